Source: an optimization exercise on an open RTL-to-GDS flow (aim: small area and a short achievable clock period). Production flows keep margins and buffers that such runs may drop. Where RTL was checked, it was by simulation tests only, not by an equivalence proof against the original. Order is by start time. A run may have started before the one above it ended, and the first run may already hold edits. Some runs may be left out. An edit can pass the tests and still lose a function that they never use. Only the layout flow was run in runs 2, 3, 5, 8, 11 to 13 and 16; the RTL was not checked for function there. Power and IR drop assume default switching activity.

--- flow/design.v ---
package xpmwrap_pkg;
  typedef enum logic {
    CLEAR = 1'b0,
    READY = 1'b1
  } state_e;
  function automatic integer nb_calc(input integer data_width, input integer byte_width);
    nb_calc = data_width / byte_width;
  endfunction
  function automatic logic params_ok(input integer read_latency, input integer data_width,
                                     input integer byte_width);
    params_ok = (read_latency >= 1) && (read_latency <= 3) && (byte_width > 0) &&
                ((data_width % byte_width) == 0);
  endfunction
endpackage
module xpmwrap_delay #(
  parameter int STAGES = 1,
  parameter int WIDTH  = 32
) (
  input  logic             clk,
  input  logic             rstn,
  input  logic             valid_i,
  input  logic [WIDTH-1:0] data_i,
  output logic             valid_o,
  output logic [WIDTH-1:0] data_o
);
  logic [STAGES-1:0] vld_q;
  logic [WIDTH-1:0]  dat_q [STAGES];
  always_ff @(posedge clk) begin
    if (!rstn) begin
      vld_q <= '0;
      for (int i = 0; i < STAGES; i++) dat_q[i] <= '0;
    end else begin
      vld_q[0] <= valid_i;
      dat_q[0] <= data_i;
      for (int i = 1; i < STAGES; i++) begin
        vld_q[i] <= vld_q[i-1];
        dat_q[i] <= dat_q[i-1];
      end
    end
  end
  assign valid_o = vld_q[STAGES-1];
  assign data_o  = dat_q[STAGES-1];
endmodule
module xpmwrap_sdpram_be #(
  parameter int                  ADDR_WIDTH     = 6,
  parameter int                  DATA_WIDTH     = 32,
  parameter int                  BYTE_WIDTH     = 8,
  parameter int                  READ_LATENCY   = 2,
  parameter int                  CLEAR_ON_RESET = 1,
  parameter logic [DATA_WIDTH-1:0] CLEAR_VALUE  = '0
) (
  input  logic                                          clk,
  input  logic                                          rstn,
  input  logic                                          wr_en,
  input  logic [ADDR_WIDTH-1:0]                         wr_addr,
  input  logic [xpmwrap_pkg::nb_calc(DATA_WIDTH, BYTE_WIDTH)-1:0] wr_be,
  input  logic [DATA_WIDTH-1:0]                         wr_data,
  input  logic                                          rd_en,
  input  logic [ADDR_WIDTH-1:0]                         rd_addr,
  output logic [DATA_WIDTH-1:0]                         rd_data,
  output logic                                          rd_valid,
  output logic                                          busy,
  output logic                                          drop_err
);
  localparam int NB    = xpmwrap_pkg::nb_calc(DATA_WIDTH, BYTE_WIDTH);
  localparam int DEPTH = 2 ** ADDR_WIDTH;
  localparam logic [ADDR_WIDTH-1:0] LAST_ADDR = '1;
  if (!xpmwrap_pkg::params_ok(READ_LATENCY, DATA_WIDTH, BYTE_WIDTH)) begin : g_bad_params
    $error("xpmwrap_sdpram_be: READ_LATENCY must be 1..3 and DATA_WIDTH a multiple of BYTE_WIDTH");
  end
  xpmwrap_pkg::state_e              state_q, state_d;
  logic [ADDR_WIDTH-1:0] sweep_q, sweep_d;
  logic                  drop_q;
  logic                  rd_valid_q;
  logic [DATA_WIDTH-1:0] rd_data_q;
  logic [DATA_WIDTH-1:0] mem_q [DEPTH];
  logic                  rd_acc, wr_acc, mem_we;
  logic [ADDR_WIDTH-1:0] mem_addr;
  logic [NB-1:0]         mem_be;
  logic [DATA_WIDTH-1:0] mem_wdata, rd_word;
  logic                  dl_valid;
  logic [DATA_WIDTH-1:0] dl_data;
  always_comb begin
    state_d = state_q;
    sweep_d = sweep_q;
    if (!rstn) begin
      state_d = (CLEAR_ON_RESET != 0) ? xpmwrap_pkg::CLEAR : xpmwrap_pkg::READY;
      sweep_d = '0;
    end else if (state_q == xpmwrap_pkg::CLEAR) begin
      if (sweep_q == LAST_ADDR) state_d = xpmwrap_pkg::READY;
      else                      sweep_d = sweep_q + ADDR_WIDTH'(1);
    end
  end
  always_ff @(posedge clk) begin
    state_q <= state_d;
    sweep_q <= sweep_d;
  end
  assign busy   = (state_q == xpmwrap_pkg::CLEAR);
  assign rd_acc = rstn && (state_q == xpmwrap_pkg::READY) && rd_en;
  assign wr_acc = rstn && (state_q == xpmwrap_pkg::READY) && wr_en;
  always_comb begin
    mem_we    = wr_acc;
    mem_addr  = wr_addr;
    mem_be    = wr_be;
    mem_wdata = wr_data;
    if (rstn && (state_q == xpmwrap_pkg::CLEAR)) begin
      mem_we    = 1'b1;
      mem_addr  = sweep_q;
      mem_be    = '1;
      mem_wdata = CLEAR_VALUE;
    end
  end
  always_ff @(posedge clk) begin
    if (mem_we) begin
      for (int i = 0; i < NB; i++) begin
        if (mem_be[i]) mem_q[mem_addr][i*BYTE_WIDTH +: BYTE_WIDTH] <= mem_wdata[i*BYTE_WIDTH +: BYTE_WIDTH];
      end
    end
  end
  always_comb begin
    rd_word = mem_q[rd_addr];
  end
  if (READ_LATENCY > 1) begin : g_delay
    xpmwrap_delay #(
      .STAGES (READ_LATENCY - 1),
      .WIDTH  (DATA_WIDTH)
    ) u_delay (
      .clk     (clk),
      .rstn    (rstn),
      .valid_i (rd_acc),
      .data_i  (rd_word),
      .valid_o (dl_valid),
      .data_o  (dl_data)
    );
  end else begin : g_nodelay
    assign dl_valid = rd_acc;
    assign dl_data  = rd_word;
  end
  always_ff @(posedge clk) begin
    if (!rstn) begin
      rd_valid_q <= 1'b0;
      rd_data_q  <= '0;
      drop_q     <= 1'b0;
    end else begin
      rd_valid_q <= dl_valid;
      if (dl_valid) rd_data_q <= dl_data;
      if ((state_q == xpmwrap_pkg::CLEAR) && (rd_en || wr_en)) drop_q <= 1'b1;
    end
  end
  assign rd_valid = rd_valid_q;
  assign rd_data  = rd_data_q;
  assign drop_err = drop_q;
endmodule
--- flow/run.sh ---
#!/bin/bash
# synth_recipe.tcl (not shown) runs the flow's synth.tcl, then flattens the netlist and writes it again
# the make line also repeats each setting of config.mk as NAME=value (left out here)
make -C /OpenROAD-flow-scripts/flow DESIGN_CONFIG=/design/flow/config.mk WORK_HOME=/design/flow/orfs CLKGATE_MAP_FILE= SYNTH_SCRIPT=/design/flow/synth_recipe.tcl finish
--- flow/config.mk ---
export PLATFORM = sky130hd
export DESIGN_NAME = xpmwrap_sdpram_be
export DESIGN_NICKNAME = xpmwrap_sdpram_be
export VERILOG_FILES = /design/flow/design.v
export SDC_FILE = /design/flow/constraint.sdc
export NUM_CORES = 4
export LEC_CHECK = 0
export CAP_MARGIN = 20
export CORE_MARGIN = 2
export CORE_UTILIZATION = 40
export SLEW_MARGIN = 20
--- flow/constraint.sdc ---
create_clock -name core_clock -period 2.8 [get_ports {clk}]
set_input_delay 0.5600 -clock core_clock [delete_from_list [all_inputs] [get_ports {clk}]]
set_output_delay 0.5600 -clock core_clock [all_outputs]
set_load 0.01 [all_outputs]
==> out/qor.txt, run 1 <==
=======================================================================================
Worst path arrival time                                                         3.16 ns
Y dimension of the die                                                           457 um
Worst-case vdd ir drop                                                         0.664 mV
Postcts setup bufs                                                                    0
Top flip-flop cell by instance count after synthesis                           edfxtp_1
Largest net degree at the start of global routing                                    65
Number of H-tree levels                                                               4
Achievable frequency                                                          0.385 GHz
Combined global-route utilization of all metal layers                             21.3%
CP Max Fanout                                                                         7
Kind of end point of the critical path                                         register
Routed via count                                                                 42,513
TritonCTS Buffers                                                                   209
Path class of the lowest-slack min-delay path                              primary input to register
Root Buffer Master                                                            clkbuf_16
Relative max-transition margin                                                    19.2%
Clock Tree Buf Depth                                                                  3
Post-synthesis simple-gate area fraction                                          2.88%
Cell count after synthesis                                                        3,816
Final Instance Area                                                           0.100 mm2
Area share of xor/xnor cells in the synthesized design                          0.0533%
Total of flip-flops plus latches after synthesis                                  2,122
Via count of the first global-routing pass                                       42,713
Power per Cell Area                                                          675 mW/mm2
Detailed-route wire length per cell                                             29.3 um
Worst setup skew after layout                                                 0.0287 ns
Global-route congestion overflow total                                                0
Final net count                                                                   4,802
Number of sinks handled by clock tree synthesis                                   2,122
I/O pin cnt                                                                          87
Worst reg2reg startpoint                                                        state_q
Standard cell area after detailed placement                                  0.0935 mm2
DRC                                                                                   0
1st-pass router iterations                                                            6
Number of violations reported at the end of detailed-routing iteration 0          4,899
Transition time at the pin with the least slew margin                           1.21 ns
Post-CTS Hold Fix Bufs                                                                0
Hold Vio Cnt, Final                                                                   0
Footprint of the flip-flops and latches                                      0.0630 mm2
CTS tree                                                                           done
Number of synthesized flops with an enable pin                                    2,048
Number of gates resized after cts                                                     0
Area grow syn2layout                                                              22.1%
Overall die area                                                              0.209 mm2
Compound-Gate Fraction of Synth Area                                              1.44%
Distinct cells, synth                                                                60
Area of combinational cells with multiple inputs                             0.0180 mm2
Most common cell after layout, fill and taps aside                             edfxtp_1
Part of the cycle the worst path needs                                            92.7%
Placed wire-length estimate after detailed placement                         151,000 um
Adder-cell share of the synthesized area                                        0.0152%
Vias per std cell                                                                  5.58
Total of fill cells in the finished design                                       16,452
Clk Latency, worst-skew pair                                                    0.87 ns
Number of port buffers                                                               86
Initial standard-cell utilization of the core                                     40.2%
RSZ-0062 raised after global routing                                              false
Lkg Pwr                                                                         33.6 nW
Share of synthesized flip-flops with an asynchronous set or reset                    0%
Clock slew at reported path FFs                                                 0.06 ns
Portion of netlist area occupied by mux cells                                     17.5%
Initial antenna violation count                                                       7
Clock period minus final worst setup slack                                      2.60 ns
Proportion of synthesized chip area in sequential cells                           76.6%
Critical path type                                                         register to register
Number of max-slew violations in the final report                                     0
Global-route wire length before repair                                       319,000 um
Hold slack final                                                               0.333 ns
Commonest cells after routing, fill and taps aside                         edfxtp_1 (2,048), buf_4 (693), mux4_2 (547)
Floorplan die width                                                              457 um
Site Rows                                                                           166
Wire length after detailed routing                                           224,000 um
Setup crit start                                                                state_q
Routability-driven placement congestion ratio                                     0.883
MaxCap Viol Count                                                                     0
Start point of the worst hold path                                                rd_en
Avg Inst Size Synth                                                            21.5 um2
Post-detailed-route count of antenna-violating nets                                   0
Area of the mapped netlist                                                   0.0822 mm2
Ys Warns                                                                              3
Run status                                                                 complete, no violations
Setup-failing EPs final                                                               0
Core Footprint                                                                0.204 mm2
Nature of the critical path startpoint                                         register
Setup slack, reg-to-reg                                                         0.20 ns
Fraction of final layout cells with drive strength greater than 1                 35.9%
Dominant combinational cell family by area after synthesis                 multiplexers
Required @ worst endpoint                                                       3.36 ns
Post-Synthesis Net Count                                                          3,869
=======================================================================================
cells in the mapped netlist, types with 3 or more instances:
| cell | count | area share [%] |
|---|---|---|
| mux2_2 | 20 | 0.27 |
| and2_1 | 44 | 0.33 |
| o311ai_0 | 3 | 0.032 |
| a31oi_1 | 8 | 0.061 |
| inv_1 | 7 | 0.032 |
| nand4_1 | 3 | 0.023 |
| buf_4 | 50 | 0.46 |
| a211oi_1 | 8 | 0.073 |
| buf_2 | 65 | 0.40 |
| nor4bb_1 | 3 | 0.037 |
| clkbuf_1 | 42 | 0.19 |
| a22oi_1 | 24 | 0.22 |
| a221oi_1 | 8 | 0.085 |
| a21oi_1 | 23 | 0.14 |
| o21ai_0 | 14 | 0.085 |
| nand2b_1 | 8 | 0.061 |
| a31o_2 | 4 | 0.043 |
| a2111oi_0 | 3 | 0.032 |
| o2111ai_1 | 4 | 0.043 |
| buf_6 | 20 | 0.27 |
| dfxtp_1 | 74 | 1.8 |
| o31a_1 | 3 | 0.032 |
| mux4_2 | 547 | 15 |
| o22ai_1 | 17 | 0.13 |
| o211ai_1 | 12 | 0.11 |
| nor2_1 | 330 | 1.5 |
| a32oi_1 | 5 | 0.053 |
| or2_2 | 3 | 0.023 |
| buf_1 | 26 | 0.12 |
| nand3_1 | 22 | 0.13 |
| edfxtp_1 | 2048 | 75 |
| nand2_1 | 121 | 0.55 |
| a22o_1 | 4 | 0.043 |
| nor2b_1 | 13 | 0.099 |
| mux2i_1 | 183 | 2.2 |
| xnor2_1 | 5 | 0.053 |
| nor3_1 | 10 | 0.061 |
logic make-up after synthesis:
kind of cell               after synthesis
muxes                                  750
DFF                                   2122
xor gates and xnor gates                 5
buffers and inverters                  213
and+or+nand+nor                        562
adders and majority gates                1
AOI/OAI and AO/OA                      163
path summary, 6_finish.rpt:
path,cells past startpoint,endpoint
worst min register to register,2,rd_data_q[0]
worst max register to register,8,mem_q[31][5]
worst min-delay path,2,g_delay.u_delay.vld_q
worst max-delay path,8,mem_q[31][5]
state kept, by name, summed over array words and instances, names as in the netlist:
signal / cells
sweep_q: 6
state_q: 1
mem_q: 2048
rd_data_q: 32
rd_valid_q: 1
drop_q: 1
g_delay.u_delay.dat_q: 32
g_delay.u_delay.vld_q: 1
area by class of cell:
type	instances	share of cell area, %
clock inverters	125	1.29
flip-flops and latches	2122	62.7
repair buffers	927	9.00
diodes	3	0.00748
well taps	2688	3.35
multi-input cells	1481	18.0
clock buffers	267	5.60
inverters	8	0.0324
worst max-delay path, stage by stage, from the launching register on:
cell and delay (ns):
dfxtp_1 0.45, nand2b_2 0.22, buf_4 0.15, mux2i_1 0.30, and2_1 0.47, nand2_1 0.18
buf_12 0.19, nor2_1 0.15, buf_4 0.19
power by group:
| group | total, mW | leakage [nW] | internal (mW) | switching (mW) |
|---|---|---|---|---|
| registers | 35.1 | 19.3 | 35.0 | 0.0694 |
| clock network | 28.3 | 3.36 | 16.3 | 11.9 |
| logic | 4.40 | 10.9 | 1.87 | 2.53 |
per-layer routing:
layer | vias up | share of wire, % | global-route usage [%]
met5 | - | 0 | 0
met4 | 0 | 4.3 | 8.90
met3 | 329 | 7.0 | 3.45
met2 | 1773 | 48 | 33.7
met1 | 22674 | 41 | 29.6
li1 | 17737 | - | -
metrics by stage:
step	setup WS (ns)	TNS (ns)	power, mW	cells	util (%)
3_3_place_gp	-0.412	-377.17	40.1	7226	45.7
4_1_cts	0.138	0	68.2	7618	49.1
3_5_place_dp	-0.422	-461.12	40.2	7226	45.7
6_report	0.203	0	67.7	7621	49.1
5_1_grt	0.142	0	69.5	7621	49.1
2_1_floorplan	0.0132	0	37.8	3816	-
==> inputs of run 2 (changes only) <==
==> flow/design.v (replaced) <==
package xpmwrap_pkg;
  typedef enum logic {
    CLEAR = 1'b0,
    READY = 1'b1
  } state_e;
  function automatic integer nb_calc(input integer data_width, input integer byte_width);
    nb_calc = data_width / byte_width;
  endfunction
  function automatic logic params_ok(input integer read_latency, input integer data_width,
                                     input integer byte_width);
    params_ok = (read_latency >= 1) && (read_latency <= 3) && (byte_width > 0) &&
                ((data_width % byte_width) == 0);
  endfunction
endpackage
module xpmwrap_sdpram_be #(
  parameter int                  ADDR_WIDTH     = 6,
  parameter int                  DATA_WIDTH     = 32,
  parameter int                  BYTE_WIDTH     = 8,
  parameter int                  READ_LATENCY   = 2,
  parameter int                  CLEAR_ON_RESET = 1,
  parameter logic [DATA_WIDTH-1:0] CLEAR_VALUE  = '0
) (
  input  logic                                          clk,
  input  logic                                          rstn,
  input  logic                                          wr_en,
  input  logic [ADDR_WIDTH-1:0]                         wr_addr,
  input  logic [xpmwrap_pkg::nb_calc(DATA_WIDTH, BYTE_WIDTH)-1:0] wr_be,
  input  logic [DATA_WIDTH-1:0]                         wr_data,
  input  logic                                          rd_en,
  input  logic [ADDR_WIDTH-1:0]                         rd_addr,
  output logic [DATA_WIDTH-1:0]                         rd_data,
  output logic                                          rd_valid,
  output logic                                          busy,
  output logic                                          drop_err
);
  localparam int NB    = xpmwrap_pkg::nb_calc(DATA_WIDTH, BYTE_WIDTH);
  localparam int DEPTH = 2 ** ADDR_WIDTH;
  logic                  busy_q;
  logic [ADDR_WIDTH-1:0] sweep_q;
  logic                  drop_q;
  logic                  vld_q, rd_valid_q;
  logic [DATA_WIDTH-1:0] dat_q, rd_data_q;
  always_ff @(posedge clk) begin
    if (!rstn) begin
      busy_q  <= (CLEAR_ON_RESET != 0);
      sweep_q <= '0;
    end else begin
      sweep_q <= sweep_q + ADDR_WIDTH'(1);
      if (&sweep_q) busy_q <= 1'b0;
    end
  end
  logic [DATA_WIDTH-1:0] wdata;
  logic                  wr_ok;
  assign wdata = busy_q ? CLEAR_VALUE : wr_data;
  assign wr_ok = wr_en & ~busy_q;
  logic [DATA_WIDTH-1:0] mem_q [DEPTH];
  logic [DEPTH-1:0]      rsel;
  for (genvar w = 0; w < DEPTH; w++) begin : g_word
    logic wsel, csel;
    assign wsel = wr_ok & (wr_addr == ADDR_WIDTH'(w));
    assign csel = busy_q & (sweep_q == ADDR_WIDTH'(w));
    for (genvar b = 0; b < NB; b++) begin : g_byte
      always_ff @(posedge clk) begin
        if (csel | (wsel & wr_be[b]))
          mem_q[w][b*BYTE_WIDTH +: BYTE_WIDTH] <= wdata[b*BYTE_WIDTH +: BYTE_WIDTH];
      end
    end
    assign rsel[w] = (rd_addr == ADDR_WIDTH'(w));
  end
  logic [DATA_WIDTH-1:0] rd_word;
  always_comb begin
    rd_word = '0;
    for (int w = 0; w < DEPTH; w++) rd_word = rd_word | ({DATA_WIDTH{rsel[w]}} & mem_q[w]);
  end
  always_ff @(posedge clk) begin
    dat_q <= rd_word;
    vld_q <= rstn & ~busy_q & rd_en;
  end
  always_ff @(posedge clk) begin
    if (!rstn) begin
      rd_valid_q <= 1'b0;
      rd_data_q  <= '0;
      drop_q     <= 1'b0;
    end else begin
      rd_valid_q <= vld_q;
      if (vld_q) rd_data_q <= dat_q;
      if (busy_q & (rd_en | wr_en)) drop_q <= 1'b1;
    end
  end
  assign rd_valid = rd_valid_q;
  assign rd_data  = rd_data_q;
  assign busy     = busy_q;
  assign drop_err = drop_q;
endmodule
==> run 2 against run 1 <==
The layout now fails its checks (setup timing). Sequential share of layout area shrank 0.16 points. Core utilization grew 2.0 points. First-iteration DRC count grew 46%. Register-to-register slack improved by 0.17 ns. Non-clock buffer count unchanged. Maximum frequency shrank 7.9%. Flip-flop and latch count unchanged. Combinational power is 58% lower. Clock power is 5% lower. Sequential power shrank 1%. Area after synthesis is 4.0% lower. Synthesized cell count is 18% higher. Largest cell class unchanged.
==> out/qor.txt, run 2 <==
=======================================================================================
Run status                                                                 complete, but fails checks
Violated Checks                                                            setup timing
Initial standard-cell utilization of the core                                     40.1%   -0.12 points
Number of H-tree levels                                                               4   unchanged
Setup slack, reg-to-reg                                                         0.37 ns   +0.17 ns
Part of the cycle the worst path needs                                             101%   +7.9 points
Worst path arrival time                                                         3.54 ns   +0.38 ns
DRC                                                                                   0   unchanged
Switching part of the total                                                       20.8%   -0.63 points
R2R depth                                                                             5   -3
Commonest cells after routing, fill and taps aside                         edfxtp_1 (2,048), a22oi_1 (901), buf_4 (421)
Portion of netlist area occupied by mux cells                                     1.37%   -16 points
Critical path type                                                         primary input to register
Psw                                                                             13.2 mW   -9.2%
Worst setup skew after layout                                                 0.0384 ns   +0.00970 ns
Adder-cell share of the synthesized area                                        0.0634%   +0.048 points
Critical Path, Cell by Cell                                                clkdlybuf4s50_1 > buf_6 > nand2b_2 > buf_4 > buf_4 > nor2_4 > buf_12 > a22oi_1 > nand4_1 > or4_1
Via count of the first global-routing pass                                       47,768   +12%
Floorplan die width                                                              448 um   -2.0%
Lkg Pwr                                                                         35.3 nW   +5.1%
Required @ worst endpoint                                                       3.52 ns   +0.16 ns
Post-detailed-route count of antenna-violating nets                                   0   unchanged
Worst reg2reg startpoint                                                     sweep_q[0]
Global-route wire length before repair                                       396,000 um   +24%
Most common cell after layout, fill and taps aside                             edfxtp_1
Kind of end point of the critical path                                         register
Area leader, netlist                                                           edfxtp_1
Routed via count                                                                 49,800   +17%
Post-synthesis simple-gate area fraction                                          5.05%   +2.2 points
Y dimension of the die                                                           448 um   -2.0%
Most repeated library cell on the critical path                                   buf_4
Total power after layout                                                        63.3 mW   -6.5%
Most used standard cell by instance count after synthesis                      edfxtp_1
Share of total power in the clock network                                         42.3%   +0.6 points
Initial antenna violation count                                                      20   +13
Cell count after synthesis                                                        4,517   +18%
Number of sinks handled by clock tree synthesis                                   2,122   unchanged
Share of synthesized flip-flops with an asynchronous set or reset                    0%   unchanged
Max reg flops                                                                     2,048   unchanged
Final net count                                                                   5,439   +13%
Register bank with the most flops                                                 mem_q
RR Endpoint                                                                mem_q[33][2]
Detailed-route wire length per cell                                             35.8 um   +22%
1st-pass router iterations                                                            6   unchanged
Total of fill cells in the finished design                                       15,846   -3.7%
Global-route congestion overflow total                                                0   unchanged
Share of Yosys cell area claimed by the top area cell type                        77.9%   +3.1 points
Number of violations reported at the end of detailed-routing iteration 0          7,174   +46%
Site Rows                                                                           163   -1.8%
Nature of the critical path startpoint                                     primary input
Fraction of final layout cells with drive strength greater than 1                 23.6%   -12 points
Post-CTS Hold Fix Bufs                                                                0   unchanged
Logic pwr share                                                                    2.9%   -3.6 points
Dominant combinational cell family by area after synthesis                 compound AO/OA/AOI/OAI gates
Clock slew at reported path FFs                                                 0.06 ns   about the same
Ys Warns                                                                              2   -1
Routability-driven placement congestion ratio                                      1.02   +16%
Total of flip-flops plus latches after synthesis                                  2,122   unchanged
Most area-consuming cells after synthesis                                  edfxtp_1 (78%), a22oi_1 (8.6%), a21o_1 (2.4%)
Clk Latency, worst-skew pair                                                    0.88 ns   about the same
Area of the mapped netlist                                                   0.0789 mm2   -4.0%
Core Footprint                                                                0.197 mm2   -3.7%
Worst-case vdd ir drop                                                         0.547 mV   -18%
Top flip-flop cell by instance count after synthesis                           edfxtp_1
Critical path's largest stage delay                                             0.72 ns   +0.25 ns
Number of port buffers                                                               86   unchanged
I/O pin cnt                                                                          87   unchanged
Power per Cell Area                                                          629 mW/mm2   -6.7%
Hold Path Stages                                                                      3   +1
Overall die area                                                              0.201 mm2   -4.0%
Avg Inst Size Synth                                                            17.5 um2   -19%
Top post-synthesis cells by count                                          edfxtp_1 (2,048), a22oi_1 (903), a21o_1 (256)
Wire length after detailed routing                                           294,000 um   +31%
Start point of the worst hold path                                                rd_en
Cell-internal power                                                             50.1 mW   -5.7%
Area share of xor/xnor cells in the synthesized design                          0.0444%   -0.0089 points
Root Buffer Master                                                            clkbuf_16
CP Max Fanout                                                                        20   +13
Number of max-slew violations in the final report                                     0   unchanged
Worst Hold End                                                                    vld_q
Relative max-transition margin                                                    12.4%   -6.7 points
Number of synthesized flops with an enable pin                                    2,048   unchanged
Hold slack final                                                               0.256 ns   -0.0774 ns
Combined global-route utilization of all metal layers                             29.0%   +7.7 points
Share of total power in sequential cells                                          54.8%   +3.0 points
Vias per std cell                                                                  6.07   +8.8%
Path class of the lowest-slack min-delay path                              primary input to register
Critical path's slowest cell                                                      or4_1
Post-Synthesis Net Count                                                          4,573   +18%
Compound-Gate Fraction of Synth Area                                              12.2%   +11 points
Proportion of synthesized chip area in sequential cells                           79.8%   +3.2 points
Transition time at the pin with the least slew margin                           1.31 ns   +0.104 ns
Hold Vio Cnt, Final                                                                   0   unchanged
Setup-failing EPs final                                                               2   +2
Setup slack after layout                                                     -0.0185 ns   -0.222 ns
Achievable frequency                                                          0.355 GHz   -7.9%
Largest net degree at the start of global routing                                    65   unchanged
Area grow syn2layout                                                              27.5%
TritonCTS Buffers                                                                   201   -3.8%
Distinct cells, synth                                                                48   -20%
Leading registers by flop count                                            mem_q x2048, dat_q x32, rd_data_q x32
CTS tree                                                                           done
Placed wire-length estimate after detailed placement                         210,000 um   +39%
MaxCap Viol Count                                                                     0   unchanged
Clock Tree Buf Depth                                                                  3   unchanged
Clock period minus final worst setup slack                                      2.82 ns   +0.222 ns
=======================================================================================
[run 2: layout make-up]
class	instances	area [um2]	area share, %
timing repair buffer	927	12400	12.3
clock inverter	110	1020	1.01
tap	2640	3300	3.28
sequential	2122	63000	62.6
antenna	12	30.0	0.0298
multi-input combinational	2129	15500	15.4
clock buffer	265	5390	5.36
inverter	2	7.51	0.00746
[run 2: logic make-up after synthesis]
logic type / after synthesis
muxes: 96
DFF: 2122
buffers and inverters: 266
and+or+nand+nor: 755
AOI/OAI and AO/OA: 1270
xor gates and xnor gates: 4
adders and majority gates: 4
[run 2: metrics by stage]
step | area, um2 | TNS, ns | util, % | worst slack [ns] | instances
2_1_floorplan | 78900 | -167.18 | - | -0.0944 | 4517
3_3_place_gp | 94000 | -49.66 | 47.8 | -1.00 | 7816
3_5_place_dp | 94100 | -37.46 | 47.8 | -1.02 | 7818
4_1_cts | 101000 | 0 | 51.1 | 0.0158 | 8194
5_1_grt | 101000 | -0.0143 | 51.1 | -0.0143 | 8196
6_report | 101000 | -0.0255 | 51.1 | -0.0185 | 8207
[run 2: power by group through the flow]
stage / Clock (mW) / Combinational (mW) / Sequential, mW
3_3_place_gp: 0 / 1.79 / 35.4
6_report: 26.8 / 1.86 / 34.7
2_1_floorplan: 0 / 0.675 / 35.3
5_1_grt: 28.1 / 1.90 / 34.7
3_5_place_dp: 0 / 1.80 / 35.4
4_1_cts: 26.9 / 1.81 / 34.7
[run 2: worst max-delay path by stage]
stage,from,end,cells after the start
5_1_grt,rd_addr[5],dat_q[23],10
2_1_floorplan,busy_q,mem_q[0][10],3
3_5_place_dp,rd_addr[4],dat_q[6],11
4_1_cts,rd_addr[4],dat_q[6],11
3_3_place_gp,rd_addr[4],dat_q[6],11
6_report,rd_addr[4],dat_q[7],10
[run 2: what timing repair did]
item	4_1_cts	5_1_grt
setup endpoints to repair	7	10
resized for setup	12	8
endpoints found under the hold margin	0	0
pin swaps	3	4
setup buffers	1	0
[run 2: worst max-delay path, delay by kind of cell]
family,cells,cell delay (ns)
compound gates,1,0.23
simple gates,4,1.55
buf+inv,5,1.17
[run 2: metal layers]
layer  up-vias  track usage (%)  share of wire, %
met5         -                0             0.044
met4        18             12.4               4.9
met3       613             5.98                10
met1     25732             39.5                39
met2      3032             45.3                46
li1      20405                -                 -
==> inputs of run 3 (changes only) <==
--- a/flow/design.v
+++ b/flow/design.v
@@ -35,18 +35,22 @@
 );
   localparam int NB    = xpmwrap_pkg::nb_calc(DATA_WIDTH, BYTE_WIDTH);
   localparam int DEPTH = 2 ** ADDR_WIDTH;
-  logic                  busy_q;
+  logic                  busy_q, busy_o_q;
   logic [ADDR_WIDTH-1:0] sweep_q;
   logic                  drop_q;
   logic                  vld_q, rd_valid_q;
   logic [DATA_WIDTH-1:0] dat_q, rd_data_q;
   always_ff @(posedge clk) begin
     if (!rstn) begin
-      busy_q  <= (CLEAR_ON_RESET != 0);
-      sweep_q <= '0;
+      busy_q   <= (CLEAR_ON_RESET != 0);
+      busy_o_q <= (CLEAR_ON_RESET != 0);
+      sweep_q  <= '0;
     end else begin
       sweep_q <= sweep_q + ADDR_WIDTH'(1);
-      if (&sweep_q) busy_q <= 1'b0;
+      if (&sweep_q) begin
+        busy_q   <= 1'b0;
+        busy_o_q <= 1'b0;
+      end
     end
   end
   logic [DATA_WIDTH-1:0] wdata;
@@ -89,6 +93,6 @@
   end
   assign rd_valid = rd_valid_q;
   assign rd_data  = rd_data_q;
-  assign busy     = busy_q;
+  assign busy     = busy_o_q;   
   assign drop_err = drop_q;
 endmodule
--- a/flow/config.mk
+++ b/flow/config.mk
@@ -7,5 +7,6 @@
 export LEC_CHECK = 0
 export CAP_MARGIN = 20
 export CORE_MARGIN = 2
-export CORE_UTILIZATION = 40
+export CORE_UTILIZATION = 55
+export SETUP_SLACK_MARGIN = 0.6
 export SLEW_MARGIN = 20
==> run 3 against run 2 <==
The run now finishes clean. Register-to-register slack better by 0.18 ns. Non-clock buffer count up 132. Worst hold slack worse by 0.080 ns. Via count up 4.8%. Clock skew down 0.0022 ns. Global-route usage up 12 points. Largest cell class unchanged.
==> out/qor.txt, run 3 <==
=======================================================================================
Worst path arrival time                                                         3.16 ns   -0.38 ns
R2R depth                                                                             5   unchanged
Standard cell area after detailed placement                                  0.0933 mm2   -0.80%
Post-Synthesis Net Count                                                          4,573   unchanged
Most congested layer reported by global routing                                    met2
Largest net degree at the start of global routing                                    65   unchanged
Ys Warns                                                                              2   unchanged
Global-route wire length before repair                                       405,000 um   +2.3%
Portion of netlist area occupied by mux cells                                     1.37%   about the same
Overall die area                                                              0.147 mm2   -27%
Part of the cycle the worst path needs                                            84.3%   -16 points
Relative max-transition margin                                                    21.9%   +9.5 points
Total of flip-flops plus latches after synthesis                                  2,122   unchanged
Distinct cells, synth                                                                51   +6.3%
Detailed-route wire length per cell                                             39.9 um   +11%
Critical path's largest stage delay                                             0.74 ns   +0.02 ns
Final Instance Area                                                           0.102 mm2   +1.2%
Nature of the critical path startpoint                                     primary input
Share of synthesized flip-flops with an asynchronous set or reset                    0%   unchanged
Share of Yosys cell area claimed by the top area cell type                        77.9%   about the same
Setup crit start                                                             rd_addr[1]
Achievable frequency                                                          0.424 GHz   +19%
Post-detailed-route count of antenna-violating nets                                   0   unchanged
Commonest cells after routing, fill and taps aside                         edfxtp_1 (2,048), a22oi_1 (845), buf_4 (490)
Share of total power in sequential cells                                          54.9%   about the same
Run status                                                                 complete, no violations
Clock slew at reported path FFs                                                 0.06 ns   about the same
1st-pass router iterations                                                            9   +3
Hold slack final                                                               0.176 ns   -0.0803 ns
Met2 global-route usage                                                           60.9%   +16 points
Core Footprint                                                                0.142 mm2   -28%
Number of sinks handled by clock tree synthesis                                   2,122   unchanged
Psw                                                                             13.3 mW   +0.50%
Critical path type                                                         primary input to register
Cell-internal power                                                             50.1 mW   about the same
Final net count                                                                   5,583   +2.6%
Met1 Resource Use GR                                                              57.0%   +17 points
Required @ worst endpoint                                                       3.60 ns   +0.08 ns
Worst setup skew after layout                                                 0.0362 ns   -0.00224 ns
Y dimension of the die                                                           383 um   -15%
DRC                                                                                   0   unchanged
Area leader, netlist                                                           edfxtp_1
Total power after layout                                                        63.3 mW   about the same
Wire length after detailed routing                                           303,000 um   +3.3%
Clk Latency, worst-skew pair                                                    0.86 ns   -0.02 ns
Global-route congestion overflow total                                                0   unchanged
Number of synthesized flops with an enable pin                                    2,048   unchanged
Area grow syn2layout                                                              29.1%
CP Max Fanout                                                                         7   -65%
Vias per std cell                                                                  6.86   +13%
Final Non-Filler Cells                                                            7,602   -7.4%
GRT met3 Usage                                                                    12.4%   +6.4 points
Transition time at the pin with the least slew margin                           1.17 ns   -0.144 ns
Number of violations reported at the end of detailed-routing iteration 0          9,091   +27%
Kind of end point of the critical path                                         register
Power per Cell Area                                                          622 mW/mm2   -1.2%
Post-Place Cells                                                                  7,101   -9.2%
Area share of xor/xnor cells in the synthesized design                          0.0444%   about the same
Leading registers by flop count                                            mem_q x2048, dat_q x32, rd_data_q x32
Routability-driven placement congestion ratio                                      1.03   +0.86%
Post-synthesis simple-gate area fraction                                          5.06%   +0.013 points
Critical path's slowest cell                                                     nor2_2
Top post-synthesis cells by count                                          edfxtp_1 (2,048), a22oi_1 (907), a21o_1 (256)
RR Endpoint                                                                mem_q[38][12]
Worst-case vdd ir drop                                                         0.663 mV   +21%
Area of the mapped netlist                                                   0.0789 mm2   about the same
Termination of the worst setup path                                            dat_q[2]
Post-CTS Hold Fix Bufs                                                                0   unchanged
Critical Path, Cell by Cell                                                buf_6 > bufbuf_16 > nand4b_1 > buf_4 > nor2_2 > a22oi_1 > buf_4 > nand4_1 > nor4_2 > nand4_1 > buf_4
Max reg flops                                                                     2,048   unchanged
Initial standard-cell utilization of the core                                     55.6%   +15 points
I/O pin cnt                                                                          87   unchanged
Start point of the worst hold path                                                 rstn
Number of H-tree levels                                                               4   unchanged
Dominant combinational cell family by area after synthesis                 compound AO/OA/AOI/OAI gates
Path class of the lowest-slack min-delay path                              primary input to register
Hold Vio Cnt, Final                                                                   0   unchanged
Clock period minus final worst setup slack                                      2.36 ns   -0.458 ns
Worst reg2reg startpoint                                                     sweep_q[2]
Proportion of synthesized chip area in sequential cells                           79.8%   about the same
RSZ-0062 raised after global routing                                               true
Clock Tree Buf Depth                                                                  3   unchanged
Fraction of final layout cells with drive strength greater than 1                 27.7%   +4.1 points
Site Rows                                                                           138   -15%
Switching part of the total                                                       20.9%   +0.096 points
Logic pwr share                                                                    3.3%   +0.4 points
Setup slack, reg-to-reg                                                         0.55 ns   +0.18 ns
MaxCap Viol Count                                                                     0   unchanged
TritonCTS Buffers                                                                   203   +1.0%
Floorplan die width                                                              383 um   -15%
Routed via count                                                                 52,180   +4.8%
Adder-cell share of the synthesized area                                        0.0634%   about the same
Fraction of the core area covered by cells at the end of the flow                 71.8%   +21 points
CTS tree                                                                           done
Combined global-route utilization of all metal layers                             41.2%   +12 points
Register bank with the most flops                                                 mem_q
Share of total power in the clock network                                         41.8%   -0.5 points
Most common cell after layout, fill and taps aside                             edfxtp_1
Avg Inst Size Synth                                                            17.5 um2   about the same
Via count of the first global-routing pass                                       48,786   +2.1%
Placed wire-length estimate after detailed placement                         212,000 um   +1.1%
Compound-Gate Fraction of Synth Area                                              12.2%   -0.022 points
Number of port buffers                                                               86   unchanged
Most area-consuming cells after synthesis                                  edfxtp_1 (78%), a22oi_1 (8.6%), a21o_1 (2.4%)
Top flip-flop cell by instance count after synthesis                           edfxtp_1
Number of max-slew violations in the final report                                     0   unchanged
Root Buffer Master                                                            clkbuf_16
Most repeated library cell on the critical path                                   buf_4
Cell count after synthesis                                                        4,517   unchanged
Lkg Pwr                                                                         36.4 nW   +3.1%
Most used standard cell by instance count after synthesis                      edfxtp_1
Setup-failing EPs final                                                               0   -2
Initial antenna violation count                                                      29   +45%
=======================================================================================
[run 3: through the flow]
| stage | setup TNS, ns | setup slack (ns) |
|---|---|---|
| global route | 0 | 0.518 |
| detailed placement | -33.00 | -0.908 |
| finish | 0 | 0.440 |
| global placement | -37.21 | -0.888 |
| floorplan | -167.18 | -0.0944 |
| CTS | 0 | 0.506 |
[run 3: cell families after synthesis]
group,Yosys count
XOR/XNOR,4
AO/OA/AOI/OAI,1270
multiplexers,96
adder cells (fa/ha/maj),4
AND/OR/NAND/NOR,755
buffers and inverters,266
flip-flops,2122
[run 3: per-layer routing]
metal	part of all wire [%]	wire (um)
met1	36	110000
met2	44	134000
met3	14	42300
met4	5.6	16900
met5	0.11	345
[run 3: power by group through the flow]
stage	sequential (mW)	combinational, mW	clock, mW
finish	34.8	2.10	26.5
global route	34.7	2.12	27.8
CTS	34.8	1.93	26.6
detailed placement	35.4	1.79	0
global placement	35.4	1.78	0
floorplan	35.3	0.676	0
[run 3: area by class of cell]
type | instances | area [um2]
Inverter | 2 | 7.51
Fill cell | 8925 | 40000
Clock inverter | 112 | 978
Multi-Input combinational cell | 2139 | 16200
Tap cell | 1890 | 2360
Antenna cell | 12 | 30.0
Timing Repair Buffer | 1059 | 13900
Clock buffer | 266 | 5440
Sequential cell | 2122 | 63000
[run 3: critical path: cells and delay by family]
kind | cells | cell delay (ns)
and+or+nand+nor | 5 | 1.50
buffers and inverters | 5 | 0.94
AOI/OAI and AO/OA | 1 | 0.15
[run 3: repair_timing]
item,in CTS,in global routing
setup buffers,58,38
gates cloned,9,6
setup endpoints to repair,407,640
pin swaps,51,79
resized for setup,166,137
[run 3: worst min path at each step]
stage | to | slack [ns] | cells after the start
4_1_cts | vld_q | 0.13 | 3
6_report | vld_q | 0.18 | 3
5_1_grt | vld_q | 0.19 | 3
3_3_place_gp | drop_q | 0.45 | 1
2_1_floorplan | rd_data_q[0] | 0.46 | 2
3_5_place_dp | drop_q | 0.45 | 1
==> inputs of run 4 (changes only) <==
--- a/flow/design.v
+++ b/flow/design.v
@@ -12,6 +12,19 @@
                 ((data_width % byte_width) == 0);
   endfunction
 endpackage
+module xpmwrap_andor #(
+  parameter int N     = 64,
+  parameter int WIDTH = 32
+) (
+  input  logic [N-1:0]       sel_i,
+  input  logic [N*WIDTH-1:0] data_i,
+  output logic [WIDTH-1:0]   data_o
+);
+  always_comb begin
+    data_o = '0;
+    for (int i = 0; i < N; i++) data_o = data_o | ({WIDTH{sel_i[i]}} & data_i[i*WIDTH +: WIDTH]);
+  end
+endmodule
 module xpmwrap_sdpram_be #(
   parameter int                  ADDR_WIDTH     = 6,
   parameter int                  DATA_WIDTH     = 32,
@@ -35,47 +48,61 @@
 );
   localparam int NB    = xpmwrap_pkg::nb_calc(DATA_WIDTH, BYTE_WIDTH);
   localparam int DEPTH = 2 ** ADDR_WIDTH;
+  localparam int LOW   = ADDR_WIDTH / 2;
+  localparam int NLO   = 2 ** LOW;
+  localparam int NHI   = DEPTH / NLO;
   logic                  busy_q, busy_o_q;
-  logic [ADDR_WIDTH-1:0] sweep_q;
+  logic [NLO-1:0]        lo_q;
+  logic [NHI-1:0]        hi_q;
   logic                  drop_q;
   logic                  vld_q, rd_valid_q;
   logic [DATA_WIDTH-1:0] dat_q, rd_data_q;
+  logic                  sweep_last;
+  assign sweep_last = lo_q[NLO-1] & hi_q[NHI-1];
   always_ff @(posedge clk) begin
     if (!rstn) begin
-      busy_q   <= (CLEAR_ON_RESET != 0);
-      busy_o_q <= (CLEAR_ON_RESET != 0);
-      sweep_q  <= '0;
+      lo_q <= NLO'(1);
+      hi_q <= (CLEAR_ON_RESET != 0) ? NHI'(1) : '0;
     end else begin
-      sweep_q <= sweep_q + ADDR_WIDTH'(1);
-      if (&sweep_q) begin
-        busy_q   <= 1'b0;
-        busy_o_q <= 1'b0;
-      end
+      lo_q <= {lo_q[NLO-2:0], lo_q[NLO-1]};
+      if (lo_q[NLO-1]) hi_q <= {hi_q[NHI-2:0], 1'b0};
     end
   end
+  always_ff @(posedge clk) begin
+    busy_q   <= ~rstn ? (CLEAR_ON_RESET != 0) : (busy_q & ~sweep_last);
+    busy_o_q <= ~rstn ? (CLEAR_ON_RESET != 0) : (busy_o_q & ~sweep_last);
+  end
   logic [DATA_WIDTH-1:0] wdata;
-  logic                  wr_ok;
+  logic [NB-1:0]         bok;
   assign wdata = busy_q ? CLEAR_VALUE : wr_data;
-  assign wr_ok = wr_en & ~busy_q;
+  assign bok   = wr_be & {NB{wr_en & ~busy_q}};
   logic [DATA_WIDTH-1:0] mem_q [DEPTH];
   logic [DEPTH-1:0]      rsel;
   for (genvar w = 0; w < DEPTH; w++) begin : g_word
     logic wsel, csel;
-    assign wsel = wr_ok & (wr_addr == ADDR_WIDTH'(w));
-    assign csel = busy_q & (sweep_q == ADDR_WIDTH'(w));
+    assign wsel = (wr_addr == ADDR_WIDTH'(w));
+    assign csel = hi_q[w / NLO] & lo_q[w % NLO];
     for (genvar b = 0; b < NB; b++) begin : g_byte
       always_ff @(posedge clk) begin
-        if (csel | (wsel & wr_be[b]))
+        if (csel | (wsel & bok[b]))
           mem_q[w][b*BYTE_WIDTH +: BYTE_WIDTH] <= wdata[b*BYTE_WIDTH +: BYTE_WIDTH];
       end
     end
     assign rsel[w] = (rd_addr == ADDR_WIDTH'(w));
   end
   logic [DATA_WIDTH-1:0] rd_word;
-  always_comb begin
-    rd_word = '0;
-    for (int w = 0; w < DEPTH; w++) rd_word = rd_word | ({DATA_WIDTH{rsel[w]}} & mem_q[w]);
+  logic [DEPTH*DATA_WIDTH-1:0] mem_flat;
+  for (genvar w = 0; w < DEPTH; w++) begin : g_flat
+    assign mem_flat[w*DATA_WIDTH +: DATA_WIDTH] = mem_q[w];
   end
+  xpmwrap_andor #(
+    .N     (DEPTH),
+    .WIDTH (DATA_WIDTH)
+  ) u_rdmux (
+    .sel_i  (rsel),
+    .data_i (mem_flat),
+    .data_o (rd_word)
+  );
   always_ff @(posedge clk) begin
     dat_q <= rd_word;
     vld_q <= rstn & ~busy_q & rd_en;
@@ -93,6 +120,6 @@
   end
   assign rd_valid = rd_valid_q;
   assign rd_data  = rd_data_q;
-  assign busy     = busy_o_q;   
+  assign busy     = busy_o_q;
   assign drop_err = drop_q;
 endmodule
--- a/flow/config.mk
+++ b/flow/config.mk
@@ -8,5 +8,8 @@
 export CAP_MARGIN = 20
 export CORE_MARGIN = 2
 export CORE_UTILIZATION = 55
-export SETUP_SLACK_MARGIN = 0.6
+export GPL_TIMING_DRIVEN = 0
+export SETUP_SLACK_MARGIN = 0.5
 export SLEW_MARGIN = 20
+export SYNTH_HIERARCHICAL = 1
+export SYNTH_MINIMUM_KEEP_SIZE = 0
==> run 4 against run 3 <==
Area after synthesis fell by 0.37%. Sequential power about the same. Sequential share of layout area up 3.4 points. Setup slack got worse by 0.066 ns. Clock skew fell by 0.0020 ns. Cell area shrank 4.9%. Worst hold slack better by 0.14 ns. Combinational power down 28%. Routed wire length down 26%. Maximum frequency decreased by 2.7%. First-iteration DRC count down 54%. Critical path type is now register to register. Largest cell class unchanged.
==> out/qor.txt, run 4 <==
=======================================================================================
Area of the mapped netlist                                                   0.0786 mm2   -0.37%
Placed wire-length estimate after detailed placement                         168,000 um   -21%
Overall die area                                                              0.146 mm2   -0.37%
Hold slack final                                                               0.316 ns   +0.140 ns
I/O pin cnt                                                                          87   unchanged
Distinct cells, synth                                                                32   -37%
Combined global-route utilization of all metal layers                             30.5%   -11 points
Post-Synthesis Net Count                                                          4,242   -7.2%
Path class of the lowest-slack min-delay path                              primary input to register
Area grow syn2layout                                                              23.3%
Vias per std cell                                                                  6.50   -5.2%
Fraction of final layout cells with drive strength greater than 1                 26.6%   -1.1 points
Dpl ws                                                                         -1.98 ns   -1.07 ns
Largest net degree at the start of global routing                                    45   -31%
Share of synthesized flip-flops with an asynchronous set or reset                    0%   unchanged
Clock period minus final worst setup slack                                      2.43 ns   +0.0663 ns
Wire length after detailed routing                                           225,000 um   -26%
Via count of the first global-routing pass                                       44,310   -9.2%
Global-route congestion overflow total                                                0   unchanged
DRC                                                                                   0   unchanged
CTS tree                                                                           done
Initial antenna violation count                                                      22   -24%
Transition time at the pin with the least slew margin                           1.19 ns   +0.0205 ns
Routed via count                                                                 44,500   -15%
Global-route wire length before repair                                       315,000 um   -22%
Clk Latency, worst-skew pair                                                    0.84 ns   -0.02 ns
Worst-case vdd ir drop                                                         0.573 mV   -14%
Routability-driven placement congestion ratio                                      1.05   +1.4%
Setup slack after layout                                                       0.373 ns   -0.0663 ns
Ys Warns                                                                              9   +7
Register bank with the most flops                                                 mem_q
Proportion of synthesized chip area in sequential cells                           80.4%   +0.58 points
Final Instance Area                                                          0.0969 mm2   -4.9%
Detailed-route wire length per cell                                             32.9 um   -18%
Total of fill cells in the finished design                                        9,223   +3.3%
Number of port buffers                                                               86   unchanged
Part of the cycle the worst path needs                                            86.7%   +2.4 points
Run status                                                                 complete, no violations
Number of max-slew violations in the final report                                     0   unchanged
Y dimension of the die                                                           382 um   -0.18%
Final net count                                                                   4,816   -14%
Number of violations reported at the end of detailed-routing iteration 0          4,153   -54%
Setup-failing EPs final                                                               0   unchanged
Top flip-flop cell by instance count after synthesis                           edfxtp_1
Share of Yosys cell area claimed by the top area cell type                        78.2%   +0.29 points
Clock Tree Buf Depth                                                                  3   unchanged
Post-CTS Hold Fix Bufs                                                                0   unchanged
Hold Vio Cnt, Final                                                                   0   unchanged
Initial standard-cell utilization of the core                                     55.5%   -0.14 points
Lkg Pwr                                                                         32.0 nW   -12%
Max reg flops                                                                     2,048   unchanged
Floorplan die width                                                              382 um   -0.18%
Worst setup skew after layout                                                 0.0342 ns   -0.00196 ns
Number of sinks handled by clock tree synthesis                                   2,133   +0.52%
RSZ-0062 raised after global routing                                               true
Required @ worst endpoint                                                       3.33 ns   -0.27 ns
Clock slew at reported path FFs                                                 0.06 ns   about the same
TritonCTS Buffers                                                                   208   +2.5%
Critical path type                                                         register to register
Power per Cell Area                                                          652 mW/mm2   +4.9%
Relative max-transition margin                                                    20.5%   -1.5 points
Root Buffer Master                                                            clkbuf_16
Achievable frequency                                                          0.412 GHz   -2.7%
MaxCap Viol Count                                                                     0   unchanged
Standard cell area after detailed placement                                  0.0852 mm2   -8.7%
Commonest cells after routing, fill and taps aside                         edfxtp_1 (2,048), a22o_1 (510), a221oi_1 (398)
Top post-synthesis cells by count                                          edfxtp_1 (2,048), a221oi_1 (512), a22o_1 (511)
Most area-consuming cells after synthesis                                  edfxtp_1 (78%), a221oi_1 (5.7%), a22o_1 (5.7%)
Number of H-tree levels                                                               4   unchanged
Nature of the critical path startpoint                                         register
Leading registers by flop count                                            mem_q x2048, dat_q x32, rd_data_q x32
Number of synthesized flops with an enable pin                                    2,048   unchanged
Most used standard cell by instance count after synthesis                      edfxtp_1
1st-pass router iterations                                                            5   -4
Site Rows                                                                           138   unchanged
CP Max Fanout                                                                        10   +3
Most common cell after layout, fill and taps aside                             edfxtp_1
Cell count after synthesis                                                        4,190   -7.2%
Avg Inst Size Synth                                                            18.8 um2   +7.4%
Area leader, netlist                                                           edfxtp_1
Total of flip-flops plus latches after synthesis                                  2,133   +0.52%
Kind of end point of the critical path                                         register
Post-detailed-route count of antenna-violating nets                                   0   unchanged
Worst path arrival time                                                         2.96 ns   -0.20 ns
Core Footprint                                                                0.142 mm2   -0.12%
=======================================================================================
-- run 4: cell types whose count changed in the layout (fill, tap and decap cells not counted), moves of 71 or more --
cell      previous run  this run
a22oi_1            845         0
a22o_1              47       510
a221oi_1            15       398
buf_12             433       103
buf_4              490       182
a21o_1             254         0
o31ai_4              0       160
nor2_1             138        11
a221oi_2             6       102
o31ai_2              0        96
clkbuf_1            52       123
-- run 4: critical path, stage by stage, from the launching register on --
cell and delay, ns:
dfxtp_1 0.73, clkbuf_4 0.47, nand2_1 0.40, o31ai_2 0.27
buf_4 0.26
-- run 4: metal layers --
metal  track usage, %  up-vias  share of wire (%)
met1             40.6    23074                 40
li1                 -    19386                  -
met3             8.00      308                8.1
met4             9.06        4                3.0
met2             49.8     1728                 48
met5                0        -              0.057
-- run 4: logic make-up (layout without fill, tap and decap cells) --
| logic type | Yosys count | after routing | share of synthesized area (%) |
|---|---|---|---|
| compound gates | 1292 | 1292 | 14.1 |
| buf+inv | 319 | 1072 | 1.97 |
| flops | 2133 | 2133 | 80.4 |
| mux | 32 | 32 | 0.407 |
| other cells | 0 | 8 | 0 |
| simple gates | 414 | 415 | 3.08 |
-- run 4: timing repair --
action | 4_1_cts | 5_1_grt
gates cloned | 2 | 3
setup endpoints to repair | 3256 | 2075
pin swaps | 100 | 95
resized for setup | 528 | 309
setup buffers | 59 | 50
-- run 4: metrics by stage --
stage / util, % / power, mW / TNS (ns) / instances
floorplan: - / 35.8 / -14.04 / 4190
global placement: 57.7 / 36.4 / -6762.25 / 6166
detailed placement: 60.1 / 36.5 / -1513.22 / 6330
CTS: 67.1 / 63.4 / 0 / 6781
global route: 68.3 / 64.8 / 0 / 6834
finish: 68.4 / 63.2 / 0 / 6842
-- run 4: where the power goes --
| part | switching [mW] | internal [mW] | total [mW] | leakage [nW] |
|---|---|---|---|---|
| logic | 1.00 | 0.511 | 1.51 | 8.98 |
| clock network | 11.7 | 15.3 | 27.0 | 3.24 |
| registers | 0.0433 | 34.6 | 34.6 | 19.7 |
| total | 12.8 | 50.4 | 63.2 | 32.0 |
-- run 4: layout make-up --
| type | count | area [um2] | share of cell area [%] |
|---|---|---|---|
| timing repair buffer | 363 | 4540 | 4.69 |
| antenna | 8 | 20.0 | 0.0207 |
| buffer | 318 | 2160 | 2.22 |
| inverter | 1 | 3.75 | 0.00387 |
| multi-input combinational | 1739 | 18000 | 18.5 |
| sequential | 2133 | 63200 | 65.2 |
| clock inverter | 108 | 1010 | 1.04 |
| clock buffer | 282 | 5630 | 5.81 |
| tap | 1890 | 2360 | 2.44 |
-- run 4: path summary, 6_finish.rpt --
check | to | from | slack [ns] | cells after the start
setup / recovery | mem_q[15][20] | lo_q[7] | 0.37 | 4
hold / removal | vld_q | rd_en | 0.32 | 3
setup reg to reg | mem_q[15][20] | lo_q[7] | 0.37 | 4
hold reg to reg | drop_q | drop_q | 0.47 | 1
==> inputs of run 5 (changes only) <==
--- a/flow/design.v
+++ b/flow/design.v
@@ -12,18 +12,60 @@
                 ((data_width % byte_width) == 0);
   endfunction
 endpackage
-module xpmwrap_andor #(
-  parameter int N     = 64,
-  parameter int WIDTH = 32
-) (
-  input  logic [N-1:0]       sel_i,
-  input  logic [N*WIDTH-1:0] data_i,
-  output logic [WIDTH-1:0]   data_o
+module xpmwrap_aoi222 (
+  input  logic a0, b0, a1, b1, a2, b2,
+  output logic y
 );
-  always_comb begin
-    data_o = '0;
-    for (int i = 0; i < N; i++) data_o = data_o | ({WIDTH{sel_i[i]}} & data_i[i*WIDTH +: WIDTH]);
+  assign y = ~((a0 & b0) | (a1 & b1) | (a2 & b2));
+endmodule
+module xpmwrap_nand2 (
+  input  logic a, b,
+  output logic y
+);
+  assign y = ~(a & b);
+endmodule
+module xpmwrap_nand4 (
+  input  logic a, b, c, d,
+  output logic y
+);
+  assign y = ~(a & b & c & d);
+endmodule
+module xpmwrap_nor3 (
+  input  logic a, b, c,
+  output logic y
+);
+  assign y = ~(a | b | c);
+endmodule
+module xpmwrap_oai21 (
+  input  logic a, b, c,
+  output logic y
+);
+  assign y = ~((a | b) & c);
+endmodule
+module xpmwrap_rdbit (
+  input  logic [63:0] sel,
+  input  logic [63:0] d,
+  output logic        y
+);
+  logic [21:0] t;    
+  logic [5:0]  u;    
+  logic [1:0]  v;    
+  for (genvar k = 0; k < 21; k++) begin : g_t
+    xpmwrap_aoi222 u_t (
+      .a0(sel[3*k]),   .b0(d[3*k]),
+      .a1(sel[3*k+1]), .b1(d[3*k+1]),
+      .a2(sel[3*k+2]), .b2(d[3*k+2]),
+      .y (t[k])
+    );
   end
+  xpmwrap_nand2 u_t21 (.a(sel[63]), .b(d[63]), .y(t[21]));
+  for (genvar k = 0; k < 5; k++) begin : g_u
+    xpmwrap_nand4 u_u (.a(t[4*k]), .b(t[4*k+1]), .c(t[4*k+2]), .d(t[4*k+3]), .y(u[k]));
+  end
+  xpmwrap_nand2 u_u5 (.a(t[20]), .b(t[21]), .y(u[5]));
+  xpmwrap_nor3 u_v0 (.a(u[0]), .b(u[1]), .c(u[2]), .y(v[0]));
+  xpmwrap_nor3 u_v1 (.a(u[3]), .b(u[4]), .c(u[5]), .y(v[1]));
+  xpmwrap_nand2 u_y (.a(v[0]), .b(v[1]), .y(y));
 endmodule
 module xpmwrap_sdpram_be #(
   parameter int                  ADDR_WIDTH     = 6,
@@ -73,36 +115,32 @@
     busy_o_q <= ~rstn ? (CLEAR_ON_RESET != 0) : (busy_o_q & ~sweep_last);
   end
   logic [DATA_WIDTH-1:0] wdata;
-  logic [NB-1:0]         bok;
+  logic [NB-1:0]         bok_n;
   assign wdata = busy_q ? CLEAR_VALUE : wr_data;
-  assign bok   = wr_be & {NB{wr_en & ~busy_q}};
+  assign bok_n = ~(wr_be & {NB{wr_en & ~busy_q}});
   logic [DATA_WIDTH-1:0] mem_q [DEPTH];
   logic [DEPTH-1:0]      rsel;
+  logic [DATA_WIDTH*DEPTH-1:0] mem_t;    
   for (genvar w = 0; w < DEPTH; w++) begin : g_word
-    logic wsel, csel;
-    assign wsel = (wr_addr == ADDR_WIDTH'(w));
-    assign csel = hi_q[w / NLO] & lo_q[w % NLO];
+    logic wsel_n, csel_n;
+    logic [NB-1:0] en;
+    assign wsel_n = ~(wr_addr == ADDR_WIDTH'(w));
+    xpmwrap_nand2 u_csel (.a(hi_q[w / NLO]), .b(lo_q[w % NLO]), .y(csel_n));
     for (genvar b = 0; b < NB; b++) begin : g_byte
+      xpmwrap_oai21 u_en (.a(wsel_n), .b(bok_n[b]), .c(csel_n), .y(en[b]));
       always_ff @(posedge clk) begin
-        if (csel | (wsel & bok[b]))
-          mem_q[w][b*BYTE_WIDTH +: BYTE_WIDTH] <= wdata[b*BYTE_WIDTH +: BYTE_WIDTH];
+        if (en[b]) mem_q[w][b*BYTE_WIDTH +: BYTE_WIDTH] <= wdata[b*BYTE_WIDTH +: BYTE_WIDTH];
       end
     end
     assign rsel[w] = (rd_addr == ADDR_WIDTH'(w));
+    for (genvar i = 0; i < DATA_WIDTH; i++) begin : g_t
+      assign mem_t[i*DEPTH + w] = mem_q[w][i];
+    end
   end
   logic [DATA_WIDTH-1:0] rd_word;
-  logic [DEPTH*DATA_WIDTH-1:0] mem_flat;
-  for (genvar w = 0; w < DEPTH; w++) begin : g_flat
-    assign mem_flat[w*DATA_WIDTH +: DATA_WIDTH] = mem_q[w];
+  for (genvar i = 0; i < DATA_WIDTH; i++) begin : g_rd
+    xpmwrap_rdbit u_rd (.sel(rsel), .d(mem_t[i*DEPTH +: DEPTH]), .y(rd_word[i]));
   end
-  xpmwrap_andor #(
-    .N     (DEPTH),
-    .WIDTH (DATA_WIDTH)
-  ) u_rdmux (
-    .sel_i  (rsel),
-    .data_i (mem_flat),
-    .data_o (rd_word)
-  );
   always_ff @(posedge clk) begin
     dat_q <= rd_word;
     vld_q <= rstn & ~busy_q & rd_en;
==> run 5 against run 4 <==
Still clean on timing, DRC and antenna. Total power shrank 0.22%. Sequential power is essentially flat. Worst hold slack gained 0.11 ns. Critical path type is now primary input to register. Critical endpoint is now mem_q[34][31].
==> out/qor.txt, run 5 <==
=======================================================================================
Number of violations reported at the end of detailed-routing iteration 0          9,400   +130%
Max reg flops                                                                     2,048   unchanged
I/O pin cnt                                                                          87   unchanged
Worst setup skew after layout                                                 0.0255 ns   -0.00869 ns
Top post-synthesis cells by count                                          edfxtp_1 (2,048), a222oi_1 (672), o21ai_1 (256)
Number of synthesized flops with an enable pin                                    2,048   unchanged
Part of the cycle the worst path needs                                            94.8%   +8.1 points
Fraction of the core area covered by cells at the end of the flow                 69.3%   +0.93 points
Nature of the critical path startpoint                                     primary input
Kind of end point of the critical path                                         register
Site Rows                                                                           135   -2.2%
Root Buffer Master                                                            clkbuf_16
Avg Inst Size Synth                                                            19.9 um2   +6.2%
Post-CTS Hold Fix Bufs                                                                0   unchanged
Y dimension of the die                                                           374 um   -2.0%
Lkg Pwr                                                                         29.6 nW   -7.2%
Initial antenna violation count                                                       8   -64%
Cell count after synthesis                                                        3,783   -9.7%
Share of synthesized flip-flops with an asynchronous set or reset                    0%   unchanged
Clk Latency, worst-skew pair                                                    0.83 ns   about the same
Routability-driven placement congestion ratio                                     0.944   -9.7%
MaxCap Viol Count                                                                     0   unchanged
Termination of the worst setup path                                        mem_q[34][31]
Share of Yosys cell area claimed by the top area cell type                        81.6%   +3.3 points
Via count of the first global-routing pass                                       42,216   -4.7%
Worst path arrival time                                                         3.11 ns   +0.15 ns
Hold slack final                                                               0.425 ns   +0.109 ns
Hold Vio Cnt, Final                                                                   0   unchanged
Combined global-route utilization of all metal layers                             33.0%   +2.5 points
Largest net degree at the start of global routing                                    65   +44%
Relative max-transition margin                                                    16.1%   -4.4 points
Clock Tree Buf Depth                                                                  3   unchanged
Number of port buffers                                                               86   unchanged
CP Max Fanout                                                                        10   unchanged
RSZ-0062 raised after global routing                                               true
Routed via count                                                                 45,297   +1.8%
Initial standard-cell utilization of the core                                     55.5%   +0.070 points
Leading registers by flop count                                            mem_q x2048, dat_q x32, rd_data_q x32
Commonest cells after routing, fill and taps aside                         edfxtp_1 (2,048), a222oi_1 (672), clkbuf_16 (220)
Vias per std cell                                                                  7.19   +11%
R2R depth                                                                             4   unchanged
Floorplan die width                                                              374 um   -2.0%
Area grow syn2layout                                                              24.8%
Power per Cell Area                                                          670 mW/mm2   +2.7%
Fraction of final layout cells with drive strength greater than 1                 23.9%   -2.7 points
Setup slack, reg-to-reg                                                         0.24 ns   -0.13 ns
Number of max-slew violations in the final report                                     0   unchanged
Worst reg2reg startpoint                                                         busy_q
Transition time at the pin with the least slew margin                           1.26 ns   +0.0684 ns
Register bank with the most flops                                                 mem_q
Clock period minus final worst setup slack                                      2.65 ns   +0.227 ns
Overall die area                                                              0.140 mm2   -4.0%
Total power after layout                                                        63.0 mW   -0.22%
1st-pass router iterations                                                           10   +5
Post-detailed-route count of antenna-violating nets                                   0   unchanged
Run status                                                                 complete, no violations
Most common cell after layout, fill and taps aside                             edfxtp_1
Detailed-route wire length per cell                                             37.6 um   +14%
Area leader, netlist                                                           edfxtp_1
Distinct cells, synth                                                                28   -13%
Required @ worst endpoint                                                       3.26 ns   -0.07 ns
Clock slew at reported path FFs                                                 0.06 ns   about the same
Wire length after detailed routing                                           237,000 um   +5.1%
Total of fill cells in the finished design                                        8,501   -7.8%
Number of H-tree levels                                                               4   unchanged
TritonCTS Buffers                                                                   205   -1.4%
Most used standard cell by instance count after synthesis                      edfxtp_1
DRC                                                                                   0   unchanged
Proportion of synthesized chip area in sequential cells                           83.8%   +3.4 points
Global-route wire length before repair                                       322,000 um   +2.3%
Global-route congestion overflow total                                                0   unchanged
Final net count                                                                   4,389   -8.9%
Core Footprint                                                                0.136 mm2   -4.2%
Most area-consuming cells after synthesis                                  edfxtp_1 (82%), a222oi_1 (8.9%), dfxtp_1 (2.3%)
Top flip-flop cell by instance count after synthesis                           edfxtp_1
RR Endpoint                                                                mem_q[24][27]
Post-Synthesis Net Count                                                          3,835   -9.6%
Achievable frequency                                                          0.377 GHz   -8.5%
Area of the mapped netlist                                                   0.0754 mm2   -4.1%
Number of sinks handled by clock tree synthesis                                   2,133   unchanged
Placed wire-length estimate after detailed placement                         149,000 um   -12%
Footprint of the flip-flops and latches                                      0.0632 mm2   about the same
Total of flip-flops plus latches after synthesis                                  2,133   unchanged
Total negative slack for setup checks                                              0 ns   unchanged
Area of combinational cells with multiple inputs                             0.0161 mm2   -11%
Ys Warns                                                                              8   -1
Path class of the lowest-slack min-delay path                              primary input to register
Critical path type                                                         primary input to register
Setup crit start                                                             wr_addr[2]
Worst-case vdd ir drop                                                         0.541 mV   -5.5%
CTS tree                                                                           done
Setup-failing EPs final                                                               0   unchanged
=======================================================================================
## run 5: changes by cell type after synthesis, sizes merged, moves of 162 or more
cell / before / now
a221oi: 512 / 0
a222oi: 0 / 672
a22o: 512 / 0
clkbuf: 194 / 29
nand2: 67 / 229
o21ai: 1 / 260
o31ai: 256 / 0
## run 5: final cells by class
cell class	instances	area share (%)
Inverter	3	0.0120
Sequential cell	2133	67.2
Clock inverter	107	0.895
Multi-Input combinational cell	1630	17.1
Timing Repair Buffer	329	6.05
Antenna cell	2	0.00532
Clock buffer	278	6.09
Buffer	35	0.336
Tap cell	1781	2.37
## run 5: worst min path at each step
stage | depth (start not counted) | start | slack, ns | end
2_1_floorplan | 2 | dat_q[0] | 0.46 | rd_data_q[0]
3_3_place_gp | 2 | dat_q[31] | 0.47 | rd_data_q[31]
3_5_place_dp | 2 | dat_q[31] | 0.48 | rd_data_q[31]
4_1_cts | 3 | wr_en | 0.38 | drop_q
5_1_grt | 3 | wr_en | 0.44 | drop_q
6_report | 3 | wr_en | 0.43 | drop_q
## run 5: where the power goes
group / internal [mW] / switching, mW
Clock: 15.5 / 11.5
Combinational: 0.465 / 0.970
Sequential: 34.6 / 0.104
## run 5: critical path, cell delays in order
cell             delay (ns)
clkdlybuf4s50_1        0.52
clkbuf_2               0.27
nor4b_2                0.60
buf_2                  0.34
nand2_1                0.23
o21ai_2                0.58
## run 5: per-module statistics from Yosys (local to each module, per instance), excerpt
module | flops+latches | copies in the design
xpmwrap_oai21 | 0 | 256
xpmwrap_nor3 | 0 | 64
xpmwrap_nand4 | 0 | 160
xpmwrap_nand2 | 0 | 160
xpmwrap_sdpram_be | 2133 | 1
xpmwrap_aoi222 | 0 | 672
## run 5: through the flow
step	std cells	area, um2	worst slack, ns
floorplan	3783	75700	0.0900
global placement	5650	78800	-2.82
detailed placement	5752	81700	-2.07
CTS	6233	91300	-0.0228
global route	6296	94100	0.0520
finish	6298	94100	0.147
## run 5: layer usage
metal  global-route usage, %  vias up  share of wire [%]  wire length, um
li1                        -    18307                  -                -
met1                    47.1    23244                 37            88700
met2                    47.7     3247                 44           105000
met3                    10.4      497                 14            33000
met4                    12.9        2                4.2             9840
met5                   0.823        -             0.0046               11
## run 5: repair_timing
item / CTS / global route
pin swaps: 109 / 69
gates cloned: 18 / 1
endpoints found under the setup margin: 3150 / 2870
setup buffers: 78 / 62
resized for setup: 350 / 301
## run 5: kinds of logic (layout without fill, tap and decap cells)
group / after synthesis / count (layout) / synth area share, %
flops: 2133 / 2133 / 83.8
compound gates: 932 / 932 / 10.6
simple gates: 641 / 659 / 4.82
mux: 39 / 39 / 0.518
buf+inv: 38 / 752 / 0.199
other cells: 0 / 2 / 0
==> inputs of run 6 (changes only) <==
--- a/flow/design.v
+++ b/flow/design.v
@@ -36,11 +36,11 @@
 );
   assign y = ~(a | b | c);
 endmodule
-module xpmwrap_oai21 (
-  input  logic a, b, c,
+module xpmwrap_ao32 (
+  input  logic a0, a1, a2, b0, b1,
   output logic y
 );
-  assign y = ~((a | b) & c);
+  assign y = (a0 & a1 & a2) | (b0 & b1);
 endmodule
 module xpmwrap_rdbit (
   input  logic [63:0] sel,
@@ -115,19 +115,28 @@
     busy_o_q <= ~rstn ? (CLEAR_ON_RESET != 0) : (busy_o_q & ~sweep_last);
   end
   logic [DATA_WIDTH-1:0] wdata;
-  logic [NB-1:0]         bok_n;
+  logic [NB-1:0]         bok;
+  logic [NLO-1:0]        wlo;
+  logic [NHI-1:0]        whi;
   assign wdata = busy_q ? CLEAR_VALUE : wr_data;
-  assign bok_n = ~(wr_be & {NB{wr_en & ~busy_q}});
+  assign bok   = wr_be & {NB{wr_en & ~busy_q}};
+  for (genvar j = 0; j < NLO; j++) begin : g_wlo
+    assign wlo[j] = (wr_addr[LOW-1:0] == LOW'(j));
+  end
+  for (genvar j = 0; j < NHI; j++) begin : g_whi
+    assign whi[j] = (wr_addr[ADDR_WIDTH-1:LOW] == (ADDR_WIDTH-LOW)'(j));
+  end
   logic [DATA_WIDTH-1:0] mem_q [DEPTH];
   logic [DEPTH-1:0]      rsel;
   logic [DATA_WIDTH*DEPTH-1:0] mem_t;    
   for (genvar w = 0; w < DEPTH; w++) begin : g_word
-    logic wsel_n, csel_n;
     logic [NB-1:0] en;
-    assign wsel_n = ~(wr_addr == ADDR_WIDTH'(w));
-    xpmwrap_nand2 u_csel (.a(hi_q[w / NLO]), .b(lo_q[w % NLO]), .y(csel_n));
     for (genvar b = 0; b < NB; b++) begin : g_byte
-      xpmwrap_oai21 u_en (.a(wsel_n), .b(bok_n[b]), .c(csel_n), .y(en[b]));
+      xpmwrap_ao32 u_en (
+        .a0(whi[w / NLO]), .a1(wlo[w % NLO]), .a2(bok[b]),
+        .b0(hi_q[w / NLO]), .b1(lo_q[w % NLO]),
+        .y (en[b])
+      );
       always_ff @(posedge clk) begin
         if (en[b]) mem_q[w][b*BYTE_WIDTH +: BYTE_WIDTH] <= wdata[b*BYTE_WIDTH +: BYTE_WIDTH];
       end
==> flow/flow/run.sh (new file) <==
#!/bin/bash
# Own flow: the standard layout, with the I/O port buffers built from a plain buffer
# cell instead of the delay-cell default. Tool output goes to standard.log here and to
# ORFS's own per-step logs under orfs/logs.
set -euo pipefail
export BUFFER_PORTS_ARGS="-buffer_cell sky130_fd_sc_hd__buf_2"
bash standard.sh > standard.log 2>&1
==> flow/standard.sh (new file) <==
#!/bin/bash
# synth_recipe.tcl (not shown) runs the flow's synth.tcl, then flattens the netlist and writes it again
# the make line also repeats each setting of config.mk as NAME=value (left out here)
make -C /OpenROAD-flow-scripts/flow DESIGN_CONFIG=/design/flow/config.mk WORK_HOME=/design/flow/orfs CLKGATE_MAP_FILE= SYNTH_SCRIPT=/design/flow/synth_recipe.tcl "${@:-finish}"
--- a/flow/config.mk
+++ b/flow/config.mk
@@ -8,6 +8,8 @@
 export CAP_MARGIN = 20
 export CORE_MARGIN = 2
 export CORE_UTILIZATION = 55
+export CTS_CLUSTER_DIAMETER = 80
+export CTS_CLUSTER_SIZE = 30
 export GPL_TIMING_DRIVEN = 0
 export SETUP_SLACK_MARGIN = 0.5
 export SLEW_MARGIN = 20
removed: flow/run.sh
==> run 6 against run 5 <==
Still clean. Via count is 1.9% lower. Clock skew grew 0.017 ns. Flip-flop and latch count did not move. Sequential share of layout area grew 5.1 points. Sequential power about the same. Area after synthesis increased by 0.93%. Clock-buffer cell count shrank 151. First-iteration DRC count decreased by 4.6%. Combinational power grew about 10%. Routed wire length fell by 4.9%. Total power is 17% lower. Critical path type unchanged.
==> out/qor.txt, run 6 <==
=======================================================================================
Relative max-transition margin                                                    39.5%   +23 points
Critical Path, Cell by Cell                                                clkbuf_4 > nand2b_4 > clkbuf_8 > clkbuf_16 > buf_12 > buf_4 > nor2_4 > buf_16 > a222oi_1 > nand4_1 > nor3_4 > nand2_1
Area leader, netlist                                                           edfxtp_1
Final Non-Filler Cells                                                            5,923   -6.0%
Dpl ws                                                                         -1.57 ns   +0.510 ns
Overall die area                                                              0.141 mm2   +0.92%
Clock Tree Buf Depth                                                                  3   unchanged
Clock period minus final worst setup slack                                      2.36 ns   -0.291 ns
Routed length on met3                                                         28,300 um   -14%
Worst-case vdd ir drop                                                         0.463 mV   -14%
Area grow syn2layout                                                              15.1%
Post-Synthesis Net Count                                                          3,694   -3.7%
Clk Latency, worst-skew pair                                                    0.74 ns   -0.09 ns
Register bank with the most flops                                                 mem_q
Most used standard cell by instance count after synthesis                      edfxtp_1
Core Footprint                                                                0.137 mm2   +1.2%
Part of the cycle the worst path needs                                            84.4%   -10 points
Proportion of synthesized chip area in sequential cells                           83.0%   -0.77 points
1st-pass router iterations                                                            9   -1
Post-detailed-route count of antenna-violating nets                                   0   unchanged
Vias per std cell                                                                  7.50   +4.3%
Distinct cells, synth                                                                25   -11%
Initial standard-cell utilization of the core                                     55.4%   -0.17 points
Total of fill cells in the finished design                                        9,131   +7.4%
Placed wire-length estimate after detailed placement                         146,000 um   -1.9%
Via count of the first global-routing pass                                       42,275   +0.14%
Global-route wire length before repair                                       309,000 um   -4.0%
Area of the mapped netlist                                                   0.0761 mm2   +0.93%
Max reg flops                                                                     2,048   unchanged
Number of port buffers                                                               86   unchanged
Site Rows                                                                           136   +0.74%
Worst reg2reg startpoint                                                         busy_q
Worst setup skew after layout                                                 0.0421 ns   +0.0166 ns
TritonCTS Buffers                                                                    88   -57%
Dominant delay contributor by cell family on the critical path             buffers and inverters
Share of synthesized flip-flops with an asynchronous set or reset                    0%   unchanged
Most common cell after layout, fill and taps aside                             edfxtp_1
Final Instance Area                                                          0.0876 mm2   -6.9%
Highest metal layer with signal wires                                              met5
CTS tree                                                                           done
R2R depth                                                                             4   unchanged
Setup crit start                                                             rd_addr[0]
Avg Inst Size Synth                                                            20.9 um2   +4.8%
Critical path's largest stage delay                                             0.51 ns   -0.09 ns
Most area-consuming cells after synthesis                                  edfxtp_1 (81%), a222oi_1 (8.8%), a32o_1 (3.4%)
Share of Yosys cell area claimed by the top area cell type                        80.8%   -0.75 points
Kind of end point of the critical path                                         register
Total of flip-flops plus latches after synthesis                                  2,133   unchanged
Commonest cells after routing, fill and taps aside                         edfxtp_1 (2,048), a222oi_1 (672), a32o_2 (201)
CP Max Fanout                                                                        17   +7
MaxCap Viol Count                                                                     0   unchanged
Floorplan die width                                                              376 um   +0.46%
Hold slack final                                                              0.0886 ns   -0.336 ns
Total power after layout                                                        52.3 mW   -17%
Termination of the worst setup path                                           dat_q[24]
Global-route congestion overflow total                                                0   unchanged
Number of H-tree levels                                                               3   -1
Number of violations reported at the end of detailed-routing iteration 0          8,972   -4.6%
Critical path's slowest cell                                                   a222oi_1
Initial antenna violation count                                                       9   +1
Leading registers by flop count                                            mem_q x2048, dat_q x32, rd_data_q x32
Top post-synthesis cells by count                                          edfxtp_1 (2,048), a222oi_1 (672), a32o_1 (256)
Combined global-route utilization of all metal layers                             30.9%   -2.1 points
Achievable frequency                                                          0.423 GHz   +12%
Detailed-route wire length on metal 1                                         82,000 um   -7.6%
Worst path arrival time                                                         2.97 ns   -0.14 ns
Setup slack, reg-to-reg                                                         0.44 ns   +0.20 ns
Bufs and invs on worst path                                                           6   +3
Lkg Pwr                                                                         28.3 nW   -4.5%
Setup slack after layout                                                       0.438 ns   +0.291 ns
Logic depth of the worst path, buffers included                                      12   +6
Setup-failing EPs final                                                               0   unchanged
Transition time at the pin with the least slew margin                          0.906 ns   -0.351 ns
Run status                                                                 complete, no violations
Top flip-flop cell by instance count after synthesis                           edfxtp_1
Routed length on met2                                                        108,000 um   +2.4%
Required @ worst endpoint                                                       3.41 ns   +0.15 ns
I/O pin cnt                                                                          87   unchanged
Path class of the lowest-slack min-delay path                              primary input to register
Y dimension of the die                                                           376 um   +0.46%
Largest net degree at the start of global routing                                    56   -14%
Routability-driven placement congestion ratio                                     0.845   -11%
Ys Warns                                                                              8   unchanged
RR Endpoint                                                                mem_q[3][12]
Root Buffer Master                                                            clkbuf_16
Number of synthesized flops with an enable pin                                    2,048   unchanged
Detailed-route wire length per cell                                             38.0 um   +1.1%
Number of sinks handled by clock tree synthesis                                   2,133   unchanged
RSZ-0062 raised after global routing                                               true
Routed via count                                                                 44,433   -1.9%
Nature of the critical path startpoint                                     primary input
Hold Vio Cnt, Final                                                                   0   unchanged
DRC                                                                                   0   unchanged
Critical path type                                                         primary input to register
Power per Cell Area                                                          597 mW/mm2   -11%
Final net count                                                                   4,111   -6.3%
Post-Place Cells                                                                  5,681   -1.2%
Cell count after synthesis                                                        3,642   -3.7%
Fraction of final layout cells with drive strength greater than 1                 21.5%   -2.4 points
Clock slew at reported path FFs                                                 0.11 ns   +0.05 ns
Number of max-slew violations in the final report                                     0   unchanged
Standard cell area after detailed placement                                  0.0833 mm2   +2.0%
Wire length after detailed routing                                           225,000 um   -4.9%
=======================================================================================
-- run 6: changes by cell type after synthesis, moves of 3 or more --
cell,delta
clkbuf_1,-11
nor3b_1,+6
and3b_1,+4
and4bb_2,-6
a32o_1,+256
and2_1,+3
and4b_1,-4
o21ai_1,-256
nor4b_1,-4
nand2_1,-130
-- run 6: how the worst min path moves through the flow --
stage                          from             to  cells past startpoint
after floorplan            dat_q[0]   rd_data_q[0]                      2
after global placement    dat_q[22]  rd_data_q[22]                      2
after detailed placement   dat_q[2]   rd_data_q[2]                      2
after CTS                     wr_en         drop_q                      3
after global routing          wr_en         drop_q                      3
final                         wr_en         drop_q                      3
-- run 6: tightest hold or removal path, stage by stage --
cell and delay (ns):
buf_2 0.10, nor3_1 0.04, nor2_1 0.08
-- run 6: kinds of logic (layout without fill, tap and decap cells) --
kind of cell    after synthesis  in the layout  synth area share (%)
compound gates              932            932                  12.2
buf+inv                      27            502                 0.143
flops                      2133           2133                  83.0
mux                          39             39                 0.513
other cells                   0              4                     0
simple gates                511            519                  4.07
-- run 6: area by class of cell --
cell class                      instances  area [um2]  share of cell area [%]
Tap cell                             1794        2240                    2.56
Inverter                                3        11.3                  0.0129
Antenna cell                            4        10.0                  0.0114
Clock inverter                         29         370                   0.423
Clock buffer                          127        2440                    2.78
Timing Repair Buffer                  319        4740                    5.41
Sequential cell                      2133       63200                    72.2
Multi-Input combinational cell       1490       14200                    16.3
Buffer                                 24         273                   0.311
-- run 6: power by group --
part	internal (mW)	leakage (nW)	switching, mW
Clock	6.54	1.36	9.54
Combinational	0.527	7.19	1.05
Sequential	34.5	19.8	0.0892
Total	41.6	28.3	10.7
-- run 6: per-stage QoR --
stage | util, % | TNS [ns]
after floorplan | - | 0
after global placement | 57.4 | -8010.91
after detailed placement | 60.6 | -79.52
after CTS | 63.2 | 0
after global routing | 63.7 | 0
final | 63.7 | 0
-- run 6: modules after synthesis (local to each module, per instance), excerpt --
| module | cell area [um2] | cells inside | copies in the design | flip-flops and latches |
|---|---|---|---|---|
| xpmwrap_nand2 | 3.75 | 1 | 96 | 0 |
| xpmwrap_nand4 | 6.26 | 1 | 160 | 0 |
| xpmwrap_nor3 | 10.0 | 1 | 64 | 0 |
| xpmwrap_aoi222 | 10.0 | 1 | 672 | 0 |
| xpmwrap_sdpram_be | 64800 | 2394 | 1 | 2133 |
| xpmwrap_ao32 | 10.0 | 1 | 256 | 0 |
-- run 6: layer usage --
metal,vias up,global-route usage (%)
li1,17948,-
met5,-,0
met3,377,6.17
met4,8,8.99
met1,22954,43.1
met2,3146,50.0
-- run 6: what timing repair did --
item	4_1_cts	5_1_grt
hold buffers	0	0
pin swaps	36	83
cloned	5	3
gates resized for setup	90	220
setup buffers	31	43
setup endpoints to repair	3865	2029
==> inputs of run 7 (changes only) <==
--- a/flow/config.mk
+++ b/flow/config.mk
@@ -8,8 +8,6 @@
 export CAP_MARGIN = 20
 export CORE_MARGIN = 2
 export CORE_UTILIZATION = 55
-export CTS_CLUSTER_DIAMETER = 80
-export CTS_CLUSTER_SIZE = 30
 export GPL_TIMING_DRIVEN = 0
 export SETUP_SLACK_MARGIN = 0.5
 export SLEW_MARGIN = 20
==> run 7 against run 6 <==
Clock power increased by 65%. Worst hold slack got worse by 0.019 ns. Area after synthesis unchanged. Critical path depth decreased by 2. Cell count increased by 3.0%. Sequential power about the same. Clock skew decreased by 0.0068 ns. Combinational power decreased by 3%. Via count increased by 1.3%.
==> out/qor.txt, run 7 <==
=======================================================================================
Part of the cycle the worst path needs                                            85.1%   +0.75 points
Y dimension of the die                                                           376 um   unchanged
1st-pass router iterations                                                           10   +1
Nature of the critical path startpoint                                     primary input
Number of violations reported at the end of detailed-routing iteration 0          9,129   +1.7%
Clock period minus final worst setup slack                                      2.38 ns   +0.0209 ns
Initial standard-cell utilization of the core                                     55.4%   unchanged
Run status                                                                 complete, no violations
Global-route wire length before repair                                       314,000 um   +1.5%
Final net count                                                                   4,188   +1.9%
Path class of the lowest-slack min-delay path                              primary input to register
CTS tree                                                                           done
Via count of the first global-routing pass                                       43,441   +2.8%
Dpl ws                                                                         -1.57 ns   unchanged
Footprint of the flip-flops and latches                                      0.0632 mm2   about the same
Register bank with the most flops                                                 mem_q
Commonest cells after routing, fill and taps aside                         edfxtp_1 (2,048), a222oi_1 (672), clkbuf_16 (212)
Clock slew at reported path FFs                                                 0.06 ns   -0.05 ns
Standard cell area after detailed placement                                  0.0833 mm2   unchanged
Number of H-tree levels                                                               4   +1
Global-route congestion overflow total                                                0   unchanged
Site Rows                                                                           136   unchanged
Distinct cells, synth                                                                25   unchanged
I/O pin cnt                                                                          87   unchanged
Top post-synthesis cells by count                                          edfxtp_1 (2,048), a222oi_1 (672), a32o_1 (256)
Leading registers by flop count                                            mem_q x2048, dat_q x32, rd_data_q x32
Largest net degree at the start of global routing                                    56   unchanged
Achievable frequency                                                          0.420 GHz   -0.88%
Worst setup skew after layout                                                 0.0353 ns   -0.00684 ns
Worst-case vdd ir drop                                                         0.602 mV   +30%
Cell count after synthesis                                                        3,642   unchanged
Total of flip-flops plus latches after synthesis                                  2,133   unchanged
Fraction of final layout cells with drive strength greater than 1                 21.2%   -0.27 points
RSZ-0062 raised after global routing                                               true
Routability-driven placement congestion ratio                                     0.845   unchanged
Worst path arrival time                                                         3.07 ns   +0.10 ns
Most area-consuming cells after synthesis                                  edfxtp_1 (81%), a222oi_1 (8.8%), a32o_1 (3.4%)
Avg Inst Size Synth                                                            20.9 um2   unchanged
Final Instance Area                                                          0.0907 mm2   +3.6%
Core Footprint                                                                0.137 mm2   unchanged
Number of synthesized flops with an enable pin                                    2,048   unchanged
Relative max-transition margin                                                    38.9%   -0.66 points
Vias per std cell                                                                  7.37   -1.7%
Hold Vio Cnt, Final                                                                   0   unchanged
Setup-failing EPs final                                                               0   unchanged
Area of the mapped netlist                                                   0.0761 mm2   unchanged
TritonCTS Buffers                                                                   204   +130%
Critical path's largest stage delay                                             0.48 ns   -0.03 ns
DRC                                                                                   0   unchanged
Number of sinks handled by clock tree synthesis                                   2,133   unchanged
Power per Cell Area                                                          693 mW/mm2   +16%
Number of port buffers                                                               86   unchanged
Routed via count                                                                 44,999   +1.3%
Most common cell after layout, fill and taps aside                             edfxtp_1
Area leader, netlist                                                           edfxtp_1
Lkg Pwr                                                                         29.3 nW   +3.5%
Overall die area                                                              0.141 mm2   unchanged
Total of fill cells in the finished design                                        8,814   -3.5%
Transition time at the pin with the least slew margin                          0.913 ns   +0.00678 ns
Setup slack after layout                                                       0.417 ns   -0.0209 ns
Post-Synthesis Net Count                                                          3,694   unchanged
Required @ worst endpoint                                                       3.49 ns   +0.08 ns
Placed wire-length estimate after detailed placement                         146,000 um   unchanged
MaxCap Viol Count                                                                     0   unchanged
Proportion of synthesized chip area in sequential cells                           83.0%   unchanged
Kind of end point of the critical path                                         register
Clock Tree Buf Depth                                                                  3   unchanged
CP Max Fanout                                                                        17   unchanged
Critical Path, Cell by Cell                                                buf_2 > nand2b_1 > buf_8 > clkbuf_16 > nor2_4 > buf_16 > a222oi_1 > nand4_1 > nor3_4 > nand2_2
Combined global-route utilization of all metal layers                             31.4%   +0.51 points
Area of combinational cells with multiple inputs                             0.0141 mm2   -1.0%
Post-detailed-route count of antenna-violating nets                                   0   unchanged
Critical path's slowest cell                                                     nor3_4
Clk Latency, worst-skew pair                                                    0.84 ns   +0.10 ns
Most used standard cell by instance count after synthesis                      edfxtp_1
Wire length after detailed routing                                           226,000 um   +0.47%
Area grow syn2layout                                                              19.2%
Floorplan die width                                                              376 um   unchanged
Critical path type                                                         primary input to register
Share of synthesized flip-flops with an asynchronous set or reset                    0%   unchanged
Detailed-route wire length per cell                                             37.0 um   -2.5%
Number of max-slew violations in the final report                                     0   unchanged
Initial antenna violation count                                                       8   -1
Share of Yosys cell area claimed by the top area cell type                        80.8%   unchanged
Root Buffer Master                                                            clkbuf_16
Max reg flops                                                                     2,048   unchanged
Top flip-flop cell by instance count after synthesis                           edfxtp_1
Ys Warns                                                                              8   unchanged
=======================================================================================
==> run 7: final timing paths <==
kind | endpoint | cells past startpoint | slack (ns) | startpoint
max | dat_q[21] | 10 | 0.42 | rd_addr[0]
min | lo_q[0] | 2 | 0.07 | rstn
max reg2reg | mem_q[41][9] | 4 | 0.48 | busy_q
min reg2reg | rd_data_q[8] | 2 | 0.50 | dat_q[8]
==> run 7: cells by family after synthesis <==
family | Yosys count | synth area share, %
muxes | 39 | 0.513
AOI/OAI and AO/OA | 932 | 12.2
and+or+nand+nor | 511 | 4.07
DFF | 2133 | 83.0
buffers and inverters | 27 | 0.143
==> run 7: report_power, final <==
group          internal (mW)  switching (mW)  leakage (nW)  total, mW
Clock                   15.3            11.3          3.19       26.6
Combinational          0.501            1.04          6.33       1.54
Sequential              34.6          0.0884          19.8       34.7
Total                   50.4            12.5          29.3       62.8
==> run 7: critical path: cells and delay by family <==
kind,cells,cell delay [ns]
simple gates,5,1.32
compound gates,1,0.44
buf+inv,4,0.71
==> run 7: cell type report <==
class	instances	area share, %
sequential	2133	69.7
multi-input combinational	1491	15.5
clock buffer	260	6.06
timing repair buffer	279	4.80
tap	1794	2.47
clock inverter	116	1.10
buffer	24	0.279
inverter	3	0.0124
antenna	3	0.00828
==> run 7: per-module statistics from Yosys, one instance, submodules excluded, a selection <==
module / cell area, um2 / flip-flops and latches
xpmwrap_nand2: 3.75 / 0
xpmwrap_sdpram_be: 64800 / 2133
xpmwrap_nand4: 6.26 / 0
xpmwrap_ao32: 10.0 / 0
xpmwrap_aoi222: 10.0 / 0
xpmwrap_nor3: 10.0 / 0
==> run 7: stage by stage <==
stage / hold slack, ns / util [%] / TNS (ns) / instances / total power, mW
after floorplan: 0.463 / - / 0 / 3642 / 35.9
after global placement: 0.476 / 57.4 / -8010.91 / 5522 / 36.5
after CTS: 0.00494 / 65.7 / 0 / 6073 / 63.0
after detailed placement: 0.486 / 60.6 / -79.52 / 5681 / 36.7
after global routing: 0.0287 / 66.0 / 0 / 6100 / 64.4
final: 0.0698 / 66.0 / 0 / 6103 / 62.8
==> run 7: routing by layer <==
metal  vias to the layer above  global-route usage (%)  part of all wire (%)
met2                      3325                    50.2                    48
met4                         6                    10.2                   3.0
li1                      18261                       -                     -
met1                     23010                    43.2                    36
met3                       397                    7.38                    13
met5                         -                       0                 0.066
==> run 7: repair_timing <==
item,CTS,global route
endpoints found under the setup margin,3865,1967
hold endpoints to repair,1,0
hold buffers,1,0
gates resized for setup,73,120
cloned,5,4
pin swaps,27,29
setup buffers,10,23
==> inputs of run 8 (changes only) <==
--- a/flow/design.v
+++ b/flow/design.v
@@ -42,14 +42,19 @@
 );
   assign y = (a0 & a1 & a2) | (b0 & b1);
 endmodule
+module xpmwrap_and2 (
+  input  logic a, b,
+  output logic y
+);
+  assign y = a & b;
+endmodule
 module xpmwrap_rdbit (
   input  logic [63:0] sel,
   input  logic [63:0] d,
-  output logic        y
+  output logic [1:0]  y
 );
   logic [21:0] t;    
   logic [5:0]  u;    
-  logic [1:0]  v;    
   for (genvar k = 0; k < 21; k++) begin : g_t
     xpmwrap_aoi222 u_t (
       .a0(sel[3*k]),   .b0(d[3*k]),
@@ -63,9 +68,8 @@
     xpmwrap_nand4 u_u (.a(t[4*k]), .b(t[4*k+1]), .c(t[4*k+2]), .d(t[4*k+3]), .y(u[k]));
   end
   xpmwrap_nand2 u_u5 (.a(t[20]), .b(t[21]), .y(u[5]));
-  xpmwrap_nor3 u_v0 (.a(u[0]), .b(u[1]), .c(u[2]), .y(v[0]));
-  xpmwrap_nor3 u_v1 (.a(u[3]), .b(u[4]), .c(u[5]), .y(v[1]));
-  xpmwrap_nand2 u_y (.a(v[0]), .b(v[1]), .y(y));
+  xpmwrap_nor3 u_v0 (.a(u[0]), .b(u[1]), .c(u[2]), .y(y[0]));
+  xpmwrap_nor3 u_v1 (.a(u[3]), .b(u[4]), .c(u[5]), .y(y[1]));
 endmodule
 module xpmwrap_sdpram_be #(
   parameter int                  ADDR_WIDTH     = 6,
@@ -98,7 +102,7 @@
   logic [NHI-1:0]        hi_q;
   logic                  drop_q;
   logic                  vld_q, rd_valid_q;
-  logic [DATA_WIDTH-1:0] dat_q, rd_data_q;
+  logic [DATA_WIDTH-1:0] dat0_q, dat1_q, rd_data_q;
   logic                  sweep_last;
   assign sweep_last = lo_q[NLO-1] & hi_q[NHI-1];
   always_ff @(posedge clk) begin
@@ -119,12 +123,20 @@
   logic [NLO-1:0]        wlo;
   logic [NHI-1:0]        whi;
   assign wdata = busy_q ? CLEAR_VALUE : wr_data;
-  assign bok   = wr_be & {NB{wr_en & ~busy_q}};
+  assign bok   = wr_be & {NB{wr_en}};
   for (genvar j = 0; j < NLO; j++) begin : g_wlo
     assign wlo[j] = (wr_addr[LOW-1:0] == LOW'(j));
   end
   for (genvar j = 0; j < NHI; j++) begin : g_whi
     assign whi[j] = (wr_addr[ADDR_WIDTH-1:LOW] == (ADDR_WIDTH-LOW)'(j));
+  end
+  logic [NLO-1:0]        rlo;
+  logic [NHI-1:0]        rhi;
+  for (genvar j = 0; j < NLO; j++) begin : g_rlo
+    assign rlo[j] = (rd_addr[LOW-1:0] == LOW'(j));
+  end
+  for (genvar j = 0; j < NHI; j++) begin : g_rhi
+    assign rhi[j] = (rd_addr[ADDR_WIDTH-1:LOW] == (ADDR_WIDTH-LOW)'(j));
   end
   logic [DATA_WIDTH-1:0] mem_q [DEPTH];
   logic [DEPTH-1:0]      rsel;
@@ -141,18 +153,19 @@
         if (en[b]) mem_q[w][b*BYTE_WIDTH +: BYTE_WIDTH] <= wdata[b*BYTE_WIDTH +: BYTE_WIDTH];
       end
     end
-    assign rsel[w] = (rd_addr == ADDR_WIDTH'(w));
+    xpmwrap_and2 u_rsel (.a(rhi[w / NLO]), .b(rlo[w % NLO]), .y(rsel[w]));
     for (genvar i = 0; i < DATA_WIDTH; i++) begin : g_t
       assign mem_t[i*DEPTH + w] = mem_q[w][i];
     end
   end
-  logic [DATA_WIDTH-1:0] rd_word;
+  logic [DATA_WIDTH-1:0] rd_p0, rd_p1;
   for (genvar i = 0; i < DATA_WIDTH; i++) begin : g_rd
-    xpmwrap_rdbit u_rd (.sel(rsel), .d(mem_t[i*DEPTH +: DEPTH]), .y(rd_word[i]));
+    xpmwrap_rdbit u_rd (.sel(rsel), .d(mem_t[i*DEPTH +: DEPTH]), .y({rd_p1[i], rd_p0[i]}));
   end
   always_ff @(posedge clk) begin
-    dat_q <= rd_word;
-    vld_q <= rstn & ~busy_q & rd_en;
+    dat0_q <= rd_p0;
+    dat1_q <= rd_p1;
+    vld_q  <= rstn & ~busy_q & rd_en;
   end
   always_ff @(posedge clk) begin
     if (!rstn) begin
@@ -161,7 +174,7 @@
       drop_q     <= 1'b0;
     end else begin
       rd_valid_q <= vld_q;
-      if (vld_q) rd_data_q <= dat_q;
+      if (vld_q) rd_data_q <= ~(dat0_q & dat1_q);
       if (busy_q & (rd_en | wr_en)) drop_q <= 1'b1;
     end
   end
--- a/flow/config.mk
+++ b/flow/config.mk
@@ -8,8 +8,10 @@
 export CAP_MARGIN = 20
 export CORE_MARGIN = 2
 export CORE_UTILIZATION = 55
+export CTS_CLUSTER_DIAMETER = 80
+export CTS_CLUSTER_SIZE = 25
 export GPL_TIMING_DRIVEN = 0
-export SETUP_SLACK_MARGIN = 0.5
+export SETUP_SLACK_MARGIN = 0.8
 export SLEW_MARGIN = 20
 export SYNTH_HIERARCHICAL = 1
 export SYNTH_MINIMUM_KEEP_SIZE = 0
==> run 8 against run 7 <==
Cell count fell by 3.7%. Largest power group unchanged. First-iteration DRC count decreased by 3.4%. Area after synthesis up 0.60%. Worst hold slack better by 0.078 ns. Largest cell class unchanged. Critical path depth is 3 lower. Cell area decreased by 4.2%.
==> out/qor.txt, run 8 <==
=======================================================================================
Setup crit start                                                             rd_addr[4]
Global-route wire length before repair                                       312,000 um   -0.44%
Initial standard-cell utilization of the core                                     55.5%   +0.20 points
Clk Latency, worst-skew pair                                                    0.76 ns   -0.08 ns
Area of the mapped netlist                                                   0.0766 mm2   +0.60%
Routability-driven placement congestion ratio                                     0.888   +5.1%
Switching part of the total                                                       20.3%   +0.43 points
1st-pass router iterations                                                            9   -1
Worst-case vdd ir drop                                                         0.537 mV   -11%
Number of synthesized flops with an enable pin                                    2,048   unchanged
Top flip-flop cell by instance count after synthesis                           edfxtp_1
Clock Tree Buf Depth                                                                  3   unchanged
Largest net degree at the start of global routing                                    65   +16%
Final Instance Area                                                          0.0869 mm2   -4.2%
R2R depth                                                                             3   -1
Post-CTS Hold Fix Bufs                                                                0   -1
I/O pin cnt                                                                          87   unchanged
Logic pwr share                                                                    2.6%   about the same
Cell-internal power                                                             42.8 mW   -15%
Top post-synthesis cells by count                                          edfxtp_1 (2,048), a222oi_1 (672), a32o_1 (256)
Routed via count                                                                 44,242   -1.7%
Global-route congestion overflow total                                                0   unchanged
Share of Yosys cell area claimed by the top area cell type                        80.3%   -0.48 points
Y dimension of the die                                                           377 um   +0.30%
Clock period minus final worst setup slack                                      2.10 ns   -0.280 ns
Fraction of the core area covered by cells at the end of the flow                 63.1%   -2.9 points
Number of H-tree levels                                                               3   -1
Cell count after synthesis                                                        3,630   -0.33%
Combined global-route utilization of all metal layers                             31.6%   +0.22 points
Critical path's largest stage delay                                             0.54 ns   +0.06 ns
Overall die area                                                              0.142 mm2   +0.60%
Most area-consuming cells after synthesis                                  edfxtp_1 (80%), a222oi_1 (8.8%), a32o_1 (3.3%)
Number of violations reported at the end of detailed-routing iteration 0          8,817   -3.4%
Area grow syn2layout                                                              13.5%
Required @ worst endpoint                                                       3.43 ns   -0.06 ns
Path class of the lowest-slack min-delay path                              primary input to register
Setup-failing EPs final                                                               0   unchanged
Initial antenna violation count                                                      10   +2
Kind of end point of the critical path                                         register
Share of total power in the clock network                                         31.7%   -11 points
Relative max-transition margin                                                    38.0%   -0.84 points
Critical Path, Cell by Cell                                                buf_2 > and3b_2 > and2_4 > buf_16 > a222oi_1 > nand4_1 > nor3_2
Start point of the worst hold path                                                rd_en
Wire length after detailed routing                                           228,000 um   +0.94%
Psw                                                                             10.9 mW   -13%
Post-detailed-route count of antenna-violating nets                                   0   unchanged
Placed wire-length estimate after detailed placement                         153,000 um   +4.8%
CP Max Fanout                                                                        17   unchanged
Fraction of final layout cells with drive strength greater than 1                 18.5%   -2.7 points
Part of the cycle the worst path needs                                            75.1%   -10 points
Most common cell after layout, fill and taps aside                             edfxtp_1
Distinct cells, synth                                                                25   unchanged
Most used standard cell by instance count after synthesis                      edfxtp_1
Register bank with the most flops                                                 mem_q
Worst setup skew after layout                                                 0.0320 ns   -0.00332 ns
Root Buffer Master                                                            clkbuf_16
Detailed-route wire length per cell                                             38.8 um   +4.8%
Avg Inst Size Synth                                                            21.1 um2   +0.94%
Setup slack, reg-to-reg                                                         0.85 ns   +0.37 ns
Core Footprint                                                                0.138 mm2   +0.25%
Ys Warns                                                                              8   unchanged
RR Endpoint                                                                mem_q[51][24]
Termination of the worst setup path                                           dat1_q[9]
Post-Synthesis Net Count                                                          3,682   -0.32%
TritonCTS Buffers                                                                   103   -50%
Achievable frequency                                                          0.476 GHz   +13%
Commonest cells after routing, fill and taps aside                         edfxtp_1 (2,048), a222oi_1 (672), nand4_1 (160)
Lkg Pwr                                                                         27.9 nW   -4.9%
Run status                                                                 complete, no violations
Hold Vio Cnt, Final                                                                   0   unchanged
Transition time at the pin with the least slew margin                          0.929 ns   +0.0167 ns
CTS tree                                                                           done
Vias per std cell                                                                  7.53   +2.1%
MaxCap Viol Count                                                                     0   unchanged
Worst reg2reg startpoint                                                         busy_q
Power per Cell Area                                                          618 mW/mm2   -11%
Total of flip-flops plus latches after synthesis                                  2,165   +1.5%
Critical path type                                                         primary input to register
Via count of the first global-routing pass                                       42,417   -2.4%
Site Rows                                                                           136   unchanged
Number of sinks handled by clock tree synthesis                                   2,165   +1.5%
Max reg flops                                                                     2,048   unchanged
Share of synthesized flip-flops with an asynchronous set or reset                    0%   unchanged
Area leader, netlist                                                           edfxtp_1
DRC                                                                                   0   unchanged
Final net count                                                                   4,043   -3.5%
Number of max-slew violations in the final report                                     0   unchanged
Share of total power in sequential cells                                          65.7%   +10 points
Clock slew at reported path FFs                                                 0.09 ns   +0.03 ns
Critical path's slowest cell                                                   a222oi_1
Proportion of synthesized chip area in sequential cells                           83.4%   +0.34 points
Number of port buffers                                                               86   unchanged
Worst path arrival time                                                         2.73 ns   -0.34 ns
RSZ-0062 raised after global routing                                               true
Standard cell area after detailed placement                                  0.0836 mm2   +0.28%
Floorplan die width                                                              377 um   +0.30%
Nature of the critical path startpoint                                     primary input
=======================================================================================
==> run 8: cell count changes in the layout (fill, tap and decap cells not counted), sizes merged, moves of 10 or more <==
cell    before  now
clkbuf     272  162
bufinv      16    1
nor2b       76   22
mux2i       39    7
and2b        0   17
dfxtp       85  117
nand2       99   67
nor2        69    4
o21ai        4   36
inv          9   19
a31oi        0   32
clkinv      89   13
and2        16   77
buf        290  269
==> run 8: power by group through the flow <==
stage / registers, mW / clock network, mW / logic, mW
after CTS: 35.3 / 17.3 / 1.33
after global placement: 36.0 / 0 / 1.08
final: 35.3 / 17.0 / 1.39
after floorplan: 35.9 / 0 / 0.555
after detailed placement: 36.0 / 0 / 1.32
after global routing: 35.3 / 18.3 / 1.41
==> run 8: kinds of logic (layout without fill, tap and decap cells) <==
kind of cell | after synthesis | in the layout | synth area share [%]
AOI/OAI and AO/OA | 996 | 996 | 12.6
buffers and inverters | 19 | 465 | 0.124
DFF | 2165 | 2165 | 83.4
muxes | 7 | 7 | 0.0915
other | 0 | 7 | 0
and+or+nand+nor | 443 | 443 | 3.77
==> run 8: worst max-delay path: cells and delay by family <==
family | cells | cell delay, ns
compound gates | 1 | 0.54
simple gates | 4 | 1.21
buf+inv | 2 | 0.40
==> run 8: area by class of cell <==
cell class,count,area (um2)
clock buffers,159,2840
diodes,7,17.5
inverters,3,11.3
well taps,1794,2240
plain buffers,16,88.8
multi-input cells,1446,13300
fillers,9328,50900
clock inverters,31,293
repair buffers,256,4270
flip-flops and latches,2165,63900
==> run 8: per-stage QoR <==
step	setup slack, ns	instances	hold WS, ns	power (mW)	TNS (ns)
floorplan	0.127	3630	0.400	36.4	0
global placement	-2.68	5510	0.410	37.1	-5782.46
detailed placement	-0.238	5671	0.412	37.3	-10.96
CTS	0.744	5861	0.0938	53.9	0
global route	0.796	5871	0.134	55.0	0
finish	0.697	5877	0.148	53.7	0
==> run 8: per-module statistics from Yosys, one instance, submodules excluded, excerpt <==
module             flops+latches  cells inside  times used  area (um2)
xpmwrap_sdpram_be           2165          2350           1       65000
xpmwrap_nand4                  0             1         160        6.26
xpmwrap_nand2                  0             1          64        3.75
xpmwrap_ao32                   0             1         256        10.0
xpmwrap_and2                   0             1          64        6.26
xpmwrap_nor3                   0             1          64        10.0
xpmwrap_aoi222                 0             1         672        10.0
==> run 8: metal layers <==
metal	vias to the layer above	global-route usage [%]	routed length, um
li1	17866	-	-
met3	425	8.47	30000
met1	22829	42.7	82100
met5	-	0	82
met2	3110	50.5	108000
met4	12	10.3	8190
==> run 8: what timing repair did <==
action	CTS	global route
setup buffers	0	9
pin swaps	10	28
hold endpoints to repair	0	0
resized for setup	31	36
setup endpoints to repair	1645	775
==> run 8: worst min path at each step <==
stage | slack [ns] | endpoint | cells past startpoint
after global routing | 0.13 | vld_q | 2
after floorplan | 0.40 | rd_data_q[10] | 1
after detailed placement | 0.41 | rd_data_q[13] | 1
after CTS | 0.09 | drop_q | 3
after global placement | 0.41 | rd_data_q[14] | 1
final | 0.15 | drop_q | 3
==> inputs of run 9 (changes only) <==
--- a/flow/design.v
+++ b/flow/design.v
@@ -97,7 +97,7 @@
   localparam int LOW   = ADDR_WIDTH / 2;
   localparam int NLO   = 2 ** LOW;
   localparam int NHI   = DEPTH / NLO;
-  logic                  busy_q, busy_o_q;
+  logic                  busy_q, busy_o_q, wok_q;
   logic [NLO-1:0]        lo_q;
   logic [NHI-1:0]        hi_q;
   logic                  drop_q;
@@ -117,13 +117,14 @@
   always_ff @(posedge clk) begin
     busy_q   <= ~rstn ? (CLEAR_ON_RESET != 0) : (busy_q & ~sweep_last);
     busy_o_q <= ~rstn ? (CLEAR_ON_RESET != 0) : (busy_o_q & ~sweep_last);
+    wok_q    <= ~rstn ? (CLEAR_ON_RESET == 0) : (wok_q | sweep_last);
   end
   logic [DATA_WIDTH-1:0] wdata;
   logic [NB-1:0]         bok;
   logic [NLO-1:0]        wlo;
   logic [NHI-1:0]        whi;
   assign wdata = busy_q ? CLEAR_VALUE : wr_data;
-  assign bok   = wr_be & {NB{wr_en}};
+  assign bok   = wr_be & {NB{wr_en & wok_q}};
   for (genvar j = 0; j < NLO; j++) begin : g_wlo
     assign wlo[j] = (wr_addr[LOW-1:0] == LOW'(j));
   end
--- a/flow/config.mk
+++ b/flow/config.mk
@@ -11,7 +11,7 @@
 export CTS_CLUSTER_DIAMETER = 80
 export CTS_CLUSTER_SIZE = 25
 export GPL_TIMING_DRIVEN = 0
-export SETUP_SLACK_MARGIN = 0.8
+export SETUP_SLACK_MARGIN = 0.7
 export SLEW_MARGIN = 20
 export SYNTH_HIERARCHICAL = 1
 export SYNTH_MINIMUM_KEEP_SIZE = 0
==> run 9 against run 8 <==
Largest power group unchanged. First-iteration DRC count up 7.2%. Clock power about the same. Flip-flop and latch count up 1. Sequential power about the same. Maximum frequency down 5.6%. Routed wire length up 0.31%. Worst hold slack worse by 0.015 ns. Critical path depth down 4.
==> out/qor.txt, run 9 <==
=======================================================================================
Run status                                                                 complete, no violations
Routed via count                                                                 44,208   -0.077%
Number of synthesized flops with an enable pin                                    2,048   unchanged
Total negative slack for setup checks                                              0 ns   unchanged
Initial antenna violation count                                                      19   +9
Hold Path Stages                                                                      2   -1
Number of H-tree levels                                                               3   unchanged
Y dimension of the die                                                           377 um   about the same
Global-route congestion overflow total                                                0   unchanged
Initial standard-cell utilization of the core                                     55.6%   about the same
Setup slack, reg-to-reg                                                         0.57 ns   -0.28 ns
Post-CTS Hold Fix Bufs                                                                0   unchanged
Share of synthesized flip-flops with an asynchronous set or reset                    0%   unchanged
Total of fill cells in the finished design                                        9,317   -0.12%
Most area-consuming cells after synthesis                                  edfxtp_1 (80%), a222oi_1 (8.8%), a32o_1 (3.3%)
Wire length after detailed routing                                           229,000 um   +0.31%
Site Rows                                                                           136   unchanged
Post-Place Cells                                                                  5,668   -0.053%
Number of sinks handled by clock tree synthesis                                   2,166   +0.046%
Area grow syn2layout                                                              13.1%
Hold slack final                                                               0.133 ns   -0.0151 ns
Fraction of the core area covered by cells at the end of the flow                 62.8%   -0.25 points
Distinct cells, synth                                                                26   +4.0%
Share of Yosys cell area claimed by the top area cell type                        80.3%   about the same
Worst path arrival time                                                         2.62 ns   -0.11 ns
Via count of the first global-routing pass                                       42,501   +0.20%
Floorplan die width                                                              377 um   about the same
Root Buffer Master                                                            clkbuf_16
Core Footprint                                                                0.138 mm2   unchanged
Nature of the critical path startpoint                                         register
Total power after layout                                                        53.6 mW   -0.21%
Most used standard cell by instance count after synthesis                      edfxtp_1
Clock slew at reported path FFs                                                 0.10 ns   about the same
Final Non-Filler Cells                                                            5,852   -0.43%
Register bank with the most flops                                                 mem_q
Clock period minus final worst setup slack                                      2.23 ns   +0.125 ns
Clk Latency, worst-skew pair                                                    0.76 ns   about the same
Clock Tree Buf Depth                                                                  3   unchanged
Overall die area                                                              0.142 mm2   about the same
DRC                                                                                   0   unchanged
Number of port buffers                                                               86   unchanged
MaxCap Viol Count                                                                     0   unchanged
Worst reg2reg startpoint                                                          wok_q
Setup slack after layout                                                       0.572 ns   -0.125 ns
Global-route wire length before repair                                       313,000 um   +0.26%
1st-pass router iterations                                                            9   unchanged
Vias per std cell                                                                  7.55   +0.35%
Standard cell area after detailed placement                                  0.0832 mm2   -0.38%
Required @ worst endpoint                                                       3.20 ns   -0.23 ns
Combined global-route utilization of all metal layers                             31.6%   -0.082 points
Final Instance Area                                                          0.0866 mm2   -0.40%
Max reg flops                                                                     2,048   unchanged
Total of flip-flops plus latches after synthesis                                  2,166   +0.046%
Routability-driven placement congestion ratio                                     0.884   -0.51%
Number of violations reported at the end of detailed-routing iteration 0          9,451   +7.2%
Transition time at the pin with the least slew margin                          0.884 ns   -0.0452 ns
Detailed-route wire length per cell                                             39.1 um   +0.74%
Relative max-transition margin                                                    40.9%   +2.9 points
Part of the cycle the worst path needs                                            79.6%   +4.5 points
Post-Synthesis Net Count                                                          3,684   +0.054%
I/O pin cnt                                                                          87   unchanged
Start point of the worst hold path                                                rd_en
Hold Vio Cnt, Final                                                                   0   unchanged
Worst Hold End                                                                    vld_q
RR Endpoint                                                                mem_q[3][23]
Worst setup skew after layout                                                 0.0298 ns   -0.00214 ns
Avg Inst Size Synth                                                            21.1 um2   about the same
Top flip-flop cell by instance count after synthesis                           edfxtp_1
Largest net degree at the start of global routing                                    65   unchanged
Most common cell after layout, fill and taps aside                             edfxtp_1
Area of the mapped netlist                                                   0.0766 mm2   about the same
Lkg Pwr                                                                         27.4 nW   -1.8%
Setup-failing EPs final                                                               0   unchanged
TritonCTS Buffers                                                                   101   -1.9%
Placed wire-length estimate after detailed placement                         151,000 um   -0.94%
R2R depth                                                                             3   unchanged
Critical path type                                                         register to register
Ys Warns                                                                              8   unchanged
Area leader, netlist                                                           edfxtp_1
CTS tree                                                                           done
CP Max Fanout                                                                        37   +20
Worst-case vdd ir drop                                                         0.459 mV   -15%
Commonest cells after routing, fill and taps aside                         edfxtp_1 (2,048), a222oi_1 (672), a32o_1 (184)
RSZ-0062 raised after global routing                                               true
Top post-synthesis cells by count                                          edfxtp_1 (2,048), a222oi_1 (672), a32o_1 (256)
Achievable frequency                                                          0.449 GHz   -5.6%
Post-detailed-route count of antenna-violating nets                                   0   unchanged
Proportion of synthesized chip area in sequential cells                           83.4%   about the same
Kind of end point of the critical path                                         register
Cell count after synthesis                                                        3,632   +0.055%
Power per Cell Area                                                          619 mW/mm2   +0.19%
Number of max-slew violations in the final report                                     0   unchanged
Path class of the lowest-slack min-delay path                              primary input to register
Final net count                                                                   4,033   -0.25%
Fraction of final layout cells with drive strength greater than 1                 16.5%   -1.9 points
Dpl ws                                                                        -0.521 ns   -0.283 ns
=======================================================================================
==> run 9: cell count changes after synthesis, moves of 3 or more <==
cell,delta
and2_1,-4
and2b_1,-3
nor2b_1,+3
and3_1,+4
==> run 9: per-layer routing <==
| metal | wire (um) | global-route usage (%) | share of wire (%) | vias up |
|---|---|---|---|---|
| met3 | 30200 | 7.22 | 13 | 401 |
| met1 | 82400 | 43.4 | 36 | 22818 |
| met2 | 109000 | 50.1 | 48 | 3152 |
| met5 | 82 | 0 | 0.036 | - |
| li1 | - | - | - | 17823 |
| met4 | 7420 | 11.0 | 3.2 | 14 |
==> run 9: Yosys stat by module, one instance, submodules excluded, a selection <==
module | copies in the design | flops+latches | cells | cell area [um2]
xpmwrap_sdpram_be | 1 | 2166 | 2352 | 65000
xpmwrap_nand4 | 160 | 0 | 1 | 6.26
xpmwrap_and2 | 64 | 0 | 1 | 6.26
xpmwrap_nor3 | 64 | 0 | 1 | 10.0
xpmwrap_ao32 | 256 | 0 | 1 | 10.0
xpmwrap_aoi222 | 672 | 0 | 1 | 10.0
xpmwrap_nand2 | 64 | 0 | 1 | 3.75
==> run 9: final cells by class <==
class                   count  area, um2  area share [%]
clock buffers             144       2830            3.26
flip-flops and latches   2166      63900            73.8
clock inverters            24        290           0.335
diodes                     12       30.0          0.0347
inverters                   3       11.3          0.0130
multi-input cells        1449      13200            15.2
well taps                1794       2240            2.59
repair buffers            244       4000            4.62
plain buffers              16       85.1          0.0983
==> run 9: repair_timing <==
item	4_1_cts	5_1_grt
setup endpoints to repair	2259	1336
gates cloned	0	2
resized for setup	17	91
pin swaps	3	13
setup buffers	0	2
==> run 9: cell families (layout without fill, tap and decap cells) <==
| kind of cell | Yosys count | in the layout | synth area share, % |
|---|---|---|---|
| AOI/OAI and AO/OA | 997 | 997 | 12.6 |
| DFF | 2166 | 2166 | 83.4 |
| other | 0 | 12 | 0 |
| and+or+nand+nor | 443 | 445 | 3.77 |
| buffers and inverters | 19 | 431 | 0.119 |
| muxes | 7 | 7 | 0.0915 |
==> run 9: critical path, cell delays in order, from the launching register on <==
cell and delay [ns]:
dfxtp_2 0.54, and3_4 0.50, buf_12 0.27, a32o_1 0.49
==> run 9: report_power, final <==
group | internal, mW | switching, mW
registers | 35.0 | 0.166
logic | 0.393 | 0.829
clock network | 7.59 | 9.57
total | 43.0 | 10.6
==> run 9: worst max path at each step <==
| stage | depth (start not counted) | start | endpoint |
|---|---|---|---|
| finish | 3 | wok_q | mem_q[3][23] |
| global route | 3 | wok_q | mem_q[32][18] |
| CTS | 2 | wok_q | mem_q[54][31] |
| detailed placement | 6 | rd_addr[1] | dat0_q[17] |
| global placement | 2 | busy_q | mem_q[24][4] |
| floorplan | 1 | wr_data[23] | mem_q[0][23] |
==> inputs of run 10 (changes only) <==
--- a/flow/design.v
+++ b/flow/design.v
@@ -97,7 +97,7 @@
   localparam int LOW   = ADDR_WIDTH / 2;
   localparam int NLO   = 2 ** LOW;
   localparam int NHI   = DEPTH / NLO;
-  logic                  busy_q, busy_o_q, wok_q;
+  logic                  busy_q, busy_o_q;
   logic [NLO-1:0]        lo_q;
   logic [NHI-1:0]        hi_q;
   logic                  drop_q;
@@ -117,14 +117,13 @@
   always_ff @(posedge clk) begin
     busy_q   <= ~rstn ? (CLEAR_ON_RESET != 0) : (busy_q & ~sweep_last);
     busy_o_q <= ~rstn ? (CLEAR_ON_RESET != 0) : (busy_o_q & ~sweep_last);
-    wok_q    <= ~rstn ? (CLEAR_ON_RESET == 0) : (wok_q | sweep_last);
   end
   logic [DATA_WIDTH-1:0] wdata;
   logic [NB-1:0]         bok;
   logic [NLO-1:0]        wlo;
   logic [NHI-1:0]        whi;
   assign wdata = busy_q ? CLEAR_VALUE : wr_data;
-  assign bok   = wr_be & {NB{wr_en & wok_q}};
+  assign bok   = wr_be & {NB{wr_en}};
   for (genvar j = 0; j < NLO; j++) begin : g_wlo
     assign wlo[j] = (wr_addr[LOW-1:0] == LOW'(j));
   end
@@ -140,7 +139,7 @@
     assign rhi[j] = (rd_addr[ADDR_WIDTH-1:LOW] == (ADDR_WIDTH-LOW)'(j));
   end
   logic [DATA_WIDTH-1:0] mem_q [DEPTH];
-  logic [DEPTH-1:0]      rsel;
+  logic [DEPTH-1:0]      rsel_a, rsel_b;    
   logic [DATA_WIDTH*DEPTH-1:0] mem_t;    
   for (genvar w = 0; w < DEPTH; w++) begin : g_word
     logic [NB-1:0] en;
@@ -154,14 +153,15 @@
         if (en[b]) mem_q[w][b*BYTE_WIDTH +: BYTE_WIDTH] <= wdata[b*BYTE_WIDTH +: BYTE_WIDTH];
       end
     end
-    xpmwrap_and2 u_rsel (.a(rhi[w / NLO]), .b(rlo[w % NLO]), .y(rsel[w]));
+    xpmwrap_and2 u_rsel_a (.a(rhi[w / NLO]), .b(rlo[w % NLO]), .y(rsel_a[w]));
+    xpmwrap_and2 u_rsel_b (.a(rhi[w / NLO]), .b(rlo[w % NLO]), .y(rsel_b[w]));
     for (genvar i = 0; i < DATA_WIDTH; i++) begin : g_t
       assign mem_t[i*DEPTH + w] = mem_q[w][i];
     end
   end
   logic [DATA_WIDTH-1:0] rd_p0, rd_p1;
   for (genvar i = 0; i < DATA_WIDTH; i++) begin : g_rd
-    xpmwrap_rdbit u_rd (.sel(rsel), .d(mem_t[i*DEPTH +: DEPTH]), .y({rd_p1[i], rd_p0[i]}));
+    xpmwrap_rdbit u_rd (.sel((i < DATA_WIDTH / 2) ? rsel_a : rsel_b), .d(mem_t[i*DEPTH +: DEPTH]), .y({rd_p1[i], rd_p0[i]}));
   end
   always_ff @(posedge clk) begin
     dat0_q <= rd_p0;
--- a/flow/config.mk
+++ b/flow/config.mk
@@ -11,7 +11,7 @@
 export CTS_CLUSTER_DIAMETER = 80
 export CTS_CLUSTER_SIZE = 25
 export GPL_TIMING_DRIVEN = 0
-export SETUP_SLACK_MARGIN = 0.7
+export SETUP_SLACK_MARGIN = 0.9
 export SLEW_MARGIN = 20
 export SYNTH_HIERARCHICAL = 1
 export SYNTH_MINIMUM_KEEP_SIZE = 0
==> run 10 against run 9 <==
Register-to-register slack gained 0.32 ns. Clock-buffer cell count grew 5. Maximum frequency grew 4.9%. Clock power grew 5%. Sequential share of layout area shrank 0.35 points.
==> out/qor.txt, run 10 <==
=======================================================================================
Fraction of final layout cells with drive strength greater than 1                 20.3%   +3.7 points
Number of sinks handled by clock tree synthesis                                   2,165   -0.046%
Relative max-transition margin                                                    38.3%   -2.6 points
TritonCTS Buffers                                                                   106   +5.0%
Via count of the first global-routing pass                                       42,599   +0.23%
Kind of end point of the critical path                                         register
Initial standard-cell utilization of the core                                     55.3%   -0.27 points
Adder-cell share of the synthesized area                                             0%   unchanged
Routability-driven placement congestion ratio                                     0.837   -5.3%
Final Non-Filler Cells                                                            6,021   +2.9%
Critical path's slowest cell                                                     nor3_4
Most common cell after layout, fill and taps aside                             edfxtp_1
Proportion of synthesized chip area in sequential cells                           82.9%   -0.44 points
Fraction of the core area covered by cells at the end of the flow                 62.5%   -0.28 points
Vias per std cell                                                                  7.44   -1.5%
Clock slew at reported path FFs                                                 0.10 ns   about the same
Nature of the critical path startpoint                                     primary input
Clock period minus final worst setup slack                                      2.12 ns   -0.104 ns
Area grow syn2layout                                                              13.1%   about the same
Critical Path, Cell by Cell                                                buf_6 > and3_4 > buf_16 > and2_2 > a222oi_1 > nand4_1 > nor3_4
Transition time at the pin with the least slew margin                          0.926 ns   +0.0414 ns
CTS tree                                                                           done
Worst path arrival time                                                         2.74 ns   +0.12 ns
Largest net degree at the start of global routing                                    65   unchanged
Top flip-flop cell by instance count after synthesis                           edfxtp_1
Root Buffer Master                                                            clkbuf_16
Number of violations reported at the end of detailed-routing iteration 0          8,927   -5.5%
Number of port buffers                                                               86   unchanged
Y dimension of the die                                                           378 um   +0.25%
Lkg Pwr                                                                         27.9 nW   +2.1%
Distinct cells, synth                                                                25   -3.8%
Worst setup skew after layout                                                 0.0356 ns   +0.00576 ns
Path class of the lowest-slack min-delay path                              primary input to register
Post-Place Cells                                                                  5,763   +1.7%
Detailed-route wire length per cell                                             37.6 um   -3.8%
Site Rows                                                                           137   +0.74%
CP Max Fanout                                                                        16   -57%
Most area-consuming cells after synthesis                                  edfxtp_1 (80%), a222oi_1 (8.7%), a32o_1 (3.3%)
Combined global-route utilization of all metal layers                             31.2%   -0.33 points
Achievable frequency                                                          0.471 GHz   +4.9%
Dominant delay contributor by cell family on the critical path             simple AND/OR/NAND/NOR gates
Placed wire-length estimate after detailed placement                         147,000 um   -2.8%
Wire length after detailed routing                                           227,000 um   -0.98%
Area of the mapped netlist                                                   0.0770 mm2   +0.50%
Final Instance Area                                                          0.0871 mm2   +0.54%
Post-synthesis simple-gate area fraction                                          4.27%   +0.51 points
Max reg flops                                                                     2,048   unchanged
Critical path type                                                         primary input to register
Commonest cells after routing, fill and taps aside                         edfxtp_1 (2,048), a222oi_1 (672), nand4_1 (160)
Hold Vio Cnt, Final                                                                   0   unchanged
1st-pass router iterations                                                           10   +1
Number of H-tree levels                                                               3   unchanged
Global-route congestion overflow total                                                0   unchanged
Area leader, netlist                                                           edfxtp_1
Area share of xor/xnor cells in the synthesized design                               0%   unchanged
Cell count after synthesis                                                        3,694   +1.7%
Worst-case vdd ir drop                                                         0.591 mV   +29%
Setup-failing EPs final                                                               0   unchanged
Share of Yosys cell area claimed by the top area cell type                        79.9%   -0.40 points
RSZ-0062 raised after global routing                                               true
Portion of netlist area occupied by mux cells                                   0.0910%   -0.00045 points
Bufs and invs on worst path                                                           2   +1
Part of the cycle the worst path needs                                            75.9%   -3.7 points
Clock Tree Buf Depth                                                                  3   unchanged
Ys Warns                                                                              8   unchanged
Routed via count                                                                 44,798   +1.3%
Run status                                                                 complete, no violations
Compound-Gate Fraction of Synth Area                                              12.6%   -0.072 points
Number of max-slew violations in the final report                                     0   unchanged
Total of flip-flops plus latches after synthesis                                  2,165   -0.046%
Power per Cell Area                                                          630 mW/mm2   +1.9%
Post-detailed-route count of antenna-violating nets                                   0   unchanged
I/O pin cnt                                                                          87   unchanged
Top post-synthesis cells by count                                          edfxtp_1 (2,048), a222oi_1 (672), a32o_1 (256)
DRC                                                                                   0   unchanged
Critical path's largest stage delay                                             0.48 ns   -0.06 ns
Floorplan die width                                                              378 um   +0.25%
Required @ worst endpoint                                                       3.41 ns   +0.21 ns
Core Footprint                                                                0.139 mm2   +0.98%
Register bank with the most flops                                                 mem_q
Final net count                                                                   4,110   +1.9%
Post-Synthesis Net Count                                                          3,746   +1.7%
Avg Inst Size Synth                                                            20.8 um2   -1.2%
Share of synthesized flip-flops with an asynchronous set or reset                    0%   unchanged
Most used standard cell by instance count after synthesis                      edfxtp_1
Dominant combinational cell family by area after synthesis                 compound AO/OA/AOI/OAI gates
Standard cell area after detailed placement                                  0.0825 mm2   -0.86%
Clk Latency, worst-skew pair                                                    0.77 ns   about the same
Overall die area                                                              0.143 mm2   +0.49%
Number of synthesized flops with an enable pin                                    2,048   unchanged
MaxCap Viol Count                                                                     0   unchanged
Total negative slack for setup checks                                              0 ns   unchanged
Global-route wire length before repair                                       314,000 um   +0.26%
Initial antenna violation count                                                       9   -10
=======================================================================================
## run 10: cell count changes after synthesis, moves of 3 or more
cell,previous run,this run
and2_1,73,141
nor2b_1,25,22
and2b_1,14,17
and3_1,9,5
## run 10: final cells by class
| cell class | instances | area, um2 |
|---|---|---|
| flip-flops and latches | 2165 | 63900 |
| well taps | 1876 | 2350 |
| repair buffers | 250 | 3240 |
| diodes | 7 | 17.5 |
| multi-input cells | 1516 | 13900 |
| plain buffers | 16 | 97.6 |
| clock buffers | 149 | 2980 |
| fillers | 9616 | 52100 |
| inverters | 3 | 11.3 |
| clock inverters | 39 | 470 |
## run 10: timing repair
action,4_1_cts,5_1_grt
endpoints found under the hold margin,0,0
hold buffers,0,0
gates cloned,5,2
setup buffers,31,25
gates resized for setup,221,55
setup endpoints to repair,2026,440
pin swaps,107,86
## run 10: per-module statistics from Yosys, one instance, submodules excluded, a selection
module / cells inside / copies in the design / cell area [um2]
xpmwrap_and2: 1 / 128 / 6.26
xpmwrap_aoi222: 1 / 672 / 10.0
xpmwrap_nor3: 1 / 64 / 10.0
xpmwrap_nand2: 1 / 64 / 3.75
xpmwrap_nand4: 1 / 160 / 6.26
xpmwrap_sdpram_be: 2350 / 1 / 65000
xpmwrap_ao32: 1 / 256 / 10.0
## run 10: per-layer routing
metal	GRT usage (%)	up-vias	wire length (um)
li1	-	18044	-
met4	11.1	6	8720
met1	43.4	23165	84200
met3	5.88	446	26200
met5	0	-	43
met2	49.9	3137	107000
## run 10: path summary, 6_finish.rpt
path	startpoint	end	slack, ns	cells after the start
max	rd_addr[1]	dat0_q[23]	0.68	7
max reg2reg	mem_q[33][23]	dat0_q[23]	0.89	3
min reg2reg	dat1_q[21]	rd_data_q[21]	0.42	1
min	rd_en	vld_q	0.15	2
## run 10: kinds of logic (layout without fill, tap and decap cells)
logic type             after synthesis  count (layout)
DFF                               2165            2165
AOI/OAI and AO/OA                  996             996
and+or+nand+nor                    507             513
buffers and inverters               19             457
muxes                                7               7
other                                0               7
## run 10: power by group
group          internal (mW)  switching, mW  leakage (nW)
clock network           8.11           10.0          1.68
registers               35.1          0.161          20.1
logic                  0.477           1.06          6.19
## run 10: per-stage QoR
step                total power [mW]  setup WS, ns  hold WS, ns
floorplan                       36.5         0.767        0.400
global placement                37.2         -1.82        0.409
detailed placement              37.4        -0.662        0.411
CTS                             55.0         0.781       0.0918
global route                    56.2         0.785        0.132
finish                          54.9         0.676        0.150
==> inputs of run 11 (changes only) <==
--- a/flow/design.v
+++ b/flow/design.v
@@ -51,10 +51,9 @@
 module xpmwrap_rdbit (
   input  logic [63:0] sel,
   input  logic [63:0] d,
-  output logic [1:0]  y
+  output logic [5:0]  y
 );
   logic [21:0] t;    
-  logic [5:0]  u;    
   for (genvar k = 0; k < 21; k++) begin : g_t
     xpmwrap_aoi222 u_t (
       .a0(sel[3*k]),   .b0(d[3*k]),
@@ -65,11 +64,9 @@
   end
   xpmwrap_nand2 u_t21 (.a(sel[63]), .b(d[63]), .y(t[21]));
   for (genvar k = 0; k < 5; k++) begin : g_u
-    xpmwrap_nand4 u_u (.a(t[4*k]), .b(t[4*k+1]), .c(t[4*k+2]), .d(t[4*k+3]), .y(u[k]));
+    xpmwrap_nand4 u_u (.a(t[4*k]), .b(t[4*k+1]), .c(t[4*k+2]), .d(t[4*k+3]), .y(y[k]));
   end
-  xpmwrap_nand2 u_u5 (.a(t[20]), .b(t[21]), .y(u[5]));
-  xpmwrap_nor3 u_v0 (.a(u[0]), .b(u[1]), .c(u[2]), .y(y[0]));
-  xpmwrap_nor3 u_v1 (.a(u[3]), .b(u[4]), .c(u[5]), .y(y[1]));
+  xpmwrap_nand2 u_u5 (.a(t[20]), .b(t[21]), .y(y[5]));
 endmodule
 module xpmwrap_sdpram_be #(
   parameter int                  ADDR_WIDTH     = 6,
@@ -102,7 +99,8 @@
   logic [NHI-1:0]        hi_q;
   logic                  drop_q;
   logic                  vld_q, rd_valid_q;
-  logic [DATA_WIDTH-1:0] dat0_q, dat1_q, rd_data_q;
+  logic [DATA_WIDTH-1:0] rd_data_q;
+  logic [6*DATA_WIDTH-1:0] dat_q;    
   logic                  sweep_last;
   assign sweep_last = lo_q[NLO-1] & hi_q[NHI-1];
   always_ff @(posedge clk) begin
@@ -159,14 +157,19 @@
       assign mem_t[i*DEPTH + w] = mem_q[w][i];
     end
   end
-  logic [DATA_WIDTH-1:0] rd_p0, rd_p1;
+  logic [6*DATA_WIDTH-1:0] rd_p;
+  logic [DATA_WIDTH-1:0]   dat_or;
   for (genvar i = 0; i < DATA_WIDTH; i++) begin : g_rd
-    xpmwrap_rdbit u_rd (.sel((i < DATA_WIDTH / 2) ? rsel_a : rsel_b), .d(mem_t[i*DEPTH +: DEPTH]), .y({rd_p1[i], rd_p0[i]}));
+    logic [DEPTH-1:0] sel;
+    logic [5:0]       p;
+    assign sel = (i < DATA_WIDTH / 2) ? rsel_a : rsel_b;
+    xpmwrap_rdbit u_rd (.sel(sel), .d(mem_t[i*DEPTH +: DEPTH]), .y(p));
+    assign rd_p[6*i +: 6] = p;
+    assign dat_or[i]      = |dat_q[6*i +: 6];
   end
   always_ff @(posedge clk) begin
-    dat0_q <= rd_p0;
-    dat1_q <= rd_p1;
-    vld_q  <= rstn & ~busy_q & rd_en;
+    dat_q <= rd_p;
+    vld_q <= rstn & ~busy_q & rd_en;
   end
   always_ff @(posedge clk) begin
     if (!rstn) begin
@@ -175,7 +178,7 @@
       drop_q     <= 1'b0;
     end else begin
       rd_valid_q <= vld_q;
-      if (vld_q) rd_data_q <= ~(dat0_q & dat1_q);
+      if (vld_q) rd_data_q <= dat_or;
       if (busy_q & (rd_en | wr_en)) drop_q <= 1'b1;
     end
   end
--- a/flow/config.mk
+++ b/flow/config.mk
@@ -11,7 +11,7 @@
 export CTS_CLUSTER_DIAMETER = 80
 export CTS_CLUSTER_SIZE = 25
 export GPL_TIMING_DRIVEN = 0
-export SETUP_SLACK_MARGIN = 0.9
+export SETUP_SLACK_MARGIN = 0.95
 export SLEW_MARGIN = 20
 export SYNTH_HIERARCHICAL = 1
 export SYNTH_MINIMUM_KEEP_SIZE = 0
==> run 11 against run 10 <==
Routed wire length rose by 0.75%. Combinational power fell by about 10%. Clock skew fell by 0.0094 ns. Sequential share of layout area rose by 0.87 points. Cell area rose by 2.8%. Clock-buffer cell count rose by 28. Register-to-register slack improved by 0.08 ns. Total power rose by 3.6%. Maximum frequency rose by 6.9%. Setup slack improved by 0.14 ns. Worst hold slack got worse by 0.086 ns. Area after synthesis rose by 2.9%. Critical endpoint is now mem_q[37][15].
==> out/qor.txt, run 11 <==
=======================================================================================
Total of flip-flops plus latches after synthesis                                  2,293   +5.9%
Total of fill cells in the finished design                                       10,004   +4.0%
Number of port buffers                                                               86   unchanged
Area of combinational cells with multiple inputs                             0.0136 mm2   -2.4%
Floorplan die width                                                              383 um   +1.4%
Cell count after synthesis                                                        3,821   +3.4%
Fraction of the core area covered by cells at the end of the flow                 62.5%   -0.071 points
Site Rows                                                                           139   +1.5%
Placed wire-length estimate after detailed placement                         151,000 um   +2.8%
Global-route wire length before repair                                       317,000 um   +1.2%
Hold Vio Cnt, Final                                                                   0   unchanged
Ys Warns                                                                              8   unchanged
Number of violations reported at the end of detailed-routing iteration 0          8,097   -9.3%
Avg Inst Size Synth                                                            20.7 um2   -0.53%
Number of sinks handled by clock tree synthesis                                   2,293   +5.9%
Top flip-flop cell by instance count after synthesis                           edfxtp_1
Vias per std cell                                                                  7.27   -2.3%
Clock Tree Buf Depth                                                                  3   unchanged
RSZ-0062 raised after global routing                                               true
Share of synthesized flip-flops with an asynchronous set or reset                    0%   unchanged
TritonCTS Buffers                                                                   108   +1.9%
Max reg flops                                                                     2,048   unchanged
Top post-synthesis cells by count                                          edfxtp_1 (2,048), a222oi_1 (672), a32o_1 (256)
Bufs and invs on worst path                                                           1   -1
Critical path's largest stage delay                                             0.99 ns   +0.51 ns
Post-detailed-route count of antenna-violating nets                                   0   unchanged
Critical Path, Cell by Cell                                                buf_2 > and2_2 > a32o_2
Fraction of final layout cells with drive strength greater than 1                 19.5%   -0.79 points
Area of the mapped netlist                                                   0.0792 mm2   +2.9%
Number of synthesized flops with an enable pin                                    2,048   unchanged
Commonest cells after routing, fill and taps aside                         edfxtp_1 (2,048), a222oi_1 (672), dfxtp_1 (197)
Most common cell after layout, fill and taps aside                             edfxtp_1
Share of Yosys cell area claimed by the top area cell type                        77.7%   -2.2 points
Number of H-tree levels                                                               3   unchanged
Routed via count                                                                 44,929   +0.29%
Most area-consuming cells after synthesis                                  edfxtp_1 (78%), a222oi_1 (8.5%), dfxtp_1 (6.2%)
Run status                                                                 complete, no violations
Worst path arrival time                                                         2.42 ns   -0.32 ns
Global-route congestion overflow total                                                0   unchanged
Clock slew at reported path FFs                                                 0.09 ns   about the same
DRC                                                                                   0   unchanged
Area grow syn2layout                                                              13.1%   about the same
Kind of end point of the critical path                                         register
Setup-failing EPs final                                                               0   unchanged
Critical path type                                                         primary input to register
1st-pass router iterations                                                            9   -1
Wire length after detailed routing                                           228,000 um   +0.75%
Post-Synthesis Net Count                                                          3,873   +3.4%
I/O pin cnt                                                                          87   unchanged
Distinct cells, synth                                                                25   unchanged
CP Max Fanout                                                                        32   +16
MaxCap Viol Count                                                                     0   unchanged
Clock period minus final worst setup slack                                      1.99 ns   -0.137 ns
Part of the cycle the worst path needs                                            71.0%   -4.9 points
CTS tree                                                                           done
Number of max-slew violations in the final report                                     0   unchanged
Power per Cell Area                                                          635 mW/mm2   +0.72%
Initial standard-cell utilization of the core                                     55.3%   about the same
Via count of the first global-routing pass                                       42,481   -0.28%
Worst setup skew after layout                                                 0.0262 ns   -0.00942 ns
Overall die area                                                              0.147 mm2   +2.9%
Transition time at the pin with the least slew margin                           1.14 ns   +0.214 ns
Core Footprint                                                                0.143 mm2   +3.0%
Nature of the critical path startpoint                                     primary input
Clk Latency, worst-skew pair                                                    0.77 ns   about the same
Most used standard cell by instance count after synthesis                      edfxtp_1
Achievable frequency                                                          0.503 GHz   +6.9%
Combined global-route utilization of all metal layers                             30.6%   -0.64 points
Worst-case vdd ir drop                                                         0.472 mV   -20%
Dominant delay contributor by cell family on the critical path             simple AND/OR/NAND/NOR gates
Routability-driven placement congestion ratio                                     0.852   +1.8%
Total power after layout                                                        56.9 mW   +3.6%
Initial antenna violation count                                                      16   +7
Y dimension of the die                                                           383 um   +1.4%
Leading registers by flop count                                            mem_q x2048, dat_q x192, rd_data_q x32
Proportion of synthesized chip area in sequential cells                           83.9%   +0.91 points
Path class of the lowest-slack min-delay path                              primary input to register
Footprint of the flip-flops and latches                                      0.0665 mm2   +4.1%
Relative max-transition margin                                                    24.0%   -14 points
Required @ worst endpoint                                                       3.23 ns   -0.18 ns
Detailed-route wire length per cell                                             36.9 um   -1.9%
Critical path's slowest cell                                                     and2_2
Area leader, netlist                                                           edfxtp_1
Lkg Pwr                                                                         29.3 nW   +4.9%
Post-CTS Hold Fix Bufs                                                                0   unchanged
Final net count                                                                   4,236   +3.1%
Register bank with the most flops                                                 mem_q
Root Buffer Master                                                            clkbuf_16
Largest net degree at the start of global routing                                    65   unchanged
=======================================================================================
run 11: cell types whose count changed after synthesis:
cell      before  now
and2b_1       17    0
clkbuf_1       3    1
o21ai_1        6    5
nor2b_1       22   39
dfxtp_1      117  245
buf_2          9   11
o21a_1         0    2
nor2_1         4   35
nor3_1         5    4
nor3_2        64    0
nor4_1         0   32
run 11: metal layers:
| metal | track usage, % | wire length, um | vias up |
|---|---|---|---|
| met5 | 0 | 55 | - |
| met4 | 10.0 | 8490 | 8 |
| met3 | 5.97 | 23800 | 361 |
| met2 | 48.6 | 109000 | 2662 |
| met1 | 43.0 | 87000 | 23459 |
| li1 | - | - | 18439 |
run 11: power breakdown:
group | switching, mW | leakage, nW | total, mW | internal [mW]
registers | 0.182 | 21.1 | 37.1 | 36.9
logic | 0.965 | 6.55 | 1.37 | 0.402
clock network | 10.4 | 1.66 | 18.4 | 8.01
run 11: layout make-up:
type,instances,area share [%]
Antenna cell,2,0.00559
Buffer,16,0.105
Clock buffer,177,3.58
Clock inverter,25,0.231
Inverter,3,0.0126
Multi-Input combinational cell,1512,15.2
Sequential cell,2293,74.3
Tap cell,1903,2.66
Timing Repair Buffer,250,3.89
run 11: path summary, 6_finish.rpt:
kind                               startpoint             to  slack [ns]  depth (start not counted)
worst max-delay path                    wr_en  mem_q[37][15]        0.81                          3
worst min-delay path                    rd_en          vld_q        0.06                          2
worst max register to register        lo_q[6]   mem_q[62][5]        0.97                          2
worst min register to register  mem_q[63][18]     dat_q[113]        0.44                          2
run 11: stage by stage:
stage	TNS, ns	area (um2)	hold WS (ns)	cells	worst slack, ns
global route	0	89500	0.0249	6180	0.796
detailed placement	-13.76	85200	0.419	5935	-0.373
floorplan	0	79600	0.408	3821	0.840
global placement	-4887.10	82500	0.417	5810	-3.33
finish	0	89500	0.0637	6181	0.813
CTS	0	89200	0.0166	6152	0.754
run 11: repair_timing:
item | CTS | global route
setup buffers | 14 | 25
gates resized for setup | 190 | 47
pin swaps | 35 | 38
endpoints found under the setup margin | 2276 | 963
cloned | 1 | 2
run 11: per-module statistics from Yosys (local to each module, per instance), a selection:
module,cell area [um2],flops+latches
xpmwrap_and2,6.26,0
xpmwrap_ao32,10.0,0
xpmwrap_aoi222,10.0,0
xpmwrap_nand2,3.75,0
xpmwrap_nand4,6.26,0
xpmwrap_sdpram_be,67900,2293
run 11: cell families after synthesis:
family                 Yosys count  synth area share (%)
muxes                            7                0.0885
buffers and inverters           19                 0.123
and+or+nand+nor                505                  3.71
AOI/OAI and AO/OA              997                  12.2
DFF                           2293                  83.9
==> inputs of run 12 (changes only) <==
--- a/flow/design.v
+++ b/flow/design.v
@@ -18,6 +18,12 @@
 );
   assign y = ~((a0 & b0) | (a1 & b1) | (a2 & b2));
 endmodule
+module xpmwrap_nor2 (
+  input  logic a, b,
+  output logic y
+);
+  assign y = ~(a | b);
+endmodule
 module xpmwrap_nand2 (
   input  logic a, b,
   output logic y
@@ -35,12 +41,6 @@
   output logic y
 );
   assign y = ~(a | b | c);
-endmodule
-module xpmwrap_ao32 (
-  input  logic a0, a1, a2, b0, b1,
-  output logic y
-);
-  assign y = (a0 & a1 & a2) | (b0 & b1);
 endmodule
 module xpmwrap_and2 (
   input  logic a, b,
@@ -117,16 +117,16 @@
     busy_o_q <= ~rstn ? (CLEAR_ON_RESET != 0) : (busy_o_q & ~sweep_last);
   end
   logic [DATA_WIDTH-1:0] wdata;
-  logic [NB-1:0]         bok;
+  logic [NB-1:0]         bsel_n;
   logic [NLO-1:0]        wlo;
   logic [NHI-1:0]        whi;
-  assign wdata = busy_q ? CLEAR_VALUE : wr_data;
-  assign bok   = wr_be & {NB{wr_en}};
+  assign wdata  = busy_q ? CLEAR_VALUE : wr_data;
+  assign bsel_n = ~(busy_q ? {NB{1'b1}} : (wr_be & {NB{wr_en}}));
   for (genvar j = 0; j < NLO; j++) begin : g_wlo
-    assign wlo[j] = (wr_addr[LOW-1:0] == LOW'(j));
+    assign wlo[j] = busy_q ? lo_q[j] : (wr_addr[LOW-1:0] == LOW'(j));
   end
   for (genvar j = 0; j < NHI; j++) begin : g_whi
-    assign whi[j] = (wr_addr[ADDR_WIDTH-1:LOW] == (ADDR_WIDTH-LOW)'(j));
+    assign whi[j] = busy_q ? hi_q[j] : (wr_addr[ADDR_WIDTH-1:LOW] == (ADDR_WIDTH-LOW)'(j));
   end
   logic [NLO-1:0]        rlo;
   logic [NHI-1:0]        rhi;
@@ -140,13 +140,11 @@
   logic [DEPTH-1:0]      rsel_a, rsel_b;    
   logic [DATA_WIDTH*DEPTH-1:0] mem_t;    
   for (genvar w = 0; w < DEPTH; w++) begin : g_word
+    logic          wsel_n;
     logic [NB-1:0] en;
+    xpmwrap_nand2 u_wsel (.a(whi[w / NLO]), .b(wlo[w % NLO]), .y(wsel_n));
     for (genvar b = 0; b < NB; b++) begin : g_byte
-      xpmwrap_ao32 u_en (
-        .a0(whi[w / NLO]), .a1(wlo[w % NLO]), .a2(bok[b]),
-        .b0(hi_q[w / NLO]), .b1(lo_q[w % NLO]),
-        .y (en[b])
-      );
+      xpmwrap_nor2 u_en (.a(wsel_n), .b(bsel_n[b]), .y(en[b]));
       always_ff @(posedge clk) begin
         if (en[b]) mem_q[w][b*BYTE_WIDTH +: BYTE_WIDTH] <= wdata[b*BYTE_WIDTH +: BYTE_WIDTH];
       end
==> run 12 against run 11 <==
Core utilization up 4.3 points. Register-to-register slack worse by 0.32 ns. Total power down 1.4%. Maximum frequency down 7.7%. Via count about the same. Setup slack worse by 0.17 ns. Sequential power about the same. Critical path depth up 5. Clock power down 2%. Non-clock buffer count up 208. Flip-flop and latch count unchanged. Combinational power down about 20%.
==> out/qor.txt, run 12 <==
=======================================================================================
Proportion of synthesized chip area in sequential cells                           85.1%   +1.3 points
Power per Cell Area                                                          595 mW/mm2   -6.4%
Final Non-Filler Cells                                                            6,460   +4.5%
Floorplan die width                                                              381 um   -0.75%
Most common cell after layout, fill and taps aside                             edfxtp_1
Core Footprint                                                                0.141 mm2   -1.6%
Final net count                                                                   4,532   +7.0%
Clock slew at reported path FFs                                                 0.10 ns   about the same
Routed via count                                                                 44,891   -0.085%
Critical path's slowest cell                                                    dfxtp_2
1st-pass router iterations                                                            9   unchanged
Initial standard-cell utilization of the core                                     55.3%   about the same
Required @ worst endpoint                                                       3.24 ns   about the same
Critical Path, Cell by Cell                                                buf_12 > buf_12 > buf_8 > o41ai_4 > buf_6 > buf_8 > nand2_8 > nor2_4
Vias per std cell                                                                  6.95   -4.4%
Relative max-transition margin                                                    46.6%   +23 points
CP Max Fanout                                                                         8   -75%
Distinct cells, synth                                                                33   +32%
Largest net degree at the start of global routing                                    41   -37%
CTS tree                                                                           done
Combined global-route utilization of all metal layers                             29.9%   -0.73 points
Hold slack final                                                               0.129 ns   +0.0654 ns
Clk Latency, worst-skew pair                                                    0.76 ns   about the same
RSZ-0062 raised after global routing                                               true
Clock period minus final worst setup slack                                      2.15 ns   +0.166 ns
Setup-failing EPs final                                                               0   unchanged
Post-detailed-route count of antenna-violating nets                                   0   unchanged
Total of flip-flops plus latches after synthesis                                  2,293   unchanged
Most congested layer reported by global routing                                    met2
Detailed-route wire length per cell                                             35.7 um   -3.4%
Hold Vio Cnt, Final                                                                   0   unchanged
Share of synthesized flip-flops with an asynchronous set or reset                    0%   unchanged
Number of max-slew violations in the final report                                     0   unchanged
TritonCTS Buffers                                                                   106   -1.9%
Placed wire-length estimate after detailed placement                         147,000 um   -2.6%
Met1 Resource Use GR                                                              43.5%   +0.50 points
MaxCap Viol Count                                                                     0   unchanged
Root Buffer Master                                                            clkbuf_16
Number of H-tree levels                                                               3   unchanged
Avg Inst Size Synth                                                            20.0 um2   -3.7%
Commonest cells after routing, fill and taps aside                         edfxtp_1 (2,048), a222oi_1 (672), nor2_4 (258)
Number of violations reported at the end of detailed-routing iteration 0          8,547   +5.6%
Leading registers by flop count                                            mem_q x2048, dat_q x192, rd_data_q x32
Dominant delay contributor by cell family on the critical path             buffers and inverters
Total power after layout                                                        56.0 mW   -1.4%
Routability-driven placement congestion ratio                                     0.910   +6.9%
Post-Place Cells                                                                  5,967   +0.54%
Path class of the lowest-slack min-delay path                              primary input to register
Overall die area                                                              0.145 mm2   -1.5%
Met2 global-route usage                                                           45.9%   -2.7 points
Number of port buffers                                                               85   -1.2%
Top flip-flop cell by instance count after synthesis                           edfxtp_1
Top post-synthesis cells by count                                          edfxtp_1 (2,048), a222oi_1 (672), nor2_1 (293)
Ys Warns                                                                              8   unchanged
Critical path's largest stage delay                                             0.34 ns   -0.65 ns
Fraction of final layout cells with drive strength greater than 1                 25.2%   +5.7 points
Wire length after detailed routing                                           230,000 um   +0.95%
Most used standard cell by instance count after synthesis                      edfxtp_1
Via count of the first global-routing pass                                       41,473   -2.4%
Kind of end point of the critical path                                         register
Critical path type                                                         register to register
Global-route wire length before repair                                       306,000 um   -3.7%
Transition time at the pin with the least slew margin                          0.801 ns   -0.339 ns
Number of sinks handled by clock tree synthesis                                   2,293   unchanged
Cell count after synthesis                                                        3,908   +2.3%
Worst-case vdd ir drop                                                         0.632 mV   +34%
Area grow syn2layout                                                              20.9%
Bufs and invs on worst path                                                           5   +4
Clock Tree Buf Depth                                                                  3   unchanged
Lkg Pwr                                                                         30.3 nW   +3.3%
Worst setup skew after layout                                                 0.0285 ns   +0.00232 ns
Achievable frequency                                                          0.464 GHz   -7.7%
Worst path arrival time                                                         2.59 ns   +0.17 ns
I/O pin cnt                                                                          87   unchanged
Part of the cycle the worst path needs                                            76.9%   +5.9 points
Y dimension of the die                                                           381 um   -0.75%
GRT met3 Usage                                                                    6.67%   +0.71 points
Nature of the critical path startpoint                                         register
Post-Synthesis Net Count                                                          3,960   +2.2%
Post-CTS Hold Fix Bufs                                                                0   unchanged
Global-route congestion overflow total                                                0   unchanged
Site Rows                                                                           138   -0.72%
Area leader, netlist                                                           edfxtp_1
DRC                                                                                   0   unchanged
Area of the mapped netlist                                                   0.0780 mm2   -1.5%
Number of synthesized flops with an enable pin                                    2,048   unchanged
Max reg flops                                                                     2,048   unchanged
Most area-consuming cells after synthesis                                  edfxtp_1 (79%), a222oi_1 (8.6%), dfxtp_1 (6.3%)
Register bank with the most flops                                                 mem_q
Run status                                                                 complete, no violations
Share of Yosys cell area claimed by the top area cell type                        78.9%   +1.2 points
Initial antenna violation count                                                      11   -5
=======================================================================================
[run 12: area by class of cell]
class / instances / area (um2)
Antenna cell: 7 / 17.5
Buffer: 21 / 195
Clock buffer: 172 / 3040
Clock inverter: 19 / 201
Fill cell: 9178 / 46800
Inverter: 7 / 26.3
Multi-Input combinational cell: 1598 / 15100
Sequential cell: 2293 / 66500
Tap cell: 1890 / 2360
Timing Repair Buffer: 453 / 6790
[run 12: logic make-up after synthesis]
family / count (synthesis) / share of synthesized area [%]
compound gates: 761 / 9.33
buf+inv: 28 / 0.199
flops: 2293 / 85.1
mux: 7 / 0.0898
simple gates: 819 / 5.23
[run 12: final timing paths]
kind	startpoint	endpoint	slack (ns)	depth (start not counted)
worst max-delay path	busy_q	mem_q[10][1]	0.65	8
worst min-delay path	rd_en	vld_q	0.13	2
worst max register to register	busy_q	mem_q[10][1]	0.65	8
worst min register to register	mem_q[63][28]	dat_q[173]	0.44	2
[run 12: routing by layer]
| layer | wire length, um | vias up |
|---|---|---|
| met5 | 41 | - |
| met4 | 8210 | 6 |
| met3 | 27500 | 349 |
| met2 | 107000 | 2733 |
| met1 | 88200 | 23338 |
| li1 | - | 18465 |
[run 12: what timing repair did]
| item | CTS | global route |
|---|---|---|
| gates cloned | 3 | 35 |
| gates resized for setup | 736 | 371 |
| endpoints found under the setup margin | 3316 | 3024 |
| endpoints found under the hold margin | 0 | 0 |
| setup buffers | 156 | 101 |
| pin swaps | 150 | 223 |
[run 12: per-stage QoR]
step	TNS [ns]	area [um2]	worst slack (ns)	util (%)
3_5_place_dp	-853.50	82900	-0.884	58.7
6_report	0	94300	0.646	66.8
3_3_place_gp	-3734.60	80900	-3.70	57.4
5_1_grt	0	94200	0.628	66.8
4_1_cts	0	91200	0.735	64.7
2_1_floorplan	0	78200	0.590	-
[run 12: report_power, final]
part,internal (mW),switching (mW)
Clock,7.73,10.2
Combinational,0.375,0.728
Sequential,36.8,0.138
[run 12: modules after synthesis (local to each module, per instance), excerpt]
module,copies in the design,flops+latches,cells
xpmwrap_nand4,160,0,1
xpmwrap_and2,128,0,1
xpmwrap_aoi222,672,0,1
xpmwrap_nor2,256,0,1
xpmwrap_sdpram_be,1,2293,2564
xpmwrap_nand2,128,0,1
==> inputs of run 13 (changes only) <==
--- a/flow/design.v
+++ b/flow/design.v
@@ -17,6 +17,12 @@
   output logic y
 );
   assign y = ~((a0 & b0) | (a1 & b1) | (a2 & b2));
+endmodule
+module xpmwrap_aoi21 (
+  input  logic a0, a1, b,
+  output logic y
+);
+  assign y = ~((a0 & a1) | b);
 endmodule
 module xpmwrap_nor2 (
   input  logic a, b,
@@ -117,11 +123,13 @@
     busy_o_q <= ~rstn ? (CLEAR_ON_RESET != 0) : (busy_o_q & ~sweep_last);
   end
   logic [DATA_WIDTH-1:0] wdata;
-  logic [NB-1:0]         bsel_n;
+  logic [4*NB-1:0]       bsel_n;    
   logic [NLO-1:0]        wlo;
   logic [NHI-1:0]        whi;
   assign wdata  = busy_q ? CLEAR_VALUE : wr_data;
-  assign bsel_n = ~(busy_q ? {NB{1'b1}} : (wr_be & {NB{wr_en}}));
+  for (genvar k = 0; k < 4 * NB; k++) begin : g_bsel
+    xpmwrap_aoi21 u_bsel (.a0(wr_en), .a1(wr_be[k % NB]), .b(busy_q), .y(bsel_n[k]));
+  end
   for (genvar j = 0; j < NLO; j++) begin : g_wlo
     assign wlo[j] = busy_q ? lo_q[j] : (wr_addr[LOW-1:0] == LOW'(j));
   end
@@ -144,7 +152,7 @@
     logic [NB-1:0] en;
     xpmwrap_nand2 u_wsel (.a(whi[w / NLO]), .b(wlo[w % NLO]), .y(wsel_n));
     for (genvar b = 0; b < NB; b++) begin : g_byte
-      xpmwrap_nor2 u_en (.a(wsel_n), .b(bsel_n[b]), .y(en[b]));
+      xpmwrap_nor2 u_en (.a(wsel_n), .b(bsel_n[(w / (DEPTH / 4)) * NB + b]), .y(en[b]));
       always_ff @(posedge clk) begin
         if (en[b]) mem_q[w][b*BYTE_WIDTH +: BYTE_WIDTH] <= wdata[b*BYTE_WIDTH +: BYTE_WIDTH];
       end
==> run 13 against run 12 <==
Sequential share of layout area fell by 0.084 points. Clock-buffer cell count rose by 1. Cell area about the same. Still clean on timing, DRC and antenna. Register-to-register slack better by 0.09 ns. Combinational power about the same. Setup slack better by 0.090 ns. Flip-flop and latch count did not move. Highest routed layer unchanged. Total power rose by 0.12%. Maximum frequency increased by 4.4%. Worst hold slack got worse by 0.038 ns.
==> out/qor.txt, run 13 <==
=======================================================================================
Lkg Pwr                                                                         30.5 nW   +0.74%
Most congested layer reported by global routing                                    met2
Worst path arrival time                                                         2.55 ns   -0.04 ns
Standard cell area after detailed placement                                  0.0831 mm2   +0.33%
Setup slack, reg-to-reg                                                         0.74 ns   +0.09 ns
Hold Vio Cnt, Final                                                                   0   unchanged
Most used standard cell by instance count after synthesis                      edfxtp_1
Psw                                                                             11.1 mW   +0.15%
TritonCTS Buffers                                                                   105   -0.94%
Critical path's slowest cell                                                    dfxtp_4
RSZ-0062 raised after global routing                                               true
Part of the cycle the worst path needs                                            73.7%   -3.2 points
Cell-internal power                                                             45.0 mW   +0.11%
Met1 Resource Use GR                                                              43.4%   -0.12 points
Total negative slack for setup checks                                              0 ns   unchanged
Global-route congestion overflow total                                                0   unchanged
Area grow syn2layout                                                              20.8%   about the same
Y dimension of the die                                                           381 um   about the same
Number of violations reported at the end of detailed-routing iteration 0          8,198   -4.1%
Global-route wire length before repair                                       301,000 um   -1.4%
Max reg flops                                                                     2,048   unchanged
GRT met3 Usage                                                                    5.13%   -1.5 points
Most area-consuming cells after synthesis                                  edfxtp_1 (79%), a222oi_1 (8.6%), dfxtp_1 (6.3%)
Share of total power in sequential cells                                          65.9%   about the same
Met2 global-route usage                                                           45.3%   -0.62 points
Area of the mapped netlist                                                   0.0781 mm2   +0.14%
Site Rows                                                                           138   unchanged
R2R depth                                                                             7   -1
Transition time at the pin with the least slew margin                           1.14 ns   +0.336 ns
Bufs and invs on worst path                                                           3   -2
RR Endpoint                                                                mem_q[20][18]
Routability-driven placement congestion ratio                                     0.851   -6.5%
Dpl ws                                                                         -1.05 ns   -0.162 ns
Placed wire-length estimate after detailed placement                         142,000 um   -3.5%
Via count of the first global-routing pass                                       41,582   +0.26%
Number of sinks handled by clock tree synthesis                                   2,293   unchanged
Top flip-flop cell by instance count after synthesis                           edfxtp_1
Avg Inst Size Synth                                                            19.9 um2   -0.14%
Critical path type                                                         register to register
Worst Hold End                                                                    vld_q
Fraction of final layout cells with drive strength greater than 1                 26.1%   +0.95 points
Number of max-slew violations in the final report                                     0   unchanged
Power per Cell Area                                                          595 mW/mm2   about the same
Ys Warns                                                                              8   unchanged
Dominant delay contributor by cell family on the critical path             simple AND/OR/NAND/NOR gates
Largest net degree at the start of global routing                                    53   +29%
Distinct cells, synth                                                                34   +3.0%
Leading registers by flop count                                            mem_q x2048, dat_q x192, rd_data_q x32
Final Instance Area                                                          0.0943 mm2   about the same
Clock slew at reported path FFs                                                 0.10 ns   about the same
Required @ worst endpoint                                                       3.28 ns   +0.04 ns
Worst-case vdd ir drop                                                         0.548 mV   -13%
Overall die area                                                              0.145 mm2   +0.14%
Total power after layout                                                        56.1 mW   +0.12%
CTS tree                                                                           done
Commonest cells after routing, fill and taps aside                         edfxtp_1 (2,048), a222oi_1 (672), nor2_4 (235)
Relative max-transition margin                                                    23.6%   -23 points
Nature of the critical path startpoint                                         register
Vias per std cell                                                                  6.82   -1.9%
Initial standard-cell utilization of the core                                     55.3%   about the same
Wire length after detailed routing                                           221,000 um   -4.2%
Register bank with the most flops                                                 mem_q
Top post-synthesis cells by count                                          edfxtp_1 (2,048), a222oi_1 (672), nor2_1 (293)
Number of synthesized flops with an enable pin                                    2,048   unchanged
Start point of the worst hold path                                                rd_en
Clock period minus final worst setup slack                                      2.06 ns   -0.0902 ns
Worst setup skew after layout                                                 0.0271 ns   -0.00137 ns
Kind of end point of the critical path                                         register
Routed via count                                                                 44,590   -0.67%
Number of H-tree levels                                                               3   unchanged
Most repeated library cell on the critical path                                  buf_12
Share of total power in the clock network                                         32.2%   about the same
1st-pass router iterations                                                            9   unchanged
Initial antenna violation count                                                       9   -2
Critical path's largest stage delay                                             0.37 ns   +0.03 ns
Proportion of synthesized chip area in sequential cells                           85.0%   -0.12 points
Most common cell after layout, fill and taps aside                             edfxtp_1
Run status                                                                 complete, no violations
Logic pwr share                                                                    1.9%   about the same
DRC                                                                                   0   unchanged
Hold Path Stages                                                                      2   unchanged
Post-detailed-route count of antenna-violating nets                                   0   unchanged
Achievable frequency                                                          0.485 GHz   +4.4%
Share of synthesized flip-flops with an asynchronous set or reset                    0%   unchanged
Combined global-route utilization of all metal layers                             29.2%   -0.63 points
I/O pin cnt                                                                          87   unchanged
Detailed-route wire length per cell                                             33.7 um   -5.4%
Setup slack after layout                                                       0.736 ns   +0.0902 ns
Critical Path, Cell by Cell                                                buf_12 > nand2b_4 > o31ai_4 > buf_12 > nand2_4 > nor2_4 > buf_12
Setup-failing EPs final                                                               0   unchanged
Area leader, netlist                                                           edfxtp_1
Total of flip-flops plus latches after synthesis                                  2,293   unchanged
MaxCap Viol Count                                                                     0   unchanged
Clock Tree Buf Depth                                                                  3   unchanged
Root Buffer Master                                                            clkbuf_16
CP Max Fanout                                                                         8   unchanged
Number of port buffers                                                               85   unchanged
Share of Yosys cell area claimed by the top area cell type                        78.7%   -0.11 points
Core Footprint                                                                0.141 mm2   +0.12%
Final net count                                                                   4,607   +1.7%
Cell count after synthesis                                                        3,919   +0.28%
Floorplan die width                                                              381 um   about the same
Switching part of the total                                                       19.8%   about the same
Worst reg2reg startpoint                                                         busy_q
Clk Latency, worst-skew pair                                                    0.76 ns   about the same
Path class of the lowest-slack min-delay path                              primary input to register
Post-Synthesis Net Count                                                          3,971   +0.28%
=======================================================================================
-- run 13: power groups by stage --
stage / clock [mW] / combinational (mW) / sequential, mW
2_1_floorplan: 0 / 0.378 / 37.7
3_3_place_gp: 0 / 0.856 / 37.8
3_5_place_dp: 0 / 0.910 / 37.8
4_1_cts: 18.2 / 0.974 / 37.0
5_1_grt: 19.3 / 1.09 / 37.0
6_report: 18.1 / 1.07 / 37.0
-- run 13: cell families (layout without fill, tap and decap cells) --
| kind of cell | count (synthesis) | in the layout | share of synthesized area [%] |
|---|---|---|---|
| AOI/OAI and AO/OA | 773 | 773 | 9.47 |
| DFF | 2293 | 2293 | 85.0 |
| and+or+nand+nor | 819 | 822 | 5.24 |
| other | 0 | 11 | 0 |
| buffers and inverters | 27 | 744 | 0.178 |
| muxes | 7 | 7 | 0.0897 |
-- run 13: routing by layer --
layer | wire length [um] | up-vias
li1 | - | 18622
met1 | 86900 | 23152
met2 | 105000 | 2515
met3 | 22800 | 297
met4 | 6110 | 4
met5 | 24 | -
-- run 13: what timing repair did --
item | 4_1_cts | 5_1_grt
gates cloned | 0 | 4
endpoints found under the setup margin | 4291 | 3411
setup buffers | 262 | 104
gates resized for setup | 471 | 469
hold buffers | 0 | 0
pin swaps | 198 | 209
-- run 13: layout make-up --
type / instances / area (um2)
repair buffers: 526 / 6920
plain buffers: 20 / 146
well taps: 1890 / 2360
multi-input cells: 1602 / 15100
diodes: 11 / 27.5
clock buffers: 173 / 2990
inverters: 7 / 26.3
clock inverters: 18 / 245
flip-flops and latches: 2293 / 66400
fillers: 9410 / 46900
-- run 13: metrics by stage --
step	instances	utilization [%]	hold slack, ns
final	6540	66.8	0.0906
after global placement	5894	57.6	0.412
after detailed placement	5968	58.9	0.420
after CTS	6421	64.7	0.0487
after floorplan	3919	-	0.408
after global routing	6530	66.8	0.0675
-- run 13: modules after synthesis, one instance, submodules excluded, excerpt --
module | area [um2] | cells
xpmwrap_sdpram_be | 68000 | 2559
xpmwrap_nand2 | 3.75 | 1
xpmwrap_nand4 | 6.26 | 1
xpmwrap_aoi21 | 8.76 | 1
xpmwrap_aoi222 | 10.0 | 1
xpmwrap_and2 | 6.26 | 1
xpmwrap_nor2 | 3.75 | 1
-- run 13: worst max-delay path by stage --
stage          startpoint       endpoint  slack [ns]  cells past startpoint
2_1_floorplan  wr_addr[0]   mem_q[15][0]        0.70                      5
3_3_place_gp   rd_addr[2]     dat_q[146]       -3.93                      5
3_5_place_dp       busy_q  mem_q[21][21]       -1.05                      6
4_1_cts        rd_addr[1]      dat_q[49]        0.69                      6
5_1_grt            busy_q   mem_q[51][2]        0.72                      8
6_report           busy_q  mem_q[20][18]        0.74                      7
==> inputs of run 14 (changes only) <==
--- a/flow/design.v
+++ b/flow/design.v
@@ -18,18 +18,6 @@
 );
   assign y = ~((a0 & b0) | (a1 & b1) | (a2 & b2));
 endmodule
-module xpmwrap_aoi21 (
-  input  logic a0, a1, b,
-  output logic y
-);
-  assign y = ~((a0 & a1) | b);
-endmodule
-module xpmwrap_nor2 (
-  input  logic a, b,
-  output logic y
-);
-  assign y = ~(a | b);
-endmodule
 module xpmwrap_nand2 (
   input  logic a, b,
   output logic y
@@ -47,6 +35,12 @@
   output logic y
 );
   assign y = ~(a | b | c);
+endmodule
+module xpmwrap_ao32 (
+  input  logic a0, a1, a2, b0, b1,
+  output logic y
+);
+  assign y = (a0 & a1 & a2) | (b0 & b1);
 endmodule
 module xpmwrap_and2 (
   input  logic a, b,
@@ -123,18 +117,18 @@
     busy_o_q <= ~rstn ? (CLEAR_ON_RESET != 0) : (busy_o_q & ~sweep_last);
   end
   logic [DATA_WIDTH-1:0] wdata;
-  logic [4*NB-1:0]       bsel_n;    
+  logic [4*NB-1:0]       bok;    
   logic [NLO-1:0]        wlo;
   logic [NHI-1:0]        whi;
-  assign wdata  = busy_q ? CLEAR_VALUE : wr_data;
-  for (genvar k = 0; k < 4 * NB; k++) begin : g_bsel
-    xpmwrap_aoi21 u_bsel (.a0(wr_en), .a1(wr_be[k % NB]), .b(busy_q), .y(bsel_n[k]));
+  assign wdata = busy_q ? CLEAR_VALUE : wr_data;
+  for (genvar k = 0; k < 4 * NB; k++) begin : g_bok
+    xpmwrap_and2 u_bok (.a(wr_en), .b(wr_be[k % NB]), .y(bok[k]));
   end
   for (genvar j = 0; j < NLO; j++) begin : g_wlo
-    assign wlo[j] = busy_q ? lo_q[j] : (wr_addr[LOW-1:0] == LOW'(j));
+    assign wlo[j] = (wr_addr[LOW-1:0] == LOW'(j));
   end
   for (genvar j = 0; j < NHI; j++) begin : g_whi
-    assign whi[j] = busy_q ? hi_q[j] : (wr_addr[ADDR_WIDTH-1:LOW] == (ADDR_WIDTH-LOW)'(j));
+    assign whi[j] = (wr_addr[ADDR_WIDTH-1:LOW] == (ADDR_WIDTH-LOW)'(j));
   end
   logic [NLO-1:0]        rlo;
   logic [NHI-1:0]        rhi;
@@ -148,11 +142,13 @@
   logic [DEPTH-1:0]      rsel_a, rsel_b;    
   logic [DATA_WIDTH*DEPTH-1:0] mem_t;    
   for (genvar w = 0; w < DEPTH; w++) begin : g_word
-    logic          wsel_n;
     logic [NB-1:0] en;
-    xpmwrap_nand2 u_wsel (.a(whi[w / NLO]), .b(wlo[w % NLO]), .y(wsel_n));
     for (genvar b = 0; b < NB; b++) begin : g_byte
-      xpmwrap_nor2 u_en (.a(wsel_n), .b(bsel_n[(w / (DEPTH / 4)) * NB + b]), .y(en[b]));
+      xpmwrap_ao32 u_en (
+        .a0(whi[w / NLO]), .a1(wlo[w % NLO]), .a2(bok[(w / (DEPTH / 4)) * NB + b]),
+        .b0(hi_q[w / NLO]), .b1(lo_q[w % NLO]),
+        .y (en[b])
+      );
       always_ff @(posedge clk) begin
         if (en[b]) mem_q[w][b*BYTE_WIDTH +: BYTE_WIDTH] <= wdata[b*BYTE_WIDTH +: BYTE_WIDTH];
       end
==> run 14 against run 13 <==
Core utilization down 4.1 points. Critical path depth up 1. Non-clock buffer count down 278. Largest power group unchanged. Still clean. Highest routed layer unchanged. Clock-buffer cell count up 2. Setup slack better by 0.098 ns. Critical path type is now primary input to register. Global-route usage up 1.9 points. Clock power up 3%. Maximum frequency up 5.0%. Critical endpoint is now dat_q[186].
==> out/qor.txt, run 14 <==
=======================================================================================
Run status                                                                 complete, no violations
Worst-case vdd ir drop                                                         0.494 mV   -9.9%
Overall die area                                                              0.147 mm2   +1.5%
Post-CTS Hold Fix Bufs                                                                0   unchanged
Most area-consuming cells after synthesis                                  edfxtp_1 (78%), a222oi_1 (8.5%), dfxtp_1 (6.2%)
Met1 Resource Use GR                                                              43.3%   -0.062 points
Most used standard cell by instance count after synthesis                      edfxtp_1
TritonCTS Buffers                                                                   107   +1.9%
I/O pin cnt                                                                          87   unchanged
Post-detailed-route count of antenna-violating nets                                   0   unchanged
Floorplan die width                                                              384 um   +0.73%
Share of Yosys cell area claimed by the top area cell type                        77.6%   -1.2 points
Ys Warns                                                                              8   unchanged
Routability-driven placement congestion ratio                                     0.837   -1.7%
Hold Path Stages                                                                      2   unchanged
Avg Inst Size Synth                                                            20.7 um2   +3.8%
Dominant delay contributor by cell family on the critical path             simple AND/OR/NAND/NOR gates
Number of port buffers                                                               86   +1.2%
Global-route wire length before repair                                       322,000 um   +6.8%
Switching part of the total                                                       20.2%   +0.35 points
Psw                                                                             11.5 mW   +3.6%
Area of the mapped netlist                                                   0.0793 mm2   +1.5%
Required @ worst endpoint                                                       3.32 ns   +0.04 ns
Clk Latency, worst-skew pair                                                    0.77 ns   about the same
Number of violations reported at the end of detailed-routing iteration 0          8,476   +3.4%
Area leader, netlist                                                           edfxtp_1
Top post-synthesis cells by count                                          edfxtp_1 (2,048), a222oi_1 (672), a32o_1 (256)
Routed via count                                                                 45,008   +0.94%
Most repeated library cell on the critical path                                   buf_8
Top flip-flop cell by instance count after synthesis                           edfxtp_1
Proportion of synthesized chip area in sequential cells                           83.8%   -1.2 points
Distinct cells, synth                                                                25   -26%
Transition time at the pin with the least slew margin                          0.837 ns   -0.299 ns
CP Max Fanout                                                                         8   unchanged
Number of sinks handled by clock tree synthesis                                   2,293   unchanged
Post-Place Cells                                                                  5,955   -0.22%
Post-Synthesis Net Count                                                          3,885   -2.2%
1st-pass router iterations                                                            9   unchanged
Hold Vio Cnt, Final                                                                   0   unchanged
Fraction of final layout cells with drive strength greater than 1                 18.2%   -7.9 points
Path class of the lowest-slack min-delay path                              primary input to register
Register bank with the most flops                                                 mem_q
Logic pwr share                                                                    2.5%   +0.6 points
Y dimension of the die                                                           384 um   +0.73%
Share of total power in the clock network                                         32.6%   +0.4 points
Share of total power in sequential cells                                          64.9%   -1.0 points
Area grow syn2layout                                                              13.3%
CTS tree                                                                           done
Clock Tree Buf Depth                                                                  3   unchanged
Part of the cycle the worst path needs                                            70.2%   -3.5 points
Clock period minus final worst setup slack                                      1.97 ns   -0.0979 ns
Power per Cell Area                                                          636 mW/mm2   +6.9%
Critical path's slowest cell                                                   a222oi_1
Number of max-slew violations in the final report                                     0   unchanged
Kind of end point of the critical path                                         register
Relative max-transition margin                                                    44.2%   +21 points
Nature of the critical path startpoint                                     primary input
R2R depth                                                                             2   -5
Vias per std cell                                                                  7.25   +6.4%
Clock slew at reported path FFs                                                 0.10 ns   about the same
Total of flip-flops plus latches after synthesis                                  2,293   unchanged
Logic depth of the worst path, buffers included                                       8   +1
Leading registers by flop count                                            mem_q x2048, dat_q x192, rd_data_q x32
Root Buffer Master                                                            clkbuf_16
Total of fill cells in the finished design                                       10,039   +6.7%
RSZ-0062 raised after global routing                                               true
Fraction of the core area covered by cells at the end of the flow                 62.7%   -4.1 points
GRT met3 Usage                                                                    7.36%   +2.2 points
Via count of the first global-routing pass                                       42,643   +2.6%
Global-route congestion overflow total                                                0   unchanged
Site Rows                                                                           139   +0.72%
Largest net degree at the start of global routing                                    35   -34%
Most congested layer reported by global routing                                    met2
Worst setup skew after layout                                                 0.0334 ns   +0.00630 ns
Worst path arrival time                                                         2.48 ns   -0.07 ns
DRC                                                                                   0   unchanged
Placed wire-length estimate after detailed placement                         155,000 um   +8.7%
Critical path type                                                         primary input to register
Critical Path, Cell by Cell                                                buf_8 > nor3b_4 > buf_6 > buf_8 > and2_4 > buf_12 > a222oi_1 > nand4_1
Share of synthesized flip-flops with an asynchronous set or reset                    0%   unchanged
Combined global-route utilization of all metal layers                             31.1%   +1.9 points
Max reg flops                                                                     2,048   unchanged
Bufs and invs on worst path                                                           4   +1
Commonest cells after routing, fill and taps aside                         edfxtp_1 (2,048), a222oi_1 (672), dfxtp_1 (194)
Final net count                                                                   4,249   -7.8%
Cell-internal power                                                             45.6 mW   +1.3%
Detailed-route wire length per cell                                             37.5 um   +11%
Cell count after synthesis                                                        3,833   -2.2%
Final Non-Filler Cells                                                            6,204   -5.1%
Achievable frequency                                                          0.509 GHz   +5.0%
Setup-failing EPs final                                                               0   unchanged
Met2 global-route usage                                                           49.2%   +3.9 points
Initial standard-cell utilization of the core                                     55.3%   about the same
MaxCap Viol Count                                                                     0   unchanged
Critical path's largest stage delay                                             0.61 ns   +0.24 ns
Number of synthesized flops with an enable pin                                    2,048   unchanged
Initial antenna violation count                                                      21   +12
Lkg Pwr                                                                         29.1 nW   -4.7%
Number of H-tree levels                                                               3   unchanged
Wire length after detailed routing                                           233,000 um   +5.4%
Most common cell after layout, fill and taps aside                             edfxtp_1
Core Footprint                                                                0.143 mm2   +1.5%
=======================================================================================
-- run 14: path summary, 6_finish.rpt --
check	start	to	slack [ns]
hold / removal	rd_en	vld_q	0.07
setup / recovery	rd_addr[2]	dat_q[186]	0.83
hold reg to reg	mem_q[63][21]	dat_q[131]	0.43
setup reg to reg	lo_q[5]	mem_q[5][15]	0.94
-- run 14: per-module statistics from Yosys, one instance, submodules excluded, excerpt --
module,cell area (um2),times used
xpmwrap_sdpram_be,67800,1
xpmwrap_ao32,10.0,256
xpmwrap_aoi222,10.0,672
xpmwrap_and2,6.26,144
xpmwrap_nand4,6.26,160
xpmwrap_nand2,3.75,64
-- run 14: per-stage QoR --
stage / hold WS (ns) / setup TNS (ns) / instance area [um2] / total power [mW] / setup slack, ns
finish: 0.0674 / 0 / 89800 / 57.1 / 0.834
floorplan: 0.408 / 0 / 79600 / 38.3 / 0.784
global placement: 0.416 / -5174.56 / 82400 / 39.1 / -3.99
CTS: 0.0282 / 0 / 89600 / 57.3 / 0.843
detailed placement: 0.417 / -57.11 / 85400 / 39.2 / -0.425
global route: 0.0545 / 0 / 89800 / 58.4 / 0.882
-- run 14: power groups by stage --
stage	logic, mW	clock network (mW)	registers (mW)
final	1.44	18.6	37.1
after global routing	1.45	19.9	37.1
after CTS	1.39	18.8	37.1
after detailed placement	1.33	0	37.9
after global placement	1.15	0	37.9
after floorplan	0.524	0	37.8
-- run 14: repair_timing --
item / 4_1_cts / 5_1_grt
pin swaps: 31 / 21
gates resized for setup: 219 / 47
cloned: 3 / 0
setup buffers: 29 / 4
setup endpoints to repair: 3603 / 464
-- run 14: cell families (layout without fill, tap and decap cells) --
logic type | after synthesis | count (layout) | synth area share (%)
AOI/OAI and AO/OA | 997 | 997 | 12.2
and+or+nand+nor | 517 | 520 | 3.80
buffers and inverters | 19 | 472 | 0.123
DFF | 2293 | 2293 | 83.8
muxes | 7 | 7 | 0.0884
other | 0 | 12 | 0
-- run 14: final cells by class --
type,instances,area (um2),share of cell area [%]
flip-flops and latches,2293,66500,74.1
multi-input cells,1524,13600,15.1
repair buffers,252,3710,4.13
clock buffers,175,3130,3.48
well taps,1903,2380,2.65
clock inverters,26,314,0.350
plain buffers,16,97.6,0.109
diodes,12,30.0,0.0334
inverters,3,11.3,0.0125
-- run 14: routing by layer --
layer	wire [um]	share of wire, %	vias to the layer above
met1	86900	37	23210
li1	-	-	18493
met3	27300	12	389
met2	110000	47	2900
met4	7870	3.4	16
met5	101	0.043	-
==> inputs of run 15 (changes only) <==
--- a/flow/config.mk
+++ b/flow/config.mk
@@ -7,11 +7,11 @@
 export LEC_CHECK = 0
 export CAP_MARGIN = 20
 export CORE_MARGIN = 2
-export CORE_UTILIZATION = 55
+export CORE_UTILIZATION = 60
 export CTS_CLUSTER_DIAMETER = 80
 export CTS_CLUSTER_SIZE = 25
 export GPL_TIMING_DRIVEN = 0
-export SETUP_SLACK_MARGIN = 0.95
+export SETUP_SLACK_MARGIN = 1.0
 export SLEW_MARGIN = 20
 export SYNTH_HIERARCHICAL = 1
 export SYNTH_MINIMUM_KEEP_SIZE = 0
==> run 15 against run 14 <==
Still clean. Sequential power about the same. Non-clock buffer count increased by 1. Clock-buffer cell count increased by 10. Total power decreased by 0.82%. Maximum frequency increased by 6.0%. Global-route usage increased by 3.0 points. Cell count decreased by 2.4%. Clock skew decreased by 0.0093 ns. Clock power decreased by 3%. Critical path type unchanged. Critical endpoint is now dat_q[162]. Largest power group unchanged. Highest routed layer unchanged.
==> out/qor.txt, run 15 <==
=======================================================================================
I/O pin cnt                                                                          87   unchanged
Number of port buffers                                                               86   unchanged
Number of H-tree levels                                                               3   unchanged
Most common cell after layout, fill and taps aside                             edfxtp_1
Part of the cycle the worst path needs                                            66.3%   -3.9 points
Most area-consuming cells after synthesis                                  edfxtp_1 (78%), a222oi_1 (8.5%), dfxtp_1 (6.2%)
Met1 Resource Use GR                                                              45.6%   +2.3 points
Top post-synthesis cells by count                                          edfxtp_1 (2,048), a222oi_1 (672), a32o_1 (256)
Setup-failing EPs final                                                               0   unchanged
Placed wire-length estimate after detailed placement                         158,000 um   +2.3%
Number of max-slew violations in the final report                                     0   unchanged
Logic pwr share                                                                    2.6%   about the same
Commonest cells after routing, fill and taps aside                         edfxtp_1 (2,048), a222oi_1 (672), dfxtp_1 (194)
Max reg flops                                                                     2,048   unchanged
Combined global-route utilization of all metal layers                             34.1%   +3.0 points
Routability-driven placement congestion ratio                                     0.888   +6.1%
GRT met3 Usage                                                                    7.45%   +0.090 points
Hold Path Stages                                                                      2   unchanged
Path class of the lowest-slack min-delay path                              primary input to register
Dpl ws                                                                        -0.339 ns   +0.0867 ns
Leading registers by flop count                                            mem_q x2048, dat_q x192, rd_data_q x32
Worst path arrival time                                                         2.37 ns   -0.11 ns
Hold slack final                                                               0.188 ns   +0.120 ns
Cell-internal power                                                             45.3 mW   -0.68%
Switching part of the total                                                       20.0%   -0.12 points
Achievable frequency                                                          0.539 GHz   +6.0%
Vias per std cell                                                                  7.59   +4.6%
Area leader, netlist                                                           edfxtp_1
Register bank with the most flops                                                 mem_q
Wire length after detailed routing                                           234,000 um   +0.64%
Worst setup skew after layout                                                 0.0241 ns   -0.00931 ns
Final net count                                                                   4,252   +0.071%
Most congested layer reported by global routing                                    met2
Global-route wire length before repair                                       323,000 um   +0.53%
Required @ worst endpoint                                                       3.31 ns   about the same
Nature of the critical path startpoint                                     primary input
Area of the mapped netlist                                                   0.0793 mm2   unchanged
Core Footprint                                                                0.131 mm2   -8.4%
RSZ-0062 raised after global routing                                               true
Via count of the first global-routing pass                                       44,019   +3.2%
Number of synthesized flops with an enable pin                                    2,048   unchanged
Clk Latency, worst-skew pair                                                    0.76 ns   about the same
Distinct cells, synth                                                                25   unchanged
Largest net degree at the start of global routing                                    38   +8.6%
Clock slew at reported path FFs                                                 0.09 ns   about the same
Y dimension of the die                                                           367 um   -4.2%
Clock Tree Buf Depth                                                                  3   unchanged
Worst-case vdd ir drop                                                         0.709 mV   +44%
Run status                                                                 complete, no violations
Post-Place Cells                                                                  5,801   -2.6%
Hold Vio Cnt, Final                                                                   0   unchanged
Overall die area                                                              0.135 mm2   -8.2%
Top flip-flop cell by instance count after synthesis                           edfxtp_1
Initial antenna violation count                                                      15   -29%
Avg Inst Size Synth                                                            20.7 um2   unchanged
Fraction of final layout cells with drive strength greater than 1                 17.9%   -0.35 points
DRC                                                                                   0   unchanged
Initial standard-cell utilization of the core                                     60.4%   +5.1 points
Cell count after synthesis                                                        3,833   unchanged
Relative max-transition margin                                                    26.5%   -18 points
R2R depth                                                                             2   unchanged
Global-route congestion overflow total                                                0   unchanged
Setup slack after layout                                                       0.945 ns   +0.110 ns
Floorplan die width                                                              367 um   -4.2%
Clock period minus final worst setup slack                                      1.86 ns   -0.110 ns
1st-pass router iterations                                                           13   +4
Number of violations reported at the end of detailed-routing iteration 0          9,235   +9.0%
MaxCap Viol Count                                                                     0   unchanged
Power per Cell Area                                                          633 mW/mm2   -0.52%
Number of sinks handled by clock tree synthesis                                   2,293   unchanged
Psw                                                                             11.4 mW   -1.4%
Area grow syn2layout                                                              12.9%
Kind of end point of the critical path                                         register
Final Non-Filler Cells                                                            6,057   -2.4%
Share of total power in sequential cells                                          65.5%   +0.6 points
Most used standard cell by instance count after synthesis                      edfxtp_1
Ys Warns                                                                              8   unchanged
Post-Synthesis Net Count                                                          3,885   unchanged
TritonCTS Buffers                                                                   106   -0.93%
Met2 global-route usage                                                           54.7%   +5.5 points
Post-CTS Hold Fix Bufs                                                                0   unchanged
Proportion of synthesized chip area in sequential cells                           83.8%   unchanged
Lkg Pwr                                                                         29.0 nW   -0.32%
Root Buffer Master                                                            clkbuf_16
Total power after layout                                                        56.6 mW   -0.82%
Post-detailed-route count of antenna-violating nets                                   0   unchanged
CTS tree                                                                           done
CP Max Fanout                                                                        16   +8
Routed via count                                                                 45,960   +2.1%
Critical path type                                                         primary input to register
Transition time at the pin with the least slew margin                           1.09 ns   +0.256 ns
Detailed-route wire length per cell                                             38.6 um   +3.1%
Share of Yosys cell area claimed by the top area cell type                        77.6%   unchanged
Share of synthesized flip-flops with an asynchronous set or reset                    0%   unchanged
Site Rows                                                                           133   -4.3%
Total of flip-flops plus latches after synthesis                                  2,293   unchanged
Share of total power in the clock network                                         31.9%   -0.7 points
=======================================================================================
==> run 15: cell counts after synthesis <==
Identical to the previous run, type by type.
==> run 15: power by group through the flow <==
stage | Combinational [mW] | Clock [mW] | Sequential (mW)
after floorplan | 0.524 | 0 | 37.8
after global placement | 1.13 | 0 | 37.9
after detailed placement | 1.32 | 0 | 37.9
after CTS | 1.37 | 18.3 | 37.1
after global routing | 1.46 | 19.4 | 37.1
final | 1.45 | 18.1 | 37.1
==> run 15: worst paths after layout <==
path | from | end | slack (ns)
worst min register to register | mem_q[63][13] | dat_q[83] | 0.44
worst min-delay path | rd_en | vld_q | 0.19
worst max-delay path | rd_addr[3] | dat_q[162] | 0.94
worst max register to register | lo_q[0] | mem_q[48][5] | 1.02
==> run 15: kinds of logic (layout without fill, tap and decap cells) <==
family / count (synthesis) / after routing / share of synthesized area, %
AOI/OAI and AO/OA: 997 / 997 / 12.2
buffers and inverters: 19 / 474 / 0.123
DFF: 2293 / 2293 / 83.8
muxes: 7 / 7 / 0.0884
other: 0 / 8 / 0
and+or+nand+nor: 517 / 523 / 3.80
==> run 15: metrics by stage <==
stage	setup TNS, ns	area [um2]	util [%]
floorplan	0	79600	-
global placement	-4884.21	82200	62.6
detailed placement	-28.54	85100	64.8
CTS	0	89100	67.9
global route	0	89500	68.2
finish	0	89500	68.2
==> run 15: final cells by class <==
cell class / instances / area, um2
Timing Repair Buffer: 253 / 3660
Fill cell: 8256 / 41800
Buffer: 16 / 101
Inverter: 3 / 11.3
Sequential cell: 2293 / 66500
Clock inverter: 17 / 171
Tap cell: 1755 / 2200
Multi-Input combinational cell: 1527 / 13700
Antenna cell: 8 / 20.0
Clock buffer: 185 / 3170
==> run 15: repair_timing <==
item | 4_1_cts | 5_1_grt
setup endpoints to repair | 3735 | 734
gates resized for setup | 223 | 83
hold endpoints to repair | 0 | 0
pin swaps | 46 | 41
cloned | 5 | 1
setup buffers | 14 | 26
==> run 15: per-module statistics from Yosys (local to each module, per instance), excerpt <==
module             cell area, um2  flops+latches  cells inside
xpmwrap_nand4                6.26              0             1
xpmwrap_sdpram_be           67800           2293          2537
xpmwrap_and2                 6.26              0             1
xpmwrap_aoi222               10.0              0             1
xpmwrap_nand2                3.75              0             1
xpmwrap_ao32                 10.0              0             1
==> run 15: per-layer routing <==
layer	up-vias	wire (um)
li1	18502	-
met1	23599	83000
met2	3337	111000
met3	516	28400
met4	6	11600
met5	-	37
==> run 15: worst max-delay path: stages <==
cell,delay [ns]
clkbuf_4,0.23
nor3_2,0.12
buf_4,0.22
and2_4,0.26
a222oi_1,0.53
nand4_1,0.42
==> inputs of run 16 (changes only) <==
--- a/flow/design.v
+++ b/flow/design.v
@@ -139,7 +139,7 @@
     assign rhi[j] = (rd_addr[ADDR_WIDTH-1:LOW] == (ADDR_WIDTH-LOW)'(j));
   end
   logic [DATA_WIDTH-1:0] mem_q [DEPTH];
-  logic [DEPTH-1:0]      rsel_a, rsel_b;    
+  logic [4*DEPTH-1:0]    rsel;    
   logic [DATA_WIDTH*DEPTH-1:0] mem_t;    
   for (genvar w = 0; w < DEPTH; w++) begin : g_word
     logic [NB-1:0] en;
@@ -153,8 +153,9 @@
         if (en[b]) mem_q[w][b*BYTE_WIDTH +: BYTE_WIDTH] <= wdata[b*BYTE_WIDTH +: BYTE_WIDTH];
       end
     end
-    xpmwrap_and2 u_rsel_a (.a(rhi[w / NLO]), .b(rlo[w % NLO]), .y(rsel_a[w]));
-    xpmwrap_and2 u_rsel_b (.a(rhi[w / NLO]), .b(rlo[w % NLO]), .y(rsel_b[w]));
+    for (genvar c = 0; c < 4; c++) begin : g_rsel
+      xpmwrap_and2 u_rsel (.a(rhi[w / NLO]), .b(rlo[w % NLO]), .y(rsel[c*DEPTH + w]));
+    end
     for (genvar i = 0; i < DATA_WIDTH; i++) begin : g_t
       assign mem_t[i*DEPTH + w] = mem_q[w][i];
     end
@@ -164,7 +165,7 @@
   for (genvar i = 0; i < DATA_WIDTH; i++) begin : g_rd
     logic [DEPTH-1:0] sel;
     logic [5:0]       p;
-    assign sel = (i < DATA_WIDTH / 2) ? rsel_a : rsel_b;
+    assign sel = rsel[(i / (DATA_WIDTH / 4))*DEPTH +: DEPTH];
     xpmwrap_rdbit u_rd (.sel(sel), .d(mem_t[i*DEPTH +: DEPTH]), .y(p));
     assign rd_p[6*i +: 6] = p;
     assign dat_or[i]      = |dat_q[6*i +: 6];
==> run 16 against run 15 <==
Still clean. Clock power about the same. Critical path depth increased by 2. Sequential power about the same. First-iteration DRC count decreased by 4.6%. Routed wire length decreased by 2.3%. Clock skew increased by 0.0045 ns. Largest power group unchanged.
==> out/qor.txt, run 16 <==
=======================================================================================
Initial antenna violation count                                                      16   +1
Compound-Gate Fraction of Synth Area                                              12.1%   -0.12 points
Setup crit start                                                             rd_addr[1]
Relative max-transition margin                                                    36.6%   +10 points
Logic pwr share                                                                    2.8%   +0.2 points
Worst path arrival time                                                         2.46 ns   +0.09 ns
Most common cell after layout, fill and taps aside                             edfxtp_1
TritonCTS Buffers                                                                   107   +0.94%
Part of the cycle the worst path needs                                            67.4%   +1.1 points
MaxCap Viol Count                                                                     0   unchanged
CTS tree                                                                           done
Combined global-route utilization of all metal layers                             33.0%   -1.1 points
Detailed-route wire length per cell                                             36.7 um   -5.1%
Area grow syn2layout                                                              13.2%
Avg Inst Size Synth                                                            20.2 um2   -2.3%
Number of sinks handled by clock tree synthesis                                   2,293   unchanged
Adder-cell share of the synthesized area                                             0%   unchanged
Required @ worst endpoint                                                       3.37 ns   +0.06 ns
Most used standard cell by instance count after synthesis                      edfxtp_1
Area share of xor/xnor cells in the synthesized design                               0%   unchanged
Post-synthesis simple-gate area fraction                                          4.76%   +0.96 points
Hold Vio Cnt, Final                                                                   0   unchanged
Switching part of the total                                                       20.4%   +0.34 points
Share of synthesized flip-flops with an asynchronous set or reset                    0%   unchanged
Share of total power in sequential cells                                          65.3%   -0.2 points
Y dimension of the die                                                           369 um   +0.50%
Distinct cells, synth                                                                25   unchanged
Post-detailed-route count of antenna-violating nets                                   0   unchanged
Wire length after detailed routing                                           229,000 um   -2.3%
Number of synthesized flops with an enable pin                                    2,048   unchanged
Number of port buffers                                                               86   unchanged
Share of total power in the clock network                                         31.9%   about the same
RSZ-0062 raised after global routing                                               true
Psw                                                                             11.6 mW   +2.0%
Placed wire-length estimate after detailed placement                         145,000 um   -8.0%
Root Buffer Master                                                            clkbuf_16
Proportion of synthesized chip area in sequential cells                           82.9%   -0.84 points
Commonest cells after routing, fill and taps aside                         edfxtp_1 (2,048), a222oi_1 (672), and2_1 (240)
Top post-synthesis cells by count                                          edfxtp_1 (2,048), a222oi_1 (672), and2_1 (281)
Leading registers by flop count                                            mem_q x2048, dat_q x192, rd_data_q x32
Cell count after synthesis                                                        3,961   +3.3%
Max reg flops                                                                     2,048   unchanged
Number of max-slew violations in the final report                                     0   unchanged
Start point of the worst hold path                                                rd_en
Cell-internal power                                                             45.2 mW   -0.20%
Dominant combinational cell family by area after synthesis                 compound AO/OA/AOI/OAI gates
Lkg Pwr                                                                         29.5 nW   +1.7%
Nature of the critical path startpoint                                     primary input
Worst-case vdd ir drop                                                         0.599 mV   -15%
Routability-driven placement congestion ratio                                     0.798   -10%
Ys Warns                                                                              8   unchanged
Largest net degree at the start of global routing                                    37   -2.6%
Clock slew at reported path FFs                                                 0.10 ns   about the same
Power per Cell Area                                                          626 mW/mm2   -0.99%
Worst setup skew after layout                                                 0.0287 ns   +0.00455 ns
DRC                                                                                   0   unchanged
1st-pass router iterations                                                            7   -6
Most area-consuming cells after synthesis                                  edfxtp_1 (77%), a222oi_1 (8.4%), dfxtp_1 (6.1%)
Total of flip-flops plus latches after synthesis                                  2,293   unchanged
Clk Latency, worst-skew pair                                                    0.76 ns   about the same
Number of H-tree levels                                                               3   unchanged
Critical path type                                                         primary input to register
Area of the mapped netlist                                                   0.0801 mm2   +1.0%
I/O pin cnt                                                                          87   unchanged
Routed via count                                                                 46,104   +0.31%
Number of violations reported at the end of detailed-routing iteration 0          8,809   -4.6%
Transition time at the pin with the least slew margin                          0.942 ns   -0.151 ns
Area leader, netlist                                                           edfxtp_1
Clock Tree Buf Depth                                                                  3   unchanged
Fraction of final layout cells with drive strength greater than 1                 16.5%   -1.4 points
Share of Yosys cell area claimed by the top area cell type                        76.8%   -0.78 points
Via count of the first global-routing pass                                       43,728   -0.66%
Site Rows                                                                           134   +0.75%
Worst reg2reg startpoint                                                         busy_q
Top flip-flop cell by instance count after synthesis                           edfxtp_1
Global-route congestion overflow total                                                0   unchanged
Register bank with the most flops                                                 mem_q
Total negative slack for setup checks                                              0 ns   unchanged
Initial standard-cell utilization of the core                                     60.2%   -0.15 points
CP Max Fanout                                                                         9   -7
Kind of end point of the critical path                                         register
Floorplan die width                                                              369 um   +0.50%
Portion of netlist area occupied by mux cells                                   0.0875%   -0.00088 points
Run status                                                                 complete, no violations
Final net count                                                                   4,405   +3.6%
Clock period minus final worst setup slack                                      1.89 ns   +0.0312 ns
Post-Place Cells                                                                  5,957   +2.7%
Achievable frequency                                                          0.530 GHz   -1.7%
Post-Synthesis Net Count                                                          4,013   +3.3%
Final Non-Filler Cells                                                            6,237   +3.0%
Vias per std cell                                                                  7.39   -2.6%
Overall die area                                                              0.136 mm2   +1.0%
Path class of the lowest-slack min-delay path                              primary input to register
Setup-failing EPs final                                                               0   unchanged
Core Footprint                                                                0.133 mm2   +1.3%
Global-route wire length before repair                                       318,000 um   -1.8%
=======================================================================================
-- run 16: worst max-delay path, stage by stage --
cell and delay [ns]:
buf_4 0.16, nor3b_4 0.16, buf_6 0.15, buf_6 0.17, buf_8 0.17, and2_1 0.24
a222oi_1 0.57, nand4_1 0.25
-- run 16: what timing repair did --
action / CTS / global route
pin swaps: 32 / 48
setup buffers: 42 / 3
gates resized for setup: 114 / 62
gates cloned: 10 / 0
hold buffers: 0 / 0
hold endpoints to repair: 0 / 0
endpoints found under the setup margin: 3806 / 697
-- run 16: power by group through the flow --
| stage | logic (mW) | clock network, mW | registers (mW) |
|---|---|---|---|
| after floorplan | 0.553 | 0 | 37.8 |
| after global placement | 1.24 | 0 | 37.9 |
| after detailed placement | 1.46 | 0 | 37.8 |
| after CTS | 1.54 | 18.3 | 37.0 |
| after global routing | 1.61 | 19.4 | 37.1 |
| final | 1.60 | 18.1 | 37.0 |
-- run 16: cells by family (layout without fill, tap and decap cells) --
| family | Yosys count | in the layout |
|---|---|---|
| DFF | 2293 | 2293 |
| AOI/OAI and AO/OA | 997 | 997 |
| and+or+nand+nor | 645 | 655 |
| buffers and inverters | 19 | 495 |
| muxes | 7 | 7 |
| other | 0 | 22 |
-- run 16: routing by layer --
layer | vias up | global-route usage (%) | share of wire [%]
li1 | 18996 | - | -
met1 | 23640 | 48.2 | 39
met2 | 3099 | 49.7 | 46
met3 | 363 | 8.11 | 13
met4 | 6 | 10.3 | 2.9
met5 | - | 0.285 | 0.035
-- run 16: per-module statistics from Yosys, one instance, submodules excluded, excerpt --
module,cells,flip-flops and latches,cell area (um2)
xpmwrap_and2,1,0,6.26
xpmwrap_ao32,1,0,10.0
xpmwrap_aoi222,1,0,10.0
xpmwrap_nand2,1,0,3.75
xpmwrap_nand4,1,0,6.26
xpmwrap_sdpram_be,2537,2293,67800
-- run 16: worst paths after layout --
path	end	cells past startpoint	slack (ns)
max	dat_q[12]	8	0.91
min	vld_q	2	0.16
min reg2reg	dat_q[41]	2	0.44
max reg2reg	mem_q[16][28]	4	0.94
-- run 16: stage by stage --
step / util, % / hold slack (ns) / area (um2) / worst slack (ns) / power, mW
floorplan: - / 0.408 / 80400 / 0.784 / 38.3
global placement: 62.5 / 0.415 / 83100 / -3.65 / 39.1
detailed placement: 64.9 / 0.420 / 86300 / -0.140 / 39.3
CTS: 68.0 / 0.0932 / 90400 / 0.944 / 56.9
global route: 68.1 / 0.158 / 90600 / 0.932 / 58.1
finish: 68.2 / 0.156 / 90600 / 0.914 / 56.8
-- run 16: layout make-up --
class                           instances  area (um2)
Clock buffer                          174        3030
Sequential cell                      2293       66500
Timing Repair Buffer                  273        4010
Multi-Input combinational cell       1659       14400
Fill cell                            8556       42300
Buffer                                 16         101
Tap cell                             1768        2210
Inverter                                3        11.3
Antenna cell                           22        55.1
Clock inverter                         29         292
==> inputs of run 17 (changes only) <==
--- a/flow/design.v
+++ b/flow/design.v
@@ -139,7 +139,7 @@
     assign rhi[j] = (rd_addr[ADDR_WIDTH-1:LOW] == (ADDR_WIDTH-LOW)'(j));
   end
   logic [DATA_WIDTH-1:0] mem_q [DEPTH];
-  logic [4*DEPTH-1:0]    rsel;    
+  logic [DEPTH-1:0]      rsel_a, rsel_b;    
   logic [DATA_WIDTH*DEPTH-1:0] mem_t;    
   for (genvar w = 0; w < DEPTH; w++) begin : g_word
     logic [NB-1:0] en;
@@ -153,9 +153,8 @@
         if (en[b]) mem_q[w][b*BYTE_WIDTH +: BYTE_WIDTH] <= wdata[b*BYTE_WIDTH +: BYTE_WIDTH];
       end
     end
-    for (genvar c = 0; c < 4; c++) begin : g_rsel
-      xpmwrap_and2 u_rsel (.a(rhi[w / NLO]), .b(rlo[w % NLO]), .y(rsel[c*DEPTH + w]));
-    end
+    xpmwrap_and2 u_rsel_a (.a(rhi[w / NLO]), .b(rlo[w % NLO]), .y(rsel_a[w]));
+    xpmwrap_and2 u_rsel_b (.a(rhi[w / NLO]), .b(rlo[w % NLO]), .y(rsel_b[w]));
     for (genvar i = 0; i < DATA_WIDTH; i++) begin : g_t
       assign mem_t[i*DEPTH + w] = mem_q[w][i];
     end
@@ -165,7 +164,7 @@
   for (genvar i = 0; i < DATA_WIDTH; i++) begin : g_rd
     logic [DEPTH-1:0] sel;
     logic [5:0]       p;
-    assign sel = rsel[(i / (DATA_WIDTH / 4))*DEPTH +: DEPTH];
+    assign sel = (i < DATA_WIDTH / 2) ? rsel_a : rsel_b;
     xpmwrap_rdbit u_rd (.sel(sel), .d(mem_t[i*DEPTH +: DEPTH]), .y(p));
     assign rd_p[6*i +: 6] = p;
     assign dat_or[i]      = |dat_q[6*i +: 6];
--- a/flow/config.mk
+++ b/flow/config.mk
@@ -10,7 +10,7 @@
 export CORE_UTILIZATION = 60
 export CTS_CLUSTER_DIAMETER = 80
 export CTS_CLUSTER_SIZE = 25
-export GPL_TIMING_DRIVEN = 0
+export GPL_TIMING_DRIVEN = 1
 export SETUP_SLACK_MARGIN = 1.0
 export SLEW_MARGIN = 20
 export SYNTH_HIERARCHICAL = 1
==> run 17 against run 16 <==
Still clean on timing, DRC and antenna. Clock skew is 0.0024 ns lower. Worst hold slack worse by 0.073 ns. Core utilization is 0.70 points lower. Synthesized cell count is 3.2% lower. Die area is 0.99% lower. Sequential share of layout area is 1.7 points higher. Total power is 0.53% lower. Non-clock buffer count is 12 higher. Register-to-register slack better by 0.06 ns. Maximum frequency is 2.5% higher. Clock-buffer cell count is 5 higher. Critical endpoint is now dat_q[142]. Largest cell class unchanged.
==> out/qor.txt, run 17 <==
=======================================================================================
Post-Synthesis Net Count                                                          3,885   -3.2%
R2R depth                                                                             3   -1
Number of max-slew violations in the final report                                     0   unchanged
Register bank with the most flops                                                 mem_q
Post-detailed-route count of antenna-violating nets                                   0   unchanged
Initial antenna violation count                                                      16   unchanged
Wire length after detailed routing                                           234,000 um   +2.2%
Required @ worst endpoint                                                       3.36 ns   about the same
Dpl ws                                                                      0.000558 ns   +0.141 ns
Clock slew at reported path FFs                                                 0.09 ns   about the same
Overall die area                                                              0.135 mm2   -0.99%
Clock Tree Buf Depth                                                                  3   unchanged
I/O pin cnt                                                                          87   unchanged
Max reg flops                                                                     2,048   unchanged
Critical path type                                                         primary input to register
Number of sinks handled by clock tree synthesis                                   2,293   unchanged
Top flip-flop cell by instance count after synthesis                           edfxtp_1
Hold Vio Cnt, Final                                                                   0   unchanged
Kind of end point of the critical path                                         register
Routed length on met3                                                         30,700 um   +7.0%
RSZ-0062 raised after global routing                                               true
CP Max Fanout                                                                        16   +7
Most area-consuming cells after synthesis                                  edfxtp_1 (78%), a222oi_1 (8.5%), dfxtp_1 (6.2%)
Hold slack final                                                              0.0832 ns   -0.0731 ns
DRC                                                                                   0   unchanged
Footprint of the flip-flops and latches                                      0.0665 mm2   about the same
Relative max-transition margin                                                    32.0%   -4.6 points
Achievable frequency                                                          0.544 GHz   +2.5%
Lkg Pwr                                                                         28.7 nW   -2.7%
Proportion of synthesized chip area in sequential cells                           83.8%   +0.84 points
Share of Yosys cell area claimed by the top area cell type                        77.6%   +0.78 points
Most common cell after layout, fill and taps aside                             edfxtp_1
Run status                                                                 complete, no violations
Area of the mapped netlist                                                   0.0793 mm2   -1.0%
Worst-case vdd ir drop                                                         0.592 mV   -1.2%
Setup slack after layout                                                       0.960 ns   +0.0469 ns
1st-pass router iterations                                                            8   +1
Worst setup skew after layout                                                 0.0262 ns   -0.00244 ns
Largest net degree at the start of global routing                                    65   +76%
Worst reg2reg startpoint                                                         busy_q
MaxCap Viol Count                                                                     0   unchanged
Fraction of final layout cells with drive strength greater than 1                 16.7%   +0.28 points
Transition time at the pin with the least slew margin                           1.02 ns   +0.0776 ns
Highest metal layer with signal wires                                              met5
Detailed-route wire length per cell                                             38.4 um   +4.7%
Combined global-route utilization of all metal layers                             34.0%   +0.96 points
Number of synthesized flops with an enable pin                                    2,048   unchanged
Top post-synthesis cells by count                                          edfxtp_1 (2,048), a222oi_1 (672), a32o_1 (256)
Setup crit start                                                             rd_addr[1]
Share of synthesized flip-flops with an asynchronous set or reset                    0%   unchanged
Total negative slack for setup checks                                              0 ns   unchanged
Vias per std cell                                                                  7.56   +2.3%
Final Instance Area                                                          0.0886 mm2   -2.3%
Part of the cycle the worst path needs                                            65.7%   -1.7 points
Area of combinational cells with multiple inputs                             0.0134 mm2   -6.8%
Final net count                                                                   4,280   -2.8%
Setup-failing EPs final                                                               0   unchanged
Number of violations reported at the end of detailed-routing iteration 0          9,892   +12%
Power per Cell Area                                                          637 mW/mm2   +1.8%
Via count of the first global-routing pass                                       43,597   -0.30%
Setup slack, reg-to-reg                                                         1.00 ns   +0.06 ns
Standard cell area after detailed placement                                  0.0847 mm2   -1.9%
Total of fill cells in the finished design                                        8,582   +0.30%
RR Endpoint                                                                mem_q[57][27]
Worst path arrival time                                                         2.40 ns   -0.06 ns
Leading registers by flop count                                            mem_q x2048, dat_q x192, rd_data_q x32
Most used standard cell by instance count after synthesis                      edfxtp_1
Area leader, netlist                                                           edfxtp_1
Y dimension of the die                                                           367 um   -0.50%
Termination of the worst setup path                                          dat_q[142]
Site Rows                                                                           133   -0.75%
Cell count after synthesis                                                        3,833   -3.2%
Global-route congestion overflow total                                                0   unchanged
TritonCTS Buffers                                                                   106   -0.93%
Total of flip-flops plus latches after synthesis                                  2,293   unchanged
Routed via count                                                                 46,047   -0.12%
Distinct cells, synth                                                                25   unchanged
Number of port buffers                                                               86   unchanged
Nature of the critical path startpoint                                     primary input
Floorplan die width                                                              367 um   -0.50%
Routed length on met2                                                        106,000 um   +1.0%
Clock period minus final worst setup slack                                      1.84 ns   -0.0469 ns
Placed wire-length estimate after detailed placement                         144,000 um   -0.92%
Core Footprint                                                                0.131 mm2   -1.2%
Path class of the lowest-slack min-delay path                              primary input to register
Initial standard-cell utilization of the core                                     60.4%   +0.15 points
Number of H-tree levels                                                               3   unchanged
Clk Latency, worst-skew pair                                                    0.77 ns   about the same
Fraction of the core area covered by cells at the end of the flow                 67.5%   -0.70 points
Global-route wire length before repair                                       323,000 um   +1.6%
Avg Inst Size Synth                                                            20.7 um2   +2.3%
Detailed-route wire length on metal 1                                         86,000 um   -3.0%
Routability-driven placement congestion ratio                                     0.910   +14%
Ys Warns                                                                              8   unchanged
Area grow syn2layout                                                              11.7%
CTS tree                                                                           done
Commonest cells after routing, fill and taps aside                         edfxtp_1 (2,048), a222oi_1 (672), dfxtp_1 (199)
Root Buffer Master                                                            clkbuf_16
=======================================================================================
run 17: changes by cell type after synthesis, sizes merged:
cell / change
and2: -128
run 17: per-module statistics from Yosys, one instance, submodules excluded, excerpt:
module / cell area [um2] / copies in the design / cells
xpmwrap_and2: 6.26 / 144 / 1
xpmwrap_ao32: 10.0 / 256 / 1
xpmwrap_aoi222: 10.0 / 672 / 1
xpmwrap_nand4: 6.26 / 160 / 1
xpmwrap_nand2: 3.75 / 64 / 1
xpmwrap_sdpram_be: 67800 / 1 / 2537
run 17: logic make-up (layout without fill, tap and decap cells):
family	after synthesis	count (layout)	synth area share, %
other	0	14	0
buffers and inverters	19	504	0.123
AND/OR/NAND/NOR	517	519	3.80
multiplexers	7	7	0.0884
AO/OA/AOI/OAI	997	997	12.2
flip-flops	2293	2293	83.8
run 17: final cells by class:
class,count,share of cell area (%)
flip-flops and latches,2293,75.1
multi-input cells,1523,15.1
inverters,3,0.0127
clock inverters,21,0.240
well taps,1755,2.48
clock buffers,179,3.47
repair buffers,301,3.53
diodes,14,0.0396
run 17: per-layer routing:
metal,up-vias,global-route usage (%)
li1,18546,-
met1,23505,48.4
met2,3470,51.1
met3,518,7.73
met4,8,14.5
met5,-,0.427
run 17: worst min path at each step:
stage	from	to	slack [ns]	cells past startpoint
after floorplan	mem_q[63][16]	dat_q[101]	0.41	2
after detailed placement	mem_q[63][30]	dat_q[185]	0.42	2
after CTS	rd_en	vld_q	0.04	2
after global placement	mem_q[63][9]	dat_q[59]	0.42	2
after global routing	rd_en	vld_q	0.07	2
final	rd_en	vld_q	0.08	2
run 17: power breakdown:
group	switching, mW	internal (mW)
clock network	10.1	7.83
registers	0.225	36.9
logic	0.988	0.394
total	11.3	45.1
run 17: repair_timing:
action                                  in CTS  in global routing
cloned                                       0                  2
setup buffers                                6                  5
pin swaps                                    3                 23
hold buffers                                 0                  0
resized for setup                          108                 60
endpoints found under the setup margin    2330                322
run 17: worst max-delay path, stage by stage:
cell and delay, ns:
buf_2 0.15, nand2_1 0.12, nor2_4 0.10, buf_12 0.19, and2_1 0.14, buf_4 0.19
a222oi_1 0.69, nand4_1 0.25
run 17: stage by stage:
stage / cells / power [mW]
2_1_floorplan: 3833 / 38.3
3_3_place_gp: 5862 / 39.2
3_5_place_dp: 5862 / 39.2
4_1_cts: 6068 / 56.6
5_1_grt: 6076 / 57.8
6_report: 6089 / 56.5
==> inputs of run 18 (changes only) <==
--- a/flow/config.mk
+++ b/flow/config.mk
@@ -7,11 +7,11 @@
 export LEC_CHECK = 0
 export CAP_MARGIN = 20
 export CORE_MARGIN = 2
-export CORE_UTILIZATION = 60
+export CORE_UTILIZATION = 62
 export CTS_CLUSTER_DIAMETER = 80
 export CTS_CLUSTER_SIZE = 25
 export GPL_TIMING_DRIVEN = 1
-export SETUP_SLACK_MARGIN = 1.0
+export SETUP_SLACK_MARGIN = 1.1
 export SLEW_MARGIN = 20
 export SYNTH_HIERARCHICAL = 1
 export SYNTH_MINIMUM_KEEP_SIZE = 0
==> run 18 against run 17 <==
Die area shrank 3.2%. Total power is essentially flat. Sequential share of layout area shrank 1.1 points. Sequential power is essentially flat. Synthesized cell count is the same. Global-route usage grew 1.1 points. Cell count is the same. Largest power group unchanged. Still clean on timing, DRC and antenna.
==> out/qor.txt, run 18 <==
=======================================================================================
Floorplan die width                                                              362 um   -1.6%
Distinct cells, synth                                                                25   unchanged
Most area-consuming cells after synthesis                                  edfxtp_1 (78%), a222oi_1 (8.5%), dfxtp_1 (6.2%)
Largest net degree at the start of global routing                                    65   unchanged
Y dimension of the die                                                           362 um   -1.6%
Critical path type                                                         register to primary output
Vias per std cell                                                                  7.64   +1.0%
Post-detailed-route count of antenna-violating nets                                   0   unchanged
Worst-case vdd ir drop                                                         0.738 mV   +25%
Core Footprint                                                                0.127 mm2   -3.1%
Dominant delay contributor by cell family on the critical path               flip-flops
Power per Cell Area                                                          628 mW/mm2   -1.5%
Share of synthesized flip-flops with an asynchronous set or reset                    0%   unchanged
Number of max-slew violations in the final report                                     0   unchanged
Global-route wire length before repair                                       323,000 um   +0.11%
Dpl ws                                                                        -0.263 ns   -0.263 ns
Hold slack final                                                              0.0823 ns   -0.000932 ns
Final net count                                                                   4,383   +2.4%
Proportion of synthesized chip area in sequential cells                           83.8%   unchanged
Global-route congestion overflow total                                                0   unchanged
Site Rows                                                                           131   -1.5%
Top flip-flop cell by instance count after synthesis                           edfxtp_1
Path class of the lowest-slack min-delay path                              primary input to register
Most used standard cell by instance count after synthesis                      edfxtp_1
Kind of end point of the critical path                                     primary output
Combined global-route utilization of all metal layers                             35.1%   +1.1 points
Clock Tree Buf Depth                                                                  3   unchanged
Transition time at the pin with the least slew margin                          0.881 ns   -0.139 ns
Clock slew at reported path FFs                                                 0.10 ns   about the same
Achievable frequency                                                          0.533 GHz   -1.9%
Relative max-transition margin                                                    41.0%   +9.0 points
Number of H-tree levels                                                               3   unchanged
Final Instance Area                                                          0.0899 mm2   +1.5%
Cell count after synthesis                                                        3,833   unchanged
Ys Warns                                                                              8   unchanged
Initial antenna violation count                                                      17   +1
Overall die area                                                              0.131 mm2   -3.2%
Critical path's largest stage delay                                             0.44 ns   -0.25 ns
Post-Synthesis Net Count                                                          3,885   unchanged
Total power after layout                                                        56.4 mW   about the same
Placed wire-length estimate after detailed placement                         144,000 um   +0.15%
1st-pass router iterations                                                           10   +2
Routed via count                                                                 46,514   +1.0%
Number of synthesized flops with an enable pin                                    2,048   unchanged
Max reg flops                                                                     2,048   unchanged
CTS tree                                                                           done
Hold Vio Cnt, Final                                                                   0   unchanged
Run status                                                                 complete, no violations
Required @ worst endpoint                                                       2.24 ns   -1.12 ns
Total of flip-flops plus latches after synthesis                                  2,293   unchanged
I/O pin cnt                                                                          87   unchanged
DRC                                                                                   0   unchanged
TritonCTS Buffers                                                                   106   unchanged
Number of violations reported at the end of detailed-routing iteration 0          9,464   -4.3%
Avg Inst Size Synth                                                            20.7 um2   unchanged
Standard cell area after detailed placement                                  0.0850 mm2   +0.41%
Worst setup skew after layout                                                 0.0314 ns   +0.00521 ns
Detailed-route wire length per cell                                             38.4 um   -0.11%
Most common cell after layout, fill and taps aside                             edfxtp_1
Worst path arrival time                                                         1.31 ns   -1.09 ns
Routability-driven placement congestion ratio                                     0.919   +0.99%
Commonest cells after routing, fill and taps aside                         edfxtp_1 (2,048), a222oi_1 (672), dfxtp_1 (200)
Leading registers by flop count                                            mem_q x2048, dat_q x192, rd_data_q x32
Clk Latency, worst-skew pair                                                    0.76 ns   about the same
Wire length after detailed routing                                           234,000 um   -0.11%
Nature of the critical path startpoint                                         register
Fraction of the core area covered by cells at the end of the flow                 70.7%   +3.2 points
Setup slack after layout                                                       0.925 ns   -0.0352 ns
Setup-failing EPs final                                                               0   unchanged
Bufs and invs on worst path                                                           1   -2
RSZ-0062 raised after global routing                                               true
Critical path's slowest cell                                                    dfxtp_4
Area leader, netlist                                                           edfxtp_1
Part of the cycle the worst path needs                                            67.0%   +1.3 points
Register bank with the most flops                                                 mem_q
Share of Yosys cell area claimed by the top area cell type                        77.6%   unchanged
Lkg Pwr                                                                         29.9 nW   +4.1%
Number of sinks handled by clock tree synthesis                                   2,293   unchanged
MaxCap Viol Count                                                                     0   unchanged
Area of the mapped netlist                                                   0.0793 mm2   unchanged
Clock period minus final worst setup slack                                      1.87 ns   +0.0352 ns
Fraction of final layout cells with drive strength greater than 1                 21.1%   +4.3 points
Number of port buffers                                                               86   unchanged
Area grow syn2layout                                                              13.4%
Initial standard-cell utilization of the core                                     62.3%   +1.9 points
Top post-synthesis cells by count                                          edfxtp_1 (2,048), a222oi_1 (672), a32o_1 (256)
Critical Path, Cell by Cell                                                       buf_6
Root Buffer Master                                                            clkbuf_16
CP Max Fanout                                                                         2   -14
Via count of the first global-routing pass                                       43,861   +0.61%
=======================================================================================
run 18: cell counts after synthesis:
No cell type changed its count.
run 18: report_power, final:
part           total (mW)  internal, mW  leakage (nW)  switching (mW)
combinational        1.43         0.457          7.20           0.976
clock                17.9          7.71          1.56            10.2
sequential           37.1          36.9          21.1           0.209
total                56.4          45.1          29.9            11.3
run 18: kinds of logic after synthesis:
kind of cell,synth area share [%]
mux,0.0884
simple gates,3.80
compound gates,12.2
flops,83.8
buf+inv,0.123
run 18: routing by layer:
| metal | track usage (%) | wire length, um |
|---|---|---|
| met1 | 47.3 | 82400 |
| met2 | 56.2 | 113000 |
| met3 | 6.76 | 26900 |
| met4 | 15.9 | 11600 |
| met5 | 0 | 57 |
run 18: final timing paths:
check / start / to / slack [ns] / cells past startpoint
hold / removal: rd_en / vld_q / 0.08 / 2
setup / recovery: rd_data_q[15] / rd_data[15] / 0.93 / 1
setup reg to reg: busy_q / mem_q[29][7] / 1.01 / 3
hold reg to reg: mem_q[63][19] / dat_q[119] / 0.43 / 2
run 18: layout make-up:
class / count / area (um2)
Antenna cell: 5 / 12.5
Clock buffer: 178 / 3060
Clock inverter: 21 / 198
Fill cell: 7779 / 37300
Inverter: 3 / 11.3
Multi-Input combinational cell: 1533 / 13700
Sequential cell: 2293 / 66500
Tap cell: 1662 / 2080
Timing Repair Buffer: 394 / 4260
run 18: Yosys stat by module, one instance, submodules excluded, a selection:
module	times used	flip-flops and latches	cell area (um2)
xpmwrap_sdpram_be	1	2293	67800
xpmwrap_ao32	256	0	10.0
xpmwrap_aoi222	672	0	10.0
xpmwrap_and2	144	0	6.26
xpmwrap_nand4	160	0	6.26
xpmwrap_nand2	64	0	3.75
run 18: what timing repair did:
action	4_1_cts	5_1_grt
resized for setup	221	57
endpoints found under the setup margin	2383	579
hold buffers	0	0
pin swaps	35	30
gates cloned	7	10
setup buffers	32	29
run 18: stage by stage:
| step | setup TNS (ns) | std cells |
|---|---|---|
| 2_1_floorplan | 0 | 3833 |
| 3_3_place_gp | -4.25 | 5807 |
| 3_5_place_dp | -9.13 | 5807 |
| 4_1_cts | 0 | 6045 |
| 5_1_grt | 0 | 6085 |
| 6_report | 0 | 6089 |
==> inputs of run 19 (changes only) <==
--- a/flow/config.mk
+++ b/flow/config.mk
@@ -7,11 +7,11 @@
 export LEC_CHECK = 0
 export CAP_MARGIN = 20
 export CORE_MARGIN = 2
-export CORE_UTILIZATION = 62
+export CORE_UTILIZATION = 65
 export CTS_CLUSTER_DIAMETER = 80
 export CTS_CLUSTER_SIZE = 25
 export GPL_TIMING_DRIVEN = 1
-export SETUP_SLACK_MARGIN = 1.1
+export SETUP_SLACK_MARGIN = 1.2
 export SLEW_MARGIN = 20
 export SYNTH_HIERARCHICAL = 1
 export SYNTH_MINIMUM_KEEP_SIZE = 0
==> run 19 against run 18 <==
Still clean on timing, DRC and antenna. Sequential share of layout area up 0.45 points. Sequential power about the same. Via count down 0.17%. Cell count down 1.2%. Setup slack better by 0.075 ns. Clock-buffer cell count unchanged. Die area down 4.6%.
==> out/qor.txt, run 19 <==
=======================================================================================
Number of violations reported at the end of detailed-routing iteration 0         10,001   +5.7%
Fraction of final layout cells with drive strength greater than 1                 21.2%   +0.087 points
Power per Cell Area                                                          622 mW/mm2   -0.94%
Distinct cells, synth                                                                25   unchanged
CP Max Fanout                                                                         2   unchanged
Top flip-flop cell by instance count after synthesis                           edfxtp_1
Clk Latency, worst-skew pair                                                    0.73 ns   -0.03 ns
Hold Vio Cnt, Final                                                                   0   unchanged
Part of the cycle the worst path needs                                            64.3%   -2.7 points
Routability-driven placement congestion ratio                                     0.945   +2.9%
Critical path type                                                         register to primary output
Number of sinks handled by clock tree synthesis                                   2,293   unchanged
Standard cell area after detailed placement                                  0.0845 mm2   -0.63%
Worst-case vdd ir drop                                                         0.593 mV   -20%
Run status                                                                 complete, no violations
Post-detailed-route count of antenna-violating nets                                   0   unchanged
Cell count after synthesis                                                        3,833   unchanged
Number of H-tree levels                                                               3   unchanged
Leading registers by flop count                                            mem_q x2048, dat_q x192, rd_data_q x32
Critical path's largest stage delay                                             0.40 ns   -0.04 ns
I/O pin cnt                                                                          87   unchanged
Dpl ws                                                                       -0.0873 ns   +0.175 ns
Area grow syn2layout                                                              12.7%
Critical path's slowest cell                                                    dfxtp_4
Global-route wire length before repair                                       318,000 um   -1.6%
Lkg Pwr                                                                         29.8 nW   -0.10%
Number of synthesized flops with an enable pin                                    2,048   unchanged
Path class of the lowest-slack min-delay path                              primary input to register
Highest metal layer with signal wires                                              met5
Share of Yosys cell area claimed by the top area cell type                        77.6%   unchanged
Routed length on met3                                                         30,000 um   +12%
Vias per std cell                                                                  7.72   +1.1%
Footprint of the flip-flops and latches                                      0.0665 mm2   about the same
Total of fill cells in the finished design                                        7,130   -8.3%
Most area-consuming cells after synthesis                                  edfxtp_1 (78%), a222oi_1 (8.5%), dfxtp_1 (6.2%)
Total of flip-flops plus latches after synthesis                                  2,293   unchanged
Final Instance Area                                                          0.0893 mm2   -0.61%
Proportion of synthesized chip area in sequential cells                           83.8%   unchanged
Commonest cells after routing, fill and taps aside                         edfxtp_1 (2,048), a222oi_1 (672), a32o_2 (234)
Core Footprint                                                                0.121 mm2   -4.6%
Combined global-route utilization of all metal layers                             35.9%   +0.86 points
Number of max-slew violations in the final report                                     0   unchanged
Ys Warns                                                                              8   unchanged
Critical Path, Cell by Cell                                                       buf_6
Kind of end point of the critical path                                     primary output
Detailed-route wire length per cell                                             37.9 um   -1.1%
Root Buffer Master                                                            clkbuf_16
Final net count                                                                   4,357   -0.59%
Total power after layout                                                        55.5 mW   -1.5%
Required @ worst endpoint                                                       2.24 ns   about the same
Area of combinational cells with multiple inputs                             0.0138 mm2   +0.50%
Post-Synthesis Net Count                                                          3,885   unchanged
Setup-failing EPs final                                                               0   unchanged
Floorplan die width                                                              353 um   -2.3%
Overall die area                                                              0.125 mm2   -4.6%
Area leader, netlist                                                           edfxtp_1
Share of synthesized flip-flops with an asynchronous set or reset                    0%   unchanged
Most used standard cell by instance count after synthesis                      edfxtp_1
Nature of the critical path startpoint                                         register
MaxCap Viol Count                                                                     0   unchanged
Register bank with the most flops                                                 mem_q
Post-CTS Hold Fix Bufs                                                                0   unchanged
Hold slack final                                                              0.0927 ns   +0.0104 ns
Detailed-route wire length on metal 1                                         79,000 um   -4.0%
Via count of the first global-routing pass                                       44,310   +1.0%
Wire length after detailed routing                                           228,000 um   -2.3%
Routed length on met2                                                        107,000 um   -5.2%
Initial standard-cell utilization of the core                                     65.3%   +3.0 points
CTS tree                                                                           done
TritonCTS Buffers                                                                   102   -3.8%
Clock slew at reported path FFs                                                 0.10 ns   about the same
Avg Inst Size Synth                                                            20.7 um2   unchanged
RSZ-0062 raised after global routing                                               true
Largest net degree at the start of global routing                                    65   unchanged
Max reg flops                                                                     2,048   unchanged
Clock period minus final worst setup slack                                      1.80 ns   -0.0748 ns
Number of port buffers                                                               86   unchanged
Most common cell after layout, fill and taps aside                             edfxtp_1
1st-pass router iterations                                                           10   unchanged
Routed via count                                                                 46,435   -0.17%
Global-route congestion overflow total                                                0   unchanged
DRC                                                                                   0   unchanged
Dominant delay contributor by cell family on the critical path               flip-flops
Y dimension of the die                                                           353 um   -2.3%
Placed wire-length estimate after detailed placement                         139,000 um   -3.8%
Top post-synthesis cells by count                                          edfxtp_1 (2,048), a222oi_1 (672), a32o_1 (256)
Initial antenna violation count                                                       6   -11
Relative max-transition margin                                                    46.9%   +6.0 points
Worst setup skew after layout                                                 0.0203 ns   -0.0111 ns
Bufs and invs on worst path                                                           1   unchanged
Site Rows                                                                           128   -2.3%
Area of the mapped netlist                                                   0.0793 mm2   unchanged
Setup slack after layout                                                        1.00 ns   +0.0748 ns
Achievable frequency                                                          0.556 GHz   +4.2%
Transition time at the pin with the least slew margin                          0.796 ns   -0.0854 ns
Clock Tree Buf Depth                                                                  3   unchanged
Worst path arrival time                                                         1.24 ns   -0.07 ns
=======================================================================================
## run 19: cell counts after synthesis
No cell type changed its count.
## run 19: where the power goes
part / internal (mW) / switching, mW
Combinational: 0.444 / 0.957
Clock: 7.24 / 9.80
Sequential: 36.9 / 0.204
## run 19: per-module statistics from Yosys (local to each module, per instance), excerpt
| module | cells | flops+latches | area [um2] | copies in the design |
|---|---|---|---|---|
| xpmwrap_nand2 | 1 | 0 | 3.75 | 64 |
| xpmwrap_aoi222 | 1 | 0 | 10.0 | 672 |
| xpmwrap_sdpram_be | 2537 | 2293 | 67800 | 1 |
| xpmwrap_ao32 | 1 | 0 | 10.0 | 256 |
| xpmwrap_nand4 | 1 | 0 | 6.26 | 160 |
| xpmwrap_and2 | 1 | 0 | 6.26 | 144 |
## run 19: cells by family (layout without fill, tap and decap cells)
group                  after synthesis  in the layout  share of synthesized area, %
flip-flops                        2293           2293                          83.8
multiplexers                         7              7                        0.0884
buffers and inverters               19            558                         0.123
other                                0              5                             0
AND/OR/NAND/NOR                    517            530                          3.80
AO/OA/AOI/OAI                      997            997                          12.2
## run 19: repair_timing
action,4_1_cts,5_1_grt
pin swaps,42,58
endpoints found under the setup margin,3042,891
cloned,13,3
resized for setup,263,99
setup buffers,53,27
## run 19: per-layer routing
layer | global-route usage [%] | vias up
met5 | 0 | -
met4 | 17.4 | 2
met3 | 7.78 | 552
met2 | 55.8 | 3565
met1 | 49.2 | 23607
li1 | - | 18709
## run 19: layout make-up
cell class / instances / area share, %
antenna: 5 / 0.0140
clock buffer: 178 / 3.22
clock inverter: 6 / 0.105
inverter: 3 / 0.0126
multi-input combinational: 1534 / 15.5
sequential: 2293 / 74.5
tap: 1625 / 2.28
timing repair buffer: 371 / 4.45
## run 19: worst paths after layout
path              cells after the start             to  slack (ns)           from
hold reg to reg                       2     dat_q[179]        0.43  mem_q[63][29]
setup reg to reg                      4  mem_q[57][21]        1.15         busy_q
hold / removal                        2          vld_q        0.09          rd_en
setup / recovery                      1    rd_data[12]        1.00  rd_data_q[12]
## run 19: stage by stage
step / std cells / setup TNS [ns] / util [%]
CTS: 5980 / 0 / 73.2
finish: 6015 / 0 / 73.6
floorplan: 3833 / 0 / -
global placement: 5730 / -0.140 / 69.6
detailed placement: 5730 / -1.31 / 69.6
global route: 6010 / 0 / 73.6

[what the ideal ports hide]
How much do the figures lean on ideal ports? The routed layouts below were timed once more, with nothing changed but the port constraints.
Step 1 sets driving cells, clkbuf_16 on the clock port and buf_2 on the other inputs (assumed; they add their load-dependent delay and slew).
Step 2 times the ports against the registers' clock, not the clock port: input delays grow and output delays shrink by t, the midpoint of the rising clock arrivals with the driver on.
Three values: ideal ports, drivers, drivers and shift; two values: the first two.
run | t, ns | setup slack, ns | latest minus earliest clock arrival (ns) | pins driven straight from the clock port
run 1 | 0.928 | 0.203 / 0.143 / -0.586 | 0.037 / 0.037 | 1
run 2 | 0.942 | -0.019 / 0.019 / -0.908 | 0.040 / 0.039 | 1
run 3 | 0.929 | 0.440 / 0.488 / -0.441 | 0.039 / 0.039 | 1
run 4 | 0.907 | 0.373 / 0.351 / -0.556 | 0.037 / 0.037 | 1
run 5 | 0.890 | 0.147 / 0.063 / -0.827 | 0.028 / 0.028 | 1
run 6 | 0.804 | 0.438 / 0.374 / -0.431 | 0.046 / 0.045 | 1
run 7 | 0.901 | 0.417 / 0.353 / -0.547 | 0.037 / 0.037 | 1
run 8 | 0.831 | 0.697 / 0.569 / -0.262 | 0.036 / 0.037 | 1
run 9 | 0.816 | 0.572 / 0.572 / -0.216 | 0.037 / 0.037 | 1
run 10 | 0.823 | 0.676 / 0.690 / -0.133 | 0.036 / 0.037 | 1
run 11 | 0.837 | 0.813 / 0.806 / 0.024 | 0.036 / 0.036 | 1
run 12 | 0.831 | 0.646 / 0.646 / 0.015 | 0.036 / 0.036 | 1
run 13 | 0.839 | 0.736 / 0.736 / 0.013 | 0.030 / 0.031 | 1
run 14 | 0.825 | 0.834 / 0.817 / -0.007 | 0.037 / 0.037 | 1
run 15 | 0.825 | 0.945 / 0.899 / 0.095 | 0.028 / 0.028 | 1
run 16 | 0.833 | 0.914 / 0.874 / 0.123 | 0.037 / 0.037 | 1
run 17 | 0.826 | 0.960 / 0.889 / 0.132 | 0.034 / 0.034 | 1
run 18 | 0.827 | 0.925 / 0.840 / 0.247 | 0.033 / 0.033 | 1
run 19 | 0.804 | 1.000 / 0.917 / 0.263 | 0.025 / 0.025 | 1
Met with ideal ports but missed after step 2: setup timing in 10 of these runs. The setup slack of run 5, which loses most, moves by -0.084 ns with the drivers and by -0.974 ns with both steps.
